This is an optimization exercise on Yosys and OpenROAD, whose aim is small area, a short achievable clock period and few clock cycles, not a production implementation.
RTL that was checked went through simulation tests only; none was proved equivalent to the original.
Order is by start time. A run may have started before the one above it ended, and the first run may already hold edits.
Some runs may be left out. An edit can pass the tests and still lose a function that they never use.
Only the layout flow was run in runs 2 to 4, 6, 7 and 9 to 12; the RTL was not checked for function there.
Power and IR drop assume default switching activity.

File: run.sh
#!/bin/bash
# synth_recipe.tcl (not shown) runs the flow's synth.tcl, then flattens the netlist and writes it again
# the make line also repeats each setting of config.mk as NAME=value (left out here)
make -C /OpenROAD-flow-scripts/flow DESIGN_CONFIG=/design/flow/config.mk WORK_HOME=/design/flow/orfs CLKGATE_MAP_FILE= SYNTH_SCRIPT=/design/flow/synth_recipe.tcl finish
File: config.mk
export PLATFORM = sky130hd
export DESIGN_NAME = log2_latency_histogram_top
export DESIGN_NICKNAME = log2_latency_histogram_top
export VERILOG_FILES = /design/flow/design.v
export SDC_FILE = /design/flow/constraint.sdc
export NUM_CORES = 4
export LEC_CHECK = 0
export CAP_MARGIN = 20
export CORE_MARGIN = 2
export CORE_UTILIZATION = 40
export SLEW_MARGIN = 20
File: constraint.sdc
create_clock -name core_clock -period 8.0 [get_ports {i_clk}]
set_input_delay 1.6000 -clock core_clock [delete_from_list [all_inputs] [get_ports {i_clk}]]
set_output_delay 1.6000 -clock core_clock [all_outputs]
set_load 0.01 [all_outputs]
File: design.v
package l2lh_pkg;
    localparam int BUCKETS_DEF = 32;    
    localparam int LAT_W       = 32;    
    localparam int PCT_W       = 7;     
    localparam int SUM_W       = 64;    
    localparam int BOUND_W     = 33;    
    localparam int RANK_SCALE  = 100;   
    localparam int SCALE_W     = 7;     
endpackage
module log2_latency_histogram_top #(
    parameter int BUCKETS = l2lh_pkg::BUCKETS_DEF
) (
    input  logic                         i_clk,
    input  logic                         i_rst_n,
    input  logic                         i_cfg_valid,
    output logic                         o_cfg_ready,
    input  logic                         i_cfg_enable,
    input  logic                         i_in_valid,
    output logic                         o_in_ready,
    input  logic                         i_action,
    input  logic [l2lh_pkg::LAT_W-1:0]   i_latency_ms,
    input  logic [l2lh_pkg::PCT_W-1:0]   i_percentile,
    output logic                         o_out_valid,
    input  logic                         i_out_ready,
    output logic [l2lh_pkg::LAT_W-1:0]   o_sample_count,
    output logic [l2lh_pkg::LAT_W-1:0]   o_mean_ms,
    output logic [l2lh_pkg::BOUND_W-1:0] o_percentile_bound_ms,
    output logic [l2lh_pkg::LAT_W-1:0]   o_max_ms
);
    localparam int LAT_W   = l2lh_pkg::LAT_W;
    localparam int PCT_W   = l2lh_pkg::PCT_W;
    localparam int SUM_W   = l2lh_pkg::SUM_W;
    localparam int BOUND_W = l2lh_pkg::BOUND_W;
    localparam int IDX_W   = (BUCKETS > 1) ? $clog2(BUCKETS) : 1;
    localparam int X_W     = LAT_W + PCT_W;
    localparam int SEEN_W  = LAT_W + IDX_W + l2lh_pkg::SCALE_W;
    localparam int CNT_W   = $clog2(LAT_W);
    typedef enum logic [3:0] {
        S_IDLE,
        S_REC_LOG,
        S_REC_RD,
        S_REC_WR,
        S_Q_MUL,
        S_Q_RD,
        S_Q_SCALE,
        S_Q_ACC,
        S_Q_CHK,
        S_Q_DIV,
        S_DONE
    } t_state;
    t_state                  r_state;
    logic                    r_enable;
    logic [LAT_W-1:0]        r_samples;
    logic [SUM_W-1:0]        r_sum;
    logic [LAT_W-1:0]        r_peak;
    logic [BUCKETS-1:0]      r_bvalid;
    logic [LAT_W-1:0]        r_mem [BUCKETS];
    logic [LAT_W-1:0]        r_rdata;
    logic                    r_rvalid;
    logic [IDX_W-1:0]        r_idx;
    logic [LAT_W-1:0]        r_work;
    logic [PCT_W-1:0]        r_pct;
    logic [X_W-1:0]          r_x;
    logic [SEEN_W-1:0]       r_b100;
    logic [SEEN_W-1:0]       r_seen100;
    logic                    r_sat;
    logic [LAT_W-1:0]        r_rem;
    logic [LAT_W-1:0]        r_dlo;
    logic [CNT_W-1:0]        r_cnt;
    logic [BOUND_W-1:0]      r_bound;
    logic                    r_out_valid;
    logic [LAT_W-1:0]        r_o_count;
    logic [LAT_W-1:0]        r_o_mean;
    logic [BOUND_W-1:0]      r_o_bound;
    logic [LAT_W-1:0]        r_o_max;
    logic                    w_in_acc;
    logic [LAT_W-1:0]        w_bucket;
    logic [LAT_W:0]          w_rem_sh;
    logic [LAT_W:0]          w_diff;
    logic                    w_ge;
    logic [BOUND_W-1:0]      w_step_bound;
    logic                    w_hit;
    logic                    w_last;
    logic                    w_out_free;
    logic                    w_out_load;
    assign o_cfg_ready = 1'b1;
    assign o_in_ready  = (r_state == S_IDLE);
    assign w_in_acc    = i_in_valid && o_in_ready;
    assign w_bucket = r_rvalid ? r_rdata : '0;
    assign w_rem_sh = {r_rem, r_dlo[LAT_W-1]};
    assign w_diff   = w_rem_sh - {1'b0, r_samples};
    assign w_ge     = (w_rem_sh >= {1'b0, r_samples});
    always_comb begin
        if (32'(r_idx) >= 32'(LAT_W - 1)) begin
            w_step_bound = BOUND_W'(1) << LAT_W;
        end else begin
            w_step_bound = BOUND_W'(1) << (32'(r_idx) + 32'd1);
        end
    end
    assign w_hit  = (r_seen100 >= SEEN_W'(r_x)) && (r_seen100 != '0);
    assign w_last = (r_idx == IDX_W'(BUCKETS - 1));
    assign w_out_free = !r_out_valid || i_out_ready;
    assign w_out_load = (r_state == S_DONE) && w_out_free;
    always_ff @(posedge i_clk) begin
        if (r_state == S_REC_WR) begin
            r_mem[r_idx] <= w_bucket + LAT_W'(1);
        end
        r_rdata <= r_mem[r_idx];
    end
    always_ff @(posedge i_clk) begin
        if (!i_rst_n) begin
            r_state     <= S_IDLE;
            r_enable    <= 1'b0;
            r_samples   <= '0;
            r_sum       <= '0;
            r_peak      <= '0;
            r_bvalid    <= '0;
            r_rvalid    <= 1'b0;
            r_out_valid <= 1'b0;
        end else begin
            r_rvalid <= r_bvalid[r_idx];
            if (i_cfg_valid) begin
                r_enable <= i_cfg_enable;
            end
            if (w_out_load) begin
                r_out_valid <= 1'b1;
            end else if (r_out_valid && i_out_ready) begin
                r_out_valid <= 1'b0;
            end
            unique case (r_state)
                S_IDLE: begin
                    if (w_in_acc) begin
                        r_idx <= '0;
                        if (i_action == 1'b0) begin
                            if (r_enable) begin
                                r_samples <= r_samples + LAT_W'(1);
                                r_sum     <= r_sum + SUM_W'(i_latency_ms);
                                if (i_latency_ms > r_peak) begin
                                    r_peak <= i_latency_ms;
                                end
                                r_work  <= i_latency_ms;
                                r_state <= S_REC_LOG;
                            end
                        end else begin
                            r_pct   <= i_percentile;
                            r_sat   <= (r_sum[SUM_W-1:LAT_W] >= r_samples);
                            r_rem   <= r_sum[SUM_W-1:LAT_W];
                            r_dlo   <= r_sum[LAT_W-1:0];
                            r_cnt   <= '0;
                            r_bound <= '0;
                            if (r_samples == '0) begin
                                r_state <= S_DONE;
                            end else begin
                                r_state <= S_Q_MUL;
                            end
                        end
                    end
                end
                S_REC_LOG: begin
                    if ((r_work > LAT_W'(1)) && !w_last) begin
                        r_work <= r_work >> 1;
                        r_idx  <= r_idx + IDX_W'(1);
                    end else begin
                        r_state <= S_REC_RD;
                    end
                end
                S_REC_RD: begin
                    r_state <= S_REC_WR;
                end
                S_REC_WR: begin
                    r_bvalid[r_idx] <= 1'b1;
                    r_state         <= S_IDLE;
                end
                S_Q_MUL: begin
                    r_x       <= X_W'(r_samples) * X_W'(r_pct);
                    r_seen100 <= '0;
                    r_idx     <= '0;
                    r_state   <= S_Q_RD;
                end
                S_Q_RD: begin
                    r_state <= S_Q_SCALE;
                end
                S_Q_SCALE: begin
                    r_b100  <= SEEN_W'(w_bucket) * SEEN_W'(l2lh_pkg::RANK_SCALE);
                    r_state <= S_Q_ACC;
                end
                S_Q_ACC: begin
                    r_seen100 <= r_seen100 + r_b100;
                    r_state   <= S_Q_CHK;
                end
                S_Q_CHK: begin
                    if (w_hit || w_last) begin
                        r_bound <= w_hit ? w_step_bound : BOUND_W'(r_peak);
                        r_state <= r_sat ? S_DONE : S_Q_DIV;
                    end else begin
                        r_idx   <= r_idx + IDX_W'(1);
                        r_state <= S_Q_RD;
                    end
                end
                S_Q_DIV: begin
                    r_rem <= w_ge ? w_diff[LAT_W-1:0] : w_rem_sh[LAT_W-1:0];
                    r_dlo <= {r_dlo[LAT_W-2:0], w_ge};
                    r_cnt <= r_cnt + CNT_W'(1);
                    if (r_cnt == CNT_W'(LAT_W - 1)) begin
                        r_state <= S_DONE;
                    end
                end
                S_DONE: begin
                    if (w_out_free) begin
                        r_o_count   <= r_samples;
                        r_o_max     <= r_peak;
                        r_o_bound   <= r_bound;
                        if (r_samples == '0) begin
                            r_o_mean <= '0;
                        end else if (r_sat) begin
                            r_o_mean <= '1;
                        end else begin
                            r_o_mean <= r_dlo;
                        end
                        r_state <= S_IDLE;
                    end
                end
                default: begin
                    r_state <= S_IDLE;
                end
            endcase
        end
    end
    assign o_out_valid           = r_out_valid;
    assign o_sample_count        = r_o_count;
    assign o_mean_ms             = r_o_mean;
    assign o_percentile_bound_ms = r_o_bound;
    assign o_max_ms              = r_o_max;
endmodule
==> results of run 1 <==
## power by group through the flow
stage               Sequential, W  Combinational [W]  Clock, W
floorplan                 0.00964            0.00244         0
global placement          0.00980            0.00332         0
detailed placement        0.00980            0.00334         0
CTS                       0.00963            0.00335   0.00787
global route              0.00964            0.00358   0.00819
finish                    0.00961            0.00333   0.00773
## metrics by stage
step	setup slack, ps	area, sq um	instances	power (W)	util (%)
after global placement	1630	84600	8470	0.0131	42.9
after detailed placement	1570	84600	8471	0.0131	43.0
after global routing	1010	90300	8785	0.0214	45.8
after floorplan	2020	79200	5812	0.0121	-
after CTS	1470	90100	8779	0.0208	45.7
final	1540	90300	8787	0.0207	45.8
## registers in the layout, summed over array words and instances, names as in the netlist, 4 cells and up
name,flops
r_seen100,42
r_b100,37
r_pct,7
r_peak,32
r_o_mean,32
r_work,31
r_o_count,32
r_rem,32
r_dlo,32
r_o_bound,33
r_samples,32
r_state,4
r_idx,5
r_cnt,5
r_rdata,32
r_mem,1024
r_sum,64
r_bound,33
r_o_max,32
r_bvalid,32
r_x,39
## synthesized netlist by cell type, drive strengths merged, types with 28 or more instances
master | number | share of area, %
nand2 | 437 | 2.1
clkbuf | 200 | 0.95
a22oi | 130 | 1.2
edfxtp | 1417 | 54
mux2i | 31 | 0.39
nor2b | 36 | 0.28
nor3 | 63 | 0.40
fa | 179 | 4.5
o31ai | 40 | 0.43
a21oi | 239 | 1.5
and3 | 46 | 0.36
nor2 | 380 | 1.8
nand3 | 147 | 0.93
and2 | 205 | 1.6
xor2 | 62 | 0.69
o21ai | 183 | 1.2
mux4 | 264 | 7.5
a211oi | 28 | 0.27
a31oi | 29 | 0.24
a21o | 97 | 0.92
dfxtp | 199 | 5.0
xnor2 | 158 | 1.7
mux2 | 29 | 0.41
ha | 370 | 5.8
nand4 | 84 | 0.66
inv | 411 | 1.9
nor4 | 34 | 0.31
buf | 55 | 0.31
o21a | 37 | 0.35
## layer usage
layer,vias to the layer above,global-route usage (%),share of wire (%)
met1,24932,28.3,44
met4,0,5.30,2.3
li1,22030,-,-
met3,289,2.89,5.7
met2,1465,33.6,48
met5,-,0,0
## critical path: cells and delay by family (launching register included)
kind            cells  cell delay (ps)
flops               1             1100
buf+inv             2              100
simple gates        2              480
compound gates      8             1980
xor+xnor            1               80
fa+ha+maj           5             2420
## cell type report
type,count,area (sq um)
fill,17429,107000
multi-input combinational,3530,30800
inverter,411,1550
clock inverter,90,953
tap,2640,3300
sequential,1616,46500
timing repair buffer,280,2630
clock buffer,218,4490
antenna,2,5.00
## worst max-delay path by stage
stage / to / slack (ps) / cells after the start
2_1_floorplan: r_o_bound[0]$_DFFE_PP_ / 2020 / 4
3_3_place_gp: r_x[38]$_DFFE_PP_ / 1630 / 18
3_5_place_dp: r_x[37]$_DFFE_PP_ / 1570 / 18
4_1_cts: r_x[37]$_DFFE_PP_ / 1470 / 18
5_1_grt: r_x[37]$_DFFE_PP_ / 1010 / 18
6_report: r_x[37]$_DFFE_PP_ / 1540 / 18
## cell families after synthesis
| kind of cell | count (synthesis) | synth area share [%] |
|---|---|---|
| XOR/XNOR | 220 | 2.43 |
| adder cells (fa/ha/maj) | 549 | 10.4 |
| buffers and inverters | 666 | 3.20 |
| multiplexers | 324 | 8.32 |
| flip-flops | 1616 | 58.8 |
| AND/OR/NAND/NOR | 1524 | 9.28 |
| other | 1 | 0.00474 |
| AO/OA/AOI/OAI | 912 | 7.60 |
==> summary.md, run 1 <==
| Metric | Value |
|---|---|
| Data arrival time of the critical path | `6980 ps` |
| Async set-or-reset flop fraction in the synthesized netlist | `0%` |
| Count of max-cap constraint violations | `0` |
| Routed via count divided by cell count | `5.54` |
| Number of sinks driven by the clock tree | `1616` |
| Global-route congestion overflow total | `0` |
| Core outline area | `197000 sq um` |
| Clock insertion delay at the later pin of the skew report | `830 ps` |
| Total internal power | `0.0151 W` |
| Flip-flop and latch count after synthesis | `1616` |
| # rows | `163` |
| Switching Fraction | `26.9%` |
| Max stage delay cell, worst path | `sky130_fd_sc_hd__edfxtp_1` |
| Sequential share of power | `46.5%` |
| Residual DRC count | `0` |
| Commonest cells after routing, fill and taps aside | `sky130_fd_sc_hd__edfxtp_1 (1417), sky130_fd_sc_hd__nand2_1 (437), sky130_fd_sc_hd__inv_1 (410)` |
| Cell variety after synth | `93` |
| Net load switching power | `0.00557 W` |
| Total standard cell area after synthesis | `79200 sq um` |
| Clock Pin Slew Worst Setup and Hold Paths | `60 ps` |
| Vias in the first global route | `47467` |
| Max transition margin | `22.2%` |
| Setup violators final | `0` |
| Initial drt markers | `4436` |
| Die extent in x | `449 um` |
| RR Startpoint | `r_pct[6]$_DFFE_PP_` |
| Starting density of the core | `40.2%` |
| Comb power frac | `16.1%` |
| Total count of max-transition violations in the final report | `0` |
| Peak per-stage delay on the critical path | `1100 ps` |
| Data required time of the worst path | `8530 ps` |
| Clock tree from TritonCTS | `done` |
| Worst hold slack | `415 ps` |
| CP Cell Sequence | `and2_1 > fa_1 > fa_1 > fa_1 > inv_1 > fa_1 > inv_1 > ha_1 > and4_1 > a2111oi_0 > o31a_1 > o211ai_1 > o21ai_0 > a31oi_1 > a211oi_1 > o21bai_1 > a21oi_1 > xnor2_1` |
| Reg2reg path depth | `18` |
| Via Count | `48716` |
| Crit share post-route | `80.7%` |
| Warnings from Yosys | `1` |
| Maximum operating frequency | `155 MHz` |
| Input/output buffers | `176` |
| Syn Inst Count | `5812` |
| Number of failing hold endpoints at the final stage | `0` |
| Worst reg2reg setup slack | `1540 ps` |
| Initial antenna violation count | `2` |
| Clk buf depth | `3` |
| Reg-to-Reg End | `r_x[37]$_DFFE_PP_` |
| Wire per inst | `23.7 um` |
| RePlAce Congestion | `0.868` |
| Quantity of gates resized following cts | `0` |
| Total Routing Usage GR | `20.4%` |
| Number of enable flip-flop cells after synthesis | `1417` |
| Class of the tightest hold or removal check | `reg2reg` |
| Outcome | `finished clean` |
| Total Routed Length | `208 mm` |
| Placed wire-length estimate | `128 mm` |
| Slew of the pin with the lowest slew margin | `1160 ps` |
| Remaining antenna violation count | `0` |
| Power density of the placed cells | `229 nW/um^2` |
| Share of post-route cells with drive strength above 1 | `12.4%` |
| Worst hold start | `r_bound[31]$_SDFFCE_PN0P_` |
| First-pass GRT wire length | `310 mm` |
| Most common library cell in the layout ignoring fill and taps | `sky130_fd_sc_hd__edfxtp_1` |
| Fin nets | `6598` |
| Instance count along the most critical hold path | `0` |
| Setup Buffers After CTS | `0` |
| Worst Clk Skew | `62.1 ps` |
| Final Critical Period | `6460 ps` |
| Primary flip-flop cell chosen by synthesis mapping | `sky130_fd_sc_hd__edfxtp_1` |
| Endpoint of the worst hold path | `r_o_bound[31]$_DFFE_PP_` |
| Number of top-level design ports | `178` |
| Maximum number of pins on one net before global-route repair | `131` |
| Setup TNS Final | `0 ps` |
| Average cell area after synthesis | `13.6 sq um` |
| Portion of the post-synthesis area used by sequential elements | `58.8%` |
| Number of levels the H-tree was split into | `4` |
| Clock power frac | `37.4%` |
| Peak VDD IR | `0.000233 V` |
| Hold buffer count at CTS | `0` |
| Type of destination of the critical path | `register` |
| Total Die Area | `201000 sq um` |
| CTS buffer count | `164` |
| Synth-to-layout area growth | `14.1%` |
| Reported leakage power | `34.8 nW` |
| Worst setup path startpoint | `r_pct[6]$_DFFE_PP_` |
| Peak fanout along the critical path | `32` |
| Post-Synthesis Net Count | `6407` |
| Class of the most critical setup path | `reg2reg` |
| CTS root buffer | `sky130_fd_sc_hd__clkbuf_16` |
| Drt first pass iters | `5` |
| RSZ-0062 raised after global routing | `no` |
| Die H | `449 um` |
| Worst Setup Start Kind | `register` |
| Critical path's most frequent cell | `sky130_fd_sc_hd__fa_1` |
Testbench counts, summed over its fixed seeds: cycles 127,704.
==> run 2, diff against run 1 <==
==> design.v (replaced) <==
package l2lh_pkg;
    localparam int BUCKETS_DEF = 32;    
    localparam int LAT_W       = 32;    
    localparam int PCT_W       = 7;     
    localparam int SUM_W       = 64;    
    localparam int BOUND_W     = 33;    
    localparam int RANK_SCALE  = 100;   
    localparam int SCALE_W     = 7;     
    localparam int NQ_W        = 26;    
    localparam int DIV_STEPS   = 2;     
endpackage
module log2_latency_histogram_top #(
    parameter int BUCKETS = l2lh_pkg::BUCKETS_DEF
) (
    input  logic                         i_clk,
    input  logic                         i_rst_n,
    input  logic                         i_cfg_valid,
    output logic                         o_cfg_ready,
    input  logic                         i_cfg_enable,
    input  logic                         i_in_valid,
    output logic                         o_in_ready,
    input  logic                         i_action,
    input  logic [l2lh_pkg::LAT_W-1:0]   i_latency_ms,
    input  logic [l2lh_pkg::PCT_W-1:0]   i_percentile,
    output logic                         o_out_valid,
    input  logic                         i_out_ready,
    output logic [l2lh_pkg::LAT_W-1:0]   o_sample_count,
    output logic [l2lh_pkg::LAT_W-1:0]   o_mean_ms,
    output logic [l2lh_pkg::BOUND_W-1:0] o_percentile_bound_ms,
    output logic [l2lh_pkg::LAT_W-1:0]   o_max_ms
);
    localparam int LAT_W   = l2lh_pkg::LAT_W;
    localparam int PCT_W   = l2lh_pkg::PCT_W;
    localparam int SUM_W   = l2lh_pkg::SUM_W;
    localparam int BOUND_W = l2lh_pkg::BOUND_W;
    localparam int NQ_W    = l2lh_pkg::NQ_W;
    localparam int SC_W    = l2lh_pkg::SCALE_W;
    localparam int IDX_W   = $clog2(BUCKETS);
    localparam int NCNT    = BUCKETS - 1;           
    localparam int DSTEP   = l2lh_pkg::DIV_STEPS;
    localparam int DCYC    = LAT_W / DSTEP;         
    localparam int TSTEP   = PCT_W + 1;             
    localparam int DL      = TSTEP + 1;             
    localparam int QC_W    = $clog2(DCYC + 2);
    logic                    r_rdy;
    logic                    r_enable;
    logic                    s0_v, s0_q, s0_rec;
    logic [LAT_W-1:0]        s0_lat;
    logic [PCT_W-1:0]        s0_pct;
    logic [LAT_W-1:0]        r_samples;
    logic [SUM_W-1:0]        r_sum;
    logic [LAT_W-1:0]        r_peak;
    logic [NQ_W-1:0]         r_nq;                  
    logic [SC_W-1:0]         r_nm;                  
    logic [DL-1:0]           dl_v;
    logic [IDX_W-1:0]        dl_b [DL];
    logic [LAT_W-1:0]        r_cum [NCNT];
    logic                    q_busy;
    logic [QC_W-1:0]         q_cnt;
    logic                    q_n0;                  
    logic                    q_big;                 
    logic [PCT_W-1:0]        q_p;
    logic [NQ_W-1:0]         q_nq;
    logic [SC_W-1:0]         q_nm;
    logic [LAT_W-1:0]        q_t;                   
    logic [SC_W-1:0]         q_r;                   
    logic                    q_pz;                  
    logic [LAT_W-1:0]        q_rem;                 
    logic                    r_out_valid;
    logic [LAT_W-1:0]        r_o_count;
    logic [LAT_W-1:0]        r_o_mean;              
    logic [BOUND_W-1:0]      r_o_bound;
    logic [LAT_W-1:0]        r_o_max;
    logic                    w_acc;
    logic                    w_go;
    logic                    w_qgo;
    logic                    w_take;
    logic                    w_s0q_next;
    logic                    w_busy_next;
    logic [IDX_W-1:0]        w_bidx;
    assign o_cfg_ready = 1'b1;
    assign o_in_ready  = r_rdy;
    assign w_acc       = i_in_valid && r_rdy;
    assign w_take      = r_out_valid && i_out_ready;
    assign w_go        = s0_v && !(s0_q && q_busy);
    assign w_qgo       = w_go && s0_q;
    assign w_s0q_next  = w_acc ? i_action : (s0_v && s0_q && !w_go);
    assign w_busy_next = w_qgo || (q_busy && !w_take);
    always_comb begin
        w_bidx = '0;
        for (int i = 1; i < BUCKETS; i++) begin
            if (s0_lat[i]) w_bidx = IDX_W'(i);
        end
    end
    logic              w_tb;
    logic [SC_W+1:0]   w_x;
    logic [1:0]        w_c;
    logic [SC_W-1:0]   w_r_next;
    logic [LAT_W-1:0]  w_t_add;
    logic              w_t_lsb;
    logic              w_t_cin;
    logic [LAT_W-1:0]  w_t_next;
    assign w_tb = q_p[PCT_W-1];
    assign w_x  = {q_r, 1'b0} + (w_tb ? (SC_W+2)'(q_nm) : '0);
    always_comb begin
        if (w_x >= (SC_W+2)'(200)) begin
            w_c      = 2'd2;
            w_r_next = SC_W'(w_x - (SC_W+2)'(200));
        end else if (w_x >= (SC_W+2)'(100)) begin
            w_c      = 2'd1;
            w_r_next = SC_W'(w_x - (SC_W+2)'(100));
        end else begin
            w_c      = 2'd0;
            w_r_next = SC_W'(w_x);
        end
    end
    assign w_t_add  = w_tb ? LAT_W'(q_nq) : '0;
    assign w_t_lsb  = (w_c != 2'd0);
    assign w_t_cin  = (w_c == 2'd2);
    assign w_t_next = {q_t[LAT_W-2:0], w_t_lsb} + w_t_add + LAT_W'(w_t_cin);
    logic [LAT_W-1:0]  w_rem [DSTEP+1];
    logic [LAT_W-1:0]  w_quo [DSTEP+1];
    always_comb begin
        w_rem[0] = q_rem;
        w_quo[0] = r_o_mean;
        for (int s = 0; s < DSTEP; s++) begin
            logic [LAT_W:0] sh;
            sh = {w_rem[s], w_quo[s][LAT_W-1]};
            if (sh >= {1'b0, r_o_count}) begin
                w_rem[s+1] = LAT_W'(sh - {1'b0, r_o_count});
                w_quo[s+1] = {w_quo[s][LAT_W-2:0], 1'b1};
            end else begin
                w_rem[s+1] = LAT_W'(sh);
                w_quo[s+1] = {w_quo[s][LAT_W-2:0], 1'b0};
            end
        end
    end
    logic [NCNT-1:0]    w_ge;
    logic [BOUND_W-1:0] w_bound;
    always_comb begin
        for (int i = 0; i < NCNT; i++) begin
            w_ge[i] = (r_cum[i] >= q_t);
        end
        w_bound = '0;
        w_bound[1] = w_ge[0];
        for (int j = 2; j < BUCKETS; j++) begin
            w_bound[j] = w_ge[j-1] && !w_ge[j-2];
        end
        w_bound[BUCKETS] = !w_ge[NCNT-1];
        if (q_big) begin
            w_bound = {1'b0, r_o_max};
        end
        if (q_n0) begin
            w_bound = '0;
        end
    end
    always_ff @(posedge i_clk) begin
        if (!i_rst_n) begin
            r_rdy       <= 1'b1;
            r_enable    <= 1'b0;
            s0_v        <= 1'b0;
            r_samples   <= '0;
            r_sum       <= '0;
            r_peak      <= '0;
            r_nq        <= '0;
            r_nm        <= '0;
            dl_v        <= '0;
            q_busy      <= 1'b0;
            r_out_valid <= 1'b0;
        end else begin
            r_rdy <= !(w_s0q_next && w_busy_next);
            if (i_cfg_valid) begin
                r_enable <= i_cfg_enable;
            end
            if (w_acc) begin
                s0_v   <= 1'b1;
                s0_q   <= i_action;
                s0_rec <= !i_action && r_enable;
            end else if (w_go) begin
                s0_v   <= 1'b0;
            end
            if (w_go && s0_rec) begin
                r_samples <= r_samples + LAT_W'(1);
                r_sum     <= r_sum + SUM_W'(s0_lat);
                if (s0_lat > r_peak) begin
                    r_peak <= s0_lat;
                end
                if (r_nm == SC_W'(99)) begin
                    r_nm <= '0;
                    r_nq <= r_nq + NQ_W'(1);
                end else begin
                    r_nm <= r_nm + SC_W'(1);
                end
            end
            dl_v <= {dl_v[DL-2:0], w_go && s0_rec};
            q_busy <= w_busy_next;
            if (w_take) begin
                r_out_valid <= 1'b0;
            end
            if (q_busy && (q_cnt == QC_W'(DCYC))) begin
                r_out_valid <= 1'b1;
            end
        end
        if (w_acc) begin
            s0_lat <= i_latency_ms;
            s0_pct <= i_percentile;
        end
        dl_b[0] <= w_bidx;
        for (int k = 1; k < DL; k++) begin
            dl_b[k] <= dl_b[k-1];
        end
        if (w_qgo) begin
            q_cnt     <= '0;
            q_n0      <= (r_samples == '0);
            q_big     <= (s0_pct > PCT_W'(100));
            q_pz      <= (s0_pct == '0);
            q_p       <= s0_pct;
            q_nq      <= r_nq;
            q_nm      <= r_nm;
            q_t       <= '0;
            q_r       <= '0;
            r_o_count <= r_samples;
            r_o_max   <= r_peak;
            if (r_samples == '0) begin
                q_rem    <= '0;
                r_o_mean <= '0;
            end else begin
                q_rem    <= r_sum[SUM_W-1:LAT_W];
                r_o_mean <= r_sum[LAT_W-1:0];
            end
        end else if (q_busy && (q_cnt != QC_W'(DCYC + 1))) begin
            q_cnt <= q_cnt + QC_W'(1);
            if (q_cnt < QC_W'(PCT_W)) begin
                q_t <= w_t_next;
                q_r <= w_r_next;
                q_p <= {q_p[PCT_W-2:0], 1'b0};
            end else if (q_cnt == QC_W'(PCT_W)) begin
                q_t <= q_t + LAT_W'((q_r != '0) || q_pz);
            end
            if (q_cnt == QC_W'(DL - 1)) begin
                r_o_bound <= w_bound;
            end
            if (q_cnt < QC_W'(DCYC) && !q_n0) begin
                q_rem    <= w_rem[DSTEP];
                r_o_mean <= w_quo[DSTEP];
            end
        end
    end
    always_ff @(posedge i_clk) begin
        for (int i = 0; i < NCNT; i++) begin
            if (!i_rst_n) begin
                r_cum[i] <= '0;
            end else if (dl_v[DL-1] && (dl_b[DL-1] <= IDX_W'(i))) begin
                r_cum[i] <= r_cum[i] + LAT_W'(1);
            end
        end
    end
    assign o_out_valid           = r_out_valid;
    assign o_sample_count        = r_o_count;
    assign o_mean_ms             = r_o_mean;
    assign o_percentile_bound_ms = r_o_bound;
    assign o_max_ms              = r_o_max;
endmodule
==> run 2 against run 1 <==
Against the previous run: cell area grew 13%; clock skew decreased by 32 ps; flip-flop and latch count is 115 lower; synthesized area is 14% higher; critical endpoint is now q_rem[0]$_DFFE_PP_; largest power group unchanged; routed wire length is 33% higher; die area grew 14%; synthesized cell count up 76%; utilization down 0.68 points; fmax shrank 2.0%; still clean; register-to-register slack got worse by 130 ps; first-iteration DRC count grew 16%; combinational power is 86% higher.
==> summary.md, run 2 <==
| Metric | Value |
|---|---|
| Die H | `480 um` |
| CTS root buffer | `sky130_fd_sc_hd__clkbuf_16` |
| Power density of the placed cells | `220 nW/um^2` |
| Input/output buffers | `176` |
| Global-route congestion overflow total | `0` |
| Async set-or-reset flop fraction in the synthesized netlist | `0%` |
| Cell variety after synth | `98` |
| Crit share post-route | `82.3%` |
| Area of all placed cells without fillers | `102000 sq um` |
| Syn Inst Count | `10256` |
| Die extent in x | `480 um` |
| Initial antenna violation count | `8` |
| Setup Buffers After CTS | `0` |
| Most flops, register | `r_cum` |
| Most common library cell in the layout ignoring fill and taps | `sky130_fd_sc_hd__dfxtp_1` |
| # rows | `174` |
| Largest area contributor in the netlist | `sky130_fd_sc_hd__dfxtp_1` |
| Primary flip-flop cell chosen by synthesis mapping | `sky130_fd_sc_hd__dfxtp_1` |
| Total Die Area | `230000 sq um` |
| Final Critical Period | `6580 ps` |
| Number of top-level design ports | `178` |
| First-pass GRT wire length | `428 mm` |
| RePlAce Congestion | `0.911` |
| Most used standard cells in the synthesized netlist | `sky130_fd_sc_hd__dfxtp_1 (1256), sky130_fd_sc_hd__nor2_1 (1198), sky130_fd_sc_hd__ha_1 (1196)` |
| Number of levels the H-tree was split into | `4` |
| Clock Pin Slew Worst Setup and Hold Paths | `60 ps` |
| CP Cell Sequence | `inv_1 > ha_1 > nor2b_1 > o21bai_1 > a31oi_1 > o2111ai_1 > a311oi_1 > o2111a_1 > nor2_1 > mux2_2 > ha_1 > nand3_1 > o21bai_1 > a31oi_1 > a21o_1 > nand3_1 > and2_1 > o21a_1 > o211ai_4 > buf_4 > mux2_2 > o21ai_1` |
| Cell family with the largest share of critical-path delay | `compound AO/OA/AOI/OAI gates` |
| Reported leakage power | `42.1 nW` |
| Share of post-route cells with drive strength above 1 | `4.35%` |
| Vias in the first global route | `74174` |
| Design Power | `0.0223 W` |
| CTS buffer count | `172` |
| Drt first pass iters | `6` |
| Core outline area | `225000 sq um` |
| Worst Clk Skew | `30.5 ps` |
| Instance count along the most critical hold path | `0` |
| Flip-flop and latch count after synthesis | `1501` |
| Data required time of the worst path | `8680 ps` |
| Warnings from Yosys | `5` |
| Peak VDD IR | `0.000204 V` |
| Residual DRC count | `0` |
| Leading post-synthesis cells by cell area | `sky130_fd_sc_hd__dfxtp_1 (28%), sky130_fd_sc_hd__ha_1 (17%), sky130_fd_sc_hd__edfxtp_1 (8.1%)` |
| Number of enable flip-flop cells after synthesis | `245` |
| Total standard cell area after synthesis | `90600 sq um` |
| Class of the most critical setup path | `reg2reg` |
| Critical path buffer and inverter count | `2` |
| Wire per inst | `20.5 um` |
| Most frequently used cell type in the post-synthesis netlist | `sky130_fd_sc_hd__dfxtp_1` |
| Reg-to-Reg End | `q_rem[0]$_DFFE_PP_` |
| Clock tree from TritonCTS | `done` |
| Setup violators final | `0` |
| Hold buffer count at CTS | `0` |
| Synth-to-layout area growth | `12.2%` |
| Clock insertion delay at the later pin of the skew report | `830 ps` |
| Count of max-cap constraint violations | `0` |
| Maximum operating frequency | `152 MHz` |
| Routed via count divided by cell count | `5.59` |
| Slew of the pin with the lowest slew margin | `1230 ps` |
| Number of flip-flops under the largest register name | `992` |
| Reg2reg path depth | `22` |
| Number of failing hold endpoints at the final stage | `0` |
| Worst hold start | `dl_b[7][1]$_DFF_P_` |
| RR Startpoint | `r_o_count[1]$_DFFE_PP_` |
| Initial drt markers | `5141` |
| Starting density of the core | `40.3%` |
| Average cell area after synthesis | `8.84 sq um` |
| Fin nets | `11672` |
| Max transition margin | `17.5%` |
| RSZ-0062 raised after global routing | `no` |
| Data arrival time of the critical path | `7260 ps` |
| Class of the tightest hold or removal check | `reg2reg` |
| Placed wire-length estimate | `196 mm` |
| Post-Synthesis Net Count | `11503` |
| Worst reg2reg setup slack | `1420 ps` |
| Cell area after placement | `96000 sq um` |
| Setup TNS Final | `0 ps` |
| Total count of max-transition violations in the final report | `0` |
| Area fraction of the dominant cell type after synthesis | `27.7%` |
| Remaining antenna violation count | `0` |
| Outcome | `finished clean` |
| Critical Path Stages | `22` |
| Number of sinks driven by the clock tree | `1501` |
| Peak per-stage delay on the critical path | `740 ps` |
| Largest registers | `r_cum (992), r_sum (64), dl_b (45)` |
| Peak fanout along the critical path | `20` |
| Total Routing Usage GR | `23.6%` |
| Quantity of gates resized following cts | `0` |
| Maximum number of pins on one net before global-route repair | `193` |
| Portion of the post-synthesis area used by sequential elements | `35.9%` |
| Worst hold slack | `325 ps` |
| Max stage delay cell, worst path | `sky130_fd_sc_hd__nor2_1` |
| Type of destination of the critical path | `register` |
| Endpoint of the worst hold path | `dl_b[8][1]$_DFF_P_` |
| Commonest cells after routing, fill and taps aside | `sky130_fd_sc_hd__dfxtp_1 (1255), sky130_fd_sc_hd__nor2_1 (1196), sky130_fd_sc_hd__ha_1 (1196)` |
| Worst Setup Start Kind | `register` |
| Via Count | `75807` |
| Total Routed Length | `278 mm` |
| Clk buf depth | `3` |
-- run 2: cell count changes after synthesis, moves of 174 or more --
cell and change:
sky130_fd_sc_hd__xor2_1 +605, sky130_fd_sc_hd__dfxtp_1 +1057, sky130_fd_sc_hd__edfxtp_1 -1172, sky130_fd_sc_hd__and3_1 +202
sky130_fd_sc_hd__mux4_2 -264, sky130_fd_sc_hd__nand3_1 +337, sky130_fd_sc_hd__nand2_1 +420, sky130_fd_sc_hd__ha_1 +826
sky130_fd_sc_hd__nand4_1 +281, sky130_fd_sc_hd__a21o_1 +273, sky130_fd_sc_hd__nor2_1 +818, sky130_fd_sc_hd__a21oi_1 +375
sky130_fd_sc_hd__fa_1 -174, sky130_fd_sc_hd__o21ai_0 +253
-- run 2: through the flow --
stage,utilization (%),instances,setup slack (ps)
floorplan,-,10256,2200
global placement,42.6,13243,1440
detailed placement,42.6,13243,1420
CTS,45.2,13559,1370
global route,45.2,13561,984
finish,45.2,13561,1420
-- run 2: layer usage --
layer	vias to the layer above	part of all wire, %	global-route usage, %
met1	36502	44	29.8
met2	1653	46	39.3
met4	8	5.3	11.9
li1	37174	-	-
met3	470	4.7	3.28
met5	-	0.018	0
-- run 2: cell type report --
cell class	instances	area (sq um)
diodes	2	5.00
clock buffers	254	4920
clock inverters	62	766
fillers	21536	123000
inverters	267	1020
multi-input cells	8206	56100
flip-flops and latches	1501	32500
well taps	2992	3740
repair buffers	277	2600
-- run 2: worst reg2reg max path, stage by stage, from the launching register on --
cell	delay, ps
sky130_fd_sc_hd__edfxtp_1	400
sky130_fd_sc_hd__inv_1	210
sky130_fd_sc_hd__ha_1	280
sky130_fd_sc_hd__nor2b_1	140
sky130_fd_sc_hd__o21bai_1	170
sky130_fd_sc_hd__a31oi_1	160
sky130_fd_sc_hd__o2111ai_1	300
sky130_fd_sc_hd__a311oi_1	170
sky130_fd_sc_hd__o2111a_1	330
sky130_fd_sc_hd__nor2_1	740
sky130_fd_sc_hd__mux2_2	440
sky130_fd_sc_hd__ha_1	370
sky130_fd_sc_hd__nand3_1	160
sky130_fd_sc_hd__o21bai_1	260
sky130_fd_sc_hd__a31oi_1	340
sky130_fd_sc_hd__a21o_1	210
sky130_fd_sc_hd__nand3_1	150
sky130_fd_sc_hd__and2_1	210
sky130_fd_sc_hd__o21a_1	200
sky130_fd_sc_hd__o211ai_4	370
sky130_fd_sc_hd__buf_4	360
sky130_fd_sc_hd__mux2_2	360
sky130_fd_sc_hd__o21ai_1	110
-- run 2: cell families after synthesis --
kind of cell | share of synthesized area, %
simple gates | 21.3
compound gates | 13.3
flops | 35.9
fa+ha+maj | 16.6
xor+xnor | 9.49
buf+inv | 2.30
mux | 1.10
other cells | 0.00414
-- run 2: worst max path at each step --
stage | endpoint | slack, ps | from
2_1_floorplan | q_rem[0]$_DFFE_PP_ | 2200 | q_n0$_DFFE_PP_
4_1_cts | q_rem[0]$_DFFE_PP_ | 1370 | r_o_count[1]$_DFFE_PP_
6_report | q_rem[0]$_DFFE_PP_ | 1420 | r_o_count[1]$_DFFE_PP_
3_3_place_gp | q_rem[0]$_DFFE_PP_ | 1440 | r_o_count[1]$_DFFE_PP_
5_1_grt | q_rem[0]$_DFFE_PP_ | 980 | r_o_count[1]$_DFFE_PP_
3_5_place_dp | q_rem[0]$_DFFE_PP_ | 1420 | r_o_count[1]$_DFFE_PP_
-- run 2: where the power goes --
part	leakage, nW	internal (W)	switching, W	total [W]
sequential	12.4	0.00789	0.000215	0.00811
clock	2.77	0.00469	0.00336	0.00805
combinational	26.9	0.00223	0.00394	0.00618
==> run 3, diff against run 2 <==
--- a/design.v
+++ b/design.v
@@ -35,20 +35,38 @@
     localparam int BOUND_W = l2lh_pkg::BOUND_W;
     localparam int NQ_W    = l2lh_pkg::NQ_W;
     localparam int SC_W    = l2lh_pkg::SCALE_W;
-    localparam int IDX_W   = $clog2(BUCKETS);
+    localparam int IDX_W   = 5;                     
     localparam int NCNT    = BUCKETS - 1;           
     localparam int DSTEP   = l2lh_pkg::DIV_STEPS;
     localparam int DCYC    = LAT_W / DSTEP;         
     localparam int TSTEP   = PCT_W + 1;             
-    localparam int DL      = TSTEP + 1;             
-    localparam int QC_W    = $clog2(DCYC + 2);
+    localparam int DA      = TSTEP + 1;             
+    localparam int NPROBE  = IDX_W;                 
+    localparam int DL      = DA + NPROBE - 1;       
+    localparam int QC_W    = 5;                     
+    function automatic logic [LAT_W-1:0] inc_tgl(input logic [LAT_W-1:0] q, input logic en);
+        logic [LAT_W-1:0] t;
+        logic [3:0]       cin;
+        cin[0] = en;
+        for (int g = 1; g < 4; g++) begin
+            cin[g] = cin[g-1] & (&q[8*g-8 +: 8]);
+        end
+        for (int g = 0; g < 4; g++) begin
+            t[8*g] = cin[g];
+            for (int k = 1; k < 8; k++) begin
+                t[8*g+k] = t[8*g+k-1] & q[8*g+k-1];
+            end
+        end
+        inc_tgl = t;
+    endfunction
     logic                    r_rdy;
     logic                    r_enable;
     logic                    s0_v, s0_q, s0_rec;
     logic [LAT_W-1:0]        s0_lat;
     logic [PCT_W-1:0]        s0_pct;
     logic [LAT_W-1:0]        r_samples;
-    logic [SUM_W-1:0]        r_sum;
+    logic [LAT_W-1:0]        r_sum_lo;
+    logic [LAT_W-1:0]        r_sum_hi;
     logic [LAT_W-1:0]        r_peak;
     logic [NQ_W-1:0]         r_nq;                  
     logic [SC_W-1:0]         r_nm;                  
@@ -65,6 +83,8 @@
     logic [LAT_W-1:0]        q_t;                   
     logic [SC_W-1:0]         q_r;                   
     logic                    q_pz;                  
+    logic [IDX_W-1:0]        q_idx;                 
+    logic [IDX_W-1:0]        q_m;                   
     logic [LAT_W-1:0]        q_rem;                 
     logic                    r_out_valid;
     logic [LAT_W-1:0]        r_o_count;
@@ -74,6 +94,7 @@
     logic                    w_acc;
     logic                    w_go;
     logic                    w_qgo;
+    logic                    w_rec;
     logic                    w_take;
     logic                    w_s0q_next;
     logic                    w_busy_next;
@@ -84,6 +105,7 @@
     assign w_take      = r_out_valid && i_out_ready;
     assign w_go        = s0_v && !(s0_q && q_busy);
     assign w_qgo       = w_go && s0_q;
+    assign w_rec       = s0_v && s0_rec;
     assign w_s0q_next  = w_acc ? i_action : (s0_v && s0_q && !w_go);
     assign w_busy_next = w_qgo || (q_busy && !w_take);
     always_comb begin
@@ -92,6 +114,12 @@
             if (s0_lat[i]) w_bidx = IDX_W'(i);
         end
     end
+    logic [LAT_W:0]   w_lo_sum;
+    logic [LAT_W-1:0] w_hi_tgl;
+    logic [LAT_W-1:0] w_n_tgl;
+    assign w_lo_sum = {1'b0, r_sum_lo} + {1'b0, s0_lat};
+    assign w_hi_tgl = inc_tgl(r_sum_hi, w_lo_sum[LAT_W]);
+    assign w_n_tgl  = inc_tgl(r_samples, 1'b1);
     logic              w_tb;
     logic [SC_W+1:0]   w_x;
     logic [1:0]        w_c;
@@ -124,35 +152,41 @@
         w_rem[0] = q_rem;
         w_quo[0] = r_o_mean;
         for (int s = 0; s < DSTEP; s++) begin
-            logic [LAT_W:0] sh;
+            logic [LAT_W:0]   sh;
+            logic [LAT_W+1:0] df;
             sh = {w_rem[s], w_quo[s][LAT_W-1]};
-            if (sh >= {1'b0, r_o_count}) begin
-                w_rem[s+1] = LAT_W'(sh - {1'b0, r_o_count});
+            df = {1'b0, sh} - {2'b0, r_o_count};
+            if (!df[LAT_W+1]) begin
+                w_rem[s+1] = df[LAT_W-1:0];
                 w_quo[s+1] = {w_quo[s][LAT_W-2:0], 1'b1};
             end else begin
-                w_rem[s+1] = LAT_W'(sh);
+                w_rem[s+1] = sh[LAT_W-1:0];
                 w_quo[s+1] = {w_quo[s][LAT_W-2:0], 1'b0};
             end
         end
     end
-    logic [NCNT-1:0]    w_ge;
-    logic [BOUND_W-1:0] w_bound;
-    always_comb begin
-        for (int i = 0; i < NCNT; i++) begin
-            w_ge[i] = (r_cum[i] >= q_t);
-        end
-        w_bound = '0;
-        w_bound[1] = w_ge[0];
-        for (int j = 2; j < BUCKETS; j++) begin
-            w_bound[j] = w_ge[j-1] && !w_ge[j-2];
-        end
-        w_bound[BUCKETS] = !w_ge[NCNT-1];
-        if (q_big) begin
-            w_bound = {1'b0, r_o_max};
-        end
-        if (q_n0) begin
-            w_bound = '0;
-        end
+    logic [IDX_W-1:0]  w_j;
+    logic [IDX_W-1:0]  w_below;
+    logic [2:0]        w_corr;
+    logic [LAT_W:0]    w_tc;
+    logic [LAT_W-1:0]  w_cj;
+    logic              w_lt;
+    logic [QC_W-1:0]   w_step;
+    always_comb begin
+        for (int b = 0; b < IDX_W; b++) begin
+            w_below[b] = |(q_m >> (b + 1));
+        end
+        w_j    = q_idx | w_below;
+        w_step = q_cnt - QC_W'(DA - 1);
+        w_corr = '0;
+        for (int u = 0; u < NPROBE - 1; u++) begin
+            if ((QC_W'(u) < w_step) && dl_v[DA+u] && (dl_b[DA+u] <= w_j)) begin
+                w_corr = w_corr + 3'd1;
+            end
+        end
+        w_cj = r_cum[w_j];
+        w_tc = {1'b0, q_t} + (LAT_W+1)'(w_corr);
+        w_lt = ({1'b0, w_cj} < w_tc);
     end
     always_ff @(posedge i_clk) begin
         if (!i_rst_n) begin
@@ -160,7 +194,8 @@
             r_enable    <= 1'b0;
             s0_v        <= 1'b0;
             r_samples   <= '0;
-            r_sum       <= '0;
+            r_sum_lo    <= '0;
+            r_sum_hi    <= '0;
             r_peak      <= '0;
             r_nq        <= '0;
             r_nm        <= '0;
@@ -179,9 +214,10 @@
             end else if (w_go) begin
                 s0_v   <= 1'b0;
             end
-            if (w_go && s0_rec) begin
-                r_samples <= r_samples + LAT_W'(1);
-                r_sum     <= r_sum + SUM_W'(s0_lat);
+            if (w_rec) begin
+                r_samples <= r_samples ^ w_n_tgl;
+                r_sum_lo  <= w_lo_sum[LAT_W-1:0];
+                r_sum_hi  <= r_sum_hi ^ w_hi_tgl;
                 if (s0_lat > r_peak) begin
                     r_peak <= s0_lat;
                 end
@@ -192,7 +228,7 @@
                     r_nm <= r_nm + SC_W'(1);
                 end
             end
-            dl_v <= {dl_v[DL-2:0], w_go && s0_rec};
+            dl_v <= {dl_v[DL-2:0], w_rec};
             q_busy <= w_busy_next;
             if (w_take) begin
                 r_out_valid <= 1'b0;
@@ -219,14 +255,16 @@
             q_nm      <= r_nm;
             q_t       <= '0;
             q_r       <= '0;
+            q_idx     <= '0;
+            q_m       <= IDX_W'(1) << (IDX_W - 1);
             r_o_count <= r_samples;
             r_o_max   <= r_peak;
             if (r_samples == '0) begin
                 q_rem    <= '0;
                 r_o_mean <= '0;
             end else begin
-                q_rem    <= r_sum[SUM_W-1:LAT_W];
-                r_o_mean <= r_sum[LAT_W-1:0];
+                q_rem    <= r_sum_hi;
+                r_o_mean <= r_sum_lo;
             end
         end else if (q_busy && (q_cnt != QC_W'(DCYC + 1))) begin
             q_cnt <= q_cnt + QC_W'(1);
@@ -237,21 +275,39 @@
             end else if (q_cnt == QC_W'(PCT_W)) begin
                 q_t <= q_t + LAT_W'((q_r != '0) || q_pz);
             end
-            if (q_cnt == QC_W'(DL - 1)) begin
-                r_o_bound <= w_bound;
+            if ((q_cnt >= QC_W'(DA - 1)) && (q_cnt < QC_W'(DA - 1 + NPROBE))) begin
+                if (w_lt) begin
+                    q_idx <= q_idx | q_m;
+                end
+                q_m <= q_m >> 1;
+            end
+            if (q_cnt == QC_W'(DA - 1 + NPROBE)) begin
+                if (q_n0) begin
+                    r_o_bound <= '0;
+                end else if (q_big) begin
+                    r_o_bound <= {1'b0, r_o_max};
+                end else begin
+                    r_o_bound <= BOUND_W'(1) << ({1'b0, q_idx} + 6'd1);
+                end
             end
             if (q_cnt < QC_W'(DCYC) && !q_n0) begin
                 q_rem    <= w_rem[DSTEP];
                 r_o_mean <= w_quo[DSTEP];
             end
+        end
+    end
+    logic [NCNT-1:0] w_cinc;
+    always_comb begin
+        for (int i = 0; i < NCNT; i++) begin
+            w_cinc[i] = dl_v[DA-1] && (dl_b[DA-1] <= IDX_W'(i));
         end
     end
     always_ff @(posedge i_clk) begin
         for (int i = 0; i < NCNT; i++) begin
             if (!i_rst_n) begin
                 r_cum[i] <= '0;
-            end else if (dl_v[DL-1] && (dl_b[DL-1] <= IDX_W'(i))) begin
-                r_cum[i] <= r_cum[i] + LAT_W'(1);
+            end else begin
+                r_cum[i] <= r_cum[i] ^ inc_tgl(r_cum[i], w_cinc[i]);
             end
         end
     end
==> run 3 against run 2 <==
Against the previous run: count of clock-buffer cells in the layout decreased by 17; combinational power decreased by about 60%; highest routed layer is now met4; largest power group unchanged; power decreased by 15%; register-to-register slack got worse by 770 ps; utilization increased by 0.51 points; synthesized cell count decreased by 26%; hold slack got worse by 16 ps; routed wire length decreased by 15%; via count decreased by 22%.
==> summary.md, run 3 <==
| Metric | Value |
|---|---|
| Outcome | `finished clean` |
| Clock Pin Slew Worst Setup and Hold Paths | `60 ps` |
| Core outline area | `192000 sq um` |
| Reported leakage power | `40.3 nW` |
| Clock tree from TritonCTS | `done` |
| RePlAce Congestion | `0.929` |
| Portion of the post-synthesis area used by sequential elements | `43.0%` |
| Type of destination of the critical path | `register` |
| Cell variety after synth | `90` |
| Worst hold start | `dl_b[6][4]$_DFF_P_` |
| Share of synthesized area spent on multiplexers | `0.721%` |
| Commonest cells after routing, fill and taps aside | `sky130_fd_sc_hd__dfxtp_1 (1290), sky130_fd_sc_hd__ha_1 (1148), sky130_fd_sc_hd__and2_1 (1131)` |
| Worst Setup Start Kind | `register` |
| Placed wire-length estimate | `174 mm` |
| Clk buf depth | `3` |
| Total count of max-transition violations in the final report | `0` |
| Compound-cell area share of the yosys netlist | `12.4%` |
| Area fraction of the dominant cell type after synthesis | `33.5%` |
| Peak fanout along the critical path | `17` |
| Flip-flop and latch count after synthesis | `1535` |
| Input/output buffers | `176` |
| Routed via count divided by cell count | `5.68` |
| CTS root buffer | `sky130_fd_sc_hd__clkbuf_16` |
| Die H | `443 um` |
| First-pass GRT wire length | `354 mm` |
| Most used standard cells in the synthesized netlist | `sky130_fd_sc_hd__dfxtp_1 (1290), sky130_fd_sc_hd__ha_1 (1148), sky130_fd_sc_hd__and2_1 (1132)` |
| Hold buffer count at CTS | `0` |
| Primary flip-flop cell chosen by synthesis mapping | `sky130_fd_sc_hd__dfxtp_1` |
| Global-route congestion overflow total | `0` |
| Residual DRC count | `0` |
| Adder and majority gate portion of the synthesized area | `18.8%` |
| # rows | `161` |
| Cell area after placement | `81800 sq um` |
| Most flops, register | `r_cum` |
| Critical path's most frequent cell | `sky130_fd_sc_hd__ha_1` |
| Number of flip-flops under the largest register name | `992` |
| Initial antenna violation count | `6` |
| Peak per-stage delay on the critical path | `580 ps` |
| Reg-to-Reg End | `q_idx[4]$_SDFFE_PP0P_` |
| Number of failing hold endpoints at the final stage | `0` |
| RSZ-0062 raised after global routing | `no` |
| Total standard cell area after synthesis | `77200 sq um` |
| Number of sinks driven by the clock tree | `1535` |
| Setup slack after placement | `688 ps` |
| Worst reg2reg setup slack | `640 ps` |
| Instance count along the most critical hold path | `0` |
| Post-Synthesis Net Count | `8809` |
| Initial drt markers | `5369` |
| Drt first pass iters | `7` |
| Fin nets | `8889` |
| Async set-or-reset flop fraction in the synthesized netlist | `0%` |
| Endpoint of the worst hold path | `dl_b[7][4]$_DFF_P_` |
| Xor/xnor cell area share of the yosys netlist | `3.31%` |
| Number of levels the H-tree was split into | `4` |
| Count of max-cap constraint violations | `0` |
| Setup violators final | `0` |
| Most frequently used cell type in the post-synthesis netlist | `sky130_fd_sc_hd__dfxtp_1` |
| Power density of the placed cells | `216 nW/um^2` |
| Worst path setup slack after routing | `642 ps` |
| Total Routed Length | `235 mm` |
| Warnings from Yosys | `5` |
| Setup Buffers After CTS | `0` |
| Synth-to-layout area growth | `13.7%` |
| Number of top-level design ports | `178` |
| Average cell area after synthesis | `10.1 sq um` |
| Total Die Area | `196000 sq um` |
| Total Routing Usage GR | `23.4%` |
| Max stage delay cell, worst path | `sky130_fd_sc_hd__a2111oi_0` |
| RR Startpoint | `q_m[4]$_SDFFE_PP1P_` |
| Setup TNS Final | `0 ps` |
| Area share of and/or/nand/nor cells after synthesis | `19.0%` |
| Slew of the pin with the lowest slew margin | `1160 ps` |
| Maximum number of pins on one net before global-route repair | `289` |
| Largest area contributor in the netlist | `sky130_fd_sc_hd__dfxtp_1` |
| Post-layout util | `45.7%` |
| Quantity of gates resized following cts | `0` |
| Clock insertion delay at the later pin of the skew report | `850 ps` |
| Crit share post-route | `92.0%` |
| Number of enable flip-flop cells after synthesis | `245` |
| Worst hold slack | `309 ps` |
| Most common library cell in the layout ignoring fill and taps | `sky130_fd_sc_hd__dfxtp_1` |
| Leading post-synthesis cells by cell area | `sky130_fd_sc_hd__dfxtp_1 (33%), sky130_fd_sc_hd__ha_1 (19%), sky130_fd_sc_hd__edfxtp_1 (9.5%)` |
| Syn Inst Count | `7609` |
| Remaining antenna violation count | `0` |
| Max transition margin | `22.7%` |
| Final Critical Period | `7360 ps` |
| Vias in the first global route | `57466` |
| CTS buffer count | `172` |
| Class of the tightest hold or removal check | `reg2reg` |
| Die extent in x | `443 um` |
| Starting density of the core | `40.2%` |
| Worst Clk Skew | `33.5 ps` |
| Class of the most critical setup path | `reg2reg` |
| Peak VDD IR | `0.000178 V` |
| Wire per inst | `22.7 um` |
| Dominant combinational cell family by area after synthesis | `simple AND/OR/NAND/NOR gates` |
| Data required time of the worst path | `8770 ps` |
| Maximum operating frequency | `136 MHz` |
| Data arrival time of the critical path | `8130 ps` |
| Via Count | `58838` |
| Reg2reg path depth | `28` |
| Share of post-route cells with drive strength above 1 | `6.25%` |
| Largest registers | `r_cum (992), dl_b (65), r_o_bound (33)` |
| Fillcell total | `18098` |
| Area of all placed cells without fillers | `87800 sq um` |
run 3: cell types whose count changed in the layout (fill, tap and decap cells not counted), sizes merged, moves of 156 or more:
cell	before	now
a22oi	4	160
a21o	370	76
nand2	857	456
a21oi	616	216
and3	248	54
nand3	485	127
o21ai	483	261
xor2	667	185
and2	107	1133
xnor2	315	107
nor2	1200	279
run 3: report_power, final:
group / internal, W / total [W] / switching (W)
Sequential: 0.00804 / 0.00828 / 0.000239
Clock: 0.00477 / 0.00821 / 0.00344
Combinational: 0.00103 / 0.00247 / 0.00143
run 3: worst max-delay path, delay by kind of cell, from the launching register on:
kind | cells | cell delay, ps
AOI/OAI and AO/OA | 12 | 2510
and+or+nand+nor | 7 | 2060
adders and majority gates | 5 | 1500
xor gates and xnor gates | 2 | 390
DFF | 1 | 310
muxes | 1 | 300
buffers and inverters | 1 | 200
run 3: layout make-up:
type	instances	area, sq um	share of cell area, %
Multi-Input combinational cell	5532	42300	48.2
Sequential cell	1535	33200	37.8
Clock buffer	237	5000	5.69
Tap cell	2526	3160	3.60
Timing Repair Buffer	273	2550	2.91
Clock inverter	77	913	1.04
Inverter	175	664	0.757
Antenna cell	4	10.0	0.0114
run 3: cell families (layout without fill, tap and decap cells):
group / after synthesis / in the layout
and+or+nand+nor: 2676 / 2676
DFF: 1535 / 1535
AOI/OAI and AO/OA: 1354 / 1354
adders and majority gates: 1157 / 1157
buffers and inverters: 542 / 762
xor gates and xnor gates: 292 / 292
muxes: 52 / 52
other: 1 / 5
run 3: how the worst max path moves through the flow:
| stage | from | to | slack [ps] |
|---|---|---|---|
| 5_1_grt | q_m[4]$_SDFFE_PP1P_ | q_idx[1]$_SDFFE_PP0P_ | 120 |
| 6_report | q_m[4]$_SDFFE_PP1P_ | q_idx[4]$_SDFFE_PP0P_ | 640 |
| 3_5_place_dp | q_m[4]$_SDFFE_PP1P_ | q_idx[2]$_SDFFE_PP0P_ | 690 |
| 2_1_floorplan | q_m[4]$_SDFFE_PP1P_ | q_idx[3]$_SDFFE_PP0P_ | 1500 |
| 3_3_place_gp | q_m[4]$_SDFFE_PP1P_ | q_idx[0]$_SDFFE_PP0P_ | 610 |
| 4_1_cts | q_m[4]$_SDFFE_PP1P_ | q_idx[4]$_SDFFE_PP0P_ | 650 |
run 3: through the flow:
stage                     cells  total power (W)
after global routing      10356           0.0197
after CTS                 10354           0.0191
final                     10359           0.0190
after detailed placement  10040           0.0109
after global placement    10039           0.0108
after floorplan            7609           0.0102
run 3: layer usage:
metal	up-vias	track usage [%]	routed length (um)
li1	27816	-	-
met1	28655	30.4	101000
met2	1933	38.7	109000
met3	434	4.04	15600
met4	0	9.13	9690
met5	-	0	0
==> run 4, diff against run 3 <==
==> design.v (replaced) <==
package l2lh_pkg;
    localparam int BUCKETS_DEF = 32;    
    localparam int LAT_W       = 32;    
    localparam int PCT_W       = 7;     
    localparam int SUM_W       = 64;    
    localparam int BOUND_W     = 33;    
    localparam int RANK_SCALE  = 100;   
    localparam int SCALE_W     = 7;     
    localparam int NQ_W        = 26;    
    localparam int DIV_STEPS   = 2;     
endpackage
module l2lh_add #(
    parameter int W = 32
) (
    input  logic [W-1:0] a,
    input  logic [W-1:0] b,
    input  logic         ci,
    output logic [W-1:0] s,
    output logic         co
);
    localparam int L = $clog2(W + 1);
    localparam int N = W + 1;                       
    logic [N*(L+1)-1:0] g;
    logic [N*(L+1)-1:0] p;
    assign g[N-1:0] = {a & b, ci};
    assign p[N-1:0] = {a ^ b, 1'b0};
    for (genvar l = 0; l < L; l++) begin : g_lvl
        for (genvar i = 0; i < N; i++) begin : g_node
            if (((i >> l) & 1) == 1) begin : g_op
                localparam int J = ((i >> l) << l) - 1;
                assign g[N*(l+1)+i] = g[N*l+i] | (p[N*l+i] & g[N*l+J]);
                assign p[N*(l+1)+i] = p[N*l+i] & p[N*l+J];
            end else begin : g_pass
                assign g[N*(l+1)+i] = g[N*l+i];
                assign p[N*(l+1)+i] = p[N*l+i];
            end
        end
    end
    assign s  = p[W:1] ^ g[N*L+W-1:N*L];
    assign co = g[N*L+W];
endmodule
module log2_latency_histogram_top #(
    parameter int BUCKETS = l2lh_pkg::BUCKETS_DEF
) (
    input  logic                         i_clk,
    input  logic                         i_rst_n,
    input  logic                         i_cfg_valid,
    output logic                         o_cfg_ready,
    input  logic                         i_cfg_enable,
    input  logic                         i_in_valid,
    output logic                         o_in_ready,
    input  logic                         i_action,
    input  logic [l2lh_pkg::LAT_W-1:0]   i_latency_ms,
    input  logic [l2lh_pkg::PCT_W-1:0]   i_percentile,
    output logic                         o_out_valid,
    input  logic                         i_out_ready,
    output logic [l2lh_pkg::LAT_W-1:0]   o_sample_count,
    output logic [l2lh_pkg::LAT_W-1:0]   o_mean_ms,
    output logic [l2lh_pkg::BOUND_W-1:0] o_percentile_bound_ms,
    output logic [l2lh_pkg::LAT_W-1:0]   o_max_ms
);
    localparam int LAT_W   = l2lh_pkg::LAT_W;
    localparam int PCT_W   = l2lh_pkg::PCT_W;
    localparam int BOUND_W = l2lh_pkg::BOUND_W;
    localparam int NQ_W    = l2lh_pkg::NQ_W;
    localparam int SC_W    = l2lh_pkg::SCALE_W;
    localparam int IDX_W   = 5;                     
    localparam int NCNT    = BUCKETS - 1;           
    localparam int DCYC    = LAT_W / 2;             
    localparam int TRDY    = PCT_W + 1;             
    localparam int DA      = TRDY + 1;              
    localparam int NPROBE  = IDX_W;                 
    localparam int NCORR   = 2 * NPROBE - 3;        
    localparam int DL      = DA + NCORR;            
    localparam int SDONE   = TRDY + 2 * NPROBE;     
    localparam int QLAST   = SDONE + 1;             
    localparam int QC_W    = 5;
    logic                    r_rdy;
    logic                    r_enable;
    logic                    s0_v, s0_q, s0_rec;
    logic [LAT_W-1:0]        s0_lat;
    logic [PCT_W-1:0]        s0_pct;
    logic [LAT_W-1:0]        r_samples;
    logic [LAT_W-1:0]        r_sum_lo;
    logic [LAT_W-1:0]        r_sum_hi;              
    logic                    r_sum_c;
    logic [LAT_W-1:0]        r_peak;
    logic [NQ_W-1:0]         r_nq;                  
    logic [SC_W-1:0]         r_nm;                  
    logic [DL-1:0]           dl_v;
    logic [IDX_W-1:0]        dl_b [DL];
    logic [LAT_W-1:0]        r_cum [NCNT];
    logic                    q_busy;
    logic [QC_W-1:0]         q_cnt;
    logic                    q_n0;                  
    logic                    q_big;                 
    logic                    q_pz;                  
    logic [PCT_W-1:0]        q_p;
    logic [NQ_W-1:0]         q_nq;
    logic [SC_W-1:0]         q_nm;
    logic [LAT_W-1:0]        q_t;                   
    logic [SC_W:0]           q_cq;                  
    logic [SC_W-1:0]         q_r;                   
    logic [IDX_W-1:0]        q_idx;                 
    logic [IDX_W-1:0]        q_m;                   
    logic [LAT_W-1:0]        q_cj;                  
    logic [3:0]              q_corr;                
    logic [LAT_W+1:0]        q_n3;                  
    logic [LAT_W-1:0]        q_rem;                 
    logic                    r_out_valid;
    logic [LAT_W-1:0]        r_o_count;
    logic [LAT_W-1:0]        r_o_mean;              
    logic [BOUND_W-1:0]      r_o_bound;
    logic [LAT_W-1:0]        r_o_max;
    logic                    w_acc;
    logic                    w_go;
    logic                    w_qgo;
    logic                    w_rec;
    logic                    w_take;
    logic                    w_s0q_next;
    logic                    w_busy_next;
    logic [IDX_W-1:0]        w_bidx;
    assign o_cfg_ready = 1'b1;
    assign o_in_ready  = r_rdy;
    assign w_acc       = i_in_valid && r_rdy;
    assign w_take      = r_out_valid && i_out_ready;
    assign w_go        = s0_v && !(s0_q && q_busy);
    assign w_qgo       = w_go && s0_q;
    assign w_rec       = s0_v && s0_rec;
    assign w_s0q_next  = w_acc ? i_action : (s0_v && s0_q && !w_go);
    assign w_busy_next = w_qgo || (q_busy && !w_take);
    always_comb begin
        w_bidx = '0;
        for (int i = 1; i < BUCKETS; i++) begin
            if (s0_lat[i]) w_bidx = IDX_W'(i);
        end
    end
    logic [LAT_W-1:0] w_lo_sum;
    logic             w_lo_c;
    logic [LAT_W-1:0] w_hi_inc;
    logic [LAT_W-1:0] w_n_inc;
    logic [NQ_W-1:0]  w_nq_inc;
    logic             w_unused_c0, w_unused_c1, w_unused_c2;
    logic [LAT_W:0]   w_pk_d;
    logic             w_pk_gt;
    l2lh_add #(.W(LAT_W)) u_sum_lo (.a(r_sum_lo), .b(s0_lat), .ci(1'b0), .s(w_lo_sum), .co(w_lo_c));
    l2lh_add #(.W(LAT_W)) u_sum_hi (.a(r_sum_hi), .b('0), .ci(1'b1), .s(w_hi_inc), .co(w_unused_c0));
    l2lh_add #(.W(LAT_W)) u_n_inc  (.a(r_samples), .b('0), .ci(1'b1), .s(w_n_inc), .co(w_unused_c1));
    l2lh_add #(.W(NQ_W))  u_nq_inc (.a(r_nq), .b('0), .ci(1'b1), .s(w_nq_inc), .co(w_unused_c2));
    l2lh_add #(.W(LAT_W+1)) u_pk (.a({1'b0, r_peak}), .b({1'b1, ~s0_lat}), .ci(1'b1), .s(w_pk_d), .co());
    assign w_pk_gt = w_pk_d[LAT_W];
    logic              w_tb;
    logic [SC_W+1:0]   w_x;
    logic [1:0]        w_c;
    logic [SC_W-1:0]   w_r_next;
    logic              w_tfin;
    logic [LAT_W-1:0]  w_ta;
    logic [LAT_W-1:0]  w_tbv;
    logic              w_tci;
    logic [LAT_W-1:0]  w_t_next;
    assign w_tb = q_p[PCT_W-1];
    assign w_x  = {q_r, 1'b0} + (w_tb ? (SC_W+2)'(q_nm) : '0);
    always_comb begin
        if (w_x >= (SC_W+2)'(200)) begin
            w_c      = 2'd2;
            w_r_next = SC_W'(w_x - (SC_W+2)'(200));
        end else if (w_x >= (SC_W+2)'(100)) begin
            w_c      = 2'd1;
            w_r_next = SC_W'(w_x - (SC_W+2)'(100));
        end else begin
            w_c      = 2'd0;
            w_r_next = SC_W'(w_x);
        end
    end
    assign w_tfin = (q_cnt == QC_W'(PCT_W));
    assign w_ta   = w_tfin ? q_t : {q_t[LAT_W-2:0], 1'b0};
    assign w_tbv  = w_tfin ? LAT_W'(q_cq) : (w_tb ? LAT_W'(q_nq) : '0);
    assign w_tci  = w_tfin && ((q_r != '0) || q_pz);
    l2lh_add #(.W(LAT_W)) u_t (.a(w_ta), .b(w_tbv), .ci(w_tci), .s(w_t_next), .co());
    logic [LAT_W+1:0]  w_r4;
    logic [LAT_W+1:0]  w_d1, w_d2, w_d3;
    logic              w_c1, w_c2, w_c3;
    logic [LAT_W+1:0]  w_n3;
    assign w_r4 = {q_rem, r_o_mean[LAT_W-1 -: 2]};
    l2lh_add #(.W(LAT_W+2)) u_d1 (.a(w_r4), .b(~{2'b0, r_o_count}), .ci(1'b1), .s(w_d1), .co(w_c1));
    l2lh_add #(.W(LAT_W+2)) u_d2 (.a(w_r4), .b(~{1'b0, r_o_count, 1'b0}), .ci(1'b1), .s(w_d2), .co(w_c2));
    l2lh_add #(.W(LAT_W+2)) u_d3 (.a(w_r4), .b(~q_n3), .ci(1'b1), .s(w_d3), .co(w_c3));
    l2lh_add #(.W(LAT_W+2)) u_n3 (.a({2'b0, r_o_count}), .b({1'b0, r_o_count, 1'b0}), .ci(1'b0), .s(w_n3), .co());
    logic [IDX_W-1:0]  w_j;
    logic [IDX_W-1:0]  w_below;
    logic [3:0]        w_corr;
    logic [QC_W-1:0]   w_k2;                        
    logic [LAT_W:0]    w_dd;
    logic              w_lt;
    always_comb begin
        for (int b = 0; b < IDX_W; b++) begin
            w_below[b] = |(q_m >> (b + 1));
        end
        w_j    = q_idx | w_below;
        w_k2   = q_cnt - QC_W'(TRDY);
        w_corr = '0;
        for (int u = 0; u < NCORR; u++) begin
            if ((QC_W'(u + 1) < w_k2) && dl_v[DA+u] && (dl_b[DA+u] <= w_j)) begin
                w_corr = w_corr + 4'd1;
            end
        end
    end
    l2lh_add #(.W(LAT_W+1)) u_dd (.a({1'b0, q_cj}), .b(~{1'b0, q_t}), .ci(1'b1), .s(w_dd), .co());
    assign w_lt = w_dd[LAT_W] || ((w_dd[LAT_W-1:4] == '0) && (w_dd[3:0] < q_corr));
    always_ff @(posedge i_clk) begin
        if (!i_rst_n) begin
            r_rdy       <= 1'b1;
            r_enable    <= 1'b0;
            s0_v        <= 1'b0;
            r_samples   <= '0;
            r_sum_lo    <= '0;
            r_sum_hi    <= '0;
            r_sum_c     <= 1'b0;
            r_peak      <= '0;
            r_nq        <= '0;
            r_nm        <= '0;
            dl_v        <= '0;
            q_busy      <= 1'b0;
            r_out_valid <= 1'b0;
        end else begin
            r_rdy <= !(w_s0q_next && w_busy_next);
            if (i_cfg_valid) begin
                r_enable <= i_cfg_enable;
            end
            if (w_acc) begin
                s0_v   <= 1'b1;
                s0_q   <= i_action;
                s0_rec <= !i_action && r_enable;
            end else if (w_go) begin
                s0_v   <= 1'b0;
            end
            r_sum_c <= w_rec && w_lo_c;
            if (r_sum_c) begin
                r_sum_hi <= w_hi_inc;
            end
            if (w_rec) begin
                r_samples <= w_n_inc;
                r_sum_lo  <= w_lo_sum;
                if (w_pk_gt) begin
                    r_peak <= s0_lat;
                end
                if (r_nm == SC_W'(99)) begin
                    r_nm <= '0;
                    r_nq <= w_nq_inc;
                end else begin
                    r_nm <= r_nm + SC_W'(1);
                end
            end
            dl_v <= {dl_v[DL-2:0], w_rec};
            q_busy <= w_busy_next;
            if (w_take) begin
                r_out_valid <= 1'b0;
            end
            if (q_busy && (q_cnt == QC_W'(QLAST - 1))) begin
                r_out_valid <= 1'b1;
            end
        end
        if (w_acc) begin
            s0_lat <= i_latency_ms;
            s0_pct <= i_percentile;
        end
        dl_b[0] <= w_bidx;
        for (int k = 1; k < DL; k++) begin
            dl_b[k] <= dl_b[k-1];
        end
        if (w_qgo) begin
            q_cnt     <= '0;
            q_n0      <= (r_samples == '0);
            q_big     <= (s0_pct > PCT_W'(100));
            q_pz      <= (s0_pct == '0);
            q_p       <= s0_pct;
            q_nq      <= r_nq;
            q_nm      <= r_nm;
            q_t       <= '0;
            q_cq      <= '0;
            q_r       <= '0;
            q_idx     <= '0;
            q_m       <= IDX_W'(1) << (IDX_W - 1);
            r_o_count <= r_samples;
            r_o_max   <= r_peak;
        end else if (q_busy && (q_cnt != QC_W'(QLAST))) begin
            q_cnt <= q_cnt + QC_W'(1);
            if (q_cnt <= QC_W'(PCT_W)) begin
                q_t <= w_t_next;
            end
            if (q_cnt < QC_W'(PCT_W)) begin
                q_r  <= w_r_next;
                q_cq <= {q_cq[SC_W-1:0], 1'b0} + (SC_W+1)'(w_c);
                q_p  <= {q_p[PCT_W-2:0], 1'b0};
            end
            if (q_cnt == '0) begin
                q_n3 <= w_n3;
                if (q_n0) begin
                    q_rem    <= '0;
                    r_o_mean <= '0;
                end else begin
                    q_rem    <= r_sum_hi;
                    r_o_mean <= r_sum_lo;
                end
            end else if ((q_cnt <= QC_W'(DCYC)) && !q_n0) begin
                if (w_c3) begin
                    q_rem    <= w_d3[LAT_W-1:0];
                    r_o_mean <= {r_o_mean[LAT_W-3:0], 2'd3};
                end else if (w_c2) begin
                    q_rem    <= w_d2[LAT_W-1:0];
                    r_o_mean <= {r_o_mean[LAT_W-3:0], 2'd2};
                end else if (w_c1) begin
                    q_rem    <= w_d1[LAT_W-1:0];
                    r_o_mean <= {r_o_mean[LAT_W-3:0], 2'd1};
                end else begin
                    q_rem    <= w_r4[LAT_W-1:0];
                    r_o_mean <= {r_o_mean[LAT_W-3:0], 2'd0};
                end
            end
            if ((q_cnt >= QC_W'(TRDY)) && (q_cnt < QC_W'(SDONE))) begin
                if (!q_cnt[0]) begin
                    q_cj   <= r_cum[w_j];
                    q_corr <= w_corr;
                end else begin
                    if (w_lt) begin
                        q_idx <= q_idx | q_m;
                    end
                    q_m <= q_m >> 1;
                end
            end
            if (q_cnt == QC_W'(SDONE)) begin
                if (q_n0) begin
                    r_o_bound <= '0;
                end else if (q_big) begin
                    r_o_bound <= {1'b0, r_o_max};
                end else begin
                    r_o_bound <= BOUND_W'(1) << ({1'b0, q_idx} + 6'd1);
                end
            end
        end
    end
    logic [NCNT-1:0] w_cinc;
    always_comb begin
        for (int i = 0; i < NCNT; i++) begin
            w_cinc[i] = dl_v[DA-1] && (dl_b[DA-1] <= IDX_W'(i));
        end
    end
    for (genvar i = 0; i < NCNT; i++) begin : g_cnt
        logic [LAT_W-1:0] q;
        logic [LAT_W-1:0] t;
        logic [7:0]       all1;
        logic [7:0]       cin;
        assign q = r_cum[i];
        always_comb begin
            for (int g = 0; g < 8; g++) begin
                all1[g] = &q[4*g +: 4];
            end
            cin[0] = w_cinc[i];
            for (int g = 1; g < 8; g++) begin
                cin[g] = cin[g-1] & all1[g-1];
            end
            for (int g = 0; g < 8; g++) begin
                t[4*g] = cin[g];
                for (int k = 1; k < 4; k++) begin
                    t[4*g+k] = t[4*g+k-1] & q[4*g+k-1];
                end
            end
        end
        always_ff @(posedge i_clk) begin
            if (!i_rst_n) begin
                r_cum[i] <= '0;
            end else begin
                r_cum[i] <= q ^ t;
            end
        end
    end
    assign o_out_valid           = r_out_valid;
    assign o_sample_count        = r_o_count;
    assign o_mean_ms             = r_o_mean;
    assign o_percentile_bound_ms = r_o_bound;
    assign o_max_ms              = r_o_max;
endmodule
==> run 4 against run 3 <==
Against the previous run: synthesized area rose by 8.5%; setup slack better by 950 ps; sequential power grew 6.5%; combinational power decreased by 3%; power is 6.3% higher; count of clock-buffer cells in the layout rose by 21; via count increased by 7.8%; clock skew is 34 ps higher; critical endpoint is now q_idx[1]$_SDFFE_PP0P_.
==> summary.md, run 4 <==
| Metric | Value |
|---|---|
| Drt first pass iters | `7` |
| Maximum operating frequency | `156 MHz` |
| Number of failing hold endpoints at the final stage | `0` |
| Slew of the pin with the lowest slew margin | `1220 ps` |
| Peak fanout along the critical path | `6` |
| Total instance count after detailed placement | `11058` |
| Setup TNS Final | `0 ps` |
| Reg2reg path depth | `21` |
| Async set-or-reset flop fraction in the synthesized netlist | `0%` |
| Vias in the first global route | `61180` |
| Core outline area | `207000 sq um` |
| Synth-to-layout area growth | `13.7%` |
| RSZ-0062 raised after global routing | `no` |
| Leading post-synthesis cells by cell area | `sky130_fd_sc_hd__dfxtp_1 (31%), sky130_fd_sc_hd__ha_1 (16%), sky130_fd_sc_hd__edfxtp_1 (11%)` |
| Input/output buffers | `176` |
| Maximum number of pins on one net before global-route repair | `309` |
| CTS buffer count | `182` |
| Commonest cells after routing, fill and taps aside | `sky130_fd_sc_hd__dfxtp_1 (1316), sky130_fd_sc_hd__and2_1 (1122), sky130_fd_sc_hd__ha_1 (1065)` |
| # rows | `167` |
| Clock power frac | `44.3%` |
| Net load switching power | `0.00538 W` |
| Setup Buffers After CTS | `0` |
| Clk buf depth | `3` |
| Total standard cell area after synthesis | `83700 sq um` |
| Switching Fraction | `26.7%` |
| Most frequently used cell type in the post-synthesis netlist | `sky130_fd_sc_hd__dfxtp_1` |
| Endpoint of the worst hold path | `dl_b[1][1]$_DFF_P_` |
| Reported leakage power | `43.4 nW` |
| Die extent in x | `462 um` |
| Die H | `462 um` |
| Worst Clk Skew | `67.1 ps` |
| Max transition margin | `18.1%` |
| Power density of the placed cells | `212 nW/um^2` |
| Number of cells in the finished layout apart from fillers | `11403` |
| Primary flip-flop cell chosen by synthesis mapping | `sky130_fd_sc_hd__dfxtp_1` |
| Final Critical Period | `6400 ps` |
| CTS root buffer | `sky130_fd_sc_hd__clkbuf_16` |
| Routed via count divided by cell count | `5.56` |
| Wire per inst | `22.4 um` |
| Largest registers | `r_cum (992), dl_b (80), q_n3 (34)` |
| Data required time of the worst path | `8770 ps` |
| Class of the most critical setup path | `reg2reg` |
| Number of sinks driven by the clock tree | `1632` |
| Reg-to-Reg End | `q_idx[1]$_SDFFE_PP0P_` |
| Comb power frac | `11.9%` |
| Count of max-cap constraint violations | `0` |
| Number of levels the H-tree was split into | `4` |
| Worst Setup Start Kind | `register` |
| Remaining antenna violation count | `0` |
| Starting density of the core | `40.4%` |
| Post-layout util | `45.9%` |
| RePlAce Congestion | `0.906` |
| Share of post-route cells with drive strength above 1 | `5.96%` |
| Total internal power | `0.0148 W` |
| Number of top-level design ports | `178` |
| Total count of max-transition violations in the final report | `0` |
| Clock Pin Slew Worst Setup and Hold Paths | `60 ps` |
| Fin nets | `9600` |
| Via Count | `63451` |
| Syn Inst Count | `8365` |
| Total Routing Usage GR | `23.5%` |
| Data arrival time of the critical path | `7170 ps` |
| Most used standard cells in the synthesized netlist | `sky130_fd_sc_hd__dfxtp_1 (1317), sky130_fd_sc_hd__and2_1 (1123), sky130_fd_sc_hd__ha_1 (1065)` |
| Crit share post-route | `80.0%` |
| Worst reg2reg setup slack | `1600 ps` |
| Warnings from Yosys | `5` |
| First-pass GRT wire length | `380 mm` |
| Area fraction of the dominant cell type after synthesis | `31.5%` |
| Flip-flop and latch count after synthesis | `1632` |
| Cell variety after synth | `93` |
| Post-Synthesis Net Count | `9508` |
| Placed wire-length estimate | `189 mm` |
| Largest area contributor in the netlist | `sky130_fd_sc_hd__dfxtp_1` |
| Peak VDD IR | `0.000244 V` |
| Class of the tightest hold or removal check | `reg2reg` |
| Portion of the post-synthesis area used by sequential elements | `42.8%` |
| Worst hold start | `dl_b[0][1]$_SDFF_PP1_` |
| Total Die Area | `213000 sq um` |
| Initial drt markers | `5361` |
| Type of destination of the critical path | `register` |
| Number of flip-flops under the largest register name | `992` |
| Most flops, register | `r_cum` |
| Clock insertion delay at the later pin of the skew report | `870 ps` |
| Total Routed Length | `255 mm` |
| Hold buffer count at CTS | `0` |
| Most common library cell in the layout ignoring fill and taps | `sky130_fd_sc_hd__dfxtp_1` |
| Residual DRC count | `0` |
| Setup violators final | `0` |
| Initial antenna violation count | `9` |
| Clock tree from TritonCTS | `done` |
| Global-route congestion overflow total | `0` |
| Instance count along the most critical hold path | `0` |
| Quantity of gates resized following cts | `0` |
| RR Startpoint | `q_t[9]$_SDFFE_PP0P_` |
| Outcome | `finished clean` |
| Average cell area after synthesis | `10.0 sq um` |
| Sequential share of power | `43.8%` |
| Number of enable flip-flop cells after synthesis | `315` |
## run 4: changes by cell type after synthesis, sizes merged, moves of 69 or more
cell | before | now
inv | 175 | 343
xor2 | 185 | 342
ha | 1148 | 1065
nor2 | 279 | 354
edfxtp | 245 | 315
nand3 | 127 | 196
## run 4: cell type report
cell class / instances / area (sq um)
Tap cell: 2788 / 3490
Sequential cell: 1632 / 35800
Clock inverter: 81 / 1050
Multi-Input combinational cell: 6016 / 45500
Clock buffer: 258 / 5440
Antenna cell: 3 / 7.51
Inverter: 346 / 1310
Fill cell: 19304 / 112000
Timing Repair Buffer: 279 / 2630
## run 4: power groups by stage
| stage | combinational, W | clock (W) | sequential (W) |
|---|---|---|---|
| global placement | 0.00232 | 0 | 0.00899 |
| detailed placement | 0.00236 | 0 | 0.00900 |
| floorplan | 0.00169 | 0 | 0.00892 |
| CTS | 0.00238 | 0.00909 | 0.00882 |
| finish | 0.00239 | 0.00893 | 0.00882 |
| global route | 0.00266 | 0.00944 | 0.00884 |
## run 4: metrics by stage
step	setup slack [ps]	cell area, sq um	total power (W)	hold slack, ps
4_1_cts	1590	95100	0.0203	321
5_1_grt	1200	95200	0.0209	331
2_1_floorplan	2430	83700	0.0106	310
3_5_place_dp	1580	88700	0.0114	312
3_3_place_gp	1690	88600	0.0113	311
6_report	1600	95200	0.0201	326
## run 4: critical path, cell delays in order, from the launching register on
cell and delay (ps):
sky130_fd_sc_hd__dfxtp_1 350, sky130_fd_sc_hd__inv_1 90, sky130_fd_sc_hd__ha_1 340, sky130_fd_sc_hd__and2_1 220, sky130_fd_sc_hd__a221o_1 410, sky130_fd_sc_hd__and2_1 200, sky130_fd_sc_hd__o21ai_1 380, sky130_fd_sc_hd__a21oi_1 260
sky130_fd_sc_hd__o211ai_1 250, sky130_fd_sc_hd__nand3_1 90, sky130_fd_sc_hd__a21o_1 180, sky130_fd_sc_hd__a21o_1 180, sky130_fd_sc_hd__fa_1 480, sky130_fd_sc_hd__nor4b_1 330, sky130_fd_sc_hd__o221ai_1 200, sky130_fd_sc_hd__a2111oi_0 320
sky130_fd_sc_hd__o2111ai_1 180, sky130_fd_sc_hd__or4_4 510, sky130_fd_sc_hd__a2111oi_4 270, sky130_fd_sc_hd__nand4b_1 160, sky130_fd_sc_hd__or4_1 680, sky130_fd_sc_hd__o31ai_1 290
## run 4: kinds of logic (layout without fill, tap and decap cells)
group / count (synthesis) / in the layout / synth area share (%)
AOI/OAI and AO/OA: 1379 / 1379 / 11.7
xor gates and xnor gates: 482 / 482 / 5.06
adders and majority gates: 1098 / 1098 / 16.7
buffers and inverters: 717 / 964 / 3.24
DFF: 1632 / 1632 / 42.8
muxes: 103 / 103 / 1.26
other: 1 / 4 / 0.00448
and+or+nand+nor: 2953 / 2953 / 19.2
## run 4: worst max path at each step
stage,startpoint,to,cells after the start,slack (ps)
global placement,q_t[4]$_SDFFE_PP0P_,q_idx[2]$_SDFFE_PP0P_,21,1690
floorplan,q_t[10]$_SDFFE_PP0P_,q_idx[0]$_SDFFE_PP0P_,22,2430
global route,q_t[4]$_SDFFE_PP0P_,q_idx[3]$_SDFFE_PP0P_,21,1200
finish,q_t[9]$_SDFFE_PP0P_,q_idx[1]$_SDFFE_PP0P_,21,1600
CTS,q_t[4]$_SDFFE_PP0P_,q_idx[1]$_SDFFE_PP0P_,21,1590
detailed placement,q_t[9]$_SDFFE_PP0P_,q_idx[1]$_SDFFE_PP0P_,21,1580
## run 4: layer usage
layer | vias to the layer above | global-route usage [%] | wire length (um)
met1 | 30857 | 31.5 | 113000
met3 | 452 | 3.37 | 15000
met5 | - | 0 | 30
met4 | 4 | 8.90 | 9900
li1 | 30303 | - | -
met2 | 1835 | 38.3 | 117000
==> run 5, diff against run 4 <==
--- a/design.v
+++ b/design.v
@@ -95,6 +95,7 @@
     logic                    q_n0;                  
     logic                    q_big;                 
     logic                    q_pz;                  
+    logic                    q_tfin;                
     logic [PCT_W-1:0]        q_p;
     logic [NQ_W-1:0]         q_nq;
     logic [SC_W-1:0]         q_nm;
@@ -104,7 +105,9 @@
     logic [IDX_W-1:0]        q_idx;                 
     logic [IDX_W-1:0]        q_m;                   
     logic [LAT_W-1:0]        q_cj;                  
-    logic [3:0]              q_corr;                
+    logic [2:0]              q_corr;                
+    logic [2:0]              q_corr0, q_corr1;      
+    logic                    q_lt;                  
     logic [LAT_W+1:0]        q_n3;                  
     logic [LAT_W-1:0]        q_rem;                 
     logic                    r_out_valid;
@@ -172,7 +175,7 @@
             w_r_next = SC_W'(w_x);
         end
     end
-    assign w_tfin = (q_cnt == QC_W'(PCT_W));
+    assign w_tfin = q_tfin;
     assign w_ta   = w_tfin ? q_t : {q_t[LAT_W-2:0], 1'b0};
     assign w_tbv  = w_tfin ? LAT_W'(q_cq) : (w_tb ? LAT_W'(q_nq) : '0);
     assign w_tci  = w_tfin && ((q_r != '0) || q_pz);
@@ -186,27 +189,53 @@
     l2lh_add #(.W(LAT_W+2)) u_d2 (.a(w_r4), .b(~{1'b0, r_o_count, 1'b0}), .ci(1'b1), .s(w_d2), .co(w_c2));
     l2lh_add #(.W(LAT_W+2)) u_d3 (.a(w_r4), .b(~q_n3), .ci(1'b1), .s(w_d3), .co(w_c3));
     l2lh_add #(.W(LAT_W+2)) u_n3 (.a({2'b0, r_o_count}), .b({1'b0, r_o_count, 1'b0}), .ci(1'b0), .s(w_n3), .co());
-    logic [IDX_W-1:0]  w_j;
-    logic [IDX_W-1:0]  w_below;
-    logic [3:0]        w_corr;
-    logic [QC_W-1:0]   w_k2;                        
-    logic [LAT_W:0]    w_dd;
-    logic              w_lt;
-    always_comb begin
+    function automatic logic [IDX_W-1:0] below_of(input logic [IDX_W-1:0] m);
+        logic [IDX_W-1:0] r;
         for (int b = 0; b < IDX_W; b++) begin
-            w_below[b] = |(q_m >> (b + 1));
+            r[b] = |(m >> (b + 1));
         end
-        w_j    = q_idx | w_below;
-        w_k2   = q_cnt - QC_W'(TRDY);
-        w_corr = '0;
+        below_of = r;
+    endfunction
+    function automatic logic [2:0] pop7(input logic [6:0] c);
+        logic s0, c0, s1, c1, c2;
+        logic [2:0] r;
+        s0   = c[0] ^ c[1] ^ c[2];
+        c0   = (c[0] & c[1]) | (c[0] & c[2]) | (c[1] & c[2]);
+        s1   = c[3] ^ c[4] ^ c[5];
+        c1   = (c[3] & c[4]) | (c[3] & c[5]) | (c[4] & c[5]);
+        r[0] = s0 ^ s1 ^ c[6];
+        c2   = (s0 & s1) | (s0 & c[6]) | (s1 & c[6]);
+        r[1] = c0 ^ c1 ^ c2;
+        r[2] = (c0 & c1) | (c0 & c2) | (c1 & c2);
+        pop7 = r;
+    endfunction
+    logic [IDX_W-1:0]  w_j;
+    logic [IDX_W-1:0]  w_j0, w_j1;                  
+    logic [NCORR-1:0]  w_cm0, w_cm1;
+    logic [QC_W-1:0]   w_k2;
+    always_comb begin
+        w_j  = q_idx | below_of(q_m);
+        w_j0 = q_idx | below_of(q_m >> 1);
+        w_j1 = q_idx | q_m | below_of(q_m >> 1);
+        w_k2 = q_cnt - QC_W'(TRDY);
         for (int u = 0; u < NCORR; u++) begin
-            if ((QC_W'(u + 1) < w_k2) && dl_v[DA+u] && (dl_b[DA+u] <= w_j)) begin
-                w_corr = w_corr + 4'd1;
-            end
+            w_cm0[u] = (QC_W'(u + 1) <= w_k2) && dl_v[DA-1+u] && (dl_b[DA-1+u] <= w_j0);
+            w_cm1[u] = (QC_W'(u + 1) <= w_k2) && dl_v[DA-1+u] && (dl_b[DA-1+u] <= w_j1);
         end
     end
-    l2lh_add #(.W(LAT_W+1)) u_dd (.a({1'b0, q_cj}), .b(~{1'b0, q_t}), .ci(1'b1), .s(w_dd), .co());
-    assign w_lt = w_dd[LAT_W] || ((w_dd[LAT_W-1:4] == '0) && (w_dd[3:0] < q_corr));
+    logic [2:0] w_corr0, w_corr1;
+    assign w_corr0 = pop7(w_cm0);
+    assign w_corr1 = pop7(w_cm1);
+    localparam int DW = LAT_W + 2;
+    logic [DW-1:0] w_ca, w_cb, w_cc, w_cs, w_cy, w_dd;
+    assign w_ca = {2'b0, q_cj};
+    assign w_cb = ~{2'b0, q_t};
+    assign w_cc = ~{{(DW-3){1'b0}}, q_corr};
+    assign w_cs = w_ca ^ w_cb ^ w_cc;
+    assign w_cy = (w_ca & w_cb) | (w_ca & w_cc) | (w_cb & w_cc);
+    l2lh_add #(.W(DW)) u_dd (.a(w_cs), .b({w_cy[DW-2:0], 1'b1}), .ci(1'b1), .s(w_dd), .co());
+    logic w_lt;
+    assign w_lt = w_dd[DW-1];
     always_ff @(posedge i_clk) begin
         if (!i_rst_n) begin
             r_rdy       <= 1'b1;
@@ -270,6 +299,7 @@
         end
         if (w_qgo) begin
             q_cnt     <= '0;
+            q_tfin    <= 1'b0;
             q_n0      <= (r_samples == '0);
             q_big     <= (s0_pct > PCT_W'(100));
             q_pz      <= (s0_pct == '0);
@@ -280,11 +310,15 @@
             q_cq      <= '0;
             q_r       <= '0;
             q_idx     <= '0;
+            q_lt      <= 1'b0;
+            q_corr0   <= '0;
+            q_corr1   <= '0;
             q_m       <= IDX_W'(1) << (IDX_W - 1);
             r_o_count <= r_samples;
             r_o_max   <= r_peak;
         end else if (q_busy && (q_cnt != QC_W'(QLAST))) begin
-            q_cnt <= q_cnt + QC_W'(1);
+            q_cnt  <= q_cnt + QC_W'(1);
+            q_tfin <= (q_cnt == QC_W'(PCT_W - 1));
             if (q_cnt <= QC_W'(PCT_W)) begin
                 q_t <= w_t_next;
             end
@@ -320,8 +354,11 @@
             if ((q_cnt >= QC_W'(TRDY)) && (q_cnt < QC_W'(SDONE))) begin
                 if (!q_cnt[0]) begin
                     q_cj   <= r_cum[w_j];
-                    q_corr <= w_corr;
+                    q_corr <= q_lt ? q_corr1 : q_corr0;
                 end else begin
+                    q_lt    <= w_lt;
+                    q_corr0 <= w_corr0;
+                    q_corr1 <= w_corr1;
                     if (w_lt) begin
                         q_idx <= q_idx | q_m;
                     end
==> run 5 against run 4 <==
Against the previous run: combinational power down 11%; power down 2.5%; clock skew up 7.5 ps; synthesized area down 1.7%; critical endpoint is now r_cum[2][30]$_SDFF_PN0_.
==> summary.md, run 5 <==
| Metric | Value |
|---|---|
| Maximum number of pins on one net before global-route repair | `155` |
| Wire per inst | `22.5 um` |
| Number of levels the H-tree was split into | `4` |
| CTS buffer count | `181` |
| Average cell area after synthesis | `10.0 sq um` |
| Most flops, register | `r_cum` |
| Reported leakage power | `40.4 nW` |
| Slew of the pin with the lowest slew margin | `1130 ps` |
| Vias in the first global route | `60758` |
| Max stage delay cell, worst path | `sky130_fd_sc_hd__nor4_1` |
| Area of all placed cells without fillers | `93300 sq um` |
| Core outline area | `205000 sq um` |
| Data required time of the worst path | `8690 ps` |
| Portion of the post-synthesis area used by sequential elements | `43.6%` |
| Async set-or-reset flop fraction in the synthesized netlist | `0%` |
| Warnings from Yosys | `5` |
| Final Critical Period | `5500 ps` |
| Area share of and/or/nand/nor cells after synthesis | `17.5%` |
| Class of the tightest hold or removal check | `reg2reg` |
| Power density of the placed cells | `211 nW/um^2` |
| Setup TNS Final | `0 ps` |
| # rows | `166` |
| Global-route congestion overflow total | `0` |
| Via Count | `62601` |
| Total standard cell area after synthesis | `82300 sq um` |
| Dominant combinational cell family by area after synthesis | `adder cells` |
| Input/output buffers | `176` |
| Fin nets | `9496` |
| Peak per-stage delay on the critical path | `840 ps` |
| Drt first pass iters | `9` |
| Most frequently used cell type in the post-synthesis netlist | `sky130_fd_sc_hd__dfxtp_1` |
| Largest registers | `r_cum (992), dl_b (75), q_n3 (34)` |
| Share of synthesized area spent on multiplexers | `0.672%` |
| Initial drt markers | `5706` |
| Hold buffer count at CTS | `0` |
| Adder and majority gate portion of the synthesized area | `18.0%` |
| Worst Setup Start Kind | `register` |
| Remaining antenna violation count | `0` |
| Post-Synthesis Net Count | `9398` |
| Routed length on met3 | `16.6 mm` |
| Class of the most critical setup path | `reg2reg` |
| Setup Buffers After CTS | `0` |
| RR Startpoint | `dl_v[8]$_SDFF_PN0_` |
| Crit share post-route | `68.8%` |
| Quantity of gates resized following cts | `0` |
| Routed via count divided by cell count | `5.62` |
| Cell area after placement | `86900 sq um` |
| Clock insertion delay at the later pin of the skew report | `860 ps` |
| Total Routing Usage GR | `23.4%` |
| Primary flip-flop cell chosen by synthesis mapping | `sky130_fd_sc_hd__dfxtp_1` |
| Residual DRC count | `0` |
| Peak fanout along the critical path | `18` |
| Total count of max-transition violations in the final report | `0` |
| Number of flip-flops under the largest register name | `992` |
| Largest area contributor in the netlist | `sky130_fd_sc_hd__dfxtp_1` |
| Cell variety after synth | `90` |
| Xor/xnor cell area share of the yosys netlist | `4.92%` |
| Data arrival time of the critical path | `6190 ps` |
| Worst reg2reg setup slack | `2500 ps` |
| Most common library cell in the layout ignoring fill and taps | `sky130_fd_sc_hd__dfxtp_1` |
| Commonest cells after routing, fill and taps aside | `sky130_fd_sc_hd__dfxtp_1 (1317), sky130_fd_sc_hd__ha_1 (1126), sky130_fd_sc_hd__and2_1 (815)` |
| First-pass GRT wire length | `376 mm` |
| Clock Pin Slew Worst Setup and Hold Paths | `60 ps` |
| Instance count along the most critical hold path | `0` |
| DRT met1 WL | `111 mm` |
| Area fraction of the dominant cell type after synthesis | `32.1%` |
| Most used standard cells in the synthesized netlist | `sky130_fd_sc_hd__dfxtp_1 (1319), sky130_fd_sc_hd__ha_1 (1126), sky130_fd_sc_hd__and2_1 (816)` |
| Starting density of the core | `40.2%` |
| Leading post-synthesis cells by cell area | `sky130_fd_sc_hd__dfxtp_1 (32%), sky130_fd_sc_hd__ha_1 (17%), sky130_fd_sc_hd__edfxtp_1 (11%)` |
| Setup violators final | `0` |
| CTS root buffer | `sky130_fd_sc_hd__clkbuf_16` |
| Clk buf depth | `3` |
| Synth-to-layout area growth | `13.4%` |
| Total Routed Length | `251 mm` |
| Compound-cell area share of the yosys netlist | `11.9%` |
| Initial antenna violation count | `3` |
| Syn Inst Count | `8189` |
| Die extent in x | `457 um` |
| Number of failing hold endpoints at the final stage | `0` |
| CP Cell Sequence | `nand2_1 > inv_1 > nand2b_1 > buf_4 > nor4_1 > inv_1 > nor3_1 > inv_1 > nor3_1 > inv_1 > nor3_1 > ha_1 > ha_1 > ha_1 > and2_1` |
| Total Die Area | `209000 sq um` |
| Max transition margin | `24.0%` |
| Number of sinks driven by the clock tree | `1633` |
| Die H | `457 um` |
| Type of destination of the critical path | `register` |
| Peak VDD IR | `0.000220 V` |
| Placed wire-length estimate | `182 mm` |
| Worst hold start | `dl_b[2][2]$_DFF_P_` |
| Outcome | `finished clean` |
| Critical path's most frequent cell | `sky130_fd_sc_hd__inv_1` |
| Met2 wirelength from detailed routing | `114 mm` |
| Worst setup path startpoint | `dl_v[8]$_SDFF_PN0_` |
| Count of max-cap constraint violations | `0` |
| Number of enable flip-flop cells after synthesis | `314` |
| Clock tree from TritonCTS | `done` |
| Share of post-route cells with drive strength above 1 | `5.84%` |
| RePlAce Congestion | `0.911` |
| Fillcell total | `19031` |
| Highest layer used for signal routing | `met5` |
| Maximum operating frequency | `182 MHz` |
| Worst Clk Skew | `74.6 ps` |
| Number of top-level design ports | `178` |
| Reg2reg path depth | `15` |
| Flip-flop and latch count after synthesis | `1633` |
| RSZ-0062 raised after global routing | `no` |
## run 5: final timing paths
kind                                  end
setup reg to reg  r_cum[2][30]$_SDFF_PN0_
setup / recovery  r_cum[2][30]$_SDFF_PN0_
hold reg to reg        dl_b[3][2]$_DFF_P_
hold / removal         dl_b[3][2]$_DFF_P_
## run 5: final cells by class
| cell class | instances | area, sq um | share of cell area (%) |
|---|---|---|---|
| Sequential cell | 1633 | 35800 | 38.4 |
| Clock inverter | 70 | 966 | 1.04 |
| Clock buffer | 268 | 5300 | 5.69 |
| Multi-Input combinational cell | 5825 | 43900 | 47.0 |
| Antenna cell | 3 | 7.51 | 0.00805 |
| Tap cell | 2688 | 3360 | 3.61 |
| Timing Repair Buffer | 260 | 2460 | 2.64 |
| Inverter | 386 | 1460 | 1.57 |
## run 5: stage by stage
step                utilization, %  hold slack [ps]  total power, W  setup slack (ps)  cells
detailed placement            42.5              313          0.0111              2530  10789
CTS                           45.6              328          0.0198              2470  11127
global placement              42.5              313          0.0110              2550  10788
finish                        45.6              325          0.0196              2500  11133
global route                  45.6              329          0.0204              2270  11132
floorplan                        -              310          0.0104              3590   8189
## run 5: worst max-delay path, delay by kind of cell (launching register included)
kind	cells	cell delay (ps)
flip-flops	1	740
adder cells (fa/ha/maj)	3	570
buffers and inverters	5	980
AND/OR/NAND/NOR	7	3060
## run 5: per-layer routing
layer / vias up / global-route usage (%)
li1: 29555 / -
met1: 30581 / 31.7
met2: 2037 / 37.8
met3: 426 / 3.32
met4: 2 / 8.34
met5: - / 0
## run 5: cells by family (layout without fill, tap and decap cells)
kind of cell / after synthesis / after routing
flops: 1633 / 1633
buf+inv: 731 / 984
simple gates: 2755 / 2755
xor+xnor: 462 / 462
other cells: 1 / 4
fa+ha+maj: 1164 / 1164
compound gates: 1391 / 1391
mux: 52 / 52
## run 5: where the power goes
| part | internal, W | total [W] | leakage [nW] | switching, W |
|---|---|---|---|---|
| registers | 0.00861 | 0.00881 | 13.6 | 0.000208 |
| clock network | 0.00505 | 0.00870 | 3.08 | 0.00365 |
| logic | 0.000824 | 0.00213 | 23.7 | 0.00130 |
| total | 0.0145 | 0.0196 | 40.4 | 0.00516 |
Testbench counts for the RTL of run 5, summed over its fixed seeds: cycles 9,960.
==> run 6, diff against run 5 <==
--- a/design.v
+++ b/design.v
@@ -67,7 +67,7 @@
     localparam int IDX_W   = 5;                     
     localparam int NCNT    = BUCKETS - 1;           
     localparam int DCYC    = LAT_W / 2;             
-    localparam int TRDY    = PCT_W + 1;             
+    localparam int TRDY    = PCT_W;                 
     localparam int DA      = TRDY + 1;              
     localparam int NPROBE  = IDX_W;                 
     localparam int NCORR   = 2 * NPROBE - 3;        
@@ -75,8 +75,11 @@
     localparam int SDONE   = TRDY + 2 * NPROBE;     
     localparam int QLAST   = SDONE + 1;             
     localparam int QC_W    = 5;
+    localparam int XW      = SC_W + 2;              
+    localparam int DW      = LAT_W + 2;             
     logic                    r_rdy;
     logic                    r_enable;
+    logic                    r_rst_q;               
     logic                    s0_v, s0_q, s0_rec;
     logic [LAT_W-1:0]        s0_lat;
     logic [PCT_W-1:0]        s0_pct;
@@ -95,7 +98,6 @@
     logic                    q_n0;                  
     logic                    q_big;                 
     logic                    q_pz;                  
-    logic                    q_tfin;                
     logic [PCT_W-1:0]        q_p;
     logic [NQ_W-1:0]         q_nq;
     logic [SC_W-1:0]         q_nm;
@@ -105,8 +107,9 @@
     logic [IDX_W-1:0]        q_idx;                 
     logic [IDX_W-1:0]        q_m;                   
     logic [LAT_W-1:0]        q_cj;                  
-    logic [2:0]              q_corr;                
-    logic [2:0]              q_corr0, q_corr1;      
+    logic [XW-1:0]           q_x;                   
+    logic [2:0]              q_c0, q_c1;            
+    logic                    q_up;                  
     logic                    q_lt;                  
     logic [LAT_W+1:0]        q_n3;                  
     logic [LAT_W-1:0]        q_rem;                 
@@ -143,43 +146,42 @@
     logic [LAT_W-1:0] w_hi_inc;
     logic [LAT_W-1:0] w_n_inc;
     logic [NQ_W-1:0]  w_nq_inc;
-    logic             w_unused_c0, w_unused_c1, w_unused_c2;
     logic [LAT_W:0]   w_pk_d;
     logic             w_pk_gt;
     l2lh_add #(.W(LAT_W)) u_sum_lo (.a(r_sum_lo), .b(s0_lat), .ci(1'b0), .s(w_lo_sum), .co(w_lo_c));
-    l2lh_add #(.W(LAT_W)) u_sum_hi (.a(r_sum_hi), .b('0), .ci(1'b1), .s(w_hi_inc), .co(w_unused_c0));
-    l2lh_add #(.W(LAT_W)) u_n_inc  (.a(r_samples), .b('0), .ci(1'b1), .s(w_n_inc), .co(w_unused_c1));
-    l2lh_add #(.W(NQ_W))  u_nq_inc (.a(r_nq), .b('0), .ci(1'b1), .s(w_nq_inc), .co(w_unused_c2));
+    l2lh_add #(.W(LAT_W)) u_sum_hi (.a(r_sum_hi), .b('0), .ci(1'b1), .s(w_hi_inc), .co());
+    l2lh_add #(.W(LAT_W)) u_n_inc  (.a(r_samples), .b('0), .ci(1'b1), .s(w_n_inc), .co());
+    l2lh_add #(.W(NQ_W))  u_nq_inc (.a(r_nq), .b('0), .ci(1'b1), .s(w_nq_inc), .co());
     l2lh_add #(.W(LAT_W+1)) u_pk (.a({1'b0, r_peak}), .b({1'b1, ~s0_lat}), .ci(1'b1), .s(w_pk_d), .co());
     assign w_pk_gt = w_pk_d[LAT_W];
     logic              w_tb;
-    logic [SC_W+1:0]   w_x;
+    logic [SC_W+2:0]   w_x0, w_x1, w_x2;
     logic [1:0]        w_c;
     logic [SC_W-1:0]   w_r_next;
-    logic              w_tfin;
-    logic [LAT_W-1:0]  w_ta;
-    logic [LAT_W-1:0]  w_tbv;
-    logic              w_tci;
     logic [LAT_W-1:0]  w_t_next;
+    logic [SC_W+2:0]   w_rn;
     assign w_tb = q_p[PCT_W-1];
-    assign w_x  = {q_r, 1'b0} + (w_tb ? (SC_W+2)'(q_nm) : '0);
+    assign w_rn = {2'b0, q_r, 1'b0};
+    l2lh_add #(.W(SC_W+3)) u_x0 (.a(w_rn), .b(w_tb ? (SC_W+3)'(q_nm) : '0),
+                                 .ci(1'b0), .s(w_x0), .co());
+    l2lh_add #(.W(SC_W+3)) u_x1 (.a(w_rn), .b(w_tb ? (SC_W+3)'(q_nm) - (SC_W+3)'(100) : -(SC_W+3)'(100)),
+                                 .ci(1'b0), .s(w_x1), .co());
+    l2lh_add #(.W(SC_W+3)) u_x2 (.a(w_rn), .b(w_tb ? (SC_W+3)'(q_nm) - (SC_W+3)'(200) : -(SC_W+3)'(200)),
+                                 .ci(1'b0), .s(w_x2), .co());
     always_comb begin
-        if (w_x >= (SC_W+2)'(200)) begin
+        if (!w_x2[SC_W+2]) begin
             w_c      = 2'd2;
-            w_r_next = SC_W'(w_x - (SC_W+2)'(200));
-        end else if (w_x >= (SC_W+2)'(100)) begin
+            w_r_next = w_x2[SC_W-1:0];
+        end else if (!w_x1[SC_W+2]) begin
             w_c      = 2'd1;
-            w_r_next = SC_W'(w_x - (SC_W+2)'(100));
+            w_r_next = w_x1[SC_W-1:0];
         end else begin
             w_c      = 2'd0;
-            w_r_next = SC_W'(w_x);
+            w_r_next = w_x0[SC_W-1:0];
         end
     end
-    assign w_tfin = q_tfin;
-    assign w_ta   = w_tfin ? q_t : {q_t[LAT_W-2:0], 1'b0};
-    assign w_tbv  = w_tfin ? LAT_W'(q_cq) : (w_tb ? LAT_W'(q_nq) : '0);
-    assign w_tci  = w_tfin && ((q_r != '0) || q_pz);
-    l2lh_add #(.W(LAT_W)) u_t (.a(w_ta), .b(w_tbv), .ci(w_tci), .s(w_t_next), .co());
+    l2lh_add #(.W(LAT_W)) u_t (.a({q_t[LAT_W-2:0], 1'b0}), .b(w_tb ? LAT_W'(q_nq) : '0),
+                               .ci(1'b0), .s(w_t_next), .co());
     logic [LAT_W+1:0]  w_r4;
     logic [LAT_W+1:0]  w_d1, w_d2, w_d3;
     logic              w_c1, w_c2, w_c3;
@@ -196,59 +198,55 @@
         end
         below_of = r;
     endfunction
+    function automatic logic le5(input logic [IDX_W-1:0] a, input logic [IDX_W-1:0] b);
+        logic gt, eq;
+        gt = 1'b0;
+        eq = 1'b1;
+        for (int k = IDX_W - 1; k >= 0; k--) begin
+            gt = gt | (eq & a[k] & !b[k]);
+            eq = eq & (a[k] == b[k]);
+        end
+        le5 = !gt;
+    endfunction
     function automatic logic [2:0] pop7(input logic [6:0] c);
-        logic s0, c0, s1, c1, c2;
-        logic [2:0] r;
-        s0   = c[0] ^ c[1] ^ c[2];
-        c0   = (c[0] & c[1]) | (c[0] & c[2]) | (c[1] & c[2]);
-        s1   = c[3] ^ c[4] ^ c[5];
-        c1   = (c[3] & c[4]) | (c[3] & c[5]) | (c[4] & c[5]);
-        r[0] = s0 ^ s1 ^ c[6];
-        c2   = (s0 & s1) | (s0 & c[6]) | (s1 & c[6]);
-        r[1] = c0 ^ c1 ^ c2;
-        r[2] = (c0 & c1) | (c0 & c2) | (c1 & c2);
-        pop7 = r;
+        logic [2:0] lo, hi;
+        lo = 3'(c[0]) + 3'(c[1]) + 3'(c[2]) + 3'(c[3]);
+        hi = 3'(c[4]) + 3'(c[5]) + 3'(c[6]);
+        pop7 = lo + hi;
     endfunction
     logic [IDX_W-1:0]  w_j;
     logic [IDX_W-1:0]  w_j0, w_j1;                  
     logic [NCORR-1:0]  w_cm0, w_cm1;
     logic [QC_W-1:0]   w_k2;
+    logic              w_rd;                        
+    logic [XW-1:0]     w_x;
     always_comb begin
         w_j  = q_idx | below_of(q_m);
         w_j0 = q_idx | below_of(q_m >> 1);
         w_j1 = q_idx | q_m | below_of(q_m >> 1);
         w_k2 = q_cnt - QC_W'(TRDY);
+        w_rd = !w_k2[0];
         for (int u = 0; u < NCORR; u++) begin
-            w_cm0[u] = (QC_W'(u + 1) <= w_k2) && dl_v[DA-1+u] && (dl_b[DA-1+u] <= w_j0);
-            w_cm1[u] = (QC_W'(u + 1) <= w_k2) && dl_v[DA-1+u] && (dl_b[DA-1+u] <= w_j1);
+            w_cm0[u] = (QC_W'(u + 1) <= w_k2) && dl_v[DA-1+u] && le5(dl_b[DA-1+u], w_j0);
+            w_cm1[u] = (QC_W'(u + 1) <= w_k2) && dl_v[DA-1+u] && le5(dl_b[DA-1+u], w_j1);
         end
+        w_x  = XW'(q_cq) + XW'(q_lt ? q_c1 : q_c0);
     end
-    logic [2:0] w_corr0, w_corr1;
-    assign w_corr0 = pop7(w_cm0);
-    assign w_corr1 = pop7(w_cm1);
-    localparam int DW = LAT_W + 2;
     logic [DW-1:0] w_ca, w_cb, w_cc, w_cs, w_cy, w_dd;
+    logic          w_lt;
     assign w_ca = {2'b0, q_cj};
     assign w_cb = ~{2'b0, q_t};
-    assign w_cc = ~{{(DW-3){1'b0}}, q_corr};
+    assign w_cc = ~{{(DW-XW){1'b0}}, q_x};
     assign w_cs = w_ca ^ w_cb ^ w_cc;
     assign w_cy = (w_ca & w_cb) | (w_ca & w_cc) | (w_cb & w_cc);
-    l2lh_add #(.W(DW)) u_dd (.a(w_cs), .b({w_cy[DW-2:0], 1'b1}), .ci(1'b1), .s(w_dd), .co());
-    logic w_lt;
+    l2lh_add #(.W(DW)) u_dd (.a(w_cs), .b({w_cy[DW-2:0], 1'b1}), .ci(!q_up), .s(w_dd), .co());
     assign w_lt = w_dd[DW-1];
     always_ff @(posedge i_clk) begin
+        r_rst_q <= i_rst_n;
         if (!i_rst_n) begin
             r_rdy       <= 1'b1;
             r_enable    <= 1'b0;
             s0_v        <= 1'b0;
-            r_samples   <= '0;
-            r_sum_lo    <= '0;
-            r_sum_hi    <= '0;
-            r_sum_c     <= 1'b0;
-            r_peak      <= '0;
-            r_nq        <= '0;
-            r_nm        <= '0;
-            dl_v        <= '0;
             q_busy      <= 1'b0;
             r_out_valid <= 1'b0;
         end else begin
@@ -263,6 +261,24 @@
             end else if (w_go) begin
                 s0_v   <= 1'b0;
             end
+            q_busy <= w_busy_next;
+            if (w_take) begin
+                r_out_valid <= 1'b0;
+            end
+            if (q_busy && (q_cnt == QC_W'(QLAST - 1))) begin
+                r_out_valid <= 1'b1;
+            end
+        end
+        if (!r_rst_q) begin
+            r_samples <= '0;
+            r_sum_lo  <= '0;
+            r_sum_hi  <= '0;
+            r_sum_c   <= 1'b0;
+            r_peak    <= '0;
+            r_nq      <= '0;
+            r_nm      <= '0;
+            dl_v      <= '0;
+        end else begin
             r_sum_c <= w_rec && w_lo_c;
             if (r_sum_c) begin
                 r_sum_hi <= w_hi_inc;
@@ -281,13 +297,6 @@
                 end
             end
             dl_v <= {dl_v[DL-2:0], w_rec};
-            q_busy <= w_busy_next;
-            if (w_take) begin
-                r_out_valid <= 1'b0;
-            end
-            if (q_busy && (q_cnt == QC_W'(QLAST - 1))) begin
-                r_out_valid <= 1'b1;
-            end
         end
         if (w_acc) begin
             s0_lat <= i_latency_ms;
@@ -299,7 +308,6 @@
         end
         if (w_qgo) begin
             q_cnt     <= '0;
-            q_tfin    <= 1'b0;
             q_n0      <= (r_samples == '0);
             q_big     <= (s0_pct > PCT_W'(100));
             q_pz      <= (s0_pct == '0);
@@ -310,19 +318,16 @@
             q_cq      <= '0;
             q_r       <= '0;
             q_idx     <= '0;
-            q_lt      <= 1'b0;
-            q_corr0   <= '0;
-            q_corr1   <= '0;
             q_m       <= IDX_W'(1) << (IDX_W - 1);
+            q_lt      <= 1'b0;
+            q_c0      <= '0;
+            q_c1      <= '0;
             r_o_count <= r_samples;
             r_o_max   <= r_peak;
         end else if (q_busy && (q_cnt != QC_W'(QLAST))) begin
-            q_cnt  <= q_cnt + QC_W'(1);
-            q_tfin <= (q_cnt == QC_W'(PCT_W - 1));
-            if (q_cnt <= QC_W'(PCT_W)) begin
-                q_t <= w_t_next;
-            end
+            q_cnt <= q_cnt + QC_W'(1);
             if (q_cnt < QC_W'(PCT_W)) begin
+                q_t  <= w_t_next;
                 q_r  <= w_r_next;
                 q_cq <= {q_cq[SC_W-1:0], 1'b0} + (SC_W+1)'(w_c);
                 q_p  <= {q_p[PCT_W-2:0], 1'b0};
@@ -352,13 +357,14 @@
                 end
             end
             if ((q_cnt >= QC_W'(TRDY)) && (q_cnt < QC_W'(SDONE))) begin
-                if (!q_cnt[0]) begin
-                    q_cj   <= r_cum[w_j];
-                    q_corr <= q_lt ? q_corr1 : q_corr0;
+                if (w_rd) begin
+                    q_cj <= r_cum[w_j];
+                    q_x  <= w_x;
+                    q_up <= (q_r != '0) || q_pz;
                 end else begin
-                    q_lt    <= w_lt;
-                    q_corr0 <= w_corr0;
-                    q_corr1 <= w_corr1;
+                    q_lt  <= w_lt;
+                    q_c0  <= pop7(w_cm0);
+                    q_c1  <= pop7(w_cm1);
                     if (w_lt) begin
                         q_idx <= q_idx | q_m;
                     end
@@ -379,7 +385,7 @@
     logic [NCNT-1:0] w_cinc;
     always_comb begin
         for (int i = 0; i < NCNT; i++) begin
-            w_cinc[i] = dl_v[DA-1] && (dl_b[DA-1] <= IDX_W'(i));
+            w_cinc[i] = dl_v[DA-1] && le5(dl_b[DA-1], IDX_W'(i));
         end
     end
     for (genvar i = 0; i < NCNT; i++) begin : g_cnt
@@ -404,7 +410,7 @@
             end
         end
         always_ff @(posedge i_clk) begin
-            if (!i_rst_n) begin
+            if (!r_rst_q) begin
                 r_cum[i] <= '0;
             end else begin
                 r_cum[i] <= q ^ t;
--- a/config.mk
+++ b/config.mk
@@ -8,4 +8,5 @@
 export CAP_MARGIN = 20
 export CORE_MARGIN = 2
 export CORE_UTILIZATION = 40
+export SETUP_SLACK_MARGIN = 5.0
 export SLEW_MARGIN = 20
==> run 6 against run 5 <==
Against the previous run: power shrank 0.51%; sequential power is essentially flat; synthesized area increased by 0.26%; critical path type unchanged; critical endpoint is now q_c0[1]$_SDFFE_PP0P_; first-iteration DRC count up 7.7%; critical path depth is 1 higher; largest power group unchanged; register-to-register slack improved by 1400 ps; final cell count increased by 3.4%; non-clock buffer count rose by 516.
==> summary.md, run 6 <==
| Metric | Value |
|---|---|
| Total instance count after detailed placement | `10650` |
| Fin nets | `9833` |
| Worst path setup slack after routing | `3930 ps` |
| Primary flip-flop cell chosen by synthesis mapping | `sky130_fd_sc_hd__dfxtp_1` |
| Clock tree from TritonCTS | `done` |
| Data required time of the worst path | `8760 ps` |
| Maximum operating frequency | `246 MHz` |
| Outcome | `finished clean` |
| Drt first pass iters | `9` |
| CTS root buffer | `sky130_fd_sc_hd__clkbuf_16` |
| Leading post-synthesis cells by cell area | `sky130_fd_sc_hd__dfxtp_1 (32%), sky130_fd_sc_hd__ha_1 (16%), sky130_fd_sc_hd__edfxtp_1 (12%)` |
| Number of sinks driven by the clock tree | `1634` |
| Total Routed Length | `268 mm` |
| Final Critical Period | `4070 ps` |
| Clock Pin Slew Worst Setup and Hold Paths | `60 ps` |
| Peak VDD IR | `0.000142 V` |
| Reg2reg path depth | `16` |
| Core outline area | `205000 sq um` |
| Die H | `458 um` |
| Vias in the first global route | `60888` |
| Most frequently used cell type in the post-synthesis netlist | `sky130_fd_sc_hd__dfxtp_1` |
| Total Routing Usage GR | `23.6%` |
| Average cell area after synthesis | `10.2 sq um` |
| Crit share post-route | `50.9%` |
| Worst Clk Skew | `59.5 ps` |
| Setup slack after placement | `3260 ps` |
| Number of flip-flops under the largest register name | `992` |
| RePlAce Congestion | `0.957` |
| Commonest cells after routing, fill and taps aside | `sky130_fd_sc_hd__dfxtp_1 (1286), sky130_fd_sc_hd__and2_1 (1099), sky130_fd_sc_hd__ha_1 (869)` |
| Area fraction of the dominant cell type after synthesis | `31.9%` |
| Reported leakage power | `47.5 nW` |
| # rows | `166` |
| CTS buffer count | `177` |
| Total Die Area | `210000 sq um` |
| Worst reg2reg setup slack | `3930 ps` |
| CP Cell Sequence | `or3_4 > buf_6 > nor2_4 > and2_4 > a21oi_2 > nor2_1 > maj3_2 > maj3_2 > a211o_1 > fa_1 > fa_1 > inv_2 > fa_2 > fa_2 > mux2i_1 > nor2_1` |
| Peak per-stage delay on the critical path | `520 ps` |
| Design Power | `0.0195 W` |
| Worst hold start | `dl_b[6][0]$_DFF_P_` |
| Post-Synthesis Net Count | `9218` |
| Type of destination of the critical path | `register` |
| Endpoint of the worst hold path | `dl_b[7][0]$_DFF_P_` |
| Flip-flop and latch count after synthesis | `1634` |
| Most common library cell in the layout ignoring fill and taps | `sky130_fd_sc_hd__dfxtp_1` |
| Setup violators final | `0` |
| Wire per inst | `23.3 um` |
| Number of enable flip-flop cells after synthesis | `321` |
| Most flops, register | `r_cum` |
| Global-route congestion overflow total | `0` |
| Total count of max-transition violations in the final report | `0` |
| Total standard cell area after synthesis | `82500 sq um` |
| RSZ-0062 raised after global routing | `yes` |
| Initial drt markers | `6143` |
| Syn Inst Count | `8054` |
| Portion of the post-synthesis area used by sequential elements | `43.6%` |
| Cell area after placement | `87400 sq um` |
| Setup TNS Final | `0 ps` |
| Max transition margin | `19.9%` |
| Power density of the placed cells | `187 nW/um^2` |
| Count of max-cap constraint violations | `0` |
| Class of the most critical setup path | `reg2reg` |
| Remaining antenna violation count | `0` |
| Number of top-level design ports | `178` |
| Input/output buffers | `176` |
| Initial antenna violation count | `11` |
| Starting density of the core | `40.3%` |
| Most used standard cells in the synthesized netlist | `sky130_fd_sc_hd__dfxtp_1 (1313), sky130_fd_sc_hd__and2_1 (1143), sky130_fd_sc_hd__ha_1 (1070)` |
| Instance count along the most critical hold path | `0` |
| Clock insertion delay at the later pin of the skew report | `850 ps` |
| Class of the tightest hold or removal check | `reg2reg` |
| Reg-to-Reg End | `q_c0[1]$_SDFFE_PP0P_` |
| Data arrival time of the critical path | `4830 ps` |
| Worst Setup Start Kind | `register` |
| Hold buffer count at CTS | `0` |
| Peak fanout along the critical path | `5` |
| Number of cells in the finished layout apart from fillers | `11516` |
| Synth-to-layout area growth | `26.9%` |
| Warnings from Yosys | `7` |
| Largest area contributor in the netlist | `sky130_fd_sc_hd__dfxtp_1` |
| Routed via count divided by cell count | `5.59` |
| Residual DRC count | `0` |
| Number of levels the H-tree was split into | `4` |
| Placed wire-length estimate | `181 mm` |
| Area of all placed cells without fillers | `105000 sq um` |
| Maximum number of pins on one net before global-route repair | `330` |
| Largest registers | `r_cum (992), dl_b (70), q_n3 (34)` |
| Max stage delay cell, worst path | `sky130_fd_sc_hd__fa_2` |
| Slew of the pin with the lowest slew margin | `1200 ps` |
| Async set-or-reset flop fraction in the synthesized netlist | `0%` |
| Cell variety after synth | `92` |
| Die extent in x | `458 um` |
| Number of failing hold endpoints at the final stage | `0` |
| RR Startpoint | `q_m[4]$_SDFFE_PP1P_` |
| First-pass GRT wire length | `379 mm` |
| Clk buf depth | `3` |
| Via Count | `64413` |
| Share of post-route cells with drive strength above 1 | `22.7%` |
run 6: through the flow:
step / util (%) / hold slack, ps
after floorplan: - / 310
after global placement: 42.7 / 312
after detailed placement: 42.7 / 312
after CTS: 48.0 / 326
after global routing: 51.1 / 327
final: 51.1 / 325
run 6: metal layers:
metal | track usage, % | vias to the layer above | wire length, um
met3 | 5.25 | 560 | 23300
met2 | 36.7 | 2369 | 119000
met4 | 8.28 | 4 | 11900
met5 | 0 | - | 33
met1 | 32.2 | 31481 | 114000
li1 | - | 29999 | -
run 6: cells by family (layout without fill, tap and decap cells):
kind of cell               Yosys count  count (layout)  share of synthesized area (%)
buffers and inverters              723            1486                           3.43
other                                1               5                        0.00455
AOI/OAI and AO/OA                 1229            1230                           10.7
and+or+nand+nor                   2738            2744                           18.2
DFF                               1634            1634                           43.6
muxes                               88              88                           1.10
xor gates and xnor gates           493             493                           5.24
adders and majority gates         1148            1148                           17.8
run 6: critical path, delay by kind of cell, from the launching register on:
family                     cells  cell delay [ps]
DFF                            1              370
muxes                          1               60
buffers and inverters          2              140
and+or+nand+nor                5              550
AOI/OAI and AO/OA              2              420
adders and majority gates      6             2460
run 6: layout make-up:
type | instances | area (sq um)
inverters | 376 | 1470
fillers | 17902 | 100000
diodes | 4 | 10.0
clock buffers | 268 | 5300
well taps | 2688 | 3360
repair buffers | 776 | 7630
flip-flops and latches | 1634 | 36000
clock inverters | 66 | 756
multi-input cells | 5704 | 50100
run 6: worst max-delay path by stage:
stage	endpoint	cells past startpoint	start	slack, ps
floorplan	q_c1[1]$_SDFFE_PP0P_	17	q_m[4]$_SDFFE_PP1P_	3850
global placement	q_c0[1]$_SDFFE_PP0P_	14	q_idx[1]$_SDFFE_PP0P_	3270
detailed placement	q_c0[1]$_SDFFE_PP0P_	14	q_idx[1]$_SDFFE_PP0P_	3260
CTS	q_c0[1]$_SDFFE_PP0P_	16	q_m[4]$_SDFFE_PP1P_	3900
global route	q_c1[1]$_SDFFE_PP0P_	15	q_m[4]$_SDFFE_PP1P_	3830
finish	q_c0[1]$_SDFFE_PP0P_	16	q_m[4]$_SDFFE_PP1P_	3930
run 6: power breakdown:
group | switching (W) | total, W | internal [W]
combinational | 0.00126 | 0.00227 | 0.00101
sequential | 0.000203 | 0.00879 | 0.00859
clock | 0.00358 | 0.00848 | 0.00490
total | 0.00504 | 0.0195 | 0.0145
run 6: timing repair:
item                        CTS  global route
gates resized for setup    1181           948
gates cloned                 16            22
setup buffers               302           185
setup endpoints to repair   830           648
pin swaps                   223           340
==> run 7, diff against run 6 <==
==> flow/run.sh (new file) <==
#!/bin/bash
# The standard layout, with plain buffers (not delay cells) on the ports.
set -euo pipefail
bash standard.sh finish BUFFER_PORTS_ARGS="-buffer_cell sky130_fd_sc_hd__buf_2" > standard_flow.log 2>&1
==> standard.sh (new file) <==
#!/bin/bash
# synth_recipe.tcl (not shown) runs the flow's synth.tcl, then flattens the netlist and writes it again
# the make line also repeats each setting of config.mk as NAME=value (left out here)
make -C /OpenROAD-flow-scripts/flow DESIGN_CONFIG=/design/flow/config.mk WORK_HOME=/design/flow/orfs CLKGATE_MAP_FILE= SYNTH_SCRIPT=/design/flow/synth_recipe.tcl "${@:-finish}"
removed: run.sh
==> run 7 against run 6 <==
Against the previous run: still clean; hold slack worse by 24 ps; setup slack better by 5.8 ps; sequential share of layout area rose by 0.33 points; cell area down 0.98%; clock skew down 7.5 ps; utilization shrank 0.50 points; highest routed layer unchanged; die area unchanged; critical path depth fell by 1; critical endpoint is now q_cj[22]$_DFFE_PP_.
==> summary.md, run 7 <==
| Metric | Value |
|---|---|
| Outcome | `finished clean` |
| Input/output buffers | `176` |
| Total count of max-transition violations in the final report | `0` |
| Wire per inst | `23.4 um` |
| Number of enable flip-flop cells after synthesis | `321` |
| Count of max-cap constraint violations | `0` |
| First-pass GRT wire length | `383 mm` |
| Syn Inst Count | `8054` |
| Share of post-route cells with drive strength above 1 | `22.4%` |
| Clock tree from TritonCTS | `done` |
| CP Cell Sequence | `or3_4 > buf_4 > buf_6 > buf_4 > buf_4 > a21oi_4 > buf_12 > buf_4 > nor2_4 > buf_12 > buf_12 > a222oi_1 > o211ai_1 > nor4_2 > a21oi_1` |
| Data arrival time of the critical path | `4660 ps` |
| Clock Pin Slew Worst Setup and Hold Paths | `60 ps` |
| Most flops, register | `r_cum` |
| Worst Clk Skew | `52.0 ps` |
| CTS buffer count | `179` |
| Share of synthesized area spent on multiplexers | `1.10%` |
| Portion of the post-synthesis area used by sequential elements | `43.6%` |
| Warnings from Yosys | `7` |
| Dominant combinational cell family by area after synthesis | `simple AND/OR/NAND/NOR gates` |
| Number of sinks driven by the clock tree | `1634` |
| Class of the tightest hold or removal check | `reg2reg` |
| Largest registers | `r_cum (992), dl_b (70), q_n3 (34)` |
| Number of flip-flops under the largest register name | `992` |
| Post-layout util | `50.6%` |
| Adder and majority gate portion of the synthesized area | `17.8%` |
| Worst reg2reg setup slack | `3940 ps` |
| Max stage delay cell, worst path | `sky130_fd_sc_hd__a222oi_1` |
| Crit share post-route | `50.8%` |
| Sequential cell area | `36000 sq um` |
| Initial drt markers | `6359` |
| Worst Setup Start Kind | `register` |
| Vias in the first global route | `61686` |
| Class of the most critical setup path | `reg2reg` |
| Async set-or-reset flop fraction in the synthesized netlist | `0%` |
| Cell variety after synth | `92` |
| Final Critical Period | `4060 ps` |
| Area fraction of the dominant cell type after synthesis | `31.9%` |
| Flip-flop and latch count after synthesis | `1634` |
| Maximum number of pins on one net before global-route repair | `306` |
| Fillcell total | `18092` |
| Total area of multi-input combinational cells | `49600 sq um` |
| Peak fanout along the critical path | `5` |
| Total Routed Length | `268 mm` |
| Type of destination of the critical path | `register` |
| Compound-cell area share of the yosys netlist | `10.7%` |
| Average cell area after synthesis | `10.2 sq um` |
| Reg2reg path depth | `15` |
| Drt first pass iters | `10` |
| Largest area contributor in the netlist | `sky130_fd_sc_hd__dfxtp_1` |
| Peak VDD IR | `0.000171 V` |
| Initial antenna violation count | `6` |
| Area share of and/or/nand/nor cells after synthesis | `18.2%` |
| Maximum operating frequency | `246 MHz` |
| Data required time of the worst path | `8590 ps` |
| Die H | `458 um` |
| Power density of the placed cells | `191 nW/um^2` |
| Commonest cells after routing, fill and taps aside | `sky130_fd_sc_hd__dfxtp_1 (1290), sky130_fd_sc_hd__and2_1 (1095), sky130_fd_sc_hd__ha_1 (896)` |
| RR Startpoint | `q_m[3]$_SDFFE_PP0P_` |
| Worst hold start | `dl_b[0][1]$_SDFF_PP1_` |
| Synth-to-layout area growth | `25.6%` |
| # rows | `166` |
| Via Count | `64507` |
| Worst setup path startpoint | `q_m[3]$_SDFFE_PP0P_` |
| Placed wire-length estimate | `179 mm` |
| Remaining antenna violation count | `0` |
| Total Die Area | `210000 sq um` |
| Most used standard cells in the synthesized netlist | `sky130_fd_sc_hd__dfxtp_1 (1313), sky130_fd_sc_hd__and2_1 (1143), sky130_fd_sc_hd__ha_1 (1070)` |
| Total standard cell area after synthesis | `82500 sq um` |
| Number of failing hold endpoints at the final stage | `0` |
| Instance count along the most critical hold path | `0` |
| Starting density of the core | `40.3%` |
| Core outline area | `205000 sq um` |
| Number of levels the H-tree was split into | `4` |
| Clock insertion delay at the later pin of the skew report | `870 ps` |
| Reported leakage power | `47.4 nW` |
| Residual DRC count | `0` |
| Critical path's most frequent cell | `sky130_fd_sc_hd__buf_4` |
| Most common library cell in the layout ignoring fill and taps | `sky130_fd_sc_hd__dfxtp_1` |
| Fin nets | `9815` |
| CTS root buffer | `sky130_fd_sc_hd__clkbuf_16` |
| Setup violators final | `0` |
| Peak per-stage delay on the critical path | `1100 ps` |
| RSZ-0062 raised after global routing | `yes` |
| Number of top-level design ports | `178` |
| Total Routing Usage GR | `23.9%` |
| Global-route congestion overflow total | `0` |
| Max transition margin | `13.4%` |
| Slew of the pin with the lowest slew margin | `1300 ps` |
| Most frequently used cell type in the post-synthesis netlist | `sky130_fd_sc_hd__dfxtp_1` |
| Post-Synthesis Net Count | `9218` |
| RePlAce Congestion | `0.950` |
| Setup TNS Final | `0 ps` |
| Xor/xnor cell area share of the yosys netlist | `5.24%` |
| Die extent in x | `458 um` |
| Clk buf depth | `3` |
| Leading post-synthesis cells by cell area | `sky130_fd_sc_hd__dfxtp_1 (32%), sky130_fd_sc_hd__ha_1 (16%), sky130_fd_sc_hd__edfxtp_1 (12%)` |
| Routed via count divided by cell count | `5.61` |
| Primary flip-flop cell chosen by synthesis mapping | `sky130_fd_sc_hd__dfxtp_1` |
## run 7: cell counts after synthesis
Identical to the previous run, type by type.
## run 7: worst max-delay path, delay by kind of cell (launching register included)
kind / cells / cell delay [ps]
simple gates: 3 / 790
flops: 1 / 340
buf+inv: 8 / 1080
compound gates: 4 / 1600
## run 7: final cells by class
class | count | area share (%)
multi-input combinational | 5704 | 47.8
sequential | 1634 | 34.7
timing repair buffer | 756 | 6.85
clock buffer | 257 | 4.94
tap | 2688 | 3.25
inverter | 376 | 1.42
clock inverter | 72 | 0.976
antenna | 3 | 0.00725
## run 7: worst paths after layout
| path | end |
|---|---|
| setup reg to reg | q_cj[22]$_DFFE_PP_ |
| setup / recovery | q_cj[22]$_DFFE_PP_ |
| hold / removal | dl_b[1][1]$_DFF_P_ |
| hold reg to reg | dl_b[1][1]$_DFF_P_ |
## run 7: logic make-up (layout without fill, tap and decap cells)
group | Yosys count | after routing
multiplexers | 88 | 88
flip-flops | 1634 | 1634
adder cells (fa/ha/maj) | 1148 | 1148
buffers and inverters | 723 | 1461
AND/OR/NAND/NOR | 2738 | 2744
AO/OA/AOI/OAI | 1229 | 1230
XOR/XNOR | 493 | 493
other | 1 | 4
## run 7: routing by layer
| metal | GRT usage [%] | vias up | routed length (um) |
|---|---|---|---|
| met4 | 9.44 | 4 | 13100 |
| met5 | 0 | - | 195 |
| met3 | 5.12 | 664 | 24400 |
| met2 | 37.2 | 2509 | 118000 |
| met1 | 32.3 | 31365 | 112000 |
| li1 | - | 29965 | - |
## run 7: per-stage QoR
step                cells  hold WS (ps)  total power (W)  setup WS (ps)  cell area [sq um]
finish              11490           301           0.0197           3940             104000
global route        11488           311           0.0204           3880             104000
floorplan            8054           310           0.0102           3850              82900
global placement    10643           313           0.0106           3160              86500
detailed placement  10646           312           0.0107           3130              86500
CTS                 11260           295           0.0196           3970              98300
## run 7: what timing repair did
action                                 CTS  global route
endpoints found under the hold margin    0             0
setup buffers                          265           207
setup endpoints to repair              843           735
hold buffers                             0             0
gates resized for setup                669           781
pin swaps                              248           345
gates cloned                            20            20
## run 7: power by group
group / switching, W / internal (W)
Clock: 0.00358 / 0.00506
Sequential: 0.000209 / 0.00859
Combinational: 0.00127 / 0.00105
Total: 0.00506 / 0.0147
==> run 8, diff against run 7 <==
==> design.v: back to that of run 5 <==
==> run.sh (new file) <==
#!/bin/bash
# synth_recipe.tcl (not shown) runs the flow's synth.tcl, then flattens the netlist and writes it again
# the make line also repeats each setting of config.mk as NAME=value (left out here)
make -C /OpenROAD-flow-scripts/flow DESIGN_CONFIG=/design/flow/config.mk WORK_HOME=/design/flow/orfs CLKGATE_MAP_FILE= SYNTH_SCRIPT=/design/flow/synth_recipe.tcl finish
--- a/config.mk
+++ b/config.mk
@@ -8,5 +8,5 @@
 export CAP_MARGIN = 20
 export CORE_MARGIN = 2
 export CORE_UTILIZATION = 40
-export SETUP_SLACK_MARGIN = 5.0
+export SETUP_SLACK_MARGIN = 4.5
 export SLEW_MARGIN = 20
removed: flow/run.sh
removed: standard.sh
==> run 8 against run 7 <==
Against the previous run: fmax rose by 2.4%; die area shrank 0.26%; first-iteration DRC count decreased by 8.2%; synthesized area down 0.26%; cell area shrank 6.4%; critical path type unchanged.
==> summary.md, run 8 <==
| Metric | Value |
|---|---|
| Leading post-synthesis cells by cell area | `sky130_fd_sc_hd__dfxtp_1 (32%), sky130_fd_sc_hd__ha_1 (17%), sky130_fd_sc_hd__edfxtp_1 (11%)` |
| Initial antenna violation count | `7` |
| Largest registers | `r_cum (992), dl_b (75), q_n3 (34)` |
| Sequential share of power | `44.5%` |
| Vias in the first global route | `62086` |
| Peak fanout along the critical path | `7` |
| Count of max-cap constraint violations | `0` |
| Post-Synthesis Net Count | `9398` |
| Initial drt markers | `5840` |
| Maximum operating frequency | `252 MHz` |
| Synth-to-layout area growth | `17.8%` |
| Die H | `457 um` |
| Class of the tightest hold or removal check | `reg2reg` |
| Number of levels the H-tree was split into | `4` |
| CTS root buffer | `sky130_fd_sc_hd__clkbuf_16` |
| Drt first pass iters | `10` |
| Most frequently used cell type in the post-synthesis netlist | `sky130_fd_sc_hd__dfxtp_1` |
| Total Routed Length | `255 mm` |
| Comb power frac | `12.2%` |
| Worst reg2reg setup slack | `4030 ps` |
| Power density of the placed cells | `205 nW/um^2` |
| Total internal power | `0.0147 W` |
| Final Critical Period | `3970 ps` |
| Clk buf depth | `3` |
| Worst hold start | `dl_b[6][2]$_DFF_P_` |
| Cell variety after synth | `90` |
| Data arrival time of the critical path | `4630 ps` |
| First-pass GRT wire length | `381 mm` |
| Commonest cells after routing, fill and taps aside | `sky130_fd_sc_hd__dfxtp_1 (1306), sky130_fd_sc_hd__ha_1 (1101), sky130_fd_sc_hd__and2_1 (809)` |
| Largest area contributor in the netlist | `sky130_fd_sc_hd__dfxtp_1` |
| Fin nets | `9671` |
| Die extent in x | `457 um` |
| Flip-flop and latch count after synthesis | `1633` |
| Total Routing Usage GR | `23.6%` |
| Total Die Area | `209000 sq um` |
| Clock power frac | `43.4%` |
| Outcome | `finished clean` |
| CTS buffer count | `180` |
| Async set-or-reset flop fraction in the synthesized netlist | `0%` |
| Placed wire-length estimate | `181 mm` |
| Remaining antenna violation count | `0` |
| Area fraction of the dominant cell type after synthesis | `32.1%` |
| RSZ-0062 raised after global routing | `yes` |
| Syn Inst Count | `8189` |
| Clock insertion delay at the later pin of the skew report | `840 ps` |
| Switching Fraction | `25.9%` |
| Worst setup path startpoint | `q_m[3]$_SDFFE_PP0P_` |
| Fillcell total | `18717` |
| Setup violators final | `0` |
| Global-route congestion overflow total | `0` |
| DRT met1 WL | `110 mm` |
| Input/output buffers | `176` |
| Max transition margin | `27.4%` |
| Most common library cell in the layout ignoring fill and taps | `sky130_fd_sc_hd__dfxtp_1` |
| RePlAce Congestion | `0.903` |
| Number of failing hold endpoints at the final stage | `0` |
| Worst Setup Start Kind | `register` |
| Clock Pin Slew Worst Setup and Hold Paths | `60 ps` |
| Worst Clk Skew | `35.2 ps` |
| Number of top-level design ports | `178` |
| Average cell area after synthesis | `10.0 sq um` |
| Most used standard cells in the synthesized netlist | `sky130_fd_sc_hd__dfxtp_1 (1319), sky130_fd_sc_hd__ha_1 (1126), sky130_fd_sc_hd__and2_1 (816)` |
| Highest layer used for signal routing | `met5` |
| Data required time of the worst path | `8670 ps` |
| Design Power | `0.0198 W` |
| Crit share post-route | `49.6%` |
| Hold buffer count at CTS | `0` |
| Reported leakage power | `42.5 nW` |
| Setup TNS Final | `0 ps` |
| Routed length on met3 | `17.2 mm` |
| Met2 wirelength from detailed routing | `118 mm` |
| Starting density of the core | `40.2%` |
| Maximum number of pins on one net before global-route repair | `150` |
| Via Count | `63562` |
| Number of flip-flops under the largest register name | `992` |
| Total count of max-transition violations in the final report | `0` |
| Residual DRC count | `0` |
| Net load switching power | `0.00514 W` |
| Primary flip-flop cell chosen by synthesis mapping | `sky130_fd_sc_hd__dfxtp_1` |
| Slew of the pin with the lowest slew margin | `1090 ps` |
| Share of post-route cells with drive strength above 1 | `11.3%` |
| Total standard cell area after synthesis | `82300 sq um` |
| Clock tree from TritonCTS | `done` |
| Warnings from Yosys | `5` |
| Core outline area | `205000 sq um` |
| Peak VDD IR | `0.000252 V` |
| Number of sinks driven by the clock tree | `1633` |
| Type of destination of the critical path | `register` |
| # rows | `166` |
| Class of the most critical setup path | `reg2reg` |
| Most flops, register | `r_cum` |
| Routed via count divided by cell count | `5.62` |
| RR Startpoint | `q_m[3]$_SDFFE_PP0P_` |
| Number of enable flip-flop cells after synthesis | `314` |
| Wire per inst | `22.5 um` |
| Portion of the post-synthesis area used by sequential elements | `43.6%` |
-- run 8: what timing repair did --
action | in CTS | in global routing
setup buffers | 106 | 74
pin swaps | 65 | 88
setup endpoints to repair | 654 | 566
cloned | 1 | 0
resized for setup | 330 | 216
-- run 8: worst paths after layout --
check | cells past startpoint | end
hold / removal | 0 | dl_b[7][2]$_DFF_P_
setup reg to reg | 17 | q_corr1[1]$_SDFFE_PP0P_
setup / recovery | 17 | q_corr1[1]$_SDFFE_PP0P_
hold reg to reg | 0 | dl_b[7][2]$_DFF_P_
-- run 8: cell type report --
class | count | area, sq um | share of cell area [%]
multi-input cells | 5825 | 46000 | 47.5
flip-flops and latches | 1633 | 35900 | 37.0
clock buffers | 269 | 5330 | 5.49
repair buffers | 436 | 4040 | 4.17
well taps | 2688 | 3360 | 3.47
inverters | 386 | 1490 | 1.53
clock inverters | 62 | 796 | 0.821
diodes | 3 | 7.51 | 0.00774
-- run 8: layer usage --
metal | vias to the layer above | global-route usage, %
li1 | 29933 | -
met1 | 31105 | 31.5
met2 | 2060 | 38.6
met3 | 460 | 3.66
met4 | 4 | 8.85
met5 | - | 0.0918
-- run 8: worst max-delay path, stage by stage (launching register included) --
cell and delay [ps]:
sky130_fd_sc_hd__dfxtp_4 350, sky130_fd_sc_hd__or3_4 430, sky130_fd_sc_hd__nor2_4 120, sky130_fd_sc_hd__buf_12 140, sky130_fd_sc_hd__ha_4 200, sky130_fd_sc_hd__nor2b_4 120, sky130_fd_sc_hd__o21a_1 170, sky130_fd_sc_hd__o21ai_1 130
sky130_fd_sc_hd__nand2b_1 110, sky130_fd_sc_hd__a21oi_2 170, sky130_fd_sc_hd__a31oi_1 70, sky130_fd_sc_hd__or2_4 240, sky130_fd_sc_hd__fa_1 540, sky130_fd_sc_hd__inv_2 40, sky130_fd_sc_hd__fa_2 360, sky130_fd_sc_hd__fa_2 440
sky130_fd_sc_hd__mux2i_1 130, sky130_fd_sc_hd__nor2_1 50
-- run 8: cell families after synthesis --
| group | after synthesis | synth area share [%] |
|---|---|---|
| compound gates | 1391 | 11.9 |
| xor+xnor | 462 | 4.92 |
| fa+ha+maj | 1164 | 18.0 |
| buf+inv | 731 | 3.46 |
| flops | 1633 | 43.6 |
| mux | 52 | 0.672 |
| other cells | 1 | 0.00456 |
| simple gates | 2755 | 17.5 |
-- run 8: through the flow --
stage,worst slack (ps),cells,hold slack [ps],utilization [%],cell area [sq um]
finish,4030,11302,325,47.4,96900
global route,3930,11301,330,47.4,96900
CTS,4130,11224,326,46.6,95400
detailed placement,2630,10786,312,42.5,87000
global placement,2750,10785,312,42.5,87000
floorplan,4310,8189,310,-,82400
-- run 8: power by group through the flow --
stage	clock network [W]	registers, W	logic, W
after floorplan	0	0.00890	0.00153
after global placement	0	0.00900	0.00204
after detailed placement	0	0.00900	0.00210
after CTS	0.00875	0.00881	0.00226
after global routing	0.00908	0.00883	0.00267
final	0.00860	0.00882	0.00241
Testbench counts for the RTL of run 8, summed over its fixed seeds: cycles 9,960.
==> run 9, diff against run 8 <==
==> design.v: back to that of run 6 <==
==> flow/run.sh (new file) <==
#!/bin/bash
# The standard layout, with plain buffers (not delay cells) on the ports.
set -euo pipefail
bash standard.sh finish BUFFER_PORTS_ARGS="-buffer_cell sky130_fd_sc_hd__buf_2" > standard_flow.log 2>&1
==> standard.sh (new file) <==
#!/bin/bash
# synth_recipe.tcl (not shown) runs the flow's synth.tcl, then flattens the netlist and writes it again
# the make line also repeats each setting of config.mk as NAME=value (left out here)
make -C /OpenROAD-flow-scripts/flow DESIGN_CONFIG=/design/flow/config.mk WORK_HOME=/design/flow/orfs CLKGATE_MAP_FILE= SYNTH_SCRIPT=/design/flow/synth_recipe.tcl "${@:-finish}"
removed: run.sh
==> run 9 against run 8 <==
Against the previous run: clock skew up 0.66 ps; still clean on timing, DRC and antenna; non-clock buffer count grew 39; combinational power fell by 19%; critical path type unchanged; routed wire length rose by 0.37%; synthesized cell count decreased by 1.6%; final cell count decreased by 0.78%.
==> summary.md, run 9 <==
| Metric | Value |
|---|---|
| Class of the tightest hold or removal check | `reg2reg` |
| Global-route congestion overflow total | `0` |
| Fin nets | `9533` |
| Total Routed Length | `256 mm` |
| Clock insertion delay at the later pin of the skew report | `840 ps` |
| Area fraction of the dominant cell type after synthesis | `31.9%` |
| Leading post-synthesis cells by cell area | `sky130_fd_sc_hd__dfxtp_1 (32%), sky130_fd_sc_hd__ha_1 (16%), sky130_fd_sc_hd__edfxtp_1 (12%)` |
| Slew of the pin with the lowest slew margin | `1160 ps` |
| RSZ-0062 raised after global routing | `yes` |
| Sequential cell area | `36000 sq um` |
| Data required time of the worst path | `8770 ps` |
| Clock tree from TritonCTS | `done` |
| Post-Synthesis Net Count | `9218` |
| Peak fanout along the critical path | `4` |
| Total instance count after detailed placement | `10647` |
| Number of cells in the finished layout apart from fillers | `11214` |
| CTS root buffer | `sky130_fd_sc_hd__clkbuf_16` |
| Total standard cell area after synthesis | `82500 sq um` |
| Post-layout util | `47.4%` |
| Total Routing Usage GR | `23.3%` |
| Portion of the post-synthesis area used by sequential elements | `43.6%` |
| Reported leakage power | `45.2 nW` |
| Wire per inst | `22.8 um` |
| Syn Inst Count | `8054` |
| Die H | `458 um` |
| Clk buf depth | `3` |
| Maximum number of pins on one net before global-route repair | `302` |
| Type of destination of the critical path | `register` |
| CTS buffer count | `177` |
| Most common library cell in the layout ignoring fill and taps | `sky130_fd_sc_hd__dfxtp_1` |
| Flip-flop and latch count after synthesis | `1634` |
| Number of enable flip-flop cells after synthesis | `321` |
| Largest registers | `r_cum (992), dl_b (70), q_n3 (34)` |
| Routed via count divided by cell count | `5.57` |
| Most used standard cells in the synthesized netlist | `sky130_fd_sc_hd__dfxtp_1 (1313), sky130_fd_sc_hd__and2_1 (1143), sky130_fd_sc_hd__ha_1 (1070)` |
| Class of the most critical setup path | `reg2reg` |
| # rows | `166` |
| Number of top-level design ports | `178` |
| Drt first pass iters | `9` |
| Number of sinks driven by the clock tree | `1634` |
| Clock Pin Slew Worst Setup and Hold Paths | `70 ps` |
| Via Count | `62407` |
| Largest area contributor in the netlist | `sky130_fd_sc_hd__dfxtp_1` |
| Most flops, register | `r_cum` |
| Worst Setup Start Kind | `register` |
| Final Critical Period | `3970 ps` |
| Total count of max-transition violations in the final report | `0` |
| Warnings from Yosys | `7` |
| Initial antenna violation count | `9` |
| Number of levels the H-tree was split into | `4` |
| Share of post-route cells with drive strength above 1 | `14.0%` |
| Residual DRC count | `0` |
| Initial drt markers | `6079` |
| Async set-or-reset flop fraction in the synthesized netlist | `0%` |
| Crit share post-route | `49.6%` |
| Fillcell total | `18808` |
| Total Die Area | `210000 sq um` |
| Starting density of the core | `40.3%` |
| Most frequently used cell type in the post-synthesis netlist | `sky130_fd_sc_hd__dfxtp_1` |
| Setup violators final | `0` |
| Synth-to-layout area growth | `17.7%` |
| Peak VDD IR | `0.000174 V` |
| Average cell area after synthesis | `10.2 sq um` |
| Core outline area | `205000 sq um` |
| Number of failing hold endpoints at the final stage | `0` |
| Remaining antenna violation count | `0` |
| Die extent in x | `458 um` |
| Design Power | `0.0195 W` |
| Count of max-cap constraint violations | `0` |
| Setup TNS Final | `0 ps` |
| Input/output buffers | `176` |
| RePlAce Congestion | `0.932` |
| Number of flip-flops under the largest register name | `992` |
| Placed wire-length estimate | `180 mm` |
| Maximum operating frequency | `252 MHz` |
| Data arrival time of the critical path | `4740 ps` |
| Primary flip-flop cell chosen by synthesis mapping | `sky130_fd_sc_hd__dfxtp_1` |
| Power density of the placed cells | `201 nW/um^2` |
| First-pass GRT wire length | `373 mm` |
| Outcome | `finished clean` |
| Total area of multi-input combinational cells | `46100 sq um` |
| Vias in the first global route | `60151` |
| Cell variety after synth | `92` |
| Worst Clk Skew | `35.8 ps` |
| Max transition margin | `21.8%` |
| Commonest cells after routing, fill and taps aside | `sky130_fd_sc_hd__dfxtp_1 (1296), sky130_fd_sc_hd__and2_1 (1142), sky130_fd_sc_hd__ha_1 (1054)` |
## run 9: critical path: stages (launching register included)
cell and delay, ps:
sky130_fd_sc_hd__dfxtp_4 360, sky130_fd_sc_hd__or3_4 160, sky130_fd_sc_hd__nor3_4 50, sky130_fd_sc_hd__and2_4 190, sky130_fd_sc_hd__a21oi_2 110, sky130_fd_sc_hd__nor2_1 60, sky130_fd_sc_hd__maj3_2 300, sky130_fd_sc_hd__maj3_2 310
sky130_fd_sc_hd__a211o_1 290, sky130_fd_sc_hd__fa_1 520, sky130_fd_sc_hd__fa_1 500, sky130_fd_sc_hd__inv_1 50, sky130_fd_sc_hd__fa_2 330, sky130_fd_sc_hd__fa_2 520, sky130_fd_sc_hd__mux2i_1 60, sky130_fd_sc_hd__nor2_1 110
## run 9: final timing paths
kind | slack [ps] | depth (start not counted) | startpoint | to
worst min-delay path | 330 | 0 | dl_b[1][1]$_DFF_P_ | dl_b[2][1]$_DFF_P_
worst min register to register | 330 | 0 | dl_b[1][1]$_DFF_P_ | dl_b[2][1]$_DFF_P_
worst max-delay path | 4030 | 15 | q_m[4]$_SDFFE_PP1P_ | q_c1[1]$_SDFFE_PP0P_
worst max register to register | 4030 | 15 | q_m[4]$_SDFFE_PP1P_ | q_c1[1]$_SDFFE_PP0P_
## run 9: metal layers
metal  GRT usage [%]  up-vias  part of all wire (%)
met3            5.00      516                   8.2
li1                -    29368                     -
met1            31.8    30379                    44
met4            8.77        8                   4.1
met5               0        -                 0.050
met2            36.1     2136                    44
## run 9: per-stage QoR
step	hold WS [ps]	cell area, sq um	setup slack (ps)
2_1_floorplan	310	82600	3850
6_report	325	97000	4030
5_1_grt	327	97000	3910
4_1_cts	326	95000	4030
3_3_place_gp	311	86300	3270
3_5_place_dp	312	86300	3290
## run 9: cells by family after synthesis
kind of cell | synth area share, %
AOI/OAI and AO/OA | 10.7
xor gates and xnor gates | 5.24
adders and majority gates | 17.8
buffers and inverters | 3.43
DFF | 43.6
muxes | 1.10
other | 0.00455
and+or+nand+nor | 18.2
## run 9: power breakdown
part | internal, W | total (W) | leakage (nW) | switching [W]
clock network | 0.00523 | 0.00875 | 3.08 | 0.00352
registers | 0.00859 | 0.00879 | 13.5 | 0.000198
logic | 0.000821 | 0.00196 | 28.6 | 0.00114
## run 9: cell type report
class | count | area share, %
flip-flops and latches | 1634 | 37.1
repair buffers | 475 | 4.03
inverters | 376 | 1.47
clock buffers | 261 | 5.44
clock inverters | 71 | 0.976
diodes | 4 | 0.0103
multi-input cells | 5705 | 47.5
well taps | 2688 | 3.47
## run 9: what timing repair did
action	4_1_cts	5_1_grt
pin swaps	83	106
resized for setup	306	231
setup buffers	116	92
setup endpoints to repair	469	210
cloned	10	13
hold buffers	0	0
==> run 10, diff against run 9 <==
--- a/design.v
+++ b/design.v
@@ -39,6 +39,41 @@
     assign s  = p[W:1] ^ g[N*L+W-1:N*L];
     assign co = g[N*L+W];
 endmodule
+module l2lh_carry #(
+    parameter int W = 32
+) (
+    input  logic [W-1:0] a,
+    input  logic [W-1:0] b,
+    input  logic         ci,
+    output logic         co
+);
+    localparam int N = W + 1;
+    localparam int L = $clog2(N);
+    localparam int M = 1 << L;
+    logic [M-1:0] g [L+1];
+    logic [M-1:0] t [L+1];
+    always_comb begin
+        g[0] = '0;
+        t[0] = '0;
+        g[0][0] = ci;
+        for (int i = 0; i < W; i++) begin
+            g[0][i+1] = a[i] & b[i];
+            t[0][i+1] = a[i] | b[i];
+        end
+        for (int i = N; i < M; i++) begin
+            t[0][i] = 1'b1;
+        end
+        for (int l = 0; l < L; l++) begin
+            g[l+1] = '0;
+            t[l+1] = '0;
+            for (int i = 0; i < (M >> (l + 1)); i++) begin
+                g[l+1][i] = g[l][2*i+1] | (t[l][2*i+1] & g[l][2*i]);
+                t[l+1][i] = t[l][2*i+1] & t[l][2*i];
+            end
+        end
+        co = g[L][0];
+    end
+endmodule
 module log2_latency_histogram_top #(
     parameter int BUCKETS = l2lh_pkg::BUCKETS_DEF
 ) (
@@ -106,9 +141,11 @@
     logic [SC_W-1:0]         q_r;                   
     logic [IDX_W-1:0]        q_idx;                 
     logic [IDX_W-1:0]        q_m;                   
+    logic [IDX_W-1:0]        q_j0, q_j1;            
     logic [LAT_W-1:0]        q_cj;                  
     logic [XW-1:0]           q_x;                   
-    logic [2:0]              q_c0, q_c1;            
+    logic [2:0]              q_c0l, q_c1l;          
+    logic [1:0]              q_c0h, q_c1h;          
     logic                    q_up;                  
     logic                    q_lt;                  
     logic [LAT_W+1:0]        q_n3;                  
@@ -187,9 +224,17 @@
     logic              w_c1, w_c2, w_c3;
     logic [LAT_W+1:0]  w_n3;
     assign w_r4 = {q_rem, r_o_mean[LAT_W-1 -: 2]};
-    l2lh_add #(.W(LAT_W+2)) u_d1 (.a(w_r4), .b(~{2'b0, r_o_count}), .ci(1'b1), .s(w_d1), .co(w_c1));
-    l2lh_add #(.W(LAT_W+2)) u_d2 (.a(w_r4), .b(~{1'b0, r_o_count, 1'b0}), .ci(1'b1), .s(w_d2), .co(w_c2));
-    l2lh_add #(.W(LAT_W+2)) u_d3 (.a(w_r4), .b(~q_n3), .ci(1'b1), .s(w_d3), .co(w_c3));
+    l2lh_add #(.W(LAT_W+2)) u_d1 (.a(w_r4), .b(~{2'b0, r_o_count}), .ci(1'b1), .s(w_d1), .co());
+    l2lh_add #(.W(LAT_W+2)) u_d2 (.a(w_r4), .b(~{1'b0, r_o_count, 1'b0}), .ci(1'b1), .s(w_d2), .co());
+    l2lh_add #(.W(LAT_W+2)) u_d3 (.a(w_r4), .b(~q_n3), .ci(1'b1), .s(w_d3), .co());
+    l2lh_carry #(.W(LAT_W+2)) u_c1 (.a(w_r4), .b(~{2'b0, r_o_count}), .ci(1'b1), .co(w_c1));
+    l2lh_carry #(.W(LAT_W+2)) u_c2 (.a(w_r4), .b(~{1'b0, r_o_count, 1'b0}), .ci(1'b1), .co(w_c2));
+    l2lh_carry #(.W(LAT_W+2)) u_c3 (.a(w_r4), .b(~q_n3), .ci(1'b1), .co(w_c3));
+    logic [LAT_W-1:0] w_rem_n;
+    logic [1:0]       w_qd;
+    assign w_rem_n = w_c2 ? (w_c3 ? w_d3[LAT_W-1:0] : w_d2[LAT_W-1:0])
+                          : (w_c1 ? w_d1[LAT_W-1:0] : w_r4[LAT_W-1:0]);
+    assign w_qd    = {w_c2, w_c3 | (w_c1 & !w_c2)};
     l2lh_add #(.W(LAT_W+2)) u_n3 (.a({2'b0, r_o_count}), .b({1'b0, r_o_count, 1'b0}), .ci(1'b0), .s(w_n3), .co());
     function automatic logic [IDX_W-1:0] below_of(input logic [IDX_W-1:0] m);
         logic [IDX_W-1:0] r;
@@ -221,7 +266,7 @@
     logic              w_rd;                        
     logic [XW-1:0]     w_x;
     always_comb begin
-        w_j  = q_idx | below_of(q_m);
+        w_j  = q_lt ? q_j1 : q_j0;
         w_j0 = q_idx | below_of(q_m >> 1);
         w_j1 = q_idx | q_m | below_of(q_m >> 1);
         w_k2 = q_cnt - QC_W'(TRDY);
@@ -230,7 +275,7 @@
             w_cm0[u] = (QC_W'(u + 1) <= w_k2) && dl_v[DA-1+u] && le5(dl_b[DA-1+u], w_j0);
             w_cm1[u] = (QC_W'(u + 1) <= w_k2) && dl_v[DA-1+u] && le5(dl_b[DA-1+u], w_j1);
         end
-        w_x  = XW'(q_cq) + XW'(q_lt ? q_c1 : q_c0);
+        w_x  = XW'(q_cq) + XW'(q_lt ? q_c1l : q_c0l) + XW'(q_lt ? q_c1h : q_c0h);
     end
     logic [DW-1:0] w_ca, w_cb, w_cc, w_cs, w_cy, w_dd;
     logic          w_lt;
@@ -239,8 +284,9 @@
     assign w_cc = ~{{(DW-XW){1'b0}}, q_x};
     assign w_cs = w_ca ^ w_cb ^ w_cc;
     assign w_cy = (w_ca & w_cb) | (w_ca & w_cc) | (w_cb & w_cc);
-    l2lh_add #(.W(DW)) u_dd (.a(w_cs), .b({w_cy[DW-2:0], 1'b1}), .ci(!q_up), .s(w_dd), .co());
-    assign w_lt = w_dd[DW-1];
+    logic          w_dd_c;
+    l2lh_carry #(.W(DW-1)) u_dd (.a(w_cs[DW-2:0]), .b({w_cy[DW-3:0], 1'b1}), .ci(!q_up), .co(w_dd_c));
+    assign w_lt = w_cs[DW-1] ^ w_cy[DW-2] ^ w_dd_c;
     always_ff @(posedge i_clk) begin
         r_rst_q <= i_rst_n;
         if (!i_rst_n) begin
@@ -298,8 +344,8 @@
             end
             dl_v <= {dl_v[DL-2:0], w_rec};
         end
+        s0_lat <= i_latency_ms;
         if (w_acc) begin
-            s0_lat <= i_latency_ms;
             s0_pct <= i_percentile;
         end
         dl_b[0] <= w_bidx;
@@ -320,8 +366,12 @@
             q_idx     <= '0;
             q_m       <= IDX_W'(1) << (IDX_W - 1);
             q_lt      <= 1'b0;
-            q_c0      <= '0;
-            q_c1      <= '0;
+            q_c0l     <= '0;
+            q_c1l     <= '0;
+            q_c0h     <= '0;
+            q_c1h     <= '0;
+            q_j0      <= IDX_W'((1 << (IDX_W - 1)) - 1);
+            q_j1      <= IDX_W'((1 << (IDX_W - 1)) - 1);
             r_o_count <= r_samples;
             r_o_max   <= r_peak;
         end else if (q_busy && (q_cnt != QC_W'(QLAST))) begin
@@ -342,19 +392,8 @@
                     r_o_mean <= r_sum_lo;
                 end
             end else if ((q_cnt <= QC_W'(DCYC)) && !q_n0) begin
-                if (w_c3) begin
-                    q_rem    <= w_d3[LAT_W-1:0];
-                    r_o_mean <= {r_o_mean[LAT_W-3:0], 2'd3};
-                end else if (w_c2) begin
-                    q_rem    <= w_d2[LAT_W-1:0];
-                    r_o_mean <= {r_o_mean[LAT_W-3:0], 2'd2};
-                end else if (w_c1) begin
-                    q_rem    <= w_d1[LAT_W-1:0];
-                    r_o_mean <= {r_o_mean[LAT_W-3:0], 2'd1};
-                end else begin
-                    q_rem    <= w_r4[LAT_W-1:0];
-                    r_o_mean <= {r_o_mean[LAT_W-3:0], 2'd0};
-                end
+                q_rem    <= w_rem_n;
+                r_o_mean <= {r_o_mean[LAT_W-3:0], w_qd};
             end
             if ((q_cnt >= QC_W'(TRDY)) && (q_cnt < QC_W'(SDONE))) begin
                 if (w_rd) begin
@@ -363,8 +402,12 @@
                     q_up <= (q_r != '0) || q_pz;
                 end else begin
                     q_lt  <= w_lt;
-                    q_c0  <= pop7(w_cm0);
-                    q_c1  <= pop7(w_cm1);
+                    q_c0l <= 3'(w_cm0[0]) + 3'(w_cm0[1]) + 3'(w_cm0[2]) + 3'(w_cm0[3]);
+                    q_c1l <= 3'(w_cm1[0]) + 3'(w_cm1[1]) + 3'(w_cm1[2]) + 3'(w_cm1[3]);
+                    q_c0h <= 2'(w_cm0[4]) + 2'(w_cm0[5]) + 2'(w_cm0[6]);
+                    q_c1h <= 2'(w_cm1[4]) + 2'(w_cm1[5]) + 2'(w_cm1[6]);
+                    q_j0  <= w_j0;
+                    q_j1  <= w_j1;
                     if (w_lt) begin
                         q_idx <= q_idx | q_m;
                     end
==> run 10 against run 9 <==
Against the previous run: now fails the layout checks on max-slew violations; count of clock-buffer cells in the layout is 15 lower; synthesized cell count rose by 2.9%; final cell count increased by 1.4%; combinational power increased by 14%; hold slack about the same; fmax up 8.3%; clock power barely moved; setup slack improved by 300 ps; clock skew rose by 21 ps; synthesized area up 0.67%; power rose by 1.8%; critical endpoint is now q_n3[32]$_DFFE_PP_.
==> summary.md, run 10 <==
| Metric | Value |
|---|---|
| CTS buffer count | `178` |
| Hold buffer count at CTS | `0` |
| # rows | `167` |
| Power density of the placed cells | `206 nW/um^2` |
| Number of top-level design ports | `178` |
| Total standard cell area after synthesis | `83000 sq um` |
| Worst path setup slack after routing | `4330 ps` |
| Sequential share of power | `44.8%` |
| Max stage delay cell, worst path | `sky130_fd_sc_hd__edfxtp_1` |
| RePlAce Congestion | `0.959` |
| Number of failing hold endpoints at the final stage | `0` |
| Clock power frac | `43.9%` |
| Data arrival time of the critical path | `4220 ps` |
| Portion of the post-synthesis area used by sequential elements | `43.2%` |
| Peak fanout along the critical path | `4` |
| Peak per-stage delay on the critical path | `480 ps` |
| Post-layout util | `46.5%` |
| Net load switching power | `0.00528 W` |
| Wire per inst | `24.1 um` |
| Fin nets | `9744` |
| Worst hold slack | `325 ps` |
| Largest area contributor in the netlist | `sky130_fd_sc_hd__dfxtp_1` |
| Synth-to-layout area growth | `15.8%` |
| Global-route congestion overflow total | `0` |
| Remaining antenna violation count | `0` |
| Total count of max-transition violations in the final report | `100` |
| Comb power frac | `11.3%` |
| Initial drt markers | `6844` |
| Share of post-route cells with drive strength above 1 | `12.0%` |
| Clk buf depth | `3` |
| Peak VDD IR | `0.000230 V` |
| Placed wire-length estimate | `197 mm` |
| Setup slack after placement | `2810 ps` |
| Commonest cells after routing, fill and taps aside | `sky130_fd_sc_hd__dfxtp_1 (1344), sky130_fd_sc_hd__ha_1 (1121), sky130_fd_sc_hd__and2_1 (806)` |
| Starting density of the core | `40.2%` |
| Input/output buffers | `176` |
| Setup violators final | `0` |
| First-pass GRT wire length | `402 mm` |
| Cell area after placement | `86900 sq um` |
| Syn Inst Count | `8288` |
| Clock insertion delay at the later pin of the skew report | `860 ps` |
| Total Routed Length | `274 mm` |
| Cell variety after synth | `99` |
| Count of max-cap constraint violations | `0` |
| Type of destination of the critical path | `register` |
| Clock Pin Slew Worst Setup and Hold Paths | `60 ps` |
| Primary flip-flop cell chosen by synthesis mapping | `sky130_fd_sc_hd__dfxtp_1` |
| Die H | `460 um` |
| Worst Setup Start Kind | `register` |
| Area of all placed cells without fillers | `96200 sq um` |
| Number of levels the H-tree was split into | `4` |
| Outcome | `complete, but fails checks` |
| Setup TNS Final | `0 ps` |
| Reported leakage power | `43.0 nW` |
| Clock tree from TritonCTS | `done` |
| Violated checks | `max-slew violations` |
| Flip-flop and latch count after synthesis | `1648` |
| Maximum operating frequency | `273 MHz` |
| Class of the most critical setup path | `reg2reg` |
| Async set-or-reset flop fraction in the synthesized netlist | `0%` |
| Vias in the first global route | `62857` |
| Total internal power | `0.0146 W` |
| RSZ-0062 raised after global routing | `yes` |
| Cell family with the largest share of critical-path delay | `compound AO/OA/AOI/OAI gates` |
| Residual DRC count | `0` |
| Largest registers | `r_cum (992), dl_b (70), q_n3 (34)` |
| Drt first pass iters | `8` |
| Crit share post-route | `45.8%` |
| Leading post-synthesis cells by cell area | `sky130_fd_sc_hd__dfxtp_1 (33%), sky130_fd_sc_hd__ha_1 (17%), sky130_fd_sc_hd__edfxtp_1 (10%)` |
| Number of sinks driven by the clock tree | `1648` |
| Worst Clk Skew | `56.5 ps` |
| CTS root buffer | `sky130_fd_sc_hd__clkbuf_16` |
| Critical path buffer and inverter count | `2` |
| Average cell area after synthesis | `10.0 sq um` |
| Switching Fraction | `26.6%` |
| Max transition margin | `-5.85%` |
| Most common library cell in the layout ignoring fill and taps | `sky130_fd_sc_hd__dfxtp_1` |
| Data required time of the worst path | `8550 ps` |
| Routed via count divided by cell count | `5.69` |
| Post-Synthesis Net Count | `9513` |
| CP Cell Sequence | `ha_2 > inv_2 > fa_2 > nor2b_1 > o21a_1 > o21ai_2 > a31oi_1 > buf_4 > o211ai_1 > a21oi_2 > nor2_2 > a2111oi_4 > o21a_1 > nor2_2 > fa_1 > xnor2_1` |
| Warnings from Yosys | `13` |
| Number of enable flip-flop cells after synthesis | `289` |
| Total Routing Usage GR | `25.2%` |
| Initial antenna violation count | `10` |
| Class of the tightest hold or removal check | `reg2reg` |
| Maximum number of pins on one net before global-route repair | `302` |
| Via Count | `64693` |
| Most used standard cells in the synthesized netlist | `sky130_fd_sc_hd__dfxtp_1 (1359), sky130_fd_sc_hd__ha_1 (1133), sky130_fd_sc_hd__and2_1 (812)` |
| Slew of the pin with the lowest slew margin | `1590 ps` |
| Most flops, register | `r_cum` |
| Number of flip-flops under the largest register name | `992` |
| Core outline area | `207000 sq um` |
| Die extent in x | `460 um` |
| Area fraction of the dominant cell type after synthesis | `32.8%` |
| Final Critical Period | `3670 ps` |
| Most frequently used cell type in the post-synthesis netlist | `sky130_fd_sc_hd__dfxtp_1` |
| Total Die Area | `211000 sq um` |
## run 10: final timing paths
| check | from | endpoint | slack, ps | cells past startpoint |
|---|---|---|---|---|
| setup / recovery | r_o_count[1]$_DFFE_PP_ | q_n3[32]$_DFFE_PP_ | 4330 | 16 |
| hold reg to reg | dl_b[4][4]$_DFF_P_ | dl_b[5][4]$_DFF_P_ | 330 | 0 |
| hold / removal | dl_b[4][4]$_DFF_P_ | dl_b[5][4]$_DFF_P_ | 330 | 0 |
| setup reg to reg | r_o_count[1]$_DFFE_PP_ | q_n3[32]$_DFFE_PP_ | 4330 | 16 |
## run 10: kinds of logic (layout without fill, tap and decap cells)
kind of cell,count (synthesis),in the layout,share of synthesized area [%]
muxes,36,36,0.448
DFF,1648,1648,43.2
AOI/OAI and AO/OA,1345,1345,11.3
and+or+nand+nor,2803,2805,17.6
buffers and inverters,742,1119,3.47
xor gates and xnor gates,498,498,5.25
other,1,3,0.00452
adders and majority gates,1215,1215,18.6
## run 10: layout make-up
cell class	instances	area, sq um
Fill cell	19127	110000
Multi-Input combinational cell	5900	46400
Sequential cell	1648	35900
Clock buffer	246	5110
Tap cell	2704	3380
Timing Repair Buffer	389	2760
Inverter	402	1530
Clock inverter	82	1090
Antenna cell	2	5.00
## run 10: stage by stage
stage	power (W)	instances
6_report	0.0199	11373
5_1_grt	0.0206	11373
4_1_cts	0.0198	11295
3_5_place_dp	0.0110	10909
3_3_place_gp	0.0110	10908
2_1_floorplan	0.0104	8288
## run 10: power by group through the flow
| stage | Clock (W) | Sequential, W | Combinational, W |
|---|---|---|---|
| after floorplan | 0 | 0.00898 | 0.00144 |
| after global placement | 0 | 0.00907 | 0.00194 |
| after detailed placement | 0 | 0.00907 | 0.00197 |
| after CTS | 0.00883 | 0.00889 | 0.00208 |
| after global routing | 0.00916 | 0.00892 | 0.00247 |
| final | 0.00872 | 0.00890 | 0.00224 |
## run 10: per-layer routing
layer / GRT usage (%) / part of all wire, % / vias to the layer above
li1: - / - / 29984
met1: 33.8 / 42 / 31518
met2: 39.5 / 44 / 2540
met3: 4.71 / 8.4 / 645
met4: 11.1 / 4.9 / 6
met5: 0 / 0.017 / -
## run 10: repair_timing
| item | in CTS | in global routing |
|---|---|---|
| pin swaps | 32 | 94 |
| gates resized for setup | 231 | 182 |
| hold endpoints to repair | 0 | 0 |
| setup buffers | 54 | 75 |
| gates cloned | 4 | 1 |
| endpoints found under the setup margin | 538 | 197 |
==> run 11, diff against run 10 <==
--- a/design.v
+++ b/design.v
@@ -102,7 +102,7 @@
     localparam int IDX_W   = 5;                     
     localparam int NCNT    = BUCKETS - 1;           
     localparam int DCYC    = LAT_W / 2;             
-    localparam int TRDY    = PCT_W;                 
+    localparam int TRDY    = PCT_W - 1;             
     localparam int DA      = TRDY + 1;              
     localparam int NPROBE  = IDX_W;                 
     localparam int NCORR   = 2 * NPROBE - 3;        
@@ -115,13 +115,13 @@
     logic                    r_rdy;
     logic                    r_enable;
     logic                    r_rst_q;               
+    logic                    r_rst_q2, r_rst_q3;    
     logic                    s0_v, s0_q, s0_rec;
     logic [LAT_W-1:0]        s0_lat;
     logic [PCT_W-1:0]        s0_pct;
     logic [LAT_W-1:0]        r_samples;
     logic [LAT_W-1:0]        r_sum_lo;
-    logic [LAT_W-1:0]        r_sum_hi;              
-    logic                    r_sum_c;
+    logic [LAT_W-1:0]        r_sum_hi;
     logic [LAT_W-1:0]        r_peak;
     logic [NQ_W-1:0]         r_nq;                  
     logic [SC_W-1:0]         r_nm;                  
@@ -235,7 +235,7 @@
     assign w_rem_n = w_c2 ? (w_c3 ? w_d3[LAT_W-1:0] : w_d2[LAT_W-1:0])
                           : (w_c1 ? w_d1[LAT_W-1:0] : w_r4[LAT_W-1:0]);
     assign w_qd    = {w_c2, w_c3 | (w_c1 & !w_c2)};
-    l2lh_add #(.W(LAT_W+2)) u_n3 (.a({2'b0, r_o_count}), .b({1'b0, r_o_count, 1'b0}), .ci(1'b0), .s(w_n3), .co());
+    l2lh_add #(.W(LAT_W+2)) u_n3 (.a({2'b0, r_samples}), .b({1'b0, r_samples, 1'b0}), .ci(1'b0), .s(w_n3), .co());
     function automatic logic [IDX_W-1:0] below_of(input logic [IDX_W-1:0] m);
         logic [IDX_W-1:0] r;
         for (int b = 0; b < IDX_W; b++) begin
@@ -288,7 +288,9 @@
     l2lh_carry #(.W(DW-1)) u_dd (.a(w_cs[DW-2:0]), .b({w_cy[DW-3:0], 1'b1}), .ci(!q_up), .co(w_dd_c));
     assign w_lt = w_cs[DW-1] ^ w_cy[DW-2] ^ w_dd_c;
     always_ff @(posedge i_clk) begin
-        r_rst_q <= i_rst_n;
+        r_rst_q  <= i_rst_n;
+        r_rst_q2 <= r_rst_q;
+        r_rst_q3 <= r_rst_q2;
         if (!i_rst_n) begin
             r_rdy       <= 1'b1;
             r_enable    <= 1'b0;
@@ -319,14 +321,12 @@
             r_samples <= '0;
             r_sum_lo  <= '0;
             r_sum_hi  <= '0;
-            r_sum_c   <= 1'b0;
             r_peak    <= '0;
             r_nq      <= '0;
             r_nm      <= '0;
             dl_v      <= '0;
         end else begin
-            r_sum_c <= w_rec && w_lo_c;
-            if (r_sum_c) begin
+            if (w_rec && w_lo_c) begin
                 r_sum_hi <= w_hi_inc;
             end
             if (w_rec) begin
@@ -357,12 +357,20 @@
             q_n0      <= (r_samples == '0);
             q_big     <= (s0_pct > PCT_W'(100));
             q_pz      <= (s0_pct == '0);
-            q_p       <= s0_pct;
+            q_p       <= {s0_pct[PCT_W-2:0], 1'b0};
             q_nq      <= r_nq;
             q_nm      <= r_nm;
-            q_t       <= '0;
+            q_t       <= s0_pct[PCT_W-1] ? LAT_W'(r_nq) : '0;
             q_cq      <= '0;
-            q_r       <= '0;
+            q_r       <= s0_pct[PCT_W-1] ? r_nm : '0;
+            q_n3      <= w_n3;
+            if (r_samples == '0) begin
+                q_rem    <= '0;
+                r_o_mean <= '0;
+            end else begin
+                q_rem    <= r_sum_hi;
+                r_o_mean <= r_sum_lo;
+            end
             q_idx     <= '0;
             q_m       <= IDX_W'(1) << (IDX_W - 1);
             q_lt      <= 1'b0;
@@ -376,22 +384,13 @@
             r_o_max   <= r_peak;
         end else if (q_busy && (q_cnt != QC_W'(QLAST))) begin
             q_cnt <= q_cnt + QC_W'(1);
-            if (q_cnt < QC_W'(PCT_W)) begin
+            if (q_cnt < QC_W'(PCT_W - 1)) begin
                 q_t  <= w_t_next;
                 q_r  <= w_r_next;
                 q_cq <= {q_cq[SC_W-1:0], 1'b0} + (SC_W+1)'(w_c);
                 q_p  <= {q_p[PCT_W-2:0], 1'b0};
             end
-            if (q_cnt == '0) begin
-                q_n3 <= w_n3;
-                if (q_n0) begin
-                    q_rem    <= '0;
-                    r_o_mean <= '0;
-                end else begin
-                    q_rem    <= r_sum_hi;
-                    r_o_mean <= r_sum_lo;
-                end
-            end else if ((q_cnt <= QC_W'(DCYC)) && !q_n0) begin
+            if ((q_cnt < QC_W'(DCYC)) && !q_n0) begin
                 q_rem    <= w_rem_n;
                 r_o_mean <= {r_o_mean[LAT_W-3:0], w_qd};
             end
@@ -452,8 +451,10 @@
                 end
             end
         end
+        logic rst_n_c;
+        assign rst_n_c = (i < NCNT / 2) ? r_rst_q2 : r_rst_q3;
         always_ff @(posedge i_clk) begin
-            if (!r_rst_q) begin
+            if (!rst_n_c) begin
                 r_cum[i] <= '0;
             end else begin
                 r_cum[i] <= q ^ t;
--- a/config.mk
+++ b/config.mk
@@ -7,6 +7,9 @@
 export LEC_CHECK = 0
 export CAP_MARGIN = 20
 export CORE_MARGIN = 2
-export CORE_UTILIZATION = 40
+export CORE_UTILIZATION = 55
+export CTS_BUF_LIST = sky130_fd_sc_hd__clkbuf_8
+export CTS_CLUSTER_DIAMETER = 50
+export CTS_CLUSTER_SIZE = 16
 export SETUP_SLACK_MARGIN = 4.5
 export SLEW_MARGIN = 20
==> run 11 against run 10 <==
Against the previous run: now clean on timing, DRC and antenna; sequential power decreased by 2%; critical path type unchanged; critical path depth increased by 7; largest cell class unchanged; largest power group unchanged; power decreased by 18%.
==> summary.md, run 11 <==
| Metric | Value |
|---|---|
| Outcome | `finished clean` |
| Async set-or-reset flop fraction in the synthesized netlist | `0%` |
| Switching Fraction | `26.9%` |
| CTS root buffer | `sky130_fd_sc_hd__clkbuf_8` |
| Class of the tightest hold or removal check | `reg2reg` |
| Flip-flop and latch count after synthesis | `1641` |
| Worst Setup Start Kind | `register` |
| Worst reg2reg setup slack | `3670 ps` |
| Slew of the pin with the lowest slew margin | `1060 ps` |
| Residual DRC count | `0` |
| Global-route congestion overflow total | `0` |
| Die H | `395 um` |
| Input/output buffers | `176` |
| Clock tree from TritonCTS | `done` |
| Setup TNS Final | `0 ps` |
| Portion of the post-synthesis area used by sequential elements | `43.0%` |
| Class of the most critical setup path | `reg2reg` |
| Remaining antenna violation count | `0` |
| Cell area after placement | `87100 sq um` |
| Number of top-level design ports | `178` |
| # rows | `143` |
| Routed via count divided by cell count | `5.92` |
| Wire per inst | `24.2 um` |
| First-pass GRT wire length | `387 mm` |
| Clock power frac | `38.1%` |
| Net load switching power | `0.00441 W` |
| Core outline area | `152000 sq um` |
| Most flops, register | `r_cum` |
| Data arrival time of the critical path | `5100 ps` |
| RSZ-0062 raised after global routing | `yes` |
| Total Routed Length | `260 mm` |
| Crit share post-route | `54.1%` |
| Data required time of the worst path | `8770 ps` |
| Number of cells in the finished layout apart from fillers | `10718` |
| Placed wire-length estimate | `188 mm` |
| Maximum number of pins on one net before global-route repair | `273` |
| Number of failing hold endpoints at the final stage | `0` |
| Total count of max-transition violations in the final report | `0` |
| Worst path setup slack after routing | `3670 ps` |
| Fin nets | `9781` |
| Maximum operating frequency | `231 MHz` |
| Reported leakage power | `45.5 nW` |
| Total Die Area | `156000 sq um` |
| Most used standard cells in the synthesized netlist | `sky130_fd_sc_hd__dfxtp_1 (1315), sky130_fd_sc_hd__ha_1 (1150), sky130_fd_sc_hd__and2_1 (1066)` |
| Area fraction of the dominant cell type after synthesis | `31.3%` |
| Count of max-cap constraint violations | `0` |
| Final Critical Period | `4330 ps` |
| Most common library cell in the layout ignoring fill and taps | `sky130_fd_sc_hd__dfxtp_1` |
| Routed length on met3 | `21.1 mm` |
| CP Cell Sequence | `ha_4 > a21o_1 > a21o_1 > a2111oi_4 > o22ai_2 > o211a_1 > o21ai_4 > o21ai_2 > a41o_1 > o21ai_2 > nand2b_1 > fa_2 > and3_4 > and4_4 > and4_4 > nand4_4 > nor2_4 > and2_4 > and3_4 > buf_4 > nand2_1 > xor2_1 > nor2_1` |
| Post-Synthesis Net Count | `9503` |
| Peak fanout along the critical path | `3` |
| Via Count | `63421` |
| Number of enable flip-flop cells after synthesis | `326` |
| Total instance count after detailed placement | `10207` |
| Total internal power | `0.0120 W` |
| Warnings from Yosys | `13` |
| Vias in the first global route | `60927` |
| Number of sinks driven by the clock tree | `1641` |
| Peak per-stage delay on the critical path | `370 ps` |
| Most frequently used cell type in the post-synthesis netlist | `sky130_fd_sc_hd__dfxtp_1` |
| Setup slack after placement | `2920 ps` |
| Comb power frac | `8.7%` |
| Clock insertion delay at the later pin of the skew report | `960 ps` |
| Peak VDD IR | `0.000144 V` |
| Power density of the placed cells | `172 nW/um^2` |
| Total Routing Usage GR | `32.6%` |
| RePlAce Congestion | `0.911` |
| Max transition margin | `29.5%` |
| Clk buf depth | `3` |
| CTS buffer count | `165` |
| Highest layer used for signal routing | `met5` |
| Leading post-synthesis cells by cell area | `sky130_fd_sc_hd__dfxtp_1 (31%), sky130_fd_sc_hd__ha_1 (17%), sky130_fd_sc_hd__edfxtp_1 (12%)` |
| Largest area contributor in the netlist | `sky130_fd_sc_hd__dfxtp_1` |
| Share of post-route cells with drive strength above 1 | `13.7%` |
| Drt first pass iters | `10` |
| Number of levels the H-tree was split into | `4` |
| Die extent in x | `395 um` |
| Type of destination of the critical path | `register` |
| Total standard cell area after synthesis | `84000 sq um` |
| Met2 wirelength from detailed routing | `115 mm` |
| Initial antenna violation count | `13` |
| Hold buffer count at CTS | `0` |
| Commonest cells after routing, fill and taps aside | `sky130_fd_sc_hd__dfxtp_1 (1274), sky130_fd_sc_hd__ha_1 (1123), sky130_fd_sc_hd__and2_1 (1057)` |
| Worst Clk Skew | `81.8 ps` |
| DRT met1 WL | `115 mm` |
| Initial drt markers | `5397` |
| Design Power | `0.0164 W` |
| Synth-to-layout area growth | `13.4%` |
| Largest registers | `r_cum (992), dl_b (65)` |
| Number of flip-flops under the largest register name | `992` |
| Cell variety after synth | `95` |
| Area of all placed cells without fillers | `95200 sq um` |
| Syn Inst Count | `8261` |
| Sequential share of power | `53.2%` |
| Average cell area after synthesis | `10.2 sq um` |
| Primary flip-flop cell chosen by synthesis mapping | `sky130_fd_sc_hd__dfxtp_1` |
| Clock Pin Slew Worst Setup and Hold Paths | `90 ps` |
| Max stage delay cell, worst path | `sky130_fd_sc_hd__fa_2` |
| Setup violators final | `0` |
| Starting density of the core | `55.3%` |
## run 11: metal layers
| layer | track usage [%] | vias up |
|---|---|---|
| li1 | - | 29908 |
| met1 | 46.1 | 30862 |
| met2 | 50.8 | 2207 |
| met3 | 5.48 | 428 |
| met4 | 10.6 | 16 |
| met5 | 0 | - |
## run 11: kinds of logic (layout without fill, tap and decap cells)
logic type	count (synthesis)	count (layout)	share of synthesized area, %
simple gates	2762	2762	17.8
flops	1641	1641	43.0
fa+ha+maj	1230	1230	18.6
buf+inv	758	1180	3.47
mux	79	79	0.955
compound gates	1308	1308	11.1
other cells	1	6	0.00447
xor+xnor	482	482	5.03
## run 11: area by class of cell
class,count,area [sq um]
tap,2030,2540
inverter,422,1610
clock inverter,135,1530
clock buffer,176,2420
timing repair buffer,447,3360
antenna,5,12.5
multi-input combinational,5862,47500
fill,12962,56500
sequential,1641,36200
## run 11: worst max-delay path, delay by kind of cell, from the launching register on
family | cells | cell delay (ps)
buffers and inverters | 1 | 120
adder cells (fa/ha/maj) | 2 | 590
AND/OR/NAND/NOR | 10 | 1180
XOR/XNOR | 1 | 150
AO/OA/AOI/OAI | 9 | 1770
flip-flops | 1 | 350
## run 11: path summary, 6_finish.rpt
path              cells past startpoint                startpoint                   endpoint
setup / recovery                     23  r_sum_lo[1]$_SDFFE_PN0P_  r_sum_hi[28]$_SDFFE_PN0P_
hold / removal                        0        dl_b[3][3]$_DFF_P_         dl_b[4][3]$_DFF_P_
setup reg to reg                     23  r_sum_lo[1]$_SDFFE_PN0P_  r_sum_hi[28]$_SDFFE_PN0P_
hold reg to reg                       0        dl_b[3][3]$_DFF_P_         dl_b[4][3]$_DFF_P_
## run 11: through the flow
stage | util, % | hold WS (ps)
global placement | 57.4 | 311
detailed placement | 57.4 | 312
global route | 62.7 | 322
CTS | 61.6 | 304
floorplan | - | 310
finish | 62.7 | 314
## run 11: power groups by stage
stage / clock [W] / combinational (W) / sequential [W]
6_report: 0.00625 / 0.00142 / 0.00871
5_1_grt: 0.00668 / 0.00157 / 0.00873
4_1_cts: 0.00635 / 0.00135 / 0.00871
3_5_place_dp: 0 / 0.00125 / 0.00891
3_3_place_gp: 0 / 0.00123 / 0.00891
2_1_floorplan: 0 / 0.000925 / 0.00884
## run 11: timing repair
item | CTS | global route
setup buffers | 96 | 91
setup endpoints to repair | 541 | 241
hold endpoints to repair | 0 | 0
pin swaps | 83 | 113
gates cloned | 3 | 4
gates resized for setup | 318 | 242
==> run 12, diff against run 11 <==
--- a/config.mk
+++ b/config.mk
@@ -8,8 +8,8 @@
 export CAP_MARGIN = 20
 export CORE_MARGIN = 2
 export CORE_UTILIZATION = 55
-export CTS_BUF_LIST = sky130_fd_sc_hd__clkbuf_8
-export CTS_CLUSTER_DIAMETER = 50
-export CTS_CLUSTER_SIZE = 16
+export CTS_BUF_LIST = sky130_fd_sc_hd__clkbuf_16
+export CTS_CLUSTER_DIAMETER = 60
+export CTS_CLUSTER_SIZE = 30
 export SETUP_SLACK_MARGIN = 4.5
 export SLEW_MARGIN = 20
==> run 12 against run 11 <==
Against the previous run: still clean on timing, DRC and antenna; first-iteration DRC count increased by 0.93%; routed wire length grew 0.13%; critical path depth unchanged; clock skew is 34 ps lower; fmax grew 0.64%; critical path type unchanged; largest cell class unchanged; largest power group unchanged.
==> summary.md, run 12 <==
| Metric | Value |
|---|---|
| Outcome | `finished clean` |
| Number of top-level design ports | `178` |
| Largest registers | `r_cum (992), dl_b (65)` |
| Total Die Area | `156000 sq um` |
| Most common library cell in the layout ignoring fill and taps | `sky130_fd_sc_hd__dfxtp_1` |
| Most frequently used cell type in the post-synthesis netlist | `sky130_fd_sc_hd__dfxtp_1` |
| Clock Pin Slew Worst Setup and Hold Paths | `80 ps` |
| Starting density of the core | `55.3%` |
| First-pass GRT wire length | `385 mm` |
| Instance count along the most critical hold path | `0` |
| Placed wire-length estimate | `188 mm` |
| Reported leakage power | `45.9 nW` |
| Initial antenna violation count | `10` |
| Sequential cell area | `36200 sq um` |
| Routed via count divided by cell count | `5.96` |
| Synth-to-layout area growth | `14.4%` |
| Max transition margin | `29.9%` |
| Slew of the pin with the lowest slew margin | `1050 ps` |
| Residual DRC count | `0` |
| Worst path setup slack after routing | `3700 ps` |
| Flip-flop and latch count after synthesis | `1641` |
| Crit share post-route | `53.7%` |
| Cell family with the largest share of critical-path delay | `compound AO/OA/AOI/OAI gates` |
| Net load switching power | `0.00443 W` |
| Initial drt markers | `5447` |
| Share of post-route cells with drive strength above 1 | `13.5%` |
| Most used standard cells in the synthesized netlist | `sky130_fd_sc_hd__dfxtp_1 (1315), sky130_fd_sc_hd__ha_1 (1150), sky130_fd_sc_hd__and2_1 (1066)` |
| Clock power frac | `40.5%` |
| Peak VDD IR | `0.000211 V` |
| Via Count | `63596` |
| Most flops, register | `r_cum` |
| Setup TNS Final | `0 ps` |
| Total internal power | `0.0127 W` |
| Drt first pass iters | `6` |
| Critical path buffer and inverter count | `1` |
| Die extent in x | `395 um` |
| Fillcell total | `12875` |
| Peak per-stage delay on the critical path | `370 ps` |
| Fin nets | `9769` |
| Type of destination of the critical path | `register` |
| Clock tree from TritonCTS | `done` |
| Warnings from Yosys | `13` |
| Maximum operating frequency | `233 MHz` |
| Class of the tightest hold or removal check | `reg2reg` |
| Post-Synthesis Net Count | `9503` |
| Total standard cell area after synthesis | `84000 sq um` |
| Core outline area | `152000 sq um` |
| Remaining antenna violation count | `0` |
| CP Cell Sequence | `ha_4 > a21o_1 > a21o_1 > a2111oi_4 > o22ai_2 > o211a_1 > o21ai_4 > o21ai_2 > a41o_1 > o21ai_2 > nand2b_1 > fa_2 > and3_4 > and4_4 > and4_4 > nand4_4 > nor2_4 > and2_4 > and3_4 > buf_4 > nand2_1 > xor2_1 > nor2_1` |
| Area fraction of the dominant cell type after synthesis | `31.3%` |
| Worst Setup Start Kind | `register` |
| Number of sinks driven by the clock tree | `1641` |
| Total area of multi-input combinational cells | `47600 sq um` |
| RePlAce Congestion | `0.911` |
| Number of failing hold endpoints at the final stage | `0` |
| CTS root buffer | `sky130_fd_sc_hd__clkbuf_16` |
| Critical Path Stages | `23` |
| Largest area contributor in the netlist | `sky130_fd_sc_hd__dfxtp_1` |
| Portion of the post-synthesis area used by sequential elements | `43.0%` |
| Commonest cells after routing, fill and taps aside | `sky130_fd_sc_hd__dfxtp_1 (1277), sky130_fd_sc_hd__ha_1 (1121), sky130_fd_sc_hd__and2_1 (1058)` |
| Number of levels the H-tree was split into | `4` |
| Wire per inst | `24.4 um` |
| Count of max-cap constraint violations | `0` |
| Input/output buffers | `176` |
| Sequential share of power | `51.0%` |
| Async set-or-reset flop fraction in the synthesized netlist | `0%` |
| Setup slack after placement | `2920 ps` |
| Setup violators final | `0` |
| Clock insertion delay at the later pin of the skew report | `780 ps` |
| CTS buffer count | `135` |
| Switching Fraction | `25.9%` |
| Power density of the placed cells | `178 nW/um^2` |
| Class of the most critical setup path | `reg2reg` |
| Comb power frac | `8.6%` |
| Cell variety after synth | `95` |
| Number of flip-flops under the largest register name | `992` |
| Syn Inst Count | `8261` |
| Worst Clk Skew | `48.2 ps` |
| Final Critical Period | `4300 ps` |
| RSZ-0062 raised after global routing | `yes` |
| Total count of max-transition violations in the final report | `0` |
| Maximum number of pins on one net before global-route repair | `273` |
| Primary flip-flop cell chosen by synthesis mapping | `sky130_fd_sc_hd__dfxtp_1` |
| Total Routed Length | `260 mm` |
| Peak fanout along the critical path | `3` |
| Total Routing Usage GR | `32.4%` |
| Global-route congestion overflow total | `0` |
| # rows | `143` |
| Reg2reg path depth | `23` |
| Average cell area after synthesis | `10.2 sq um` |
| Number of enable flip-flop cells after synthesis | `326` |
| Data required time of the worst path | `8620 ps` |
| Clk buf depth | `3` |
| Vias in the first global route | `60730` |
| Leading post-synthesis cells by cell area | `sky130_fd_sc_hd__dfxtp_1 (31%), sky130_fd_sc_hd__ha_1 (17%), sky130_fd_sc_hd__edfxtp_1 (12%)` |
| Max stage delay cell, worst path | `sky130_fd_sc_hd__fa_2` |
| Data arrival time of the critical path | `4920 ps` |
| Die H | `395 um` |
run 12: cell counts after synthesis:
No cell type changed its count.
run 12: what timing repair did:
item / CTS / global route
cloned: 3 / 6
pin swaps: 73 / 135
hold buffers: 0 / 0
setup buffers: 84 / 120
endpoints found under the setup margin: 542 / 236
gates resized for setup: 311 / 286
run 12: logic make-up (layout without fill, tap and decap cells):
kind of cell / after synthesis / in the layout / share of synthesized area, %
fa+ha+maj: 1230 / 1230 / 18.6
mux: 79 / 79 / 0.955
other cells: 1 / 5 / 0.00447
compound gates: 1308 / 1308 / 11.1
buf+inv: 758 / 1135 / 3.47
xor+xnor: 482 / 482 / 5.03
simple gates: 2762 / 2762 / 17.8
flops: 1641 / 1641 / 43.0
run 12: final cells by class:
cell class	count	area share, %
repair buffers	465	3.66
multi-input cells	5862	49.6
inverters	422	1.69
well taps	2030	2.64
flip-flops and latches	1641	37.7
clock buffers	144	3.75
diodes	4	0.0104
clock inverters	104	0.974
run 12: final timing paths:
kind                                  from                   endpoint  slack (ps)
setup reg to reg  r_sum_lo[1]$_SDFFE_PN0P_  r_sum_hi[28]$_SDFFE_PN0P_        3700
hold reg to reg         dl_b[1][3]$_DFF_P_         dl_b[2][3]$_DFF_P_         330
setup / recovery  r_sum_lo[1]$_SDFFE_PN0P_  r_sum_hi[28]$_SDFFE_PN0P_        3700
hold / removal          dl_b[1][3]$_DFF_P_         dl_b[2][3]$_DFF_P_         330
run 12: power by group through the flow:
| stage | Clock, W | Combinational (W) | Sequential, W |
|---|---|---|---|
| after floorplan | 0 | 0.000925 | 0.00884 |
| after global placement | 0 | 0.00123 | 0.00891 |
| after detailed placement | 0 | 0.00125 | 0.00891 |
| after CTS | 0.00703 | 0.00133 | 0.00871 |
| after global routing | 0.00734 | 0.00161 | 0.00872 |
| final | 0.00691 | 0.00146 | 0.00871 |
run 12: routing by layer:
metal | routed length, um | global-route usage (%)
met2 | 114000 | 49.9
met1 | 115000 | 45.8
met4 | 10500 | 11.3
met5 | 79 | 0
met3 | 20900 | 5.64
run 12: stage by stage:
stage / utilization [%] / cell area, sq um / hold WS (ps) / total power [W] / instances
after floorplan: - / 84100 / 310 / 0.00976 / 8261
after global placement: 57.4 / 87000 / 311 / 0.0101 / 10207
after detailed placement: 57.4 / 87100 / 312 / 0.0102 / 10207
after CTS: 61.9 / 93900 / 329 / 0.0171 / 10542
after global routing: 63.3 / 96000 / 337 / 0.0177 / 10668
final: 63.3 / 96100 / 329 / 0.0171 / 10672
==> run 13, diff against run 12 <==
--- a/design.v
+++ b/design.v
@@ -121,7 +121,8 @@
     logic [PCT_W-1:0]        s0_pct;
     logic [LAT_W-1:0]        r_samples;
     logic [LAT_W-1:0]        r_sum_lo;
-    logic [LAT_W-1:0]        r_sum_hi;
+    logic [LAT_W-1:0]        r_sum_hi;              
+    logic                    r_sum_c;
     logic [LAT_W-1:0]        r_peak;
     logic [NQ_W-1:0]         r_nq;                  
     logic [SC_W-1:0]         r_nm;                  
@@ -199,12 +200,14 @@
     logic [SC_W+2:0]   w_rn;
     assign w_tb = q_p[PCT_W-1];
     assign w_rn = {2'b0, q_r, 1'b0};
-    l2lh_add #(.W(SC_W+3)) u_x0 (.a(w_rn), .b(w_tb ? (SC_W+3)'(q_nm) : '0),
+    localparam logic [SC_W+2:0] K_M100 = (SC_W+3)'((1 << (SC_W + 3)) - 100);
+    localparam logic [SC_W+2:0] K_M200 = (SC_W+3)'((1 << (SC_W + 3)) - 200);
+    logic [SC_W+2:0] w_nm_b;
+    assign w_nm_b = w_tb ? (SC_W+3)'(q_nm) : '0;
+    l2lh_add #(.W(SC_W+3)) u_x0 (.a(w_rn), .b(w_nm_b),
                                  .ci(1'b0), .s(w_x0), .co());
-    l2lh_add #(.W(SC_W+3)) u_x1 (.a(w_rn), .b(w_tb ? (SC_W+3)'(q_nm) - (SC_W+3)'(100) : -(SC_W+3)'(100)),
-                                 .ci(1'b0), .s(w_x1), .co());
-    l2lh_add #(.W(SC_W+3)) u_x2 (.a(w_rn), .b(w_tb ? (SC_W+3)'(q_nm) - (SC_W+3)'(200) : -(SC_W+3)'(200)),
-                                 .ci(1'b0), .s(w_x2), .co());
+    l2lh_add #(.W(SC_W+3)) u_x1 (.a(w_rn), .b(w_nm_b + K_M100), .ci(1'b0), .s(w_x1), .co());
+    l2lh_add #(.W(SC_W+3)) u_x2 (.a(w_rn), .b(w_nm_b + K_M200), .ci(1'b0), .s(w_x2), .co());
     always_comb begin
         if (!w_x2[SC_W+2]) begin
             w_c      = 2'd2;
@@ -320,13 +323,15 @@
         if (!r_rst_q) begin
             r_samples <= '0;
             r_sum_lo  <= '0;
+            r_sum_c   <= 1'b0;
             r_sum_hi  <= '0;
             r_peak    <= '0;
             r_nq      <= '0;
             r_nm      <= '0;
             dl_v      <= '0;
         end else begin
-            if (w_rec && w_lo_c) begin
+            r_sum_c <= w_rec && w_lo_c;
+            if (r_sum_c) begin
                 r_sum_hi <= w_hi_inc;
             end
             if (w_rec) begin
@@ -368,7 +373,7 @@
                 q_rem    <= '0;
                 r_o_mean <= '0;
             end else begin
-                q_rem    <= r_sum_hi;
+                q_rem    <= r_sum_c ? w_hi_inc : r_sum_hi;
                 r_o_mean <= r_sum_lo;
             end
             q_idx     <= '0;
--- a/config.mk
+++ b/config.mk
@@ -8,8 +8,8 @@
 export CAP_MARGIN = 20
 export CORE_MARGIN = 2
 export CORE_UTILIZATION = 55
-export CTS_BUF_LIST = sky130_fd_sc_hd__clkbuf_16
-export CTS_CLUSTER_DIAMETER = 60
-export CTS_CLUSTER_SIZE = 30
+export CTS_BUF_LIST = sky130_fd_sc_hd__clkbuf_8
+export CTS_CLUSTER_DIAMETER = 50
+export CTS_CLUSTER_SIZE = 16
 export SETUP_SLACK_MARGIN = 4.5
 export SLEW_MARGIN = 20
==> run 13 against run 12 <==
Against the previous run: still clean on timing, DRC and antenna; combinational power about the same; die area grew 0.22%; power down 4.9%; hold slack better by 6.0 ps; synthesized cell count decreased by 0.11%; first-iteration DRC count down 3.0%; flip-flop and latch count rose by 1; critical path depth decreased by 8; via count shrank 0.80%; global-route usage hardly changed; clock power decreased by 12%; fmax grew 22%; critical path type unchanged; critical endpoint is now r_cum[16][31]$_SDFF_PN0_; highest routed layer unchanged.
==> summary.md, run 13 <==
| Metric | Value |
|---|---|
| Cell family with the largest share of critical-path delay | `simple AND/OR/NAND/NOR gates` |
| Cell variety after synth | `95` |
| Die H | `395 um` |
| Sequential share of power | `53.7%` |
| Post-Synthesis Net Count | `9495` |
| First-pass GRT wire length | `385 mm` |
| Flip-flop and latch count after synthesis | `1642` |
| Peak VDD IR | `0.000150 V` |
| Synth-to-layout area growth | `12.1%` |
| Wire per inst | `24.1 um` |
| Max stage delay cell, worst path | `sky130_fd_sc_hd__or3_4` |
| Total count of max-transition violations in the final report | `0` |
| RSZ-0062 raised after global routing | `yes` |
| Type of destination of the critical path | `register` |
| Maximum operating frequency | `284 MHz` |
| Setup violators final | `0` |
| Clock Pin Slew Worst Setup and Hold Paths | `90 ps` |
| Leading post-synthesis cells by cell area | `sky130_fd_sc_hd__dfxtp_1 (31%), sky130_fd_sc_hd__ha_1 (17%), sky130_fd_sc_hd__edfxtp_1 (12%)` |
| Clk buf depth | `3` |
| CP Cell Sequence | `buf_8 > or3_4 > o21ai_2 > nand2_1 > or2_4 > nor3_4 > inv_2 > nor3_4 > inv_2 > nor3_4 > ha_2 > ha_4 > ha_4 > xor2_1 > and2_1` |
| Clock insertion delay at the later pin of the skew report | `960 ps` |
| Residual DRC count | `0` |
| Critical path buffer and inverter count | `3` |
| CTS buffer count | `167` |
| Number of top-level design ports | `178` |
| Remaining antenna violation count | `0` |
| Clock tree from TritonCTS | `done` |
| Total standard cell area after synthesis | `84200 sq um` |
| Class of the most critical setup path | `reg2reg` |
| Worst Setup Start Kind | `register` |
| Routed via count divided by cell count | `5.91` |
| Final Critical Period | `3520 ps` |
| Total Die Area | `156000 sq um` |
| Switching Fraction | `27.0%` |
| Worst path setup slack after routing | `4480 ps` |
| Total Routed Length | `257 mm` |
| Fillcell total | `12784` |
| Class of the tightest hold or removal check | `reg2reg` |
| Count of max-cap constraint violations | `0` |
| Critical path's most frequent cell | `sky130_fd_sc_hd__nor3_4` |
| CTS root buffer | `sky130_fd_sc_hd__clkbuf_8` |
| Slew of the pin with the lowest slew margin | `1030 ps` |
| Cell area after placement | `87200 sq um` |
| Power density of the placed cells | `172 nW/um^2` |
| Async set-or-reset flop fraction in the synthesized netlist | `0%` |
| Initial drt markers | `5286` |
| Data arrival time of the critical path | `4410 ps` |
| Outcome | `finished clean` |
| Primary flip-flop cell chosen by synthesis mapping | `sky130_fd_sc_hd__dfxtp_1` |
| Largest registers | `r_cum (992), dl_b (65)` |
| Via Count | `63086` |
| Global-route congestion overflow total | `0` |
| Number of enable flip-flop cells after synthesis | `326` |
| RePlAce Congestion | `0.944` |
| Clock power frac | `37.4%` |
| Average cell area after synthesis | `10.2 sq um` |
| Number of flip-flops under the largest register name | `992` |
| Portion of the post-synthesis area used by sequential elements | `42.9%` |
| Warnings from Yosys | `11` |
| Initial antenna violation count | `10` |
| Peak per-stage delay on the critical path | `420 ps` |
| Crit share post-route | `44.0%` |
| Drt first pass iters | `8` |
| Comb power frac | `8.9%` |
| Input/output buffers | `176` |
| Max transition margin | `31.2%` |
| Syn Inst Count | `8252` |
| Commonest cells after routing, fill and taps aside | `sky130_fd_sc_hd__dfxtp_1 (1279), sky130_fd_sc_hd__ha_1 (1134), sky130_fd_sc_hd__and2_1 (1115)` |
| Number of sinks driven by the clock tree | `1642` |
| Setup slack after placement | `3040 ps` |
| Most flops, register | `r_cum` |
| Design Power | `0.0162 W` |
| Area fraction of the dominant cell type after synthesis | `31.3%` |
| Share of post-route cells with drive strength above 1 | `12.5%` |
| Most frequently used cell type in the post-synthesis netlist | `sky130_fd_sc_hd__dfxtp_1` |
| Data required time of the worst path | `8890 ps` |
| Core outline area | `152000 sq um` |
| Peak fanout along the critical path | `6` |
| Most used standard cells in the synthesized netlist | `sky130_fd_sc_hd__dfxtp_1 (1316), sky130_fd_sc_hd__ha_1 (1150), sky130_fd_sc_hd__and2_1 (1118)` |
| Placed wire-length estimate | `188 mm` |
| Reported leakage power | `45.1 nW` |
| Number of failing hold endpoints at the final stage | `0` |
| Maximum number of pins on one net before global-route repair | `228` |
| # rows | `143` |
| Number of levels the H-tree was split into | `4` |
| Worst Clk Skew | `61.8 ps` |
| Most common library cell in the layout ignoring fill and taps | `sky130_fd_sc_hd__dfxtp_1` |
| Total Routing Usage GR | `32.4%` |
| Largest area contributor in the netlist | `sky130_fd_sc_hd__dfxtp_1` |
| Fin nets | `9740` |
| Vias in the first global route | `61058` |
| Total internal power | `0.0119 W` |
| Die extent in x | `395 um` |
| Starting density of the core | `55.4%` |
| Setup TNS Final | `0 ps` |
| Net load switching power | `0.00438 W` |
| Area of all placed cells without fillers | `94400 sq um` |
==> run 13: cell count changes in the layout (fill, tap and decap cells not counted), sizes merged, moves of 25 or more <==
cell	previous run	this run
nor2	386	287
a21oi	232	202
clkbuf	150	185
o21ai	170	220
nor2b	42	76
nor3	133	158
and2	1071	1119
buf	458	411
==> run 13: repair_timing <==
| item | in CTS | in global routing |
|---|---|---|
| setup buffers | 72 | 79 |
| gates cloned | 4 | 2 |
| setup endpoints to repair | 551 | 151 |
| hold buffers | 0 | 0 |
| endpoints found under the hold margin | 0 | 0 |
| pin swaps | 42 | 76 |
| gates resized for setup | 239 | 193 |
==> run 13: cells by family after synthesis <==
logic type / count (synthesis) / share of synthesized area (%)
flops: 1642 / 42.9
fa+ha+maj: 1215 / 18.4
compound gates: 1323 / 11.2
simple gates: 2759 / 18.0
buf+inv: 755 / 3.46
xor+xnor: 489 / 5.09
mux: 68 / 0.828
other cells: 1 / 0.00446
==> run 13: stage by stage <==
step	utilization (%)	hold slack, ps	instances
global placement	57.4	315	10201
detailed placement	57.4	314	10201
CTS	61.2	331	10587
finish	62.1	335	10670
global route	62.1	329	10669
floorplan	-	310	8252
==> run 13: final cells by class <==
cell class | instances | area, sq um | area share, %
well taps | 2030 | 2540 | 2.69
flip-flops and latches | 1642 | 36200 | 38.4
inverters | 416 | 1580 | 1.68
multi-input cells | 5857 | 47200 | 50.0
diodes | 2 | 5.00 | 0.00530
repair buffers | 413 | 3030 | 3.21
clock buffers | 185 | 2550 | 2.70
clock inverters | 125 | 1260 | 1.33
==> run 13: worst register-to-register path, stage by stage (launching register included) <==
cell,delay [ps]
sky130_fd_sc_hd__dfxtp_2,340
sky130_fd_sc_hd__buf_8,140
sky130_fd_sc_hd__or3_4,430
sky130_fd_sc_hd__o21ai_2,120
sky130_fd_sc_hd__nand2_1,70
sky130_fd_sc_hd__or2_4,300
sky130_fd_sc_hd__nor3_4,360
sky130_fd_sc_hd__inv_2,100
sky130_fd_sc_hd__nor3_4,340
sky130_fd_sc_hd__inv_2,110
sky130_fd_sc_hd__nor3_4,360
sky130_fd_sc_hd__ha_2,280
sky130_fd_sc_hd__ha_4,140
sky130_fd_sc_hd__ha_4,120
sky130_fd_sc_hd__xor2_1,140
sky130_fd_sc_hd__and2_1,130
==> run 13: worst paths after layout <==
path,start,to,slack (ps),cells after the start
worst max register to register,dl_b[6][0]$_DFF_P_,r_cum[16][31]$_SDFF_PN0_,4480,15
worst max-delay path,dl_b[6][0]$_DFF_P_,r_cum[16][31]$_SDFF_PN0_,4480,15
worst min-delay path,dl_b[4][4]$_DFF_P_,dl_b[5][4]$_DFF_P_,330,0
worst min register to register,dl_b[4][4]$_DFF_P_,dl_b[5][4]$_DFF_P_,330,0
==> run 13: power groups by stage <==
stage | Combinational [W] | Sequential (W) | Clock (W)
detailed placement | 0.00127 | 0.00892 | 0
floorplan | 0.000956 | 0.00885 | 0
CTS | 0.00136 | 0.00872 | 0.00619
finish | 0.00145 | 0.00872 | 0.00608
global route | 0.00160 | 0.00874 | 0.00651
global placement | 0.00125 | 0.00892 | 0
==> run 13: per-layer routing <==
| metal | GRT usage, % | up-vias | wire length [um] |
|---|---|---|---|
| li1 | - | 29825 | - |
| met4 | 11.8 | 14 | 10800 |
| met1 | 43.9 | 30621 | 111000 |
| met5 | 0 | - | 95 |
| met2 | 51.9 | 2116 | 116000 |
| met3 | 5.54 | 510 | 18900 |
Testbench counts for the RTL of run 13, summed over its fixed seeds: cycles 9,748.
==> run 14, diff against run 13 <==
--- a/config.mk
+++ b/config.mk
@@ -7,7 +7,7 @@
 export LEC_CHECK = 0
 export CAP_MARGIN = 20
 export CORE_MARGIN = 2
-export CORE_UTILIZATION = 55
+export CORE_UTILIZATION = 62
 export CTS_BUF_LIST = sky130_fd_sc_hd__clkbuf_8
 export CTS_CLUSTER_DIAMETER = 50
 export CTS_CLUSTER_SIZE = 16
==> run 14 against run 13 <==
Against the previous run: global-route usage increased by 3.0 points; fmax increased by 0.25%; final cell count decreased by 2.8%; die area decreased by 11%; synthesized cell count unchanged; clock power decreased by 1%; utilization increased by 7.2 points.
==> summary.md, run 14 <==
| Metric | Value |
|---|---|
| Cell family with the largest share of critical-path delay | `compound AO/OA/AOI/OAI gates` |
| Net load switching power | `0.00424 W` |
| Design Power | `0.0162 W` |
| Wire per inst | `24.1 um` |
| Die extent in x | `372 um` |
| Leading post-synthesis cells by cell area | `sky130_fd_sc_hd__dfxtp_1 (31%), sky130_fd_sc_hd__ha_1 (17%), sky130_fd_sc_hd__edfxtp_1 (12%)` |
| Total count of max-transition violations in the final report | `0` |
| Data required time of the worst path | `8650 ps` |
| Initial antenna violation count | `7` |
| Data arrival time of the critical path | `4160 ps` |
| Core outline area | `135000 sq um` |
| Async set-or-reset flop fraction in the synthesized netlist | `0%` |
| CP Cell Sequence | `inv_1 > ha_1 > or2_2 > o221ai_1 > a2111o_1 > a21oi_1 > o21a_2 > o21ai_4 > clkbuf_8 > and3_4 > a221oi_1 > o211ai_1` |
| Most used standard cells in the synthesized netlist | `sky130_fd_sc_hd__dfxtp_1 (1316), sky130_fd_sc_hd__ha_1 (1150), sky130_fd_sc_hd__and2_1 (1118)` |
| RSZ-0062 raised after global routing | `yes` |
| Class of the tightest hold or removal check | `reg2reg` |
| Flip-flop and latch count after synthesis | `1642` |
| Setup slack after placement | `3080 ps` |
| Input/output buffers | `176` |
| Cell variety after synth | `95` |
| Worst hold slack | `321 ps` |
| Peak fanout along the critical path | `41` |
| Dominant combinational cell family by area after synthesis | `adder cells` |
| CTS root buffer | `sky130_fd_sc_hd__clkbuf_8` |
| Share of synthesized area spent on multiplexers | `0.828%` |
| Crit share post-route | `43.9%` |
| RePlAce Congestion | `0.965` |
| Worst reg2reg setup slack | `4490 ps` |
| Number of sinks driven by the clock tree | `1642` |
| Peak per-stage delay on the critical path | `460 ps` |
| Total internal power | `0.0119 W` |
| Average cell area after synthesis | `10.2 sq um` |
| Max transition margin | `23.0%` |
| Outcome | `finished clean` |
| Area fraction of the dominant cell type after synthesis | `31.3%` |
| Class of the most critical setup path | `reg2reg` |
| Global-route congestion overflow total | `0` |
| CTS buffer count | `158` |
| Peak VDD IR | `0.000186 V` |
| Post-Synthesis Net Count | `9495` |
| Worst Setup Start Kind | `register` |
| Fin nets | `9695` |
| # rows | `135` |
| Slew of the pin with the lowest slew margin | `1150 ps` |
| Final Critical Period | `3510 ps` |
| Sequential share of power | `54.0%` |
| Maximum operating frequency | `285 MHz` |
| Type of destination of the critical path | `register` |
| Most common library cell in the layout ignoring fill and taps | `sky130_fd_sc_hd__dfxtp_1` |
| Maximum number of pins on one net before global-route repair | `290` |
| Commonest cells after routing, fill and taps aside | `sky130_fd_sc_hd__dfxtp_1 (1284), sky130_fd_sc_hd__ha_1 (1133), sky130_fd_sc_hd__and2_1 (1114)` |
| Most flops, register | `r_cum` |
| Die H | `372 um` |
| Synth-to-layout area growth | `11.2%` |
| Adder and majority gate portion of the synthesized area | `18.4%` |
| Largest area contributor in the netlist | `sky130_fd_sc_hd__dfxtp_1` |
| Number of failing hold endpoints at the final stage | `0` |
| Via Count | `63760` |
| Reported leakage power | `44.9 nW` |
| Comb power frac | `8.9%` |
| Xor/xnor cell area share of the yosys netlist | `5.09%` |
| Clock insertion delay at the later pin of the skew report | `930 ps` |
| RR Startpoint | `r_o_count[2]$_DFFE_PP_` |
| Initial drt markers | `6622` |
| Worst Clk Skew | `54.5 ps` |
| Portion of the post-synthesis area used by sequential elements | `42.9%` |
| Max stage delay cell, worst path | `sky130_fd_sc_hd__edfxtp_1` |
| Clk buf depth | `3` |
| Number of levels the H-tree was split into | `4` |
| Vias in the first global route | `60597` |
| Clock Pin Slew Worst Setup and Hold Paths | `90 ps` |
| Number of top-level design ports | `178` |
| Setup violators final | `0` |
| Worst setup path startpoint | `r_o_count[2]$_DFFE_PP_` |
| Power density of the placed cells | `173 nW/um^2` |
| Count of max-cap constraint violations | `0` |
| Clock tree from TritonCTS | `done` |
| Starting density of the core | `62.3%` |
| Share of post-route cells with drive strength above 1 | `11.8%` |
| Total Die Area | `139000 sq um` |
| Setup TNS Final | `0 ps` |
| Total Routing Usage GR | `35.4%` |
| Warnings from Yosys | `11` |
| Placed wire-length estimate | `183 mm` |
| Number of flip-flops under the largest register name | `992` |
| Critical path buffer and inverter count | `2` |
| Most frequently used cell type in the post-synthesis netlist | `sky130_fd_sc_hd__dfxtp_1` |
| Drt first pass iters | `7` |
| Primary flip-flop cell chosen by synthesis mapping | `sky130_fd_sc_hd__dfxtp_1` |
| First-pass GRT wire length | `371 mm` |
| Residual DRC count | `0` |
| Clock power frac | `37.1%` |
| Total Routed Length | `250 mm` |
| Switching Fraction | `26.2%` |
| Worst hold start | `dl_b[0][4]$_SDFF_PP1_` |
| Largest registers | `r_cum (992), dl_b (65)` |
| Total standard cell area after synthesis | `84200 sq um` |
| Compound-cell area share of the yosys netlist | `11.2%` |
| Syn Inst Count | `8252` |
| Number of enable flip-flop cells after synthesis | `326` |
| Routed via count divided by cell count | `6.15` |
| Worst path setup slack after routing | `4490 ps` |
| Remaining antenna violation count | `0` |
| Area share of and/or/nand/nor cells after synthesis | `18.0%` |
-- run 14: metrics by stage --
| step | utilization (%) | area (sq um) | instances |
|---|---|---|---|
| 2_1_floorplan | - | 84200 | 8252 |
| 3_3_place_gp | 64.3 | 86800 | 9948 |
| 3_5_place_dp | 64.3 | 86800 | 9948 |
| 4_1_cts | 68.3 | 92300 | 10302 |
| 5_1_grt | 69.3 | 93600 | 10367 |
| 6_report | 69.3 | 93600 | 10368 |
-- run 14: cell type report --
type | instances | area (sq um)
Timing Repair Buffer | 379 | 2730
Antenna cell | 2 | 5.00
Clock inverter | 115 | 1280
Clock buffer | 178 | 2450
Inverter | 416 | 1580
Sequential cell | 1642 | 36200
Fill cell | 10647 | 41500
Multi-Input combinational cell | 5855 | 47100
Tap cell | 1781 | 2230
-- run 14: what timing repair did --
item,CTS,global route
pin swaps,33,81
hold buffers,0,0
setup buffers,57,62
endpoints found under the setup margin,521,165
gates resized for setup,233,184
gates cloned,4,0
-- run 14: per-layer routing --
metal | vias up | track usage, % | wire (um)
li1 | 29703 | - | -
met1 | 30885 | 47.7 | 104000
met2 | 2575 | 55.8 | 113000
met3 | 587 | 6.43 | 21500
met4 | 10 | 15.0 | 11600
met5 | - | 0 | 90
-- run 14: path summary, 6_finish.rpt --
| kind | end | depth (start not counted) |
|---|---|---|
| worst max-delay path | q_rem[24]$_DFFE_PP_ | 12 |
| worst min-delay path | dl_b[1][4]$_DFF_P_ | 0 |
| worst max register to register | q_rem[24]$_DFFE_PP_ | 12 |
| worst min register to register | dl_b[1][4]$_DFF_P_ | 0 |
-- run 14: power by group through the flow --
stage | clock [W] | sequential, W | combinational [W]
final | 0.00600 | 0.00873 | 0.00144
after global routing | 0.00639 | 0.00875 | 0.00158
after CTS | 0.00607 | 0.00873 | 0.00135
after detailed placement | 0 | 0.00892 | 0.00127
after global placement | 0 | 0.00892 | 0.00124
after floorplan | 0 | 0.00885 | 0.000956
-- run 14: kinds of logic after synthesis --
logic type,Yosys count
buffers and inverters,755
other,1
muxes,68
AOI/OAI and AO/OA,1323
and+or+nand+nor,2759
DFF,1642
adders and majority gates,1215
xor gates and xnor gates,489
-- run 14: worst register-to-register path: stages, from the launching register on --
cell and delay [ps]:
sky130_fd_sc_hd__edfxtp_1 460, sky130_fd_sc_hd__inv_1 120, sky130_fd_sc_hd__ha_1 250, sky130_fd_sc_hd__or2_2 170
sky130_fd_sc_hd__o221ai_1 140, sky130_fd_sc_hd__a2111o_1 440, sky130_fd_sc_hd__a21oi_1 240, sky130_fd_sc_hd__o21a_2 250
sky130_fd_sc_hd__o21ai_4 70, sky130_fd_sc_hd__clkbuf_8 250, sky130_fd_sc_hd__and3_4 320, sky130_fd_sc_hd__a221oi_1 350
sky130_fd_sc_hd__o211ai_1 160
==> run 15, diff against run 14 <==
--- a/config.mk
+++ b/config.mk
@@ -11,5 +11,5 @@
 export CTS_BUF_LIST = sky130_fd_sc_hd__clkbuf_8
 export CTS_CLUSTER_DIAMETER = 50
 export CTS_CLUSTER_SIZE = 16
-export SETUP_SLACK_MARGIN = 4.5
+export SETUP_SLACK_MARGIN = 4.3
 export SLEW_MARGIN = 20
==> run 15 against run 14 <==
Against the previous run: hold slack improved by 3.4 ps; synthesized area unchanged; sequential share of layout area increased by 0.49 points; final cell count decreased by 0.62%; power decreased by 0.38%; critical endpoint is now r_cum[30][31]$_SDFF_PN0_; largest cell class unchanged.
==> summary.md, run 15 <==
| Metric | Value |
|---|---|
| Outcome | `finished clean` |
| Largest area contributor in the netlist | `sky130_fd_sc_hd__dfxtp_1` |
| Clock Pin Slew Worst Setup and Hold Paths | `90 ps` |
| Setup TNS Final | `0 ps` |
| Initial antenna violation count | `5` |
| Max stage delay cell, worst path | `sky130_fd_sc_hd__dfxtp_2` |
| Number of levels the H-tree was split into | `4` |
| Reported leakage power | `44.1 nW` |
| Most flops, register | `r_cum` |
| Number of top-level design ports | `178` |
| Die H | `372 um` |
| Number of enable flip-flop cells after synthesis | `326` |
| Data required time of the worst path | `8860 ps` |
| Total Routed Length | `248 mm` |
| CP Cell Sequence | `and2_1 > nand3_1 > o21a_1 > and2_1 > inv_1 > nor3_4 > inv_1 > nor3_4 > inv_1 > nor3_2 > ha_1 > ha_1 > ha_1 > xor2_1 > and2_1` |
| Slew of the pin with the lowest slew margin | `1200 ps` |
| # rows | `135` |
| Maximum number of pins on one net before global-route repair | `290` |
| Post-Synthesis Net Count | `9495` |
| Vias in the first global route | `60241` |
| Input/output buffers | `176` |
| Data arrival time of the critical path | `4550 ps` |
| Share of post-route cells with drive strength above 1 | `9.98%` |
| Number of failing hold endpoints at the final stage | `0` |
| Remaining antenna violation count | `0` |
| Crit share post-route | `46.1%` |
| Starting density of the core | `62.3%` |
| Largest registers | `r_cum (992), dl_b (65)` |
| Power density of the placed cells | `174 nW/um^2` |
| Core outline area | `135000 sq um` |
| Clk buf depth | `3` |
| Initial drt markers | `6445` |
| Setup slack after placement | `3080 ps` |
| Design Power | `0.0161 W` |
| Most common library cell in the layout ignoring fill and taps | `sky130_fd_sc_hd__dfxtp_1` |
| Cell family with the largest share of critical-path delay | `simple AND/OR/NAND/NOR gates` |
| Final Critical Period | `3690 ps` |
| Peak VDD IR | `0.000186 V` |
| Worst Clk Skew | `57.8 ps` |
| Worst hold slack | `324 ps` |
| Flip-flop and latch count after synthesis | `1642` |
| Average cell area after synthesis | `10.2 sq um` |
| RePlAce Congestion | `0.965` |
| Peak fanout along the critical path | `13` |
| Worst path setup slack after routing | `4310 ps` |
| Routed via count divided by cell count | `6.14` |
| Primary flip-flop cell chosen by synthesis mapping | `sky130_fd_sc_hd__dfxtp_1` |
| Total Routing Usage GR | `35.1%` |
| First-pass GRT wire length | `368 mm` |
| Peak per-stage delay on the critical path | `410 ps` |
| Type of destination of the critical path | `register` |
| Count of max-cap constraint violations | `0` |
| Warnings from Yosys | `11` |
| Worst Setup Start Kind | `register` |
| Syn Inst Count | `8252` |
| CTS root buffer | `sky130_fd_sc_hd__clkbuf_8` |
| Number of sinks driven by the clock tree | `1642` |
| Most used standard cells in the synthesized netlist | `sky130_fd_sc_hd__dfxtp_1 (1316), sky130_fd_sc_hd__ha_1 (1150), sky130_fd_sc_hd__and2_1 (1118)` |
| Clock insertion delay at the later pin of the skew report | `930 ps` |
| Class of the most critical setup path | `reg2reg` |
| Area fraction of the dominant cell type after synthesis | `31.3%` |
| Portion of the post-synthesis area used by sequential elements | `42.9%` |
| Total instance count after detailed placement | `9948` |
| Leading post-synthesis cells by cell area | `sky130_fd_sc_hd__dfxtp_1 (31%), sky130_fd_sc_hd__ha_1 (17%), sky130_fd_sc_hd__edfxtp_1 (12%)` |
| Global-route congestion overflow total | `0` |
| Die extent in x | `372 um` |
| Wire per inst | `24.1 um` |
| Number of flip-flops under the largest register name | `992` |
| Commonest cells after routing, fill and taps aside | `sky130_fd_sc_hd__dfxtp_1 (1297), sky130_fd_sc_hd__ha_1 (1149), sky130_fd_sc_hd__and2_1 (1118)` |
| Placed wire-length estimate | `183 mm` |
| Max transition margin | `19.7%` |
| Critical path buffer and inverter count | `3` |
| Total count of max-transition violations in the final report | `0` |
| Total standard cell area after synthesis | `84200 sq um` |
| Number of cells in the finished layout apart from fillers | `10304` |
| Via Count | `63298` |
| Clock tree from TritonCTS | `done` |
| Async set-or-reset flop fraction in the synthesized netlist | `0%` |
| Drt first pass iters | `7` |
| Class of the tightest hold or removal check | `reg2reg` |
| Cell variety after synth | `95` |
| Fin nets | `9631` |
| Maximum operating frequency | `271 MHz` |
| CTS buffer count | `158` |
| Total Die Area | `139000 sq um` |
| Residual DRC count | `0` |
| RSZ-0062 raised after global routing | `yes` |
| Most frequently used cell type in the post-synthesis netlist | `sky130_fd_sc_hd__dfxtp_1` |
| Synth-to-layout area growth | `9.70%` |
| Setup violators final | `0` |
-- run 15: changes by cell type in the layout (fill, tap and decap cells not counted), moves of 13 or more --
cell	change
sky130_fd_sc_hd__nor3_2	+18
sky130_fd_sc_hd__nor3_4	-23
sky130_fd_sc_hd__dfxtp_1	+13
sky130_fd_sc_hd__ha_1	+16
sky130_fd_sc_hd__buf_4	-47
-- run 15: worst paths after layout --
check / slack, ps / cells after the start / from / endpoint
min: 320 / 0 / dl_b[0][4]$_SDFF_PP1_ / dl_b[1][4]$_DFF_P_
max: 4310 / 15 / dl_b[6][1]$_DFF_P_ / r_cum[30][31]$_SDFF_PN0_
max reg2reg: 4310 / 15 / dl_b[6][1]$_DFF_P_ / r_cum[30][31]$_SDFF_PN0_
min reg2reg: 320 / 0 / dl_b[0][4]$_SDFF_PP1_ / dl_b[1][4]$_DFF_P_
-- run 15: worst register-to-register path, stage by stage (launching register included) --
cell and delay, ps:
sky130_fd_sc_hd__dfxtp_2 410, sky130_fd_sc_hd__and2_1 280, sky130_fd_sc_hd__nand3_1 140, sky130_fd_sc_hd__o21a_1 170, sky130_fd_sc_hd__and2_1 290, sky130_fd_sc_hd__inv_1 130, sky130_fd_sc_hd__nor3_4 410, sky130_fd_sc_hd__inv_1 160
sky130_fd_sc_hd__nor3_4 380, sky130_fd_sc_hd__inv_1 130, sky130_fd_sc_hd__nor3_2 340, sky130_fd_sc_hd__ha_1 220, sky130_fd_sc_hd__ha_1 140, sky130_fd_sc_hd__ha_1 150, sky130_fd_sc_hd__xor2_1 140, sky130_fd_sc_hd__and2_1 140
-- run 15: per-stage QoR --
step	instance area, sq um	util (%)
floorplan	84200	-
global placement	86800	64.3
detailed placement	86800	64.3
CTS	91600	67.8
global route	92300	68.3
finish	92300	68.3
-- run 15: layout make-up --
cell class | instances | area, sq um
diodes | 2 | 5.00
clock buffers | 178 | 2450
clock inverters | 115 | 1280
fillers | 10770 | 42800
inverters | 416 | 1570
multi-input cells | 5855 | 46500
flip-flops and latches | 1642 | 36200
well taps | 1781 | 2230
repair buffers | 315 | 2150
-- run 15: logic make-up (layout without fill, tap and decap cells) --
group,count (synthesis),after routing,share of synthesized area [%]
simple gates,2759,2759,18.0
buf+inv,755,1024,3.46
compound gates,1323,1323,11.2
fa+ha+maj,1215,1215,18.4
xor+xnor,489,489,5.09
flops,1642,1642,42.9
other cells,1,3,0.00446
mux,68,68,0.828
-- run 15: layer usage --
metal / share of wire, % / routed length, um / GRT usage (%)
met1: 42 / 105000 / 47.5
met2: 45 / 111000 / 55.1
met3: 8.5 / 21000 / 6.35
met4: 4.7 / 11600 / 15.0
met5: 0.021 / 52 / 0
-- run 15: repair_timing --
action	4_1_cts	5_1_grt
setup buffers	20	36
endpoints found under the setup margin	413	118
pin swaps	13	23
gates cloned	2	1
gates resized for setup	142	85
hold buffers	0	0
-- run 15: report_power, final --
group          internal [W]  leakage (nW)  total (W)  switching (W)
Clock               0.00276          1.94    0.00600        0.00324
Combinational      0.000553          28.6    0.00137       0.000817
Sequential          0.00857          13.5    0.00873       0.000158

[separate check: timing with driven ports]
In the flow no input, the clock included, has a driving cell. The finished layouts below were timed again as built, in two steps. Step 1: set_driving_cell puts a clkbuf_16 on i_clk and a buf_2 on each other input, an assumption about the parent block. Step 2 also shifts input and output timing later by t, the mid clock arrival at the registers, as if the neighbouring blocks saw the same clock. a / b / c = no drivers / after step 1 / after step 2; a / b = the first two.
run | shift t [ns] | setup slack, ns | clock arrival spread, ns | worst register clock-pin slew, ns | worst data-port slew with drivers (ns)
run 1 | 0.879 | 1.545 / 1.545 / 1.545 | 0.064 / 0.064 | 0.07 / 0.07 | 0.10
run 2 | 0.911 | 1.415 / 1.415 / 1.415 | 0.031 / 0.030 | 0.07 / 0.07 | 0.07
run 3 | 0.920 | 0.642 / 0.642 / 0.642 | 0.034 / 0.034 | 0.07 / 0.07 | 0.15
run 4 | 0.922 | 1.597 / 1.597 / 1.597 | 0.068 / 0.068 | 0.07 / 0.07 | 0.06
run 5 | 0.911 | 2.496 / 2.496 / 2.496 | 0.076 / 0.076 | 0.07 / 0.07 | 0.06
run 6 | 0.905 | 3.931 / 3.931 / 3.931 | 0.062 / 0.061 | 0.07 / 0.07 | 0.18
run 7 | 0.930 | 3.937 / 3.937 / 3.937 | 0.052 / 0.052 | 0.07 / 0.07 | 0.04
run 8 | 0.907 | 4.032 / 4.032 / 3.961 | 0.036 / 0.037 | 0.07 / 0.07 | 0.08
run 9 | 0.904 | 4.029 / 4.029 / 4.029 | 0.040 / 0.040 | 0.07 / 0.07 | 0.04
run 10 | 0.920 | 4.333 / 4.333 / 4.333 | 0.062 / 0.061 | 0.07 / 0.07 | 0.17
run 11 | 1.002 | 3.673 / 3.673 / 3.673 | 0.084 / 0.084 | 0.10 / 0.10 | 0.12
run 12 | 0.844 | 3.701 / 3.701 / 3.701 | 0.050 / 0.050 | 0.09 / 0.09 | 0.13
run 13 | 1.006 | 4.482 / 4.482 / 4.482 | 0.068 / 0.068 | 0.11 / 0.11 | 0.05
run 14 | 0.985 | 4.490 / 4.490 / 4.490 | 0.086 / 0.087 | 0.11 / 0.11 | 0.06
run 15 | 0.986 | 4.311 / 4.311 / 4.311 | 0.086 / 0.086 | 0.11 / 0.11 | 0.06
For run 8, which loses most, drivers alone change the setup slack by 0.000 ns; drivers and shift together by -0.071 ns.
